Source: an optimization exercise on an open RTL-to-GDS flow (aim: small area, a short achievable clock period and few clock cycles per item). Production flows keep margins and buffers that such runs may drop. At most, simulation tests tie the RTL to the original design; equivalence was not proved. The runs stand in the order in which they began. Some may have run side by side, so a run need not build on the results above it, and the first need not be the original design. Some runs may be left out. An edit can pass the tests and still lose a function that they never use. For runs 2 to 5, 7 to 9, 11, 12 and 16, only the layout was checked, not whether the RTL still works.

==> design/flow/design.v <==
`default_nettype none
package mexp_pkg;
  localparam int FIELD_W     = 62;
  localparam int IN_TDATA_W  = 192;
  localparam int OUT_TDATA_W = 64;
  localparam int PC_W        = 4;
  typedef logic [PC_W-1:0] pc_t;
  localparam pc_t STEP_IDLE     = 4'd0;
  localparam pc_t STEP_CHK_EXP  = 4'd1;
  localparam pc_t STEP_CHK_MOD  = 4'd2;
  localparam pc_t STEP_MOD      = 4'd3;
  localparam pc_t STEP_MOD_DONE = 4'd4;
  localparam pc_t STEP_LOOP     = 4'd5;
  localparam pc_t STEP_SETUP_A  = 4'd6;
  localparam pc_t STEP_MUL_A    = 4'd7;
  localparam pc_t STEP_STORE_A  = 4'd8;
  localparam pc_t STEP_SETUP_B  = 4'd9;
  localparam pc_t STEP_MUL_B    = 4'd10;
  localparam pc_t STEP_STORE_B  = 4'd11;
  localparam pc_t STEP_EMIT     = 4'd12;
  localparam pc_t STEP_RETURN   = 4'd13;
  typedef logic [3:0] op_t;
  localparam op_t OP_NOP = 4'd0;
  localparam op_t OP_LOAD = 4'd1;
  localparam op_t OP_SET_ONE = 4'd2;
  localparam op_t OP_CLR_ACC = 4'd3;
  localparam op_t OP_MOD_STEP = 4'd4;
  localparam op_t OP_MOD_DONE = 4'd5;
  localparam op_t OP_SETUP_A = 4'd6;
  localparam op_t OP_MUL_STEP = 4'd7;
  localparam op_t OP_STORE_A = 4'd8;
  localparam op_t OP_SETUP_B = 4'd9;
  localparam op_t OP_STORE_B = 4'd10;
  localparam op_t OP_EMIT = 4'd11;
  typedef logic [3:0] cond_t;
  localparam cond_t C_ALWAYS = 4'd0;
  localparam cond_t C_NO_INPUT = 4'd1;
  localparam cond_t C_EXP_ZERO = 4'd2;
  localparam cond_t C_MOD_ZERO = 4'd3;
  localparam cond_t C_CNT_MORE = 4'd4;
  localparam cond_t C_EBIT_CLEAR = 4'd5;
  localparam cond_t C_MUL_MORE = 4'd6;
  localparam cond_t C_EXP_MORE = 4'd7;
  localparam cond_t C_OUT_BUSY = 4'd8;
  typedef struct packed {
    op_t   op;
    cond_t cond;
    pc_t   target;
  } ctrl_t;
endpackage
`default_nettype wire
`default_nettype none
module mexp_add_mod #(
  parameter int WIDTH = 62
) (
  input  wire logic [WIDTH-1:0] x,
  input  wire logic [WIDTH-1:0] y,
  input  wire logic [WIDTH-1:0] m,
  output logic      [WIDTH-1:0] s
);
  logic [WIDTH:0] sum;
  logic [WIDTH:0] diff;
  always_comb begin
    sum  = {1'b0, x} + {1'b0, y};
    diff = sum - {1'b0, m};
    if (sum >= {1'b0, m}) begin
      s = diff[WIDTH-1:0];
    end else begin
      s = sum[WIDTH-1:0];
    end
  end
endmodule
`default_nettype wire
`default_nettype none
module modular_exponentiation #(
  parameter int WIDTH = 62
) (
  input  wire logic                                 clk,
  input  wire logic                                 rst_n,
  input  wire logic                                 in_tvalid,
  output logic                                      in_tready,
  input  wire logic [mexp_pkg::IN_TDATA_W-1:0]      in_tdata,
  output logic                                      out_tvalid,
  input  wire logic                                 out_tready,
  output logic      [mexp_pkg::OUT_TDATA_W-1:0]     out_tdata
);
  localparam int CNT_W = $clog2(WIDTH + 1);
  localparam int FW    = mexp_pkg::FIELD_W;
  mexp_pkg::pc_t   pc_r, pc_nxt;
  mexp_pkg::ctrl_t cw;
  logic            take;
  logic [WIDTH-1:0] m_r, m_nxt;
  logic [WIDTH-1:0] e_r, e_nxt;
  logic [WIDTH-1:0] b_r, b_nxt;
  logic [WIDTH-1:0] a_r, a_nxt;
  logic [WIDTH-1:0] mx_r, mx_nxt;
  logic [WIDTH-1:0] my_r, my_nxt;
  logic [WIDTH-1:0] mp_r, mp_nxt;
  logic [WIDTH-1:0] rem_r, rem_nxt;
  logic [CNT_W-1:0] cnt_r, cnt_nxt;
  logic             out_valid_r, out_valid_nxt;
  logic [WIDTH-1:0] out_data_r, out_data_nxt;
  logic [WIDTH-1:0] sum_red;
  logic [WIDTH-1:0] dbl_red;
  logic [WIDTH:0]   rem_dbl;
  logic [WIDTH:0]   rem_sub;
  logic [WIDTH-1:0] rem_red;
  logic [WIDTH-1:0] acc_red;
  logic             out_busy;
  assign out_busy  = out_valid_r && !out_tready;
  assign in_tready = (pc_r == mexp_pkg::STEP_IDLE);
  assign out_tvalid = out_valid_r;
  assign out_tdata  = mexp_pkg::OUT_TDATA_W'(out_data_r);
  mexp_add_mod #(.WIDTH(WIDTH)) u_add_acc (
    .x (mp_r),
    .y (mx_r),
    .m (m_r),
    .s (sum_red)
  );
  mexp_add_mod #(.WIDTH(WIDTH)) u_add_dbl (
    .x (mx_r),
    .y (mx_r),
    .m (m_r),
    .s (dbl_red)
  );
  always_comb begin
    case (pc_r)
      mexp_pkg::STEP_IDLE:       cw = {mexp_pkg::OP_LOAD, mexp_pkg::C_NO_INPUT, mexp_pkg::STEP_IDLE};
      mexp_pkg::STEP_CHK_EXP:    cw = {mexp_pkg::OP_SET_ONE, mexp_pkg::C_EXP_ZERO, mexp_pkg::STEP_EMIT};
      mexp_pkg::STEP_CHK_MOD:    cw = {mexp_pkg::OP_CLR_ACC, mexp_pkg::C_MOD_ZERO, mexp_pkg::STEP_EMIT};
      mexp_pkg::STEP_MOD:        cw = {mexp_pkg::OP_MOD_STEP, mexp_pkg::C_CNT_MORE, mexp_pkg::STEP_MOD};
      mexp_pkg::STEP_MOD_DONE:   cw = {mexp_pkg::OP_MOD_DONE, mexp_pkg::C_ALWAYS, mexp_pkg::STEP_LOOP};
      mexp_pkg::STEP_LOOP:       cw = {mexp_pkg::OP_NOP, mexp_pkg::C_EBIT_CLEAR, mexp_pkg::STEP_SETUP_B};
      mexp_pkg::STEP_SETUP_A:    cw = {mexp_pkg::OP_SETUP_A, mexp_pkg::C_ALWAYS, mexp_pkg::STEP_MUL_A};
      mexp_pkg::STEP_MUL_A:      cw = {mexp_pkg::OP_MUL_STEP, mexp_pkg::C_MUL_MORE, mexp_pkg::STEP_MUL_A};
      mexp_pkg::STEP_STORE_A:    cw = {mexp_pkg::OP_STORE_A, mexp_pkg::C_ALWAYS, mexp_pkg::STEP_SETUP_B};
      mexp_pkg::STEP_SETUP_B:    cw = {mexp_pkg::OP_SETUP_B, mexp_pkg::C_ALWAYS, mexp_pkg::STEP_MUL_B};
      mexp_pkg::STEP_MUL_B:      cw = {mexp_pkg::OP_MUL_STEP, mexp_pkg::C_MUL_MORE, mexp_pkg::STEP_MUL_B};
      mexp_pkg::STEP_STORE_B:    cw = {mexp_pkg::OP_STORE_B, mexp_pkg::C_EXP_MORE, mexp_pkg::STEP_LOOP};
      mexp_pkg::STEP_EMIT:       cw = {mexp_pkg::OP_EMIT, mexp_pkg::C_OUT_BUSY, mexp_pkg::STEP_EMIT};
      mexp_pkg::STEP_RETURN:     cw = {mexp_pkg::OP_NOP, mexp_pkg::C_ALWAYS, mexp_pkg::STEP_IDLE};
      default:                   cw = {mexp_pkg::OP_NOP, mexp_pkg::C_ALWAYS, mexp_pkg::STEP_IDLE};
    endcase
  end
  always_comb begin
    rem_dbl = {rem_r, b_r[WIDTH-1]};
    rem_sub = rem_dbl - {1'b0, m_r};
    if (rem_dbl >= {1'b0, m_r}) begin
      rem_red = rem_sub[WIDTH-1:0];
    end else begin
      rem_red = rem_dbl[WIDTH-1:0];
    end
    if (a_r >= m_r) begin
      acc_red = a_r - m_r;
    end else begin
      acc_red = a_r;
    end
  end
  always_comb begin
    case (cw.cond)
      mexp_pkg::C_ALWAYS:     take = 1'b1;
      mexp_pkg::C_NO_INPUT:   take = !in_tvalid;
      mexp_pkg::C_EXP_ZERO:   take = (e_r == '0);
      mexp_pkg::C_MOD_ZERO:   take = (m_r == '0);
      mexp_pkg::C_CNT_MORE:   take = (cnt_r != CNT_W'(1));
      mexp_pkg::C_EBIT_CLEAR: take = !e_r[0];
      mexp_pkg::C_MUL_MORE:   take = (my_r[WIDTH-1:1] != '0);
      mexp_pkg::C_EXP_MORE:   take = (e_r[WIDTH-1:1] != '0);
      mexp_pkg::C_OUT_BUSY:   take = out_busy;
      default:                take = 1'b0;
    endcase
    if (take) begin
      pc_nxt = cw.target;
    end else begin
      pc_nxt = pc_r + mexp_pkg::PC_W'(1);
    end
  end
  always_comb begin
    m_nxt         = m_r;
    e_nxt         = e_r;
    b_nxt         = b_r;
    a_nxt         = a_r;
    mx_nxt        = mx_r;
    my_nxt        = my_r;
    mp_nxt        = mp_r;
    rem_nxt       = rem_r;
    cnt_nxt       = cnt_r;
    out_valid_nxt = out_valid_r && !out_tready;
    out_data_nxt  = out_data_r;
    case (cw.op)
      mexp_pkg::OP_LOAD: begin
        if (in_tvalid) begin
          b_nxt   = in_tdata[WIDTH-1:0];
          e_nxt   = in_tdata[FW+WIDTH-1:FW];
          m_nxt   = in_tdata[2*FW+WIDTH-1:2*FW];
          rem_nxt = '0;
          cnt_nxt = CNT_W'(WIDTH);
        end
      end
      mexp_pkg::OP_SET_ONE: begin
        a_nxt = WIDTH'(1);
      end
      mexp_pkg::OP_CLR_ACC: begin
        a_nxt = '0;
      end
      mexp_pkg::OP_MOD_STEP: begin
        rem_nxt = rem_red;
        b_nxt   = {b_r[WIDTH-2:0], 1'b0};
        cnt_nxt = cnt_r - CNT_W'(1);
      end
      mexp_pkg::OP_MOD_DONE: begin
        b_nxt = rem_r;
        a_nxt = WIDTH'(1);
      end
      mexp_pkg::OP_SETUP_A: begin
        mx_nxt = acc_red;
        my_nxt = b_r;
        mp_nxt = '0;
      end
      mexp_pkg::OP_MUL_STEP: begin
        if (my_r[0]) begin
          mp_nxt = sum_red;
        end
        mx_nxt = dbl_red;
        my_nxt = {1'b0, my_r[WIDTH-1:1]};
      end
      mexp_pkg::OP_STORE_A: begin
        a_nxt = mp_r;
      end
      mexp_pkg::OP_SETUP_B: begin
        mx_nxt = b_r;
        my_nxt = b_r;
        mp_nxt = '0;
      end
      mexp_pkg::OP_STORE_B: begin
        b_nxt = mp_r;
        e_nxt = {1'b0, e_r[WIDTH-1:1]};
      end
      mexp_pkg::OP_EMIT: begin
        if (!out_busy) begin
          out_valid_nxt = 1'b1;
          out_data_nxt  = a_r;
        end
      end
      default: begin
      end
    endcase
  end
  always_ff @(posedge clk) begin
    if (!rst_n) begin
      pc_r        <= mexp_pkg::STEP_IDLE;
      out_valid_r <= 1'b0;
    end else begin
      pc_r        <= pc_nxt;
      out_valid_r <= out_valid_nxt;
    end
  end
  always_ff @(posedge clk) begin
    m_r        <= m_nxt;
    e_r        <= e_nxt;
    b_r        <= b_nxt;
    a_r        <= a_nxt;
    mx_r       <= mx_nxt;
    my_r       <= my_nxt;
    mp_r       <= mp_nxt;
    rem_r      <= rem_nxt;
    cnt_r      <= cnt_nxt;
    out_data_r <= out_data_nxt;
  end
endmodule
`default_nettype wire
==> design/flow/run.sh <==
#!/bin/bash
# synth_recipe.tcl (not shown) runs the flow's synth.tcl, then flattens the netlist and writes it again
# the make line also repeats each setting of config.mk as NAME=value (left out here)
make -C /OpenROAD-flow-scripts/flow DESIGN_CONFIG=/design/flow/config.mk WORK_HOME=/design/flow/orfs CLKGATE_MAP_FILE= SYNTH_SCRIPT=/design/flow/synth_recipe.tcl finish
==> design/flow/config.mk <==
export PLATFORM = sky130hd
export DESIGN_NAME = modular_exponentiation
export DESIGN_NICKNAME = modular_exponentiation
export VERILOG_FILES = /design/flow/design.v
export SDC_FILE = /design/flow/constraint.sdc
export NUM_CORES = 4
export LEC_CHECK = 0
export CAP_MARGIN = 20
export CORE_MARGIN = 2
export CORE_UTILIZATION = 40
export SLEW_MARGIN = 20
==> design/flow/constraint.sdc <==
create_clock -name core_clock -period 10.0 [get_ports {clk}]
set_input_delay 2.0000 -clock core_clock [delete_from_list [all_inputs] [get_ports {clk}]]
set_output_delay 2.0000 -clock core_clock [all_outputs]
set_load 0.01 [all_outputs]
==> out/qor.yml, run 1 <==
die:
  start_util_pct: 40.3
  placementRows: 121
  die-area_sq_um: 112000
  coreArea_sq_um: 109000
  die_h_um: 335
  die_w_um: 335
  io_pins: 262
global_route:
  grt-ovfl-total: 0
  antenna_found_initial: 0
  grt_start_max_net_pins: 79
  grt_pass1_vias: 35800
  grt_pass1_wl_mm: 235
  grt_use_total_pct: 28.3
logic_synthesis:
  ys.flop_type: "edfxtp_1"
  async_reset_ff_share_pct: 0
  yosysWarnings: 2
  synthesis.area_sq_um: 43800
  post_synth.cell_area_avg_sq_um: 9.35
  yosys_register_bits: 581
  yosysTopAreaCell: "edfxtp_1"
  synth_most_common_cell: "nand2_1"
  synth-edff-count: 564
  netlist-cell-type-count: 87
  yosysTopAreaCellShare_pct: 38.6
  synthTopCellsByArea: "edfxtp_1 (39%), ha_1 (9.1%), nand2_1 (5.2%)"
  ys_top_cells_by_count: "nand2_1 (602), edfxtp_1 (564), a21oi_1 (401), nor2_1 (327), ha_1 (320)"
  ys_seq_area_share_pct: 39.4
  syn_inst: 4689
drt:
  final_antenna_net_count: 0
  viasPerCell: 6.05
  drt_iter0_markers: 5173
  dr.pass1.iters: 10
  vias: 38300
  remaining_drc_errors: 0
  wirelength_mm: 163
  wl_per_cell_um: 25.8
clocking:
  cts_tree: "built"
  tritoncts_num_sinks: 581
  cts_setup_buffers: 0
  cts_inserted_buffers: 74
  path_clk_slew_ps: 60
  cts_root_buf: "clkbuf_16"
  clock_latency_ps: 690
  cts.htree.levels: 3
  holdBufCountCts: 0
  cts_resized: 0
  clock_path_buffers: 3
sta:
  fin_crit_ps: 7730
  maxSlewViolCount: 0
  hold_viol_final: 0
  finClkSkew_ps: 31.4
  finalSetupTns_ps: 0
  tightestPinTransition_ps: 1050
  min_period_over_period_pct: 77.3
  slew_headroom_pct: 30.0
  fmax_mhz: 129
  rsz0062_at_grt: "no"
  setup-violations-final: 0
final_layout:
  drive_gt1_share_pct: 6.01
  n_fill_cell: 10400
  synthToLayoutAreaGrowth_pct: 14.6
  post-route-util_pct: 46.2
  nNetsFinal: 5370
placement:
  portBuffers: 253
  place_hpwl_mm: 131
  gp_congestion: 0.947
critical_path:
  crit_fanout: 56
  crit_type: "reg -> reg"
  cp.required_ps: 10420
  critical_path_arrival_ps: 8160
  start_kind: "flip-flop"
  endpoint_kind: "flip-flop"
job:
  maxCapViolCount: 0
hold_path:
  hp-class: "reg -> reg"
run_status:
  outcome: "finished clean"
==> cells in the final DEF (no fill, tap or decap), types with 23 or more instances in the layout <==
cell type        Yosys  layout
edfxtp_1           564     564
a222oi_1            74      74
ha_1               320     320
a21o_1             211     209
and2_1              80      80
mux2_2              73      73
o211ai_1            41      41
nor3_1              72      69
clkbuf_16            0      74
a21oi_1            401     400
a211oi_1            41      40
o21ai_0            219     215
o21bai_1            71      71
xor2_1              94      94
nor2b_1             43      42
nand4_1             93      93
nand2b_1            41      41
o21a_1              37      36
nand3_1             86      85
xnor2_1            178     178
nor4_1              56      56
nand2_1            602     599
o221ai_1            28      28
a31oi_1             30      30
buf_4                3      49
o31ai_1             23      23
and3_1              39      39
clkdlybuf4s50_1      0     253
inv_1              185     184
mux2i_1            151     151
nor2_1             327     321
==> cell type report <==
cell class | instances | area (sq um) | area share [%]
sequential | 581 | 17300 | 34.4
timing repair buffer | 302 | 2900 | 5.77
clock inverter | 48 | 542 | 1.08
multi-input combinational | 3705 | 25200 | 50.1
tap | 1414 | 1770 | 3.52
clock buffer | 85 | 1890 | 3.77
antenna | 1 | 2.50 | 0.00498
inverter | 185 | 694 | 1.38
==> flip-flops by register name (all words and copies together) (netlist names), 62 cells and up <==
register,cells
my_r,62
rem_r,62
b_r,62
out_data_r,62
a_r,62
mx_r,62
mp_r,62
m_r,62
e_r,62
==> worst paths after layout <==
kind / from / to / slack, ps / cells after the start
setup / recovery: mp_r[0] / mp_r[22] / 2270 / 25
hold / removal: a_r[3] / out_data_r[3] / 490 / 0
setup reg to reg: mp_r[0] / mp_r[22] / 2270 / 25
hold reg to reg: a_r[3] / out_data_r[3] / 490 / 0
==> worst max-delay path, cell delays in order (launching register included) <==
cell       delay (ps)
edfxtp_1          440
ha_1              260
inv_1              70
fa_1              400
nand2b_1          180
a211o_1           320
a211oi_2          290
nor4_1            200
o31ai_1           490
a21boi_0          340
o311a_1           460
o21ai_0           280
xor2_1            280
ha_1              360
a21oi_1           210
o21ai_0           130
a2111oi_0         350
o31ai_1           130
a21oi_1           160
nand2_1           150
nand3_1           110
nand3_1           180
a211oi_4          290
buf_4             730
nand2b_1          400
o21ai_0           150
==> cells by family (layout without fill, tap and decap cells) <==
logic type	Yosys count	count (layout)	synth area share [%]
XOR/XNOR	272	272	5.43
adder cells (fa/ha/maj)	325	325	9.36
multiplexers	224	224	5.32
buffers and inverters	404	620	3.58
AO/OA/AOI/OAI	1362	1362	20.7
other	1	3	0.00855
flip-flops	581	581	39.4
AND/OR/NAND/NOR	1520	1520	16.2
==> metrics by stage <==
stage / hold slack, ps / setup slack (ps) / cell area (sq um) / std cells
5_1_grt: 512 / 1860 / 50200 / 6320
6_report: 492 / 2270 / 50200 / 6321
3_3_place_gp: 472 / 2420 / 47800 / 6187
4_1_cts: 490 / 2210 / 50200 / 6320
3_5_place_dp: 480 / 2250 / 47800 / 6187
2_1_floorplan: 443 / 4180 / 43800 / 4690
==> layer usage <==
| layer | up-vias | GRT usage (%) | part of all wire, % |
|---|---|---|---|
| met3 | 192 | 4.64 | 9.6 |
| met4 | 0 | 9.69 | 3.5 |
| li1 | 18000 | - | - |
| met1 | 18300 | 42.3 | 46 |
| met5 | - | 0 | 0 |
| met2 | 1817 | 41.0 | 41 |
Testbench counts, summed over its fixed seeds: cycles 1,118,836, items 192.
Power of run 1 is not shown: the default activity estimate is doubtful for this run.
==> run 2, diff against run 1 <==
==> design/flow/design.v (replaced) <==
`default_nettype none
package mexp_pkg;
  localparam int FIELD_W     = 62;
  localparam int IN_TDATA_W  = 192;
  localparam int OUT_TDATA_W = 64;
  localparam int PC_W        = 4;
  typedef logic [PC_W-1:0] pc_t;
  localparam pc_t STEP_IDLE     = 4'd0;
  localparam pc_t STEP_CHK_EXP  = 4'd1;
  localparam pc_t STEP_CHK_MOD  = 4'd2;
  localparam pc_t STEP_MOD      = 4'd3;
  localparam pc_t STEP_MOD_DONE = 4'd4;
  localparam pc_t STEP_LOOP     = 4'd5;
  localparam pc_t STEP_SETUP_A  = 4'd6;
  localparam pc_t STEP_MUL_A    = 4'd7;
  localparam pc_t STEP_STORE_A  = 4'd8;
  localparam pc_t STEP_SETUP_B  = 4'd9;
  localparam pc_t STEP_MUL_B    = 4'd10;
  localparam pc_t STEP_STORE_B  = 4'd11;
  localparam pc_t STEP_EMIT     = 4'd12;
  localparam pc_t STEP_RETURN   = 4'd13;
  typedef logic [3:0] op_t;
  localparam op_t OP_NOP = 4'd0;
  localparam op_t OP_LOAD = 4'd1;
  localparam op_t OP_SET_ONE = 4'd2;
  localparam op_t OP_CLR_ACC = 4'd3;
  localparam op_t OP_MOD_STEP = 4'd4;
  localparam op_t OP_MOD_DONE = 4'd5;
  localparam op_t OP_SETUP_A = 4'd6;
  localparam op_t OP_MUL_STEP = 4'd7;
  localparam op_t OP_STORE_A = 4'd8;
  localparam op_t OP_SETUP_B = 4'd9;
  localparam op_t OP_STORE_B = 4'd10;
  localparam op_t OP_EMIT = 4'd11;
  typedef logic [3:0] cond_t;
  localparam cond_t C_ALWAYS = 4'd0;
  localparam cond_t C_NO_INPUT = 4'd1;
  localparam cond_t C_EXP_ZERO = 4'd2;
  localparam cond_t C_MOD_ZERO = 4'd3;
  localparam cond_t C_CNT_MORE = 4'd4;
  localparam cond_t C_EBIT_CLEAR = 4'd5;
  localparam cond_t C_MUL_MORE = 4'd6;
  localparam cond_t C_EXP_MORE = 4'd7;
  localparam cond_t C_OUT_BUSY = 4'd8;
  typedef struct packed {
    op_t   op;
    cond_t cond;
    pc_t   target;
  } ctrl_t;
endpackage
`default_nettype wire
`default_nettype none
module mexp_add_mod #(
  parameter int WIDTH = 62
) (
  input  wire logic [WIDTH-1:0] x,
  input  wire logic [WIDTH-1:0] y,
  input  wire logic [WIDTH-1:0] m,
  output logic      [WIDTH-1:0] s
);
  logic [WIDTH:0] sum;
  logic [WIDTH:0] diff;
  always_comb begin
    sum  = {1'b0, x} + {1'b0, y};
    diff = sum - {1'b0, m};
    if (sum >= {1'b0, m}) begin
      s = diff[WIDTH-1:0];
    end else begin
      s = sum[WIDTH-1:0];
    end
  end
endmodule
`default_nettype wire
`default_nettype none
module modular_exponentiation #(
  parameter int WIDTH = 62,
  parameter int R     = 2
) (
  input  wire logic                                 clk,
  input  wire logic                                 rst_n,
  input  wire logic                                 in_tvalid,
  output logic                                      in_tready,
  input  wire logic [mexp_pkg::IN_TDATA_W-1:0]      in_tdata,
  output logic                                      out_tvalid,
  input  wire logic                                 out_tready,
  output logic      [mexp_pkg::OUT_TDATA_W-1:0]     out_tdata
);
  localparam int N  = 62;
  localparam int PW = 65;            
  localparam int FW = mexp_pkg::FIELD_W;
  typedef enum logic [3:0] {
    ST_IDLE  = 4'd0,
    ST_CHECK = 4'd1,
    ST_NORM  = 4'd2,
    ST_SETUP = 4'd3,
    ST_STEP  = 4'd4,
    ST_CPA   = 4'd5,
    ST_FIX   = 4'd6,
    ST_SHR   = 4'd7,
    ST_EMIT  = 4'd8
  } state_t;
  localparam logic [1:0] OP_RED = 2'd0;
  localparam logic [1:0] OP_SQR = 2'd1;
  localparam logic [1:0] OP_MUL = 2'd2;
  state_t            st_r;
  logic              in_ready_r;
  logic              out_valid_r;
  logic [1:0]        op_r;
  logic              pend_mul_r;
  logic [N-1:0]      m_r;
  logic [N-1:0]      e_r;
  logic [N-1:0]      b_r;
  logic [N-1:0]      acc_r;
  logic [PW-1:0]     s_r;
  logic [PW-1:0]     c_r;
  logic [5:0]        sh_r;           
  logic [5:0]        ecnt_r;         
  logic [6:0]        idx_r;          
  logic [5:0]        ng_r;           
  logic [R-1:0]      yd_r;           
  logic              neg_r;
  assign in_tready  = in_ready_r;
  assign out_tvalid = out_valid_r;
  assign out_tdata  = {2'b00, acc_r};
  logic [N-1:0]      yv;
  logic [N+R-1:0]    yext;
  logic [R-1:0]      ynext;
  assign yv   = (op_r == OP_SQR) ? acc_r : b_r;
  assign yext = {yv, {R{1'b0}}};
  logic [6:0]      fidx;           
  logic [N+R-1:0]  ysh;
  assign ysh   = yext >> (fidx + 7'd1);
  assign ynext = ysh[R-1:0];
  logic [5:0] lo;
  assign lo = (op_r == OP_RED) ? 6'd0 : sh_r;
  logic [7:0] ndig;       
  logic [7:0] ngrp8;
  logic [7:0] itop8;
  logic [5:0] ngrp;
  logic [6:0] itop;
  assign ndig  = 8'd62 - {2'b00, lo};
  assign ngrp8 = (ndig + 8'(R - 1)) / 8'(R);
  assign itop8 = {2'b00, lo} + 8'(R) * ngrp8 - 8'd1;
  assign ngrp  = ngrp8[5:0];
  assign itop  = itop8[6:0];
  assign fidx  = (st_r == ST_SETUP) ? itop : idx_r;
  logic [PW-1:0] xs;
  assign xs = {3'b000, acc_r};
  logic          grp_b;
  assign grp_b = m_r[N-2];
  logic [PW-1:0] m_pos, m_neg1, m_neg2;
  assign m_pos  = {3'b000, m_r};
  assign m_neg1 = ~{3'b000, m_r};
  assign m_neg2 = ~{2'b00, m_r, 1'b0};
  logic [R:0][PW-1:0] ss;
  logic [R:0][PW-1:0] cs;
  always_comb begin
    logic [PW-1:0] a, b2, yx, s1, c1, v;
    logic [6:0]    t;
    logic          qm1, q1, q2, inj;
    ss[0] = s_r;
    cs[0] = c_r;
    for (int k = 0; k < R; k++) begin
      a  = ss[k] << 1;
      b2 = cs[k] << 1;
      yx = yd_r[R-1-k] ? xs : '0;
      t  = ss[k][63:57] + cs[k][63:57] + yx[64:58];
      qm1 = $signed(t) < -7'sd4;
      q2  = grp_b ? ($signed(t) >= 7'sd19) : ($signed(t) >= 7'sd13);
      q1  = !q2 && ($signed(t) >= 7'sd3);
      s1 = a ^ b2 ^ yx;
      c1 = ((a & b2) | (a & yx) | (b2 & yx)) << 1;
      inj = q1 | q2;
      c1[0] = inj;
      v = qm1 ? m_pos : (q1 ? m_neg1 : (q2 ? m_neg2 : '0));
      ss[k+1] = s1 ^ c1 ^ v;
      cs[k+1] = ((s1 & c1) | (s1 & v) | (c1 & v)) << 1;
    end
  end
  logic [PW-1:0] fs, fc, fsum;
  always_comb begin
    logic [PW-1:0] d;
    d   = neg_r ? m_pos : '0;
    fs  = s_r ^ c_r ^ d;
    fc  = ((s_r & c_r) | (s_r & d) | (c_r & d)) << 1;
    fsum = fs + fc;
  end
  state_t st_n;
  logic in_ready_n;
  logic out_valid_n;
  logic [1:0] op_n;
  logic pend_mul_n;
  logic [N-1:0] m_n;
  logic [N-1:0] e_n;
  logic [N-1:0] b_n;
  logic [N-1:0] acc_n;
  logic [PW-1:0] s_n;
  logic [PW-1:0] c_n;
  logic [5:0] sh_n;
  logic [5:0] ecnt_n;
  logic [6:0] idx_n;
  logic [5:0] ng_n;
  logic [R-1:0] yd_n;
  logic neg_n;
  always_comb begin
    st_n = st_r;
    in_ready_n = in_ready_r;
    out_valid_n = out_valid_r;
    op_n = op_r;
    pend_mul_n = pend_mul_r;
    m_n = m_r;
    e_n = e_r;
    b_n = b_r;
    acc_n = acc_r;
    s_n = s_r;
    c_n = c_r;
    sh_n = sh_r;
    ecnt_n = ecnt_r;
    idx_n = idx_r;
    ng_n = ng_r;
    yd_n = yd_r;
    neg_n = neg_r;
      case (st_r)
      ST_IDLE: begin
        if (in_tvalid) begin
          b_n         = in_tdata[WIDTH-1:0];
          e_n         = in_tdata[FW+WIDTH-1:FW];
          m_n         = in_tdata[2*FW+WIDTH-1:2*FW];
          acc_n       = 62'd1;
          sh_n        = '0;
          ecnt_n      = 6'd61;
          in_ready_n  = 1'b0;
          st_n        = ST_CHECK;
        end
      end
      ST_CHECK: begin
        if (e_r == '0) begin
          out_valid_n  = 1'b1;
          st_n         = ST_EMIT;
        end else if (m_r == '0) begin
          acc_n        = '0;
          out_valid_n  = 1'b1;
          st_n         = ST_EMIT;
        end else begin
          st_n  = ST_NORM;
        end
      end
      ST_NORM: begin
        if (!m_r[N-1]) begin
          m_n    = m_r << 1;
          acc_n  = acc_r << 1;
          sh_n   = sh_r + 6'd1;
        end
        if (!e_r[N-1]) begin
          e_n     = e_r << 1;
          ecnt_n  = ecnt_r - 6'd1;
        end
        if (m_r[N-1] && e_r[N-1]) begin
          op_n  = OP_RED;
          st_n  = ST_SETUP;
        end
      end
      ST_SETUP: begin
        idx_n  = itop - 7'(R);
        yd_n   = ynext;
        ng_n   = ngrp;
        s_n    = '0;
        c_n    = '0;
        neg_n  = 1'b0;
        st_n   = ST_STEP;
      end
      ST_STEP: begin
        s_n    = ss[R];
        c_n    = cs[R];
        yd_n   = ynext;
        idx_n  = idx_r - 7'(R);
        ng_n   = ng_r - 6'd1;
        if (ng_r == 6'd1) st_n  = ST_CPA;
      end
      ST_CPA, ST_FIX: begin
        acc_n  = fsum[N-1:0];
        if (op_r == OP_RED) b_n  = fsum[N-1:0];
        if (st_r == ST_CPA && fsum[PW-1]) begin
          neg_n  = 1'b1;
          st_n   = ST_FIX;
        end else begin
          if (op_r == OP_SQR && pend_mul_r) begin
            op_n  = OP_MUL;
            st_n  = ST_SETUP;
          end else if (ecnt_r != '0) begin
            e_n         = e_r << 1;
            ecnt_n      = ecnt_r - 6'd1;
            pend_mul_n  = e_r[N-2];
            op_n        = OP_SQR;
            st_n        = ST_SETUP;
          end else begin
            st_n  = ST_SHR;
          end
        end
      end
      ST_SHR: begin
        if (sh_r != '0) begin
          acc_n  = acc_r >> 1;
          sh_n   = sh_r - 6'd1;
        end
        if (sh_r <= 6'd1) begin
          out_valid_n  = 1'b1;
          st_n         = ST_EMIT;
        end
      end
      ST_EMIT: begin
        if (out_tready) begin
          out_valid_n  = 1'b0;
          in_ready_n   = 1'b1;
          st_n         = ST_IDLE;
        end
      end
      default: st_n  = ST_IDLE;
    endcase
  end
  always_ff @(posedge clk) begin
    if (!rst_n) begin
      st_r        <= ST_IDLE;
      in_ready_r  <= 1'b1;
      out_valid_r <= 1'b0;
    end else begin
      st_r        <= st_n;
      in_ready_r  <= in_ready_n;
      out_valid_r <= out_valid_n;
    end
  end
  always_ff @(posedge clk) begin
    op_r <= op_n;
    pend_mul_r <= pend_mul_n;
    m_r <= m_n;
    e_r <= e_n;
    b_r <= b_n;
    acc_r <= acc_n;
    s_r <= s_n;
    c_r <= c_n;
    sh_r <= sh_n;
    ecnt_r <= ecnt_n;
    idx_r <= idx_n;
    ng_r <= ng_n;
    yd_r <= yd_n;
    neg_r <= neg_n;
  end
endmodule
`default_nettype wire
==> run 2 against run 1 <==
  * Sequential share of layout area is 2.7 points lower
  * Largest cell class unchanged
  * Clock-buffer cell count is 18 lower
  * Critical endpoint is now s_r[28]
  * Non-clock buffer count is 5 lower
==> out/qor.yml, run 2 <==
clocking:
  clock_path_buffers: 3  # unchanged
  tritoncts_num_sinks: 414  # was 581
  holdBufCountCts: 0  # unchanged
  path_clk_slew_ps: 60  # about the same
  cts_setup_buffers: 0  # unchanged
  cts_tree: "built"  # unchanged
  cts.htree.levels: 2  # was 3
  cts_inserted_buffers: 52  # was 74
  cts_resized: 0  # unchanged
  cts_root_buf: "clkbuf_16"  # unchanged
  clock_latency_ps: 630  # was 690 ps
die:
  die-area_sq_um: 87400  # was 112000 sq um
  coreArea_sq_um: 84000  # was 109000 sq um
  placementRows: 106  # was 121
  start_util_pct: 40.5  # was 40.3%
  die_w_um: 296  # was 335 um
  io_pins: 262  # unchanged
  die_h_um: 296  # was 335 um
sta:
  rsz0062_at_grt: "no"  # unchanged
  finClkSkew_ps: 24.6  # was 31.4 ps
  hold_viol_final: 0  # unchanged
  tightestPinTransition_ps: 1140  # was 1050 ps
  slew_headroom_pct: 23.7  # was 30.0%
  setup-violations-final: 0  # unchanged
  maxSlewViolCount: 0  # unchanged
  min_period_over_period_pct: 88.3  # was 77.3%
  fmax_mhz: 113  # was 129 MHz
  fin_crit_ps: 8830  # was 7730 ps
  finalSetupTns_ps: 0  # unchanged
global_route:
  grt_pass1_vias: 26700  # was 35800
  antenna_found_initial: 4  # was 0
  grt_use_total_pct: 24.8  # was 28.3%
  grt_pass1_wl_mm: 164  # was 235 mm
  grt_start_max_net_pins: 81  # was 79
  grt-ovfl-total: 0  # unchanged
critical_path:
  worst_path_most_repeated_cell: "fa_1"  # was o21ai_0
  critical_path_arrival_ps: 9200  # was 8160 ps
  crit_fanout: 32  # was 56
  rr_worst_depth: 30  # was 25
  max_stage_delay_ps: 600  # was 730 ps
  endpoint_kind: "flip-flop"  # unchanged
  start_kind: "flip-flop"  # unchanged
  crit_path_top_delay_cell: "fa_1"  # was buf_4
  cp.required_ps: 10360  # was 10420 ps
  crit_type: "reg -> reg"  # unchanged
logic_synthesis:
  synthesis.area_sq_um: 34000  # was 43800 sq um
  synthTopCellsByArea: "edfxtp_1 (36%), fa_1 (18%), nand2_1 (5.6%)"  # was edfxtp_1 (39%), ha_1 (9.1%), nand2_1 (5.2%)
  netlist-cell-type-count: 84  # was 87
  yosysTopAreaCellShare_pct: 36.0  # was 38.6%
  synth_most_common_cell: "nand2_1"  # unchanged
  ys.flop_type: "edfxtp_1"  # unchanged
  async_reset_ff_share_pct: 0  # unchanged
  yosys_register_bits: 414  # was 581
  yosysTopAreaCell: "edfxtp_1"  # unchanged
  post_synth.cell_area_avg_sq_um: 10.2  # was 9.35 sq um
  syn_inst: 3325  # was 4689
  ys_top_cells_by_count: "nand2_1 (510), edfxtp_1 (408), fa_1 (307), inv_1 (280), clkbuf_1 (218)"  # was nand2_1 (602), edfxtp_1 (564), a21oi_1 (401), nor2_1 (327), ha_1 (320)
  yosysWarnings: 1  # was 2
  ys_seq_area_share_pct: 36.4  # was 39.4%
  synth-edff-count: 408  # was 564
final_layout:
  nNetsFinal: 4007  # was 5370
  synthToLayoutAreaGrowth_pct: 14.8  # was 14.6%
  largest_register_ffs: 65
  reg_top3: "s_r: 65 flops, c_r: 64 flops"
  largest_register: "s_r"
  final_common_cell: "nand2_1"  # unchanged
  layout_common_cells: "nand2_1 (507), edfxtp_1 (408), fa_1 (307), inv_1 (280), clkdlybuf4s50_1 (253)"  # was nand2_1 (599), edfxtp_1 (564), a21oi_1 (400), nor2_1 (321), ha_1 (320)
  drive_gt1_share_pct: 5.86  # was 6.01%
  n_fill_cell: 7911  # was 10400
hold_path:
  hp-class: "reg -> reg"  # unchanged
  hold_depth: 1  # was 0
drt:
  viasPerCell: 5.77  # was 6.05
  vias: 26500  # was 38300
  wirelength_mm: 108  # was 163 mm
  dr.pass1.iters: 5  # was 10
  wl_per_cell_um: 23.6  # was 25.8 um
  remaining_drc_errors: 0  # unchanged
  final_antenna_net_count: 0  # unchanged
  drt_iter0_markers: 2273  # was 5173
run_status:
  outcome: "finished clean"  # unchanged
placement:
  portBuffers: 253  # unchanged
  gp_congestion: 0.916  # was 0.947
  place_hpwl_mm: 77.9  # was 131 mm
job:
  maxCapViolCount: 0  # unchanged
run 2: layer usage:
metal | up-vias | GRT usage [%] | share of wire, %
li1 | 12000 | - | -
met1 | 13200 | 33.7 | 42
met2 | 1112 | 39.6 | 46
met3 | 147 | 5.74 | 9.2
met4 | 2 | 7.02 | 2.7
met5 | - | 0 | 0.012
run 2: cell type report:
class,instances,area (sq um),share of cell area [%]
Sequential cell,414,12400,31.7
Antenna cell,1,2.50,0.00641
Tap cell,1134,1420,3.63
Clock inverter,30,318,0.814
Inverter,283,1060,2.72
Clock buffer,67,1360,3.48
Timing Repair Buffer,297,2860,7.33
Multi-Input combinational cell,2359,19600,50.3
run 2: worst max-delay path, delay by kind of cell, from the launching register on:
kind,cells,cell delay [ps]
compound gates,10,2480
flops,1,420
simple gates,6,1440
fa+ha+maj,7,2750
buf+inv,5,1040
xor+xnor,2,380
run 2: cell families (layout without fill, tap and decap cells):
group | count (synthesis) | count (layout) | share of synthesized area (%)
AOI/OAI and AO/OA | 730 | 730 | 14.8
and+or+nand+nor | 1028 | 1028 | 14.1
DFF | 414 | 414 | 36.4
buffers and inverters | 553 | 677 | 6.39
muxes | 107 | 107 | 4.31
adders and majority gates | 404 | 404 | 21.6
other | 1 | 3 | 0.0110
xor gates and xnor gates | 88 | 88 | 2.33
run 2: path summary, 6_finish.rpt:
path | start | end | slack, ps
worst max register to register | yd_r[1] | s_r[28] | 1170
worst min register to register | in_ready_r | in_ready_r | 470
worst max-delay path | yd_r[1] | s_r[28] | 1170
worst min-delay path | in_ready_r | in_ready_r | 470
run 2: through the flow:
step	std cells	area [sq um]	util [%]	hold WS [ps]	setup WS (ps)
4_1_cts	4584	39000	46.5	472	1250
6_report	4585	39000	46.5	472	1170
3_5_place_dp	4487	37400	44.5	447	1310
5_1_grt	4584	39000	46.5	481	714
2_1_floorplan	3326	34000	-	452	342
3_3_place_gp	4487	37400	44.5	461	1370
Power of run 2 is not shown: default switching activity piles up to over one toggle a cycle in this logic, so the estimate is an artifact.
==> run 3, diff against run 2 <==
--- a/design/flow/config.mk
+++ b/design/flow/config.mk
@@ -10,2 +10,3 @@
 export CORE_UTILIZATION = 40
+export SETUP_SLACK_MARGIN = 5
 export SLEW_MARGIN = 20
==> run 3 against run 2 <==
  * Non-clock buffer count is 126 higher
  * Synthesized cell count stayed put
  * Sequential share of layout area is 2.7 points lower
  * Critical path depth is 2 higher
  * Hold slack worse by 13 ps
  * Final cell count is 2.6% higher
  * Fmax is 21% higher
  * Critical path type unchanged
  * Critical endpoint is now s_r[4]
==> out/qor.yml, run 3 <==
final_layout:
  reg_top3: "s_r: 65 flops, c_r: 64 flops"  # unchanged
  nNetsFinal: 4133  # was 4007
  largest_register: "s_r"  # unchanged
  n_fill_cell: 7490  # was 7911
  synthToLayoutAreaGrowth_pct: 25.3  # was 14.8%
  layout_common_cells: "nand2_1 (498), edfxtp_1 (408), inv_1 (271), clkdlybuf4s50_1 (253), fa_1 (237)"  # was nand2_1 (507), edfxtp_1 (408), fa_1 (307), inv_1 (280), clkdlybuf4s50_1 (253)
  final_common_cell: "nand2_1"  # unchanged
  finalNonFillerCells: 4706  # was 4585
  drive_gt1_share_pct: 15.7  # was 5.86%
  largest_register_ffs: 65  # unchanged
critical_path:
  crit_path_top_delay_cell: "fa_1"  # unchanged
  endpoint_kind: "flip-flop"  # unchanged
  max_stage_delay_ps: 560  # was 600 ps
  worst_path_most_repeated_cell: "fa_2"  # was fa_1
  start_kind: "flip-flop"  # unchanged
  crit_fanout: 8  # was 32
  crit_type: "reg -> reg"  # unchanged
  cp.required_ps: 10370  # was 10360 ps
  critical_path_arrival_ps: 7700  # was 9200 ps
logic_synthesis:
  synthesis.area_sq_um: 34000  # unchanged
  synth_most_common_cell: "nand2_1"  # unchanged
  syn_inst: 3325  # unchanged
  synth-edff-count: 408  # unchanged
  async_reset_ff_share_pct: 0  # unchanged
  synthTopCellsByArea: "edfxtp_1 (36%), fa_1 (18%), nand2_1 (5.6%)"  # unchanged
  yosysTopAreaCell: "edfxtp_1"  # unchanged
  yosysWarnings: 1  # unchanged
  post_synth.cell_area_avg_sq_um: 10.2  # unchanged
  ys.flop_type: "edfxtp_1"  # unchanged
  netlist-cell-type-count: 84  # unchanged
  ys_seq_area_share_pct: 36.4  # unchanged
  yosys_register_bits: 414  # unchanged
  yosysTopAreaCellShare_pct: 36.0  # unchanged
  ys_top_cells_by_count: "nand2_1 (510), edfxtp_1 (408), fa_1 (307), inv_1 (280), clkbuf_1 (218)"  # unchanged
drt:
  dr.pass1.iters: 6  # was 5
  viasPerCell: 5.91  # was 5.77
  final_antenna_net_count: 0  # unchanged
  vias: 27800  # was 26500
  wirelength_mm: 119  # was 108 mm
  remaining_drc_errors: 0  # unchanged
  wl_per_cell_um: 25.2  # was 23.6 um
  drt_iter0_markers: 2484  # was 2273
sta:
  setup-violations-final: 0  # unchanged
  fin_crit_ps: 7330  # was 8830 ps
  finalSetupTns_ps: 0  # unchanged
  tightestPinTransition_ps: 1150  # was 1140 ps
  hold_viol_final: 0  # unchanged
  maxSlewViolCount: 0  # unchanged
  fmax_mhz: 137  # was 113 MHz
  rsz0062_at_grt: "yes"  # was no
  slew_headroom_pct: 23.4  # was 23.7%
  min_period_over_period_pct: 73.3  # was 88.3%
  finClkSkew_ps: 46.1  # was 24.6 ps
die:
  coreArea_sq_um: 84000  # unchanged
  io_pins: 262  # unchanged
  die_w_um: 296  # unchanged
  die_h_um: 296  # unchanged
  start_util_pct: 40.5  # unchanged
  placementRows: 106  # unchanged
  die-area_sq_um: 87400  # unchanged
global_route:
  grt_pass1_vias: 28000  # was 26700
  grt-ovfl-total: 0  # unchanged
  grt_use_total_pct: 27.0  # was 24.8%
  antenna_found_initial: 5  # was 4
  grt_start_max_net_pins: 77  # was 81
  grt_pass1_wl_mm: 178  # was 164 mm
run_status:
  outcome: "finished clean"  # unchanged
clocking:
  cts_inserted_buffers: 50  # was 52
  path_clk_slew_ps: 60  # about the same
  cts.htree.levels: 2  # unchanged
  cts_root_buf: "clkbuf_16"  # unchanged
  tritoncts_num_sinks: 414  # unchanged
  cts_tree: "built"  # unchanged
  clock_path_buffers: 3  # unchanged
  clock_latency_ps: 640  # was 630 ps
placement:
  placedCellCount: 4482  # was 4487
  gp_congestion: 0.922  # was 0.916
  place_hpwl_mm: 78.1  # was 77.9 mm
  portBuffers: 253  # unchanged
job:
  maxCapViolCount: 0  # unchanged
hold_path:
  hp-class: "reg -> reg"  # unchanged
==> run 3: timing repair <==
item	CTS	global route
hold buffers	0	0
pin swaps	109	63
setup buffers	81	28
gates cloned	23	1
gates resized for setup	270	61
endpoints found under the hold margin	0	0
setup endpoints to repair	210	209
==> run 3: critical path, delay by kind of cell, from the launching register on <==
family	cells	cell delay [ps]
AO/OA/AOI/OAI	8	1610
XOR/XNOR	3	550
adder cells (fa/ha/maj)	8	2870
buffers and inverters	6	770
flip-flops	1	430
AND/OR/NAND/NOR	7	840
==> run 3: kinds of logic (layout without fill, tap and decap cells) <==
family / after synthesis / after routing / synth area share (%)
simple gates: 1028 / 1030 / 14.1
compound gates: 730 / 730 / 14.8
buf+inv: 553 / 796 / 6.39
flops: 414 / 414 / 36.4
fa+ha+maj: 404 / 404 / 21.6
mux: 107 / 107 / 4.31
xor+xnor: 88 / 88 / 2.33
other cells: 1 / 3 / 0.0110
==> run 3: area by class of cell <==
cell class / count / area [sq um] / share of cell area, %
clock buffer: 66 / 1380 / 3.25
timing repair buffer: 423 / 4670 / 11.0
inverter: 283 / 1060 / 2.50
clock inverter: 24 / 250 / 0.587
multi-input combinational: 2361 / 21500 / 50.3
antenna: 1 / 2.50 / 0.00587
tap: 1134 / 1420 / 3.33
sequential: 414 / 12400 / 29.0
==> run 3: metrics by stage <==
stage                     area (sq um)  worst slack (ps)  util (%)  hold slack, ps
after detailed placement         37700              1360      44.9             446
after global routing             42600              2540      50.8             482
after floorplan                  34500              3210         -             452
after global placement           37700              1400      44.9             436
final                            42600              2670      50.8             459
after CTS                        42000              2820      50.0             465
==> run 3: path summary, 6_finish.rpt <==
| kind | startpoint | cells past startpoint | endpoint | slack, ps |
|---|---|---|---|---|
| worst max register to register | yd_r[1] | 32 | s_r[4] | 2670 |
| worst min-delay path | in_ready_r | 1 | in_ready_r | 460 |
| worst min register to register | in_ready_r | 1 | in_ready_r | 460 |
| worst max-delay path | yd_r[1] | 32 | s_r[4] | 2670 |
==> run 3: layer usage <==
layer	vias up	share of wire, %	GRT usage [%]	routed length [um]
met5	-	0.055	0	65
met4	10	4.1	9.97	4900
met3	257	8.5	5.30	10100
met2	1261	46	43.4	54900
met1	14000	41	36.4	48600
li1	12200	-	-	-
Power of run 3 is left out for the same reason.
==> run 4, diff against run 3 <==
--- a/design/flow/design.v
+++ b/design/flow/design.v
@@ -154,27 +154,51 @@
   assign m_neg2 = ~{2'b00, m_r, 1'b0};
+  function automatic logic [2:0] qsel(input logic [6:0] st, input logic [6:0] ct,
+                                      input logic y, input logic [3:0] xt, input logic gb);
+    logic [6:0] t;
+    logic       qm1, q1, q2;
+    t   = st + ct + (y ? {3'b000, xt} : 7'd0);
+    qm1 = $signed(t) < -7'sd4;
+    q2  = gb ? ($signed(t) >= 7'sd19) : ($signed(t) >= 7'sd13);
+    q1  = !q2 && ($signed(t) >= 7'sd3);
+    qsel = {qm1, q1, q2};
+  endfunction
+  logic [2:0]         q0_r, q0_n;
   logic [R:0][PW-1:0] ss;
   logic [R:0][PW-1:0] cs;
+  logic [R:0][2:0]    qs;
+  logic [R:0]         yk;
   always_comb begin
-    logic [PW-1:0] a, b2, yx, s1, c1, v;
-    logic [6:0]    t;
-    logic          qm1, q1, q2, inj;
-    ss[0] = s_r;
-    cs[0] = c_r;
-    for (int k = 0; k < R; k++) begin
-      a  = ss[k] << 1;
-      b2 = cs[k] << 1;
-      yx = yd_r[R-1-k] ? xs : '0;
-      t  = ss[k][63:57] + cs[k][63:57] + yx[64:58];
-      qm1 = $signed(t) < -7'sd4;
-      q2  = grp_b ? ($signed(t) >= 7'sd19) : ($signed(t) >= 7'sd13);
-      q1  = !q2 && ($signed(t) >= 7'sd3);
-      s1 = a ^ b2 ^ yx;
-      c1 = ((a & b2) | (a & yx) | (b2 & yx)) << 1;
-      inj = q1 | q2;
-      c1[0] = inj;
-      v = qm1 ? m_pos : (q1 ? m_neg1 : (q2 ? m_neg2 : '0));
-      ss[k+1] = s1 ^ c1 ^ v;
-      cs[k+1] = ((s1 & c1) | (s1 & v) | (c1 & v)) << 1;
+    for (int k = 0; k < R; k++) yk[k] = yd_r[R-1-k];
+    yk[R] = ynext[R-1];
+  end
+  assign ss[0] = s_r;
+  assign cs[0] = c_r;
+  assign qs[0] = q0_r;
+  logic [3:0][8:0] tv;
+  assign tv[0] = 9'd0;
+  assign tv[1] = m_pos[63:55];
+  assign tv[2] = m_neg1[63:55];
+  assign tv[3] = m_neg2[63:55];
+  for (genvar k = 0; k < R; k++) begin : g_step
+    logic [PW-1:0]   a, b2, yx, s1, c1, v;
+    logic [11:0]     cq;
+    assign a  = {ss[k][PW-2:0], 1'b0};
+    assign b2 = {cs[k][PW-2:0], 1'b0};
+    assign yx = yk[k] ? xs : '0;
+    assign s1 = a ^ b2 ^ yx;
+    assign c1 = {((a[PW-2:0] & b2[PW-2:0]) | (a[PW-2:0] & yx[PW-2:0]) | (b2[PW-2:0] & yx[PW-2:0])),
+                 qs[k][1] | qs[k][0]};
+    assign v  = qs[k][2] ? m_pos : (qs[k][1] ? m_neg1 : (qs[k][0] ? m_neg2 : '0));
+    assign ss[k+1] = s1 ^ c1 ^ v;
+    assign cs[k+1] = {((s1[PW-2:0] & c1[PW-2:0]) | (s1[PW-2:0] & v[PW-2:0]) | (c1[PW-2:0] & v[PW-2:0])), 1'b0};
+    for (genvar j = 0; j < 4; j++) begin : g_cand
+      logic [8:0] ns, nc;
+      assign ns = s1[63:55] ^ c1[63:55] ^ tv[j];
+      assign nc = {((s1[62:55] & c1[62:55]) | (s1[62:55] & tv[j][7:0]) | (c1[62:55] & tv[j][7:0])), 1'b0};
+      assign cq[3*j +: 3] = qsel(ns[8:2], nc[8:2], yk[k+1], acc_r[61:58], grp_b);
     end
+    assign qs[k+1] = qs[k][2] ? cq[5:3] : (qs[k][1] ? cq[8:6] : (qs[k][0] ? cq[11:9] : cq[2:0]));
   end
+  logic [2:0] qfirst;
+  assign qfirst = qsel(7'd0, 7'd0, ynext[R-1], acc_r[61:58], grp_b);
   logic [PW-1:0] fs, fc, fsum;
@@ -222,2 +246,3 @@
     neg_n = neg_r;
+    q0_n = q0_r;
       case (st_r)
@@ -265,2 +290,3 @@
         yd_n   = ynext;
+        q0_n   = qfirst;
         ng_n   = ngrp;
@@ -274,2 +300,3 @@
         c_n    = cs[R];
+        q0_n   = qs[R];
         yd_n   = ynext;
@@ -346,2 +373,3 @@
     neg_r <= neg_n;
+    q0_r <= q0_n;
   end
==> run 4 against run 3 <==
  * Still clean
  * Wire length is 19% higher
  * Global-route usage is 0.65 points higher
  * Fmax is 20% higher
  * Critical endpoint is now q0_r[0]
  * Largest cell class unchanged
==> out/qor.yml, run 4 <==
global_route:
  grt_pass1_wl_mm: 208  # was 178 mm
  grt-ovfl-total: 0  # unchanged
  grt_start_max_net_pins: 82  # was 77
  grt_use_total_pct: 27.7  # was 27.0%
  antenna_found_initial: 6  # was 5
  grt_pass1_vias: 32200  # was 28000
final_layout:
  drive_gt1_share_pct: 17.5  # was 15.7%
  n_fill_cell: 8753  # was 7490
  nNetsFinal: 4906  # was 4133
  synthToLayoutAreaGrowth_pct: 24.4  # was 25.3%
  reg_top3: "s_r: 65 flops, c_r: 64 flops"  # unchanged
  finalNonFillerCells: 5490  # was 4706
  final_common_cell: "nand2_1"  # unchanged
  antenna_cells: 0  # was 1
  largest_register: "s_r"  # unchanged
  largest_register_ffs: 65  # unchanged
  layout_common_cells: "nand2_1 (506), edfxtp_1 (411), inv_1 (386), fa_1 (306), clkdlybuf4s50_1 (253)"  # was nand2_1 (498), edfxtp_1 (408), inv_1 (271), clkdlybuf4s50_1 (253), fa_1 (237)
die:
  coreArea_sq_um: 96600  # was 84000 sq um
  io_pins: 262  # unchanged
  placementRows: 114  # was 106
  die-area_sq_um: 100000  # was 87400 sq um
  die_h_um: 316  # was 296 um
  start_util_pct: 40.4  # was 40.5%
  die_w_um: 316  # was 296 um
logic_synthesis:
  yosysTopAreaCell: "edfxtp_1"  # unchanged
  synth_comb_area_leader: "adder cells"  # unchanged
  synth.mux.area_fraction_pct: 4.77  # was 4.31%
  yosysTopAreaCellShare_pct: 31.7  # was 36.0%
  post_synth.cell_area_avg_sq_um: 9.88  # was 10.2 sq um
  async_reset_ff_share_pct: 0  # unchanged
  ys.flop_type: "edfxtp_1"  # unchanged
  ys_seq_area_share_pct: 32.0  # was 36.4%
  synth_fa_ha_area_share_pct: 24.5  # was 21.6%
  synthTopCellsByArea: "edfxtp_1 (32%), fa_1 (20%), nand2_1 (5.5%)"  # was edfxtp_1 (36%), fa_1 (18%), nand2_1 (5.6%)
  ys_top_cells_by_count: "nand2_1 (570), edfxtp_1 (411), inv_1 (397), fa_1 (381), clkbuf_1 (232)"  # was nand2_1 (510), edfxtp_1 (408), fa_1 (307), inv_1 (280), clkbuf_1 (218)
  syn_inst: 3945  # was 3325
  synthesis.area_sq_um: 39000  # was 34000 sq um
  synth_xor_area_share_pct: 2.47  # was 2.33%
  synth-edff-count: 411  # was 408
  synth-simple-area-share_pct: 15.0  # was 14.1%
  netlist-cell-type-count: 93  # was 84
  synth_most_common_cell: "nand2_1"  # unchanged
  yosys_register_bits: 417  # was 414
  synth_compound_area_share_pct: 14.2  # was 14.8%
  yosysWarnings: 1  # unchanged
clocking:
  clock_latency_ps: 640  # about the same
  holdBufCountCts: 0  # unchanged
  cts_root_buf: "clkbuf_16"  # unchanged
  tritoncts_num_sinks: 417  # was 414
  cts_inserted_buffers: 52  # was 50
  path_clk_slew_ps: 70  # was 60 ps
  cts_tree: "built"  # unchanged
  clock_path_buffers: 3  # unchanged
  cts.htree.levels: 2  # unchanged
sta:
  rsz0062_at_grt: "yes"  # unchanged
  min_period_over_period_pct: 61.1  # was 73.3%
  finalSetupTns_ps: 0  # unchanged
  fmax_mhz: 164  # was 137 MHz
  fin_crit_ps: 6110  # was 7330 ps
  hold_viol_final: 0  # unchanged
  maxSlewViolCount: 0  # unchanged
  setup-violations-final: 0  # unchanged
  finClkSkew_ps: 19.7  # was 46.1 ps
  tightestPinTransition_ps: 1150  # about the same
  slew_headroom_pct: 22.4  # was 23.4%
drt:
  wirelength_mm: 141  # was 119 mm
  vias: 32900  # was 27800
  remaining_drc_errors: 0  # unchanged
  viasPerCell: 5.99  # was 5.91
  final_antenna_net_count: 0  # unchanged
  dr.pass1.iters: 8  # was 6
  drt_iter0_markers: 3322  # was 2484
  wl_per_cell_um: 25.8  # was 25.2 um
run_status:
  outcome: "finished clean"  # unchanged
critical_path:
  crit_fanout: 8  # unchanged
  endpoint_kind: "flip-flop"  # unchanged
  rr_worst_depth: 28  # was 32
  critical_path_arrival_ps: 6470  # was 7700 ps
  crit_path_top_delay_cell: "fa_1"  # unchanged
  start_kind: "flip-flop"  # unchanged
  max_stage_delay_ps: 470  # was 560 ps
  cp.required_ps: 10370  # about the same
  crit_type: "reg -> reg"  # unchanged
placement:
  placedCellCount: 5231  # was 4482
  gp_congestion: 0.943  # was 0.922
  place_hpwl_mm: 95.7  # was 78.1 mm
  portBuffers: 253  # unchanged
job:
  maxCapViolCount: 0  # unchanged
hold_path:
  hp-class: "reg -> reg"  # unchanged
  hold_depth: 1  # unchanged
## run 4: logic make-up (layout without fill, tap and decap cells)
family / count (synthesis) / in the layout
AOI/OAI and AO/OA: 803 / 807
xor gates and xnor gates: 110 / 110
adders and majority gates: 536 / 536
buffers and inverters: 695 / 956
DFF: 417 / 417
muxes: 151 / 151
other: 1 / 2
and+or+nand+nor: 1232 / 1235
## run 4: layer usage
metal / track usage [%] / vias up / share of wire [%]
met5: 0 / - / 0.045
li1: - / 14300 / -
met1: 38.5 / 16600 / 41
met4: 10.2 / 10 / 3.9
met2: 42.7 / 1649 / 45
met3: 5.74 / 268 / 10
## run 4: stage by stage
step / hold WS (ps) / area, sq um / utilization, % / setup WS [ps]
2_1_floorplan: 451 / 40300 / - / 3780
3_3_place_gp: 516 / 43400 / 44.9 / 2560
3_5_place_dp: 519 / 43400 / 45.0 / 2510
4_1_cts: 535 / 47000 / 48.7 / 4020
5_1_grt: 546 / 48500 / 50.2 / 3740
6_report: 531 / 48500 / 50.2 / 3890
## run 4: worst max-delay path, delay by kind of cell, from the launching register on
kind / cells / cell delay (ps)
AND/OR/NAND/NOR: 8 / 1630
multiplexers: 2 / 430
flip-flops: 1 / 350
buffers and inverters: 4 / 420
adder cells (fa/ha/maj): 4 / 1200
AO/OA/AOI/OAI: 9 / 1580
XOR/XNOR: 1 / 220
## run 4: final timing paths
check / to / slack [ps] / startpoint
worst max register to register: q0_r[0] / 3890 / st_r[2]
worst max-delay path: q0_r[0] / 3890 / st_r[2]
worst min register to register: out_valid_r / 530 / out_valid_r
worst min-delay path: out_valid_r / 530 / out_valid_r
## run 4: what timing repair did
action	CTS	global route
resized for setup	182	139
pin swaps	63	82
setup endpoints to repair	263	270
cloned	20	8
endpoints found under the hold margin	0	0
setup buffers	70	67
## run 4: layout make-up
class / instances / area [sq um] / share of cell area (%)
Timing Repair Buffer: 458 / 4870 / 10.0
Multi-Input combinational cell: 2841 / 26300 / 54.2
Inverter: 403 / 1550 / 3.19
Tap cell: 1276 / 1600 / 3.29
Clock buffer: 61 / 1360 / 2.80
Sequential cell: 417 / 12500 / 25.7
Clock inverter: 33 / 350 / 0.723
Timing Repair inverter: 1 / 3.75 / 0.00774
Power of run 4 is left out for the same reason.
==> run 5, diff against run 4 <==
--- a/design/flow/design.v
+++ b/design/flow/design.v
@@ -159,5 +159,5 @@
     t   = st + ct + (y ? {3'b000, xt} : 7'd0);
-    qm1 = $signed(t) < -7'sd4;
-    q2  = gb ? ($signed(t) >= 7'sd19) : ($signed(t) >= 7'sd13);
-    q1  = !q2 && ($signed(t) >= 7'sd3);
+    qm1 = (t ^ 7'h40) < 7'd60;
+    q2  = gb ? ((t ^ 7'h40) >= 7'd83) : ((t ^ 7'h40) >= 7'd77);
+    q1  = !q2 && ((t ^ 7'h40) >= 7'd67);
     qsel = {qm1, q1, q2};
--- a/design/flow/config.mk
+++ b/design/flow/config.mk
@@ -10,3 +10,2 @@
 export CORE_UTILIZATION = 40
-export SETUP_SLACK_MARGIN = 5
 export SLEW_MARGIN = 20
==> run 5 against run 4 <==
  * Global-route usage shrank 1.5 points
  * Synthesized cell count decreased by 2.6%
  * First-iteration DRC count fell by 9.6%
  * Sequential cell count is the same
  * Clock-buffer cell count unchanged
  * Worst setup slack got worse by 2000 ps
  * Final cell count is 4.2% lower
==> out/qor.yml, run 5 <==
critical_path:
  endpoint_kind: "flip-flop"  # unchanged
  crit_fanout: 25  # was 8
  start_kind: "flip-flop"  # unchanged
  critical_path_arrival_ps: 8480  # was 6470 ps
  crit_family: "simple AND/OR/NAND/NOR gates"  # unchanged
  max_stage_delay_ps: 670  # was 470 ps
  crit_path_top_delay_cell: "dfxtp_1"  # was fa_1
  crit_buf_inv: 6  # was 4
  cp.required_ps: 10380  # was 10370 ps
  crit_type: "reg -> reg"  # unchanged
global_route:
  met2_usage_pct: 43.9  # was 42.7%
  grt_use_met3_pct: 3.46  # was 5.74%
  grt_pass1_vias: 30700  # was 32200
  grt-ovfl-total: 0  # unchanged
  grt_pass1_wl_mm: 196  # was 208 mm
  antenna_found_initial: 2  # was 6
  grt.met1_usage_pct: 33.2  # was 38.5%
  grt_use_total_pct: 26.2  # was 27.7%
  top_usage_layer: "met2"  # unchanged
  grt_start_max_net_pins: 117  # was 82
clocking:
  cts_setup_buffers: 0  # was 70
  clock_path_buffers: 3  # unchanged
  cts_root_buf: "clkbuf_16"  # unchanged
  path_clk_slew_ps: 60  # was 70 ps
  holdBufCountCts: 0  # unchanged
  tritoncts_num_sinks: 417  # unchanged
  cts.htree.levels: 2  # unchanged
  cts_inserted_buffers: 53  # was 52
  clock_latency_ps: 640  # about the same
  cts_resized: 0  # was 182
  cts_tree: "built"  # unchanged
sta:
  slew_headroom_pct: 25.8  # was 22.4%
  fmax_mhz: 123  # was 164 MHz
  setup-violations-final: 0  # unchanged
  rsz0062_at_grt: "no"  # was yes
  finClkSkew_ps: 19.7  # about the same
  min_period_over_period_pct: 81.0  # was 61.1%
  maxSlewViolCount: 0  # unchanged
  tightestPinTransition_ps: 1100  # was 1150 ps
  finalWorstSetupSlack_ps: 1900  # was 3890 ps
  fin_crit_ps: 8100  # was 6110 ps
  hold_viol_final: 0  # unchanged
  finalSetupTns_ps: 0  # unchanged
placement:
  portBuffers: 253  # unchanged
  placedCellCount: 5158  # was 5231
  dp_slack_ps: 2030  # was 2510 ps
  place_hpwl_mm: 96.5  # was 95.7 mm
  gp_congestion: 0.933  # was 0.943
logic_synthesis:
  yosysTopAreaCellShare_pct: 31.9  # was 31.7%
  yosysTopAreaCell: "edfxtp_1"  # unchanged
  synth_xor_area_share_pct: 2.78  # was 2.47%
  synth_fa_ha_area_share_pct: 24.8  # was 24.5%
  ys_top_cells_by_count: "nand2_1 (480), edfxtp_1 (411), inv_1 (391), fa_1 (382), clkbuf_1 (246)"  # was nand2_1 (570), edfxtp_1 (411), inv_1 (397), fa_1 (381), clkbuf_1 (232)
  synth-simple-area-share_pct: 13.3  # was 15.0%
  synth_comb_area_leader: "adder cells"  # unchanged
  yosysWarnings: 1  # unchanged
  synthTopCellsByArea: "edfxtp_1 (32%), fa_1 (20%), ha_1 (5.0%)"  # was edfxtp_1 (32%), fa_1 (20%), nand2_1 (5.5%)
  ys_seq_area_share_pct: 32.2  # was 32.0%
  post_synth.cell_area_avg_sq_um: 10.1  # was 9.88 sq um
  synth_compound_area_share_pct: 13.5  # was 14.2%
  synth-edff-count: 411  # unchanged
  synthesis.area_sq_um: 38700  # was 39000 sq um
  yosys_register_bits: 417  # unchanged
  async_reset_ff_share_pct: 0  # unchanged
  synth.mux.area_fraction_pct: 6.62  # was 4.77%
  netlist-cell-type-count: 79  # was 93
  synth_most_common_cell: "nand2_1"  # unchanged
  syn_inst: 3844  # was 3945
  ys.flop_type: "edfxtp_1"  # unchanged
job:
  maxCapViolCount: 0  # unchanged
drt:
  vias: 30600  # was 32900
  remaining_drc_errors: 0  # unchanged
  wl_per_cell_um: 24.6  # was 25.8 um
  dr.pass1.iters: 6  # was 8
  wirelength_mm: 130  # was 141 mm
  drt_iter0_markers: 3003  # was 3322
  final_antenna_net_count: 0  # unchanged
  viasPerCell: 5.82  # was 5.99
die:
  placementRows: 114  # unchanged
  die_w_um: 315  # was 316 um
  coreArea_sq_um: 96300  # was 96600 sq um
  die_h_um: 315  # was 316 um
  start_util_pct: 40.2  # was 40.4%
  die-area_sq_um: 99200  # was 100000 sq um
  io_pins: 262  # unchanged
final_layout:
  largest_register: "s_r"  # unchanged
  largest_register_ffs: 65  # unchanged
  drive_gt1_share_pct: 7.36  # was 17.5%
  reg_top3: "s_r: 65 flops, c_r: 64 flops"  # unchanged
  layout_common_cells: "nand2_1 (476), edfxtp_1 (411), inv_1 (390), fa_1 (382), clkdlybuf4s50_1 (253)"  # was nand2_1 (506), edfxtp_1 (411), inv_1 (386), fa_1 (306), clkdlybuf4s50_1 (253)
  finalNonFillerCells: 5257  # was 5490
  final_common_cell: "nand2_1"  # unchanged
  antenna_cells: 0  # unchanged
  n_fill_cell: 9118  # was 8753
  nNetsFinal: 4670  # was 4906
  synthToLayoutAreaGrowth_pct: 14.5  # was 24.4%
hold_path:
  hp-class: "reg -> reg"  # unchanged
run_status:
  outcome: "finished clean"  # unchanged
==> run 5: cell types whose count changed in the layout (fill, tap and decap cells not counted), moves of 29 or more <==
cell | before | now
o221ai_2 | 29 | 0
o21ai_0 | 135 | 169
nand2_1 | 506 | 476
mux2_2 | 5 | 58
nand2_4 | 35 | 4
buf_4 | 139 | 73
o22ai_1 | 63 | 122
fa_1 | 306 | 382
fa_2 | 75 | 0
==> run 5: routing by layer <==
metal | wire [um] | vias up
met2 | 63300 | 1211
met4 | 7670 | 4
met5 | 32 | -
li1 | - | 13700
met3 | 8280 | 276
met1 | 50300 | 15400
==> run 5: final timing paths <==
path                     from           to  slack (ps)  cells after the start
setup reg to reg      st_r[1]      q0_r[0]        1900                     31
setup / recovery      st_r[1]      q0_r[0]        1900                     31
hold reg to reg   out_valid_r  out_valid_r         520                      2
hold / removal    out_valid_r  out_valid_r         520                      2
==> run 5: cell families (layout without fill, tap and decap cells) <==
kind of cell	Yosys count	after routing
AND/OR/NAND/NOR	1084	1084
other	1	2
multiplexers	206	206
adder cells (fa/ha/maj)	537	537
flip-flops	417	417
buffers and inverters	686	822
AO/OA/AOI/OAI	790	790
XOR/XNOR	123	123
==> run 5: final cells by class <==
type                       instances  area (sq um)  area share [%]
inverter                         395          1480            3.35
timing repair buffer             328          3120            7.05
clock inverter                    38           488            1.10
clock buffer                      61          1360            3.06
multi-input combinational       2742         23800            53.7
sequential                       417         12500            28.1
tap                             1276          1600            3.61
==> run 5: stage by stage <==
| step | util [%] | area (sq um) | hold slack (ps) |
|---|---|---|---|
| 6_report | 46.0 | 44300 | 520 |
| 5_1_grt | 46.0 | 44300 | 529 |
| 4_1_cts | 46.0 | 44300 | 518 |
| 3_5_place_dp | 44.1 | 42400 | 501 |
| 3_3_place_gp | 44.1 | 42400 | 500 |
| 2_1_floorplan | - | 38700 | 451 |
==> run 5: tightest hold or removal path: stages (launching register included) <==
cell and delay (ps):
dfxtp_1 310, nor2_1 100, a211oi_1 60
Power of run 5 is left out for the same reason.
==> run 6, diff against run 5 <==
--- a/design/flow/design.v
+++ b/design/flow/design.v
@@ -95,2 +95,3 @@
     ST_SETUP = 4'd3,
+    ST_SETUP2 = 4'd9,
     ST_STEP  = 4'd4,
@@ -120,2 +121,3 @@
   logic [R-1:0]      yd_r;           
+  logic [R-1:0]      yn_r;           
   logic              neg_r;
@@ -171,3 +173,3 @@
     for (int k = 0; k < R; k++) yk[k] = yd_r[R-1-k];
-    yk[R] = ynext[R-1];
+    yk[R] = yn_r[R-1];
   end
@@ -202,3 +204,3 @@
   logic [2:0] qfirst;
-  assign qfirst = qsel(7'd0, 7'd0, ynext[R-1], acc_r[61:58], grp_b);
+  assign qfirst = qsel(7'd0, 7'd0, yn_r[R-1], acc_r[61:58], grp_b);
   logic [PW-1:0] fs, fc, fsum;
@@ -227,2 +229,3 @@
   logic [R-1:0] yd_n;
+  logic [R-1:0] yn_n;
   logic neg_n;
@@ -245,2 +248,3 @@
     yd_n = yd_r;
+    yn_n = yn_r;
     neg_n = neg_r;
@@ -289,4 +293,3 @@
         idx_n  = itop - 7'(R);
-        yd_n   = ynext;
-        q0_n   = qfirst;
+        yn_n   = ynext;
         ng_n   = ngrp;
@@ -295,2 +298,9 @@
         neg_n  = 1'b0;
+        st_n   = ST_SETUP2;
+      end
+      ST_SETUP2: begin
+        yd_n   = yn_r;
+        yn_n   = ynext;
+        idx_n  = idx_r - 7'(R);
+        q0_n   = qfirst;
         st_n   = ST_STEP;
@@ -301,3 +311,4 @@
         q0_n   = qs[R];
-        yd_n   = ynext;
+        yd_n   = yn_r;
+        yn_n   = ynext;
         idx_n  = idx_r - 7'(R);
@@ -372,2 +383,3 @@
     yd_r <= yd_n;
+    yn_r <= yn_n;
     neg_r <= neg_n;
==> run 6 against run 5 <==
  * Global-route usage shrank 0.41 points
  * Utilization fell by 0.090 points
  * Clock-buffer cell count decreased by 6
  * Critical path depth fell by 12
  * Largest cell class unchanged
  * First-iteration DRC count fell by 6.9%
  * Worst setup slack improved by 1000 ps
  * Wire length down 1.9%
==> out/qor.yml, run 6 <==
sta:
  fmax_mhz: 141  # was 123 MHz
  tightestPinTransition_ps: 1100  # about the same
  fin_crit_ps: 7070  # was 8100 ps
  hold_viol_final: 0  # unchanged
  maxSlewViolCount: 0  # unchanged
  slew_headroom_pct: 26.4  # was 25.8%
  setup-violations-final: 0  # unchanged
  finClkSkew_ps: 29.1  # was 19.7 ps
  rsz0062_at_grt: "no"  # unchanged
  min_period_over_period_pct: 70.7  # was 81.0%
  finalSetupTns_ps: 0  # unchanged
final_layout:
  largest_register: "s_r"  # unchanged
  post-route-util_pct: 45.9  # was 46.0%
  drive_gt1_share_pct: 5.64  # was 7.36%
  nNetsFinal: 4610  # was 4670
  synthToLayoutAreaGrowth_pct: 14.0  # was 14.5%
  reg_top3: "s_r: 65 flops, c_r: 64 flops"  # unchanged
  final_common_cell: "nand2_1"  # unchanged
  layout_common_cells: "nand2_1 (529), edfxtp_1 (413), inv_1 (390), fa_1 (382), clkdlybuf4s50_1 (253)"  # was nand2_1 (476), edfxtp_1 (411), inv_1 (390), fa_1 (382), clkdlybuf4s50_1 (253)
  largest_register_ffs: 65  # unchanged
  finalNonFillerCells: 5186  # was 5257
  n_fill_cell: 9010  # was 9118
drt:
  wl_per_cell_um: 24.5  # was 24.6 um
  drt_iter0_markers: 2797  # was 3003
  wl_met2_mm: 64.4  # was 63.3 mm
  met3_length_mm: 8.04  # was 8.28 mm
  remaining_drc_errors: 0  # unchanged
  wl_met1_mm: 49.1  # was 50.3 mm
  final_antenna_net_count: 0  # unchanged
  topRoutingLayerUsed: "met4"  # was met5
  wirelength_mm: 127  # was 130 mm
  vias: 29800  # was 30600
  viasPerCell: 5.75  # was 5.82
  dr.pass1.iters: 6  # unchanged
global_route:
  grt_start_max_net_pins: 114  # was 117
  grt_pass1_vias: 29900  # was 30700
  grt_pass1_wl_mm: 191  # was 196 mm
  grt_use_total_pct: 25.8  # was 26.2%
  antenna_found_initial: 1  # was 2
  grt-ovfl-total: 0  # unchanged
logic_synthesis:
  yosysTopAreaCellShare_pct: 32.5  # was 31.9%
  yosysWarnings: 1  # unchanged
  synth_fa_ha_area_share_pct: 25.1  # was 24.8%
  async_reset_ff_share_pct: 0  # unchanged
  synth_most_common_cell: "nand2_1"  # unchanged
  synthTopCellsByArea: "edfxtp_1 (32%), fa_1 (20%), nand2_1 (5.2%)"  # was edfxtp_1 (32%), fa_1 (20%), ha_1 (5.0%)
  yosys_register_bits: 419  # was 417
  synth-edff-count: 413  # was 411
  netlist-cell-type-count: 95  # was 79
  yosysTopAreaCell: "edfxtp_1"  # unchanged
  ys_seq_area_share_pct: 32.8  # was 32.2%
  synthesis.area_sq_um: 38200  # was 38700 sq um
  synth_compound_area_share_pct: 13.7  # was 13.5%
  post_synth.cell_area_avg_sq_um: 10.1  # about the same
  synth_comb_area_leader: "adder cells"  # unchanged
  syn_inst: 3771  # was 3844
  synth-simple-area-share_pct: 13.7  # was 13.3%
  synth.mux.area_fraction_pct: 5.21  # was 6.62%
  ys.flop_type: "edfxtp_1"  # unchanged
  ys_top_cells_by_count: "nand2_1 (531), edfxtp_1 (413), inv_1 (391), fa_1 (382), clkbuf_1 (213)"  # was nand2_1 (480), edfxtp_1 (411), inv_1 (391), fa_1 (382), clkbuf_1 (246)
  synth_xor_area_share_pct: 2.79  # was 2.78%
placement:
  gp_congestion: 0.921  # was 0.933
  placedCellCount: 5090  # was 5158
  portBuffers: 253  # unchanged
  place_hpwl_mm: 95.2  # was 96.5 mm
critical_path:
  start_kind: "flip-flop"  # unchanged
  cp.required_ps: 10380  # about the same
  critical_path_arrival_ps: 7450  # was 8480 ps
  r2r-end: "s_r[55]"  # was q0_r[0]
  crit_fanout: 58  # was 25
  crit_type: "reg -> reg"  # unchanged
  reg2reg_from: "yd_r[1]"  # was st_r[1]
  rr_worst_depth: 19  # was 31
  critPathLaunch: "yd_r[1]"  # was st_r[1]
  endpoint_kind: "flip-flop"  # unchanged
  r2r_setup_slack_ps: 2930  # was 1900 ps
clocking:
  clock_latency_ps: 630  # was 640 ps
  tritoncts_num_sinks: 419  # was 417
  cts.htree.levels: 2  # unchanged
  cts_tree: "built"  # unchanged
  cts_inserted_buffers: 50  # was 53
  cts_root_buf: "clkbuf_16"  # unchanged
  cts_resized: 0  # unchanged
  cts_setup_buffers: 0  # unchanged
  clock_path_buffers: 3  # unchanged
  holdBufCountCts: 0  # unchanged
  path_clk_slew_ps: 60  # about the same
die:
  die_h_um: 313  # was 315 um
  placementRows: 113  # was 114
  io_pins: 262  # unchanged
  die-area_sq_um: 98000  # was 99200 sq um
  start_util_pct: 40.3  # was 40.2%
  coreArea_sq_um: 94900  # was 96300 sq um
  die_w_um: 313  # was 315 um
hold_path:
  hp-class: "reg -> reg"  # unchanged
  worstHoldStart: "yn_r[0]"  # was out_valid_r
  hold_depth: 0  # was 2
  min_delay_worst_endpoint: "yd_r[0]"  # was out_valid_r
job:
  maxCapViolCount: 0  # unchanged
run_status:
  outcome: "finished clean"  # unchanged
==> run 6: cell types whose count changed in the layout (fill, tap and decap cells not counted), moves of 9 or more <==
cell      before  now
buf_4         73   58
nand4_1       38   29
o221ai_1       4   59
a21o_1        68   52
nand2_1      476  529
clkinv_1       6   15
o22ai_1      122   50
o21ai_0      169  178
and3_1       146  136
nor2_1       146  160
a21oi_1      138  121
mux2_2        58    9
==> run 6: how the worst max path moves through the flow <==
stage,end
2_1_floorplan,acc_r[0]
3_3_place_gp,s_r[55]
3_5_place_dp,s_r[55]
4_1_cts,s_r[55]
5_1_grt,q0_r[0]
6_report,s_r[55]
==> run 6: layout make-up <==
| cell class | count | area, sq um | area share, % |
|---|---|---|---|
| antenna | 2 | 5.00 | 0.0115 |
| clock buffer | 55 | 1270 | 2.92 |
| clock inverter | 39 | 415 | 0.954 |
| inverter | 397 | 1500 | 3.43 |
| multi-input combinational | 2697 | 23300 | 53.4 |
| sequential | 419 | 12500 | 28.8 |
| tap | 1265 | 1580 | 3.63 |
| timing repair buffer | 312 | 2990 | 6.86 |
==> run 6: per-stage QoR <==
| stage | area [sq um] | setup slack, ps | hold WS, ps |
|---|---|---|---|
| 6_report | 43600 | 2930 | 439 |
| 3_5_place_dp | 41900 | 3040 | 407 |
| 5_1_grt | 43500 | 2540 | 455 |
| 2_1_floorplan | 38200 | 354 | 400 |
| 4_1_cts | 43500 | 2980 | 442 |
| 3_3_place_gp | 41900 | 3040 | 407 |
==> run 6: cell families after synthesis <==
logic type                 count (synthesis)
xor gates and xnor gates                 121
buffers and inverters                    656
adders and majority gates                537
and+or+nand+nor                         1116
AOI/OAI and AO/OA                        761
other                                      1
DFF                                      419
muxes                                    160
==> run 6: routing by layer <==
metal  GRT usage [%]  vias up
li1                -    13400
met1            32.1    15100
met2            45.3     1121
met3            3.63      221
met4            9.90        0
met5               0        -
==> run 6: critical path, cell delays in order, from the launching register on <==
cell and delay [ps]:
edfxtp_1 400, buf_4 590, nand2_1 150, fa_1 540
fa_1 520, fa_1 400, inv_1 90, ha_1 200
inv_1 70, fa_1 460, xor2_1 200, or2_1 230
o31a_1 270, and3_1 200, or4b_1 180, nor4bb_4 960
buf_12 410, o221ai_1 230, fa_1 510, and3_1 180
Testbench counts for the RTL of run 6, summed over its fixed seeds: cycles 601,749, items 192.
Power of run 6 is not shown: the default activity estimate is doubtful for this run.
==> run 7, diff against run 6 <==
--- a/design/flow/design.v
+++ b/design/flow/design.v
@@ -156,12 +156,16 @@
   assign m_neg2 = ~{2'b00, m_r, 1'b0};
-  function automatic logic [2:0] qsel(input logic [6:0] st, input logic [6:0] ct,
-                                      input logic y, input logic [3:0] xt, input logic gb);
-    logic [6:0] t;
+  function automatic logic [2:0] qsel(input logic [7:0] t, input logic gb);
+    logic [7:0] u;
     logic       qm1, q1, q2;
-    t   = st + ct + (y ? {3'b000, xt} : 7'd0);
-    qm1 = (t ^ 7'h40) < 7'd60;
-    q2  = gb ? ((t ^ 7'h40) >= 7'd83) : ((t ^ 7'h40) >= 7'd77);
-    q1  = !q2 && ((t ^ 7'h40) >= 7'd67);
+    u   = t ^ 8'h80;
+    qm1 = u < 8'd118;
+    q2  = gb ? (u >= 8'd165) : (u >= 8'd153);
+    q1  = !q2 && !qm1 && (u >= 8'd133);
     qsel = {qm1, q1, q2};
   endfunction
+  function automatic logic [7:0] top8(input logic [PW-1:0] v, input int sh);
+    logic [PW-1:0] w;
+    w    = v << sh;
+    top8 = w[64:57];
+  endfunction
   logic [2:0]         q0_r, q0_n;
@@ -171,2 +175,4 @@
   logic [R:0]         yk;
+  logic [R:0][PW-1:0] yxs;
+  logic [R:0][PW-1:0] vs;
   always_comb begin
@@ -174,2 +180,6 @@
     yk[R] = yn_r[R-1];
+    for (int k = 0; k <= R; k++) yxs[k] = yk[k] ? xs : '0;
+    for (int k = 0; k <= R; k++) begin
+      vs[k] = qs[k][2] ? m_pos : (qs[k][1] ? m_neg1 : (qs[k][0] ? m_neg2 : '0));
+    end
   end
@@ -178,29 +188,32 @@
   assign qs[0] = q0_r;
-  logic [3:0][8:0] tv;
-  assign tv[0] = 9'd0;
-  assign tv[1] = m_pos[63:55];
-  assign tv[2] = m_neg1[63:55];
-  assign tv[3] = m_neg2[63:55];
+  logic [3:0][PW-1:0] tv;
+  assign tv[0] = '0;
+  assign tv[1] = m_pos;
+  assign tv[2] = m_neg1;
+  assign tv[3] = m_neg2;
   for (genvar k = 0; k < R; k++) begin : g_step
-    logic [PW-1:0]   a, b2, yx, s1, c1, v;
-    logic [11:0]     cq;
+    logic [PW-1:0]   a, b2, s1, c1;
     assign a  = {ss[k][PW-2:0], 1'b0};
     assign b2 = {cs[k][PW-2:0], 1'b0};
-    assign yx = yk[k] ? xs : '0;
-    assign s1 = a ^ b2 ^ yx;
-    assign c1 = {((a[PW-2:0] & b2[PW-2:0]) | (a[PW-2:0] & yx[PW-2:0]) | (b2[PW-2:0] & yx[PW-2:0])),
+    assign s1 = a ^ b2 ^ yxs[k];
+    assign c1 = {((a[PW-2:0] & b2[PW-2:0]) | (a[PW-2:0] & yxs[k][PW-2:0]) | (b2[PW-2:0] & yxs[k][PW-2:0])),
                  qs[k][1] | qs[k][0]};
-    assign v  = qs[k][2] ? m_pos : (qs[k][1] ? m_neg1 : (qs[k][0] ? m_neg2 : '0));
-    assign ss[k+1] = s1 ^ c1 ^ v;
-    assign cs[k+1] = {((s1[PW-2:0] & c1[PW-2:0]) | (s1[PW-2:0] & v[PW-2:0]) | (c1[PW-2:0] & v[PW-2:0])), 1'b0};
+    assign ss[k+1] = s1 ^ c1 ^ vs[k];
+    assign cs[k+1] = {((s1[PW-2:0] & c1[PW-2:0]) | (s1[PW-2:0] & vs[k][PW-2:0]) | (c1[PW-2:0] & vs[k][PW-2:0])), 1'b0};
+  end
+  for (genvar k = 1; k <= R; k++) begin : g_q
+    logic [7:0]  base;
+    logic [11:0] cq;
+    always_comb begin
+      base = top8(s_r, k + 1) + top8(c_r, k + 1);
+      for (int i = 0; i <= k; i++) base = base + top8(yxs[i], k - i);
+      for (int i = 0; i + 1 < k; i++) base = base + top8(vs[i], k - i);
+    end
     for (genvar j = 0; j < 4; j++) begin : g_cand
-      logic [8:0] ns, nc;
-      assign ns = s1[63:55] ^ c1[63:55] ^ tv[j];
-      assign nc = {((s1[62:55] & c1[62:55]) | (s1[62:55] & tv[j][7:0]) | (c1[62:55] & tv[j][7:0])), 1'b0};
-      assign cq[3*j +: 3] = qsel(ns[8:2], nc[8:2], yk[k+1], acc_r[61:58], grp_b);
+      assign cq[3*j +: 3] = qsel(base + top8(tv[j], 1), grp_b);
     end
-    assign qs[k+1] = qs[k][2] ? cq[5:3] : (qs[k][1] ? cq[8:6] : (qs[k][0] ? cq[11:9] : cq[2:0]));
+    assign qs[k] = qs[k-1][2] ? cq[5:3] : (qs[k-1][1] ? cq[8:6] : (qs[k-1][0] ? cq[11:9] : cq[2:0]));
   end
   logic [2:0] qfirst;
-  assign qfirst = qsel(7'd0, 7'd0, yn_r[R-1], acc_r[61:58], grp_b);
+  assign qfirst = qsel(top8(yn_r[R-1] ? xs : '0, 0), grp_b);
   logic [PW-1:0] fs, fc, fsum;
--- a/design/flow/config.mk
+++ b/design/flow/config.mk
@@ -10,2 +10,3 @@
 export CORE_UTILIZATION = 40
+export SETUP_SLACK_MARGIN = 5
 export SLEW_MARGIN = 20
==> run 7 against run 6 <==
  * First-iteration DRC count up 5.0%
  * Die area is 1.5% lower
  * Sequential cell count is the same
  * Area after synthesis shrank 1.5%
  * Largest cell class unchanged
==> out/qor.yml, run 7 <==
run_status:
  outcome: "finished clean"  # unchanged
logic_synthesis:
  yosys_register_bits: 419  # unchanged
  yosysWarnings: 1  # unchanged
  syn_inst: 3750  # was 3771
  post_synth.cell_area_avg_sq_um: 10.0  # was 10.1 sq um
  yosysTopAreaCell: "edfxtp_1"  # unchanged
  synthesis.area_sq_um: 37600  # was 38200 sq um
  ys_seq_area_share_pct: 33.3  # was 32.8%
  yosysTopAreaCellShare_pct: 33.0  # was 32.5%
  synth-edff-count: 413  # unchanged
  async_reset_ff_share_pct: 0  # unchanged
  synth_most_common_cell: "nand2_1"  # unchanged
  netlist-cell-type-count: 87  # was 95
  ys.flop_type: "edfxtp_1"  # unchanged
  ys_top_cells_by_count: "nand2_1 (484), edfxtp_1 (413), inv_1 (355), fa_1 (336), and2_1 (220)"  # was nand2_1 (531), edfxtp_1 (413), inv_1 (391), fa_1 (382), clkbuf_1 (213)
  synthTopCellsByArea: "edfxtp_1 (33%), fa_1 (18%), nand2_1 (4.8%)"  # was edfxtp_1 (32%), fa_1 (20%), nand2_1 (5.2%)
final_layout:
  multi_input_area_sq_um: 24500  # was 23300 sq um
  largest_register: "s_r"  # unchanged
  reg_top3: "s_r: 65 flops, c_r: 64 flops"  # unchanged
  nNetsFinal: 4659  # was 4610
  regArea_sq_um: 12500  # unchanged
  layout_common_cells: "nand2_1 (478), edfxtp_1 (413), inv_1 (344), fa_1 (269), clkdlybuf4s50_1 (253)"  # was nand2_1 (529), edfxtp_1 (413), inv_1 (390), fa_1 (382), clkdlybuf4s50_1 (253)
  drive_gt1_share_pct: 15.0  # was 5.64%
  largest_register_ffs: 65  # unchanged
  final_common_cell: "nand2_1"  # unchanged
  synthToLayoutAreaGrowth_pct: 24.4  # was 14.0%
  n_fill_cell: 8396  # was 9010
clocking:
  clock_path_buffers: 3  # unchanged
  tritoncts_num_sinks: 419  # unchanged
  cts_tree: "built"  # unchanged
  holdBufCountCts: 0  # unchanged
  path_clk_slew_ps: 60  # about the same
  cts_inserted_buffers: 53  # was 50
  cts.htree.levels: 2  # unchanged
  clock_latency_ps: 660  # was 630 ps
  cts_root_buf: "clkbuf_16"  # unchanged
global_route:
  grt_use_total_pct: 26.4  # was 25.8%
  grt_pass1_wl_mm: 195  # was 191 mm
  antenna_found_initial: 3  # was 1
  grt-ovfl-total: 0  # unchanged
  grt_pass1_vias: 30800  # was 29900
  grt_start_max_net_pins: 86  # was 114
critical_path:
  critical_path_arrival_ps: 6650  # was 7450 ps
  start_kind: "flip-flop"  # unchanged
  endpoint_kind: "flip-flop"  # unchanged
  reg2reg_from: "yd_r[1]"  # unchanged
  crit_type: "reg -> reg"  # unchanged
  rr_worst_depth: 27  # was 19
  crit_fanout: 8  # was 58
  r2r_setup_slack_ps: 3760  # was 2930 ps
  r2r-end: "s_r[25]"  # was s_r[55]
  cp.required_ps: 10410  # was 10380 ps
drt:
  dr.pass1.iters: 5  # was 6
  wl_per_cell_um: 24.9  # was 24.5 um
  viasPerCell: 5.82  # was 5.75
  remaining_drc_errors: 0  # unchanged
  wirelength_mm: 132  # was 127 mm
  vias: 30700  # was 29800
  drt_iter0_markers: 2938  # was 2797
  final_antenna_net_count: 0  # unchanged
sta:
  min_period_over_period_pct: 62.4  # was 70.7%
  fmax_mhz: 160  # was 141 MHz
  finClkSkew_ps: 21.8  # was 29.1 ps
  maxSlewViolCount: 0  # unchanged
  hold_viol_final: 0  # unchanged
  finalSetupTns_ps: 0  # unchanged
  slew_headroom_pct: 24.2  # was 26.4%
  setup-violations-final: 0  # unchanged
  fin_crit_ps: 6240  # was 7070 ps
  tightestPinTransition_ps: 1140  # was 1100 ps
  rsz0062_at_grt: "yes"  # was no
die:
  coreArea_sq_um: 93200  # was 94900 sq um
  die_h_um: 311  # was 313 um
  die-area_sq_um: 96500  # was 98000 sq um
  placementRows: 112  # was 113
  io_pins: 262  # unchanged
  die_w_um: 311  # was 313 um
  start_util_pct: 40.4  # was 40.3%
placement:
  place_hpwl_mm: 84.9  # was 95.2 mm
  gp_congestion: 0.875  # was 0.921
  portBuffers: 253  # unchanged
hold_path:
  hold_depth: 0  # unchanged
  min_delay_worst_endpoint: "yd_r[0]"  # unchanged
  worstHoldStart: "yn_r[0]"  # unchanged
  hp-class: "reg -> reg"  # unchanged
job:
  maxCapViolCount: 0  # unchanged
[run 7: changes by cell type after synthesis, moves of 25 or more]
cell	before	now
inv_1	391	355
o21ai_0	180	211
nand2_1	531	484
clkbuf_1	213	188
and2_1	82	220
fa_1	382	336
nor2_1	163	134
and3_1	136	25
[run 7: worst max-delay path by stage]
stage               from  endpoint  slack (ps)  cells past startpoint
2_1_floorplan  acc_r[57]   s_r[17]        4120                     23
3_3_place_gp     yd_r[1]    s_r[0]        2480                     21
3_5_place_dp     yd_r[1]    s_r[0]        2440                     21
4_1_cts          yd_r[1]   s_r[23]        3880                     26
5_1_grt          yd_r[1]   s_r[56]        3580                     26
6_report         yd_r[1]   s_r[25]        3760                     27
[run 7: area by class of cell]
type                    instances  area share, %
diodes                          1        0.00535
clock buffers                  65           2.98
clock inverters                31          0.799
inverters                     359           2.94
multi-input cells            2704           52.4
flip-flops and latches        419           26.8
well taps                    1254           3.35
repair buffers                449           10.7
repair inverters                2         0.0374
[run 7: cells by family (layout without fill, tap and decap cells)]
| kind of cell | after synthesis | after routing | share of synthesized area, % |
|---|---|---|---|
| AOI/OAI and AO/OA | 822 | 822 | 14.8 |
| buffers and inverters | 628 | 906 | 6.59 |
| adders and majority gates | 475 | 475 | 22.5 |
| and+or+nand+nor | 1115 | 1115 | 14.4 |
| DFF | 419 | 419 | 33.3 |
| xor gates and xnor gates | 129 | 129 | 3.12 |
| other | 1 | 3 | 0.00997 |
| muxes | 161 | 161 | 5.23 |
[run 7: per-layer routing]
metal	share of wire [%]	GRT usage [%]	up-vias	routed length (um)
met3	9.6	5.60	213	12600
met5	0	0	-	0
met1	42	36.9	15400	55000
met2	45	41.0	1422	59400
li1	-	-	13600	-
met4	3.5	8.53	0	4620
[run 7: timing repair]
item                                   4_1_cts  5_1_grt
setup endpoints to repair                  226      220
gates cloned                                19       10
setup buffers                               63       63
gates resized for setup                    120      110
pin swaps                                   53       49
endpoints found under the hold margin        0        0
[run 7: critical path, stage by stage, from the launching register on]
cell      delay, ps
edfxtp_1        410
buf_6           150
and2_4          140
fa_2            560
inv_2            40
fa_1            510
inv_2            50
ha_4            160
fa_2            390
a211oi_4        250
nor2_2           70
xor2_2          150
buf_6           150
ha_4            290
inv_2            50
a221oi_2        250
nand3_1         170
o41ai_2          90
nand4b_1        240
buf_4           210
a32o_2          260
a21oi_4         150
buf_12          190
buf_12          150
buf_16          160
o221ai_4        110
fa_2            470
and2_4          150
[run 7: metrics by stage]
step | instance area [sq um] | hold slack [ps] | setup WS, ps | util, % | cells
after floorplan | 38600 | 400 | 4120 | - | 3751
after global placement | 41800 | 403 | 2480 | 44.8 | 5031
after detailed placement | 41800 | 412 | 2440 | 44.8 | 5031
after CTS | 45400 | 426 | 3880 | 48.7 | 5209
after global routing | 46800 | 442 | 3580 | 50.2 | 5283
final | 46800 | 428 | 3760 | 50.2 | 5284
Power of run 7 is not shown: default switching activity piles up to over one toggle a cycle in this logic, so the estimate is an artifact.
==> run 8, diff against run 7 <==
--- a/design/flow/design.v
+++ b/design/flow/design.v
@@ -76,3 +76,3 @@
   parameter int WIDTH = 62,
-  parameter int R     = 2
+  parameter int R     = 3
 ) (
==> run 8 against run 7 <==
  * Fmax decreased by 35%
  * First-iteration DRC count increased by 22%
  * Register-to-register slack got worse by 3300 ps
  * Utilization decreased by 0.31 points
  * Via count increased by 21%
  * Die area increased by 18%
  * Global-route usage increased by 1.3 points
  * Wire length increased by 21%
  * Sequential cell count increased by 2
  * Final area increased by 18%
==> out/qor.yml, run 8 <==
sta:
  slew_headroom_pct: 20.6  # was 24.2%
  hold_viol_final: 0  # unchanged
  setup-violations-final: 0  # unchanged
  finalSetupTns_ps: 0  # unchanged
  maxSlewViolCount: 0  # unchanged
  fmax_mhz: 105  # was 160 MHz
  min_period_over_period_pct: 95.3  # was 62.4%
  tightestPinTransition_ps: 1180  # was 1140 ps
  rsz0062_at_grt: "yes"  # unchanged
  finClkSkew_ps: 51.6  # was 21.8 ps
  fin_crit_ps: 9530  # was 6240 ps
drt:
  vias: 37300  # was 30700
  viasPerCell: 5.89  # was 5.82
  remaining_drc_errors: 0  # unchanged
  dr.pass1.iters: 6  # was 5
  wirelength_mm: 159  # was 132 mm
  wl_per_cell_um: 25.2  # was 24.9 um
  drt_iter0_markers: 3585  # was 2938
  final_antenna_net_count: 0  # unchanged
clocking:
  cts_tree: "built"  # unchanged
  clock_path_buffers: 3  # unchanged
  path_clk_slew_ps: 60  # about the same
  cts.htree.levels: 2  # unchanged
  tritoncts_num_sinks: 421  # was 419
  cts_root_buf: "clkbuf_16"  # unchanged
  cts_inserted_buffers: 55  # was 53
  holdBufCountCts: 0  # unchanged
  clock_latency_ps: 700  # was 660 ps
logic_synthesis:
  synthesis.area_sq_um: 44400  # was 37600 sq um
  synth_comb_area_leader: "adder cells"  # unchanged
  yosys_register_bits: 421  # was 419
  ys_seq_area_share_pct: 28.3  # was 33.3%
  synth-simple-area-share_pct: 14.3  # was 14.4%
  synth_xor_area_share_pct: 3.34  # was 3.12%
  synthTopCellsByArea: "edfxtp_1 (28%), fa_1 (22%), ha_1 (5.2%)"  # was edfxtp_1 (33%), fa_1 (18%), nand2_1 (4.8%)
  netlist-cell-type-count: 99  # was 87
  async_reset_ff_share_pct: 0  # unchanged
  synth-edff-count: 415  # was 413
  synth.mux.area_fraction_pct: 5.49  # was 5.23%
  syn_inst: 4496  # was 3750
  yosysTopAreaCell: "edfxtp_1"  # unchanged
  synth_most_common_cell: "nand2_1"  # unchanged
  synth_compound_area_share_pct: 15.2  # was 14.8%
  ys.flop_type: "edfxtp_1"  # unchanged
  post_synth.cell_area_avg_sq_um: 9.87  # was 10.0 sq um
  yosysWarnings: 1  # unchanged
  yosysTopAreaCellShare_pct: 28.1  # was 33.0%
  ys_top_cells_by_count: "nand2_1 (574), fa_1 (486), edfxtp_1 (415), inv_1 (400), nor2_1 (268)"  # was nand2_1 (484), edfxtp_1 (413), inv_1 (355), fa_1 (336), and2_1 (220)
  synth_fa_ha_area_share_pct: 27.2  # was 22.5%
die:
  die_h_um: 337  # was 311 um
  coreArea_sq_um: 110000  # was 93200 sq um
  die_w_um: 337  # was 311 um
  die-area_sq_um: 114000  # was 96500 sq um
  placementRows: 122  # was 112
  start_util_pct: 40.2  # was 40.4%
  io_pins: 262  # unchanged
critical_path:
  crit_fanout: 8  # unchanged
  crit_path_top_delay_cell: "fa_2"  # unchanged
  endpoint_kind: "flip-flop"  # unchanged
  start_kind: "flip-flop"  # unchanged
  r2r_setup_slack_ps: 470  # was 3760 ps
  crit_type: "reg -> reg"  # unchanged
  critical_path_arrival_ps: 10030  # was 6650 ps
  max_stage_delay_ps: 660  # was 560 ps
  cp.required_ps: 10490  # was 10410 ps
run_status:
  outcome: "finished clean"  # unchanged
final_layout:
  antenna_cells: 0  # was 1
  post-route-cell-area_sq_um: 55100  # was 46800 sq um
  reg_top3: "s_r: 65 flops, c_r: 64 flops"  # unchanged
  final_common_cell: "nand2_1"  # unchanged
  nNetsFinal: 5665  # was 4659
  synthToLayoutAreaGrowth_pct: 24.1  # was 24.4%
  drive_gt1_share_pct: 17.8  # was 15.0%
  largest_register: "s_r"  # unchanged
  largest_register_ffs: 65  # unchanged
  finalNonFillerCells: 6328  # was 5284
  layout_common_cells: "nand2_1 (561), fa_1 (429), edfxtp_1 (415), inv_1 (370), clkdlybuf4s50_1 (253)"  # was nand2_1 (478), edfxtp_1 (413), inv_1 (344), fa_1 (269), clkdlybuf4s50_1 (253)
hold_path:
  hp-class: "reg -> reg"  # unchanged
placement:
  gp_congestion: 0.922  # was 0.875
  post_dp_cell_area_sq_um: 49200  # was 41800 sq um
  place_hpwl_mm: 110  # was 84.9 mm
  portBuffers: 253  # unchanged
  placedCellCount: 6022  # was 5031
global_route:
  grt_pass1_vias: 37300  # was 30800
  grt-ovfl-total: 0  # unchanged
  grt_pass1_wl_mm: 238  # was 195 mm
  antenna_found_initial: 1  # was 3
  grt_start_max_net_pins: 91  # was 86
  grt_use_total_pct: 27.7  # was 26.4%
job:
  maxCapViolCount: 0  # unchanged
-- run 8: changes by cell type after synthesis, moves of 19 or more --
cell,previous run,this run
inv_1,355,400
ha_1,139,186
fa_1,336,486
xnor2_1,71,92
and2_1,220,105
a21o_1,67,86
clkbuf_1,188,241
nor2_1,134,268
o22ai_1,32,68
and3_1,25,142
nand2_1,484,574
a211oi_1,26,76
mux2i_1,128,159
-- run 8: worst max-delay path, delay by kind of cell, from the launching register on --
family	cells	cell delay, ps
AOI/OAI and AO/OA	11	1900
xor gates and xnor gates	1	410
adders and majority gates	11	4220
buffers and inverters	6	680
DFF	1	510
and+or+nand+nor	7	1600
-- run 8: cells by family after synthesis --
| group | after synthesis |
|---|---|
| flops | 421 |
| fa+ha+maj | 672 |
| simple gates | 1356 |
| other cells | 1 |
| buf+inv | 709 |
| compound gates | 971 |
| xor+xnor | 164 |
| mux | 202 |
-- run 8: timing repair --
action                                 CTS  global route
gates resized for setup                242           248
setup endpoints to repair              313           239
endpoints found under the hold margin    0             0
pin swaps                              102           145
setup buffers                          113            67
cloned                                  20             6
-- run 8: per-stage QoR --
stage / util, % / hold WS (ps) / worst slack [ps]
6_report: 49.9 / 436 / 468
5_1_grt: 49.9 / 441 / 191
4_1_cts: 48.4 / 434 / 621
3_5_place_dp: 44.6 / 410 / 340
3_3_place_gp: 44.6 / 407 / 337
2_1_floorplan: - / 400 / 658
-- run 8: final timing paths --
kind | depth (start not counted) | start | end
worst max-delay path | 36 | yd_r[2] | q0_r[0]
worst min-delay path | 0 | yn_r[0] | yd_r[0]
worst max register to register | 36 | yd_r[2] | q0_r[0]
worst min register to register | 0 | yn_r[0] | yd_r[0]
-- run 8: metal layers --
layer | track usage (%) | share of wire, % | vias up
met5 | 0 | 0.0069 | -
met4 | 9.75 | 4.0 | 2
met3 | 5.66 | 8.7 | 280
met2 | 44.2 | 46 | 1675
met1 | 37.4 | 41 | 18900
li1 | - | - | 16400
-- run 8: area by class of cell --
class	count	area, sq um
fillers	10000	55300
multi-input cells	3370	31600
flip-flops and latches	421	12600
repair buffers	544	5710
well taps	1488	1860
inverters	405	1530
clock buffers	65	1410
clock inverters	35	355
Power of run 8 is left out for the same reason.
==> run 9, diff against run 8 <==
--- a/design/flow/design.v
+++ b/design/flow/design.v
@@ -76,3 +76,3 @@
   parameter int WIDTH = 62,
-  parameter int R     = 3
+  parameter int R     = 2
 ) (
@@ -156,17 +156,21 @@
   assign m_neg2 = ~{2'b00, m_r, 1'b0};
-  function automatic logic [2:0] qsel(input logic [7:0] t, input logic gb);
-    logic [7:0] u;
+  localparam int HA = 55 - R;        
+  localparam int HW = 8 + R;
+  function automatic logic [2:0] qsel(input logic [8:0] t, input logic gb);
+    logic [8:0] u;
     logic       qm1, q1, q2;
-    u   = t ^ 8'h80;
-    qm1 = u < 8'd118;
-    q2  = gb ? (u >= 8'd165) : (u >= 8'd153);
-    q1  = !q2 && !qm1 && (u >= 8'd133);
+    u   = t ^ 9'h100;
+    qm1 = u < 9'd236;
+    q2  = gb ? (u >= 9'd332) : (u >= 9'd308);
+    q1  = !q2 && !qm1 && (u >= 9'd268);
     qsel = {qm1, q1, q2};
   endfunction
-  function automatic logic [7:0] top8(input logic [PW-1:0] v, input int sh);
+  function automatic logic [8:0] top9(input logic [PW-1:0] v, input int sh);
     logic [PW-1:0] w;
     w    = v << sh;
-    top8 = w[64:57];
+    top9 = w[64:56];
   endfunction
   logic [2:0]         q0_r, q0_n;
+  logic [HW-1:0]      h_r, h_n;
+  logic [R*9-1:0]     yt_r, yt_n;
   logic [R:0][PW-1:0] ss;
@@ -174,4 +178,3 @@
   logic [R:0][2:0]    qs;
-  logic [R:0]         yk;
-  logic [R:0][PW-1:0] yxs;
+  logic [R-1:0]       yk;
   logic [R:0][PW-1:0] vs;
@@ -179,4 +182,2 @@
     for (int k = 0; k < R; k++) yk[k] = yd_r[R-1-k];
-    yk[R] = yn_r[R-1];
-    for (int k = 0; k <= R; k++) yxs[k] = yk[k] ? xs : '0;
     for (int k = 0; k <= R; k++) begin
@@ -193,8 +194,10 @@
   assign tv[3] = m_neg2;
+  logic [PW-1:0] s1_last, c1_last;
   for (genvar k = 0; k < R; k++) begin : g_step
-    logic [PW-1:0]   a, b2, s1, c1;
+    logic [PW-1:0]   a, b2, yx, s1, c1;
     assign a  = {ss[k][PW-2:0], 1'b0};
     assign b2 = {cs[k][PW-2:0], 1'b0};
-    assign s1 = a ^ b2 ^ yxs[k];
-    assign c1 = {((a[PW-2:0] & b2[PW-2:0]) | (a[PW-2:0] & yxs[k][PW-2:0]) | (b2[PW-2:0] & yxs[k][PW-2:0])),
+    assign yx = yk[k] ? xs : '0;
+    assign s1 = a ^ b2 ^ yx;
+    assign c1 = {((a[PW-2:0] & b2[PW-2:0]) | (a[PW-2:0] & yx[PW-2:0]) | (b2[PW-2:0] & yx[PW-2:0])),
                  qs[k][1] | qs[k][0]};
@@ -202,13 +205,16 @@
     assign cs[k+1] = {((s1[PW-2:0] & c1[PW-2:0]) | (s1[PW-2:0] & vs[k][PW-2:0]) | (c1[PW-2:0] & vs[k][PW-2:0])), 1'b0};
+    if (k == R - 1) begin : g_last
+      assign s1_last = s1;
+      assign c1_last = c1;
+    end
   end
   for (genvar k = 1; k <= R; k++) begin : g_q
-    logic [7:0]  base;
+    logic [8:0]  base;
     logic [11:0] cq;
     always_comb begin
-      base = top8(s_r, k + 1) + top8(c_r, k + 1);
-      for (int i = 0; i <= k; i++) base = base + top8(yxs[i], k - i);
-      for (int i = 0; i + 1 < k; i++) base = base + top8(vs[i], k - i);
+      base = h_r[8+R-k:R-k] + yt_r[9*(k-1) +: 9];
+      for (int i = 0; i + 1 < k; i++) base = base + top9(vs[i], k - i);
     end
     for (genvar j = 0; j < 4; j++) begin : g_cand
-      assign cq[3*j +: 3] = qsel(base + top8(tv[j], 1), grp_b);
+      assign cq[3*j +: 3] = qsel(base + top9(tv[j], 1), grp_b);
     end
@@ -216,4 +222,23 @@
   end
+  logic [4*HW-1:0] hc;
+  for (genvar j = 0; j < 4; j++) begin : g_h
+    assign hc[HW*j +: HW] = s1_last[HA+HW-1:HA] + c1_last[HA+HW-1:HA] + tv[j][HA+HW-1:HA];
+  end
+  logic [HW-1:0] h_next;
+  assign h_next = qs[R-1][2] ? hc[2*HW-1:HW] : (qs[R-1][1] ? hc[3*HW-1:2*HW] :
+                  (qs[R-1][0] ? hc[4*HW-1:3*HW] : hc[HW-1:0]));
+  logic [R:0]     dn;
+  logic [R*9-1:0] yt_next;
+  always_comb begin
+    for (int i = 0; i < R; i++) dn[i] = yn_r[R-1-i];
+    dn[R] = ynext[R-1];
+    for (int k = 1; k <= R; k++) begin
+      yt_next[9*(k-1) +: 9] = '0;
+      for (int i = 0; i <= k; i++) begin
+        yt_next[9*(k-1) +: 9] = yt_next[9*(k-1) +: 9] + top9(dn[i] ? xs : '0, k - i);
+      end
+    end
+  end
   logic [2:0] qfirst;
-  assign qfirst = qsel(top8(yn_r[R-1] ? xs : '0, 0), grp_b);
+  assign qfirst = qsel(top9(yn_r[R-1] ? xs : '0, 0), grp_b);
   logic [PW-1:0] fs, fc, fsum;
@@ -264,2 +289,4 @@
     q0_n = q0_r;
+    h_n = h_r;
+    yt_n = yt_r;
       case (st_r)
@@ -318,2 +345,4 @@
         q0_n   = qfirst;
+        h_n    = '0;
+        yt_n   = yt_next;
         st_n   = ST_STEP;
@@ -324,2 +353,4 @@
         q0_n   = qs[R];
+        h_n    = h_next;
+        yt_n   = yt_next;
         yd_n   = yn_r;
@@ -399,2 +430,4 @@
     q0_r <= q0_n;
+    h_r <= h_n;
+    yt_r <= yt_n;
   end
==> run 9 against run 8 <==
  * Clock skew fell by 12 ps
  * Critical path type unchanged
  * Die area fell by 9.0%
  * Utilization rose by 1.4 points
  * Sequential share of layout area rose by 3.2 points
  * Final cell count fell by 9.3%
  * Non-clock buffer count fell by 37
  * Fmax rose by 75%
  * Clock-buffer cell count fell by 4
  * Critical path depth fell by 14
==> out/qor.yml, run 9 <==
final_layout:
  largest_register_ffs: 65  # unchanged
  reg_top3: "s_r: 65 flops, c_r: 64 flops"  # unchanged
  largest_register: "s_r"  # unchanged
  drive_gt1_share_pct: 18.9  # was 17.8%
  final_common_cell: "nand2_1"  # unchanged
  post-route-cell-area_sq_um: 51300  # was 55100 sq um
  nNetsFinal: 5120  # was 5665
  layout_common_cells: "nand2_1 (468), edfxtp_1 (440), inv_1 (347), fa_1 (261), clkdlybuf4s50_1 (253)"  # was nand2_1 (561), fa_1 (429), edfxtp_1 (415), inv_1 (370), clkdlybuf4s50_1 (253)
  synthToLayoutAreaGrowth_pct: 27.2  # was 24.1%
  finalNonFillerCells: 5740  # was 6328
critical_path:
  reg2reg_from: "yd_r[1]"  # was yd_r[2]
  rr_worst_depth: 22  # was 36
  crit_type: "reg -> reg"  # unchanged
  critical_path_arrival_ps: 5910  # was 10030 ps
  crit_fanout: 6  # was 8
  endpoint_kind: "flip-flop"  # unchanged
  r2r-end: "h_r[9]"  # was q0_r[0]
  critPathLaunch: "yd_r[1]"  # was yd_r[2]
  cp.required_ps: 10460  # was 10490 ps
  r2r_setup_slack_ps: 4550  # was 470 ps
  crit_end: "h_r[9]"  # was q0_r[0]
  start_kind: "flip-flop"  # unchanged
logic_synthesis:
  yosysWarnings: 1  # unchanged
  ys_seq_area_share_pct: 33.0  # was 28.3%
  yosys_register_bits: 446  # was 421
  ys_top_cells_by_count: "nand2_1 (537), edfxtp_1 (440), inv_1 (369), fa_1 (333), ha_1 (196)"  # was nand2_1 (574), fa_1 (486), edfxtp_1 (415), inv_1 (400), nor2_1 (268)
  async_reset_ff_share_pct: 0  # unchanged
  ys.flop_type: "edfxtp_1"  # unchanged
  yosysTopAreaCell: "edfxtp_1"  # unchanged
  syn_inst: 4092  # was 4496
  yosysTopAreaCellShare_pct: 32.7  # was 28.1%
  synth-edff-count: 440  # was 415
  synthesis.area_sq_um: 40400  # was 44400 sq um
  synthTopCellsByArea: "edfxtp_1 (33%), fa_1 (17%), ha_1 (6.1%)"  # was edfxtp_1 (28%), fa_1 (22%), ha_1 (5.2%)
  post_synth.cell_area_avg_sq_um: 9.86  # was 9.87 sq um
  synth_most_common_cell: "nand2_1"  # unchanged
  netlist-cell-type-count: 91  # was 99
sta:
  min_period_over_period_pct: 54.5  # was 95.3%
  fmax_mhz: 184  # was 105 MHz
  setup-violations-final: 0  # unchanged
  maxSlewViolCount: 0  # unchanged
  tightestPinTransition_ps: 1240  # was 1180 ps
  hold_viol_final: 0  # unchanged
  finalSetupTns_ps: 0  # unchanged
  fin_crit_ps: 5450  # was 9530 ps
  rsz0062_at_grt: "yes"  # unchanged
  finalWorstSetupSlack_ps: 4550  # was 468 ps
  finClkSkew_ps: 39.7  # was 51.6 ps
  slew_headroom_pct: 16.7  # was 20.6%
die:
  io_pins: 262  # unchanged
  placementRows: 116  # was 122
  die_h_um: 322  # was 337 um
  start_util_pct: 40.4  # was 40.2%
  coreArea_sq_um: 100000  # was 110000 sq um
  die-area_sq_um: 103000  # was 114000 sq um
  die_w_um: 322  # was 337 um
clocking:
  cts_inserted_buffers: 56  # was 55
  cts_root_buf: "clkbuf_16"  # unchanged
  path_clk_slew_ps: 60  # about the same
  cts.htree.levels: 2  # unchanged
  clock_latency_ps: 660  # was 700 ps
  cts_tree: "built"  # unchanged
  tritoncts_num_sinks: 446  # was 421
  clock_path_buffers: 3  # unchanged
  holdBufCountCts: 0  # unchanged
placement:
  place_hpwl_mm: 92.3  # was 110 mm
  dp_slack_ps: 2500  # was 340 ps
  post_dp_cell_area_sq_um: 44400  # was 49200 sq um
  gp_congestion: 0.909  # was 0.922
  portBuffers: 253  # unchanged
  placedCellCount: 5416  # was 6022
drt:
  vias: 34500  # was 37300
  dr.pass1.iters: 6  # unchanged
  drt_iter0_markers: 3284  # was 3585
  remaining_drc_errors: 0  # unchanged
  final_antenna_net_count: 0  # unchanged
  viasPerCell: 6.01  # was 5.89
  wl_per_cell_um: 25.6  # was 25.2 um
  wirelength_mm: 147  # was 159 mm
global_route:
  antenna_found_initial: 5  # was 1
  grt_start_max_net_pins: 107  # was 91
  grt_pass1_vias: 34100  # was 37300
  grt_use_total_pct: 27.3  # was 27.7%
  grt_pass1_wl_mm: 215  # was 238 mm
  grt-ovfl-total: 0  # unchanged
run_status:
  outcome: "finished clean"  # unchanged
job:
  maxCapViolCount: 0  # unchanged
hold_path:
  hp-class: "reg -> reg"  # unchanged
## run 9: critical path, stage by stage, from the launching register on
cell      delay, ps
edfxtp_1        430
buf_12          160
and2_4          150
fa_1            490
inv_2            40
fa_1            550
fa_1            420
inv_2            90
ha_4            130
inv_2            40
fa_2            550
inv_2            70
ha_1            310
a21oi_2         160
o21bai_2        110
a21oi_2         160
nor2_1          100
nor4_2          340
nor2_1          140
a21oi_1         200
o21bai_1        120
o221ai_2        230
mux2i_2         280
## run 9: layout make-up
class | count | area (sq um)
Inverter | 373 | 1460
Antenna cell | 1 | 2.50
Timing Repair inverter | 1 | 8.76
Clock buffer | 61 | 1420
Sequential cell | 446 | 13300
Timing Repair Buffer | 507 | 5520
Clock inverter | 43 | 380
Multi-Input combinational cell | 3010 | 27600
Tap cell | 1298 | 1620
Fill cell | 8851 | 48700
## run 9: logic make-up (layout without fill, tap and decap cells)
kind of cell	count (synthesis)	count (layout)	synth area share, %
multiplexers	159	159	4.42
flip-flops	446	446	33.0
XOR/XNOR	149	149	3.23
AND/OR/NAND/NOR	1197	1202	14.2
other	1	3	0.00929
buffers and inverters	643	985	6.10
AO/OA/AOI/OAI	968	969	16.4
adder cells (fa/ha/maj)	529	529	22.6
## run 9: how the worst min path moves through the flow
stage,startpoint,end,depth (start not counted)
after floorplan,e_r[60],pend_mul_r,0
after global placement,in_ready_r,in_ready_r,2
after detailed placement,in_ready_r,in_ready_r,2
after CTS,in_ready_r,in_ready_r,2
after global routing,in_ready_r,in_ready_r,2
final,in_ready_r,in_ready_r,2
## run 9: repair_timing
item / in CTS / in global routing
setup buffers: 112 / 66
resized for setup: 298 / 303
pin swaps: 77 / 103
endpoints found under the hold margin: 0 / 0
gates cloned: 29 / 12
endpoints found under the setup margin: 257 / 224
## run 9: per-stage QoR
stage	utilization, %	hold WS [ps]
after detailed placement	44.4	468
after floorplan	-	451
after global routing	51.3	495
after CTS	49.1	484
after global placement	44.4	461
final	51.3	481
## run 9: per-layer routing
layer	wire length, um	track usage, %	vias up
met5	23	0	-
met2	66300	42.5	1630
li1	-	-	15200
met1	60300	37.0	17300
met4	6730	11.1	4
met3	13600	5.70	322
Power of run 9 is not shown: the default activity estimate is doubtful for this run.
==> run 10, diff against run 9 <==
==> design/flow/design.v: back to that of run 6 <==
==> run 10 against run 9 <==
  * Highest routed layer unchanged
  * Largest cell class unchanged
  * Hold slack lost 45 ps
  * Worst setup slack lost 330 ps
  * Utilization shrank 1.3 points
  * Critical path type unchanged
  * Final area is 7.6% lower
  * Final cell count is 7.3% lower
  * Clock-buffer cell count fell by 7
  * Register-to-register slack got worse by 330 ps
  * Critical path depth is 4 higher
  * Via count shrank 11%
  * Area after synthesis decreased by 5.4%
==> out/qor.yml, run 10 <==
global_route:
  antenna_found_initial: 4  # was 5
  grt_pass1_vias: 31300  # was 34100
  grt_start_max_net_pins: 108  # was 107
  grt_use_total_pct: 28.0  # was 27.3%
  grt_pass1_wl_mm: 205  # was 215 mm
  grt-ovfl-total: 0  # unchanged
logic_synthesis:
  yosys_register_bits: 419  # was 446
  synth-edff-count: 413  # was 440
  yosysTopAreaCellShare_pct: 32.5  # was 32.7%
  yosysTopAreaCell: "edfxtp_1"  # unchanged
  netlist-cell-type-count: 95  # was 91
  syn_inst: 3771  # was 4092
  synthTopCellsByArea: "edfxtp_1 (32%), fa_1 (20%), nand2_1 (5.2%)"  # was edfxtp_1 (33%), fa_1 (17%), ha_1 (6.1%)
  ys.flop_type: "edfxtp_1"  # unchanged
  ys_seq_area_share_pct: 32.8  # was 33.0%
  synthesis.area_sq_um: 38200  # was 40400 sq um
  synth_most_common_cell: "nand2_1"  # unchanged
  ys_top_cells_by_count: "nand2_1 (531), edfxtp_1 (413), inv_1 (391), fa_1 (382), clkbuf_1 (213)"  # was nand2_1 (537), edfxtp_1 (440), inv_1 (369), fa_1 (333), ha_1 (196)
  yosysWarnings: 1  # unchanged
  post_synth.cell_area_avg_sq_um: 10.1  # was 9.86 sq um
  async_reset_ff_share_pct: 0  # unchanged
placement:
  portBuffers: 253  # unchanged
  dp_slack_ps: 2850  # was 2500 ps
  post_dp_cell_area_sq_um: 42700  # was 44400 sq um
  gp_congestion: 0.920  # was 0.909
  place_hpwl_mm: 95.9  # was 92.3 mm
clocking:
  clock_latency_ps: 650  # was 660 ps
  cts.htree.levels: 2  # unchanged
  clock_path_buffers: 3  # unchanged
  holdBufCountCts: 0  # unchanged
  cts_inserted_buffers: 50  # was 56
  path_clk_slew_ps: 60  # about the same
  cts_root_buf: "clkbuf_16"  # unchanged
  tritoncts_num_sinks: 419  # was 446
  cts_tree: "built"  # unchanged
sta:
  fin_crit_ps: 5780  # was 5450 ps
  finalWorstSetupSlack_ps: 4220  # was 4550 ps
  finClkSkew_ps: 37.0  # was 39.7 ps
  fmax_mhz: 173  # was 184 MHz
  slew_headroom_pct: 26.9  # was 16.7%
  finalSetupTns_ps: 0  # unchanged
  min_period_over_period_pct: 57.8  # was 54.5%
  tightestPinTransition_ps: 1100  # was 1240 ps
  rsz0062_at_grt: "yes"  # unchanged
  maxSlewViolCount: 0  # unchanged
  setup-violations-final: 0  # unchanged
  hold_viol_final: 0  # unchanged
drt:
  dr.pass1.iters: 5  # was 6
  wl_per_cell_um: 26.0  # was 25.6 um
  remaining_drc_errors: 0  # unchanged
  viasPerCell: 5.78  # was 6.01
  vias: 30800  # was 34500
  wirelength_mm: 139  # was 147 mm
  drt_iter0_markers: 2882  # was 3284
  final_antenna_net_count: 0  # unchanged
die:
  start_util_pct: 40.3  # was 40.4%
  io_pins: 262  # unchanged
  die_w_um: 313  # was 322 um
  coreArea_sq_um: 94900  # was 100000 sq um
  die-area_sq_um: 98000  # was 103000 sq um
  placementRows: 113  # was 116
  die_h_um: 313  # was 322 um
final_layout:
  layout_common_cells: "nand2_1 (517), edfxtp_1 (413), inv_1 (369), fa_1 (301), clkdlybuf4s50_1 (253)"  # was nand2_1 (468), edfxtp_1 (440), inv_1 (347), fa_1 (261), clkdlybuf4s50_1 (253)
  largest_register_ffs: 65  # unchanged
  synthToLayoutAreaGrowth_pct: 24.3  # was 27.2%
  nNetsFinal: 4745  # was 5120
  final_common_cell: "nand2_1"  # unchanged
  drive_gt1_share_pct: 15.7  # was 18.9%
  largest_register: "s_r"  # unchanged
  post-route-cell-area_sq_um: 47500  # was 51300 sq um
  post-route-util_pct: 50.0  # was 51.3%
  reg_top3: "s_r: 65 flops, c_r: 64 flops"  # unchanged
run_status:
  outcome: "finished clean"  # unchanged
critical_path:
  crit_fanout: 6  # unchanged
  start_kind: "flip-flop"  # unchanged
  cp.required_ps: 10380  # was 10460 ps
  crit_type: "reg -> reg"  # unchanged
  critical_path_arrival_ps: 6150  # was 5910 ps
  endpoint_kind: "flip-flop"  # unchanged
hold_path:
  hp-class: "reg -> reg"  # unchanged
job:
  maxCapViolCount: 0  # unchanged
-- run 10: area by class of cell --
class / instances / area [sq um]
Inverter: 397 / 1540
Fill cell: 8594 / 47400
Clock inverter: 39 / 440
Tap cell: 1265 / 1580
Antenna cell: 3 / 7.51
Clock buffer: 54 / 1270
Sequential cell: 419 / 12500
Timing Repair Buffer: 447 / 4910
Multi-Input combinational cell: 2697 / 25200
-- run 10: through the flow --
| step | std cells | hold slack [ps] |
|---|---|---|
| after floorplan | 3772 | 400 |
| after global placement | 5105 | 426 |
| after detailed placement | 5105 | 426 |
| after CTS | 5283 | 448 |
| after global routing | 5319 | 453 |
| final | 5321 | 436 |
-- run 10: logic make-up (layout without fill, tap and decap cells) --
logic type	after synthesis	in the layout	share of synthesized area, %
simple gates	1116	1116	13.7
compound gates	761	761	13.7
buf+inv	656	937	6.71
fa+ha+maj	537	537	25.1
flops	419	419	32.8
mux	160	160	5.21
xor+xnor	121	121	2.79
other cells	1	5	0.00982
-- run 10: critical path: stages (launching register included) --
cell and delay (ps):
edfxtp_1 430, buf_12 170, nand2_4 50, fa_2 460
buf_6 150, buf_4 130, fa_1 460, fa_1 400
inv_1 100, ha_4 150, inv_2 30, fa_2 360
xor2_2 170, or2_1 250, o31a_1 280, and3_4 160
a2111oi_4 240, a211oi_4 110, buf_12 170, buf_12 150
buf_4 140, buf_12 120, buf_16 140, buf_4 140
and3_1 150, o21ai_0 230, a21oi_1 130
-- run 10: final timing paths --
check,start,to,slack (ps),depth (start not counted)
max,yd_r[1],q0_r[0],4220,26
min,yn_r[0],yd_r[0],440,0
max reg2reg,yd_r[1],q0_r[0],4220,26
min reg2reg,yn_r[0],yd_r[0],440,0
-- run 10: per-layer routing --
metal  track usage, %  wire [um]  vias to the layer above
li1                 -          -                    13700
met1             34.2      52300                    15500
met2             48.1      68400                     1252
met3             4.85       9970                      308
met4             13.5       7900                        2
met5                0         14                        -
-- run 10: timing repair --
action	in CTS	in global routing
pin swaps	68	54
setup buffers	63	30
cloned	22	5
resized for setup	205	86
endpoints found under the setup margin	224	270
Testbench counts for the RTL of run 10, summed over its fixed seeds: cycles 601,749, items 192.
Power of run 10 is left out: the tool's default activity adds up to more than one toggle a clock period on the data nets, which glitch-free logic cannot reach.
==> run 11, diff against run 10 <==
--- a/design/flow/design.v
+++ b/design/flow/design.v
@@ -156,13 +156,18 @@
   assign m_neg2 = ~{2'b00, m_r, 1'b0};
-  function automatic logic [2:0] qsel(input logic [6:0] st, input logic [6:0] ct,
-                                      input logic y, input logic [3:0] xt, input logic gb);
-    logic [6:0] t;
+  function automatic logic [2:0] qsel(input logic [8:0] t, input logic gb);
+    logic [8:0] u;
     logic       qm1, q1, q2;
-    t   = st + ct + (y ? {3'b000, xt} : 7'd0);
-    qm1 = (t ^ 7'h40) < 7'd60;
-    q2  = gb ? ((t ^ 7'h40) >= 7'd83) : ((t ^ 7'h40) >= 7'd77);
-    q1  = !q2 && ((t ^ 7'h40) >= 7'd67);
+    u   = t ^ 9'h100;
+    qm1 = u < 9'd236;
+    q2  = gb ? (u >= 9'd332) : (u >= 9'd308);
+    q1  = !q2 && !qm1 && (u >= 9'd268);
     qsel = {qm1, q1, q2};
   endfunction
+  function automatic logic [8:0] top9(input logic [PW-1:0] v, input int sh);
+    logic [PW-1:0] w;
+    w    = v << sh;
+    top9 = w[64:56];
+  endfunction
   logic [2:0]         q0_r, q0_n;
+  logic [R*9-1:0]     yt_r, yt_n;
   logic [R:0][PW-1:0] ss;
@@ -170,6 +175,9 @@
   logic [R:0][2:0]    qs;
-  logic [R:0]         yk;
+  logic [R-1:0]       yk;
+  logic [R:0][PW-1:0] vs;
   always_comb begin
     for (int k = 0; k < R; k++) yk[k] = yd_r[R-1-k];
-    yk[R] = yn_r[R-1];
+    for (int k = 0; k <= R; k++) begin
+      vs[k] = qs[k][2] ? m_pos : (qs[k][1] ? m_neg1 : (qs[k][0] ? m_neg2 : '0));
+    end
   end
@@ -178,10 +186,10 @@
   assign qs[0] = q0_r;
-  logic [3:0][8:0] tv;
-  assign tv[0] = 9'd0;
-  assign tv[1] = m_pos[63:55];
-  assign tv[2] = m_neg1[63:55];
-  assign tv[3] = m_neg2[63:55];
+  logic [3:0][PW-1:0] tv;
+  assign tv[0] = '0;
+  assign tv[1] = m_pos;
+  assign tv[2] = m_neg1;
+  assign tv[3] = m_neg2;
+  logic [PW-1:0] s1_last, c1_last;
   for (genvar k = 0; k < R; k++) begin : g_step
-    logic [PW-1:0]   a, b2, yx, s1, c1, v;
-    logic [11:0]     cq;
+    logic [PW-1:0]   a, b2, yx, s1, c1;
     assign a  = {ss[k][PW-2:0], 1'b0};
@@ -192,15 +200,35 @@
                  qs[k][1] | qs[k][0]};
-    assign v  = qs[k][2] ? m_pos : (qs[k][1] ? m_neg1 : (qs[k][0] ? m_neg2 : '0));
-    assign ss[k+1] = s1 ^ c1 ^ v;
-    assign cs[k+1] = {((s1[PW-2:0] & c1[PW-2:0]) | (s1[PW-2:0] & v[PW-2:0]) | (c1[PW-2:0] & v[PW-2:0])), 1'b0};
+    assign ss[k+1] = s1 ^ c1 ^ vs[k];
+    assign cs[k+1] = {((s1[PW-2:0] & c1[PW-2:0]) | (s1[PW-2:0] & vs[k][PW-2:0]) | (c1[PW-2:0] & vs[k][PW-2:0])), 1'b0};
+    if (k == R - 1) begin : g_last
+      assign s1_last = s1;
+      assign c1_last = c1;
+    end
+  end
+  for (genvar k = 1; k <= R; k++) begin : g_q
+    logic [8:0]  base;
+    logic [11:0] cq;
+    always_comb begin
+      base = top9(s_r, k + 1) + top9(c_r, k + 1) + yt_r[9*(k-1) +: 9];
+      for (int i = 0; i + 1 < k; i++) base = base + top9(vs[i], k - i);
+    end
     for (genvar j = 0; j < 4; j++) begin : g_cand
-      logic [8:0] ns, nc;
-      assign ns = s1[63:55] ^ c1[63:55] ^ tv[j];
-      assign nc = {((s1[62:55] & c1[62:55]) | (s1[62:55] & tv[j][7:0]) | (c1[62:55] & tv[j][7:0])), 1'b0};
-      assign cq[3*j +: 3] = qsel(ns[8:2], nc[8:2], yk[k+1], acc_r[61:58], grp_b);
+      assign cq[3*j +: 3] = qsel(base + top9(tv[j], 1), grp_b);
+    end
+    assign qs[k] = qs[k-1][2] ? cq[5:3] : (qs[k-1][1] ? cq[8:6] : (qs[k-1][0] ? cq[11:9] : cq[2:0]));
+  end
+  logic [R:0]     dn;
+  logic [R*9-1:0] yt_next;
+  always_comb begin
+    for (int i = 0; i < R; i++) dn[i] = yn_r[R-1-i];
+    dn[R] = ynext[R-1];
+    for (int k = 1; k <= R; k++) begin
+      yt_next[9*(k-1) +: 9] = '0;
+      for (int i = 0; i <= k; i++) begin
+        yt_next[9*(k-1) +: 9] = yt_next[9*(k-1) +: 9] + top9(dn[i] ? xs : '0, k - i);
+      end
     end
-    assign qs[k+1] = qs[k][2] ? cq[5:3] : (qs[k][1] ? cq[8:6] : (qs[k][0] ? cq[11:9] : cq[2:0]));
   end
   logic [2:0] qfirst;
-  assign qfirst = qsel(7'd0, 7'd0, yn_r[R-1], acc_r[61:58], grp_b);
+  assign qfirst = qsel(top9(yn_r[R-1] ? xs : '0, 0), grp_b);
   logic [PW-1:0] fs, fc, fsum;
@@ -251,2 +279,3 @@
     q0_n = q0_r;
+    yt_n = yt_r;
       case (st_r)
@@ -305,2 +334,3 @@
         q0_n   = qfirst;
+        yt_n   = yt_next;
         st_n   = ST_STEP;
@@ -311,2 +341,3 @@
         q0_n   = qs[R];
+        yt_n   = yt_next;
         yd_n   = yn_r;
@@ -386,2 +417,3 @@
     q0_r <= q0_n;
+    yt_r <= yt_n;
   end
==> run 11 against run 10 <==
  * Still clean on timing, DRC and antenna
  * Critical path depth decreased by 4
  * Final area up 5.1%
  * Non-clock buffer count increased by 62
  * Clock skew is 6.4 ps lower
  * Sequential cell count increased by 17
  * Utilization increased by 1.5 points
  * Synthesized cell count up 3.2%
  * Area after synthesis rose by 2.4%
  * Clock-buffer cell count rose by 11
  * Die area increased by 2.4%
  * Global-route usage rose by 0.95 points
  * Critical path type unchanged
  * Highest routed layer is now met4
==> out/qor.yml, run 11 <==
hold_path:
  hold_depth: 1  # was 0
  min_delay_worst_endpoint: "in_ready_r"  # was yd_r[0]
  hp-class: "reg -> reg"  # unchanged
  worstHoldStart: "in_ready_r"  # was yn_r[0]
critical_path:
  crit_path_top_delay_cell: "fa_1"  # was fa_2
  path_cells: "fa_1 -> inv_1 -> fa_2 -> nand2b_4 -> a21oi_4 -> xor2_4 -> ha_4 -> nor2b_1 -> nor2_1 -> o31a_1 -> o21ai_1 -> xnor2_1 -> a21o_1 -> a221oi_4 -> buf_6 -> buf_12 -> buf_12 -> buf_16 -> nand2_2 -> o211ai_1 -> fa_2 -> and2_1"
  r2r-end: "s_r[0]"  # was q0_r[0]
  reg2reg_from: "c_r[56]"  # was yd_r[1]
  max_stage_delay_ps: 650  # was 460 ps
  start_kind: "flip-flop"  # unchanged
  r2r_setup_slack_ps: 4490  # was 4220 ps
  critical_path_arrival_ps: 5930  # was 6150 ps
  cp.required_ps: 10420  # was 10380 ps
  crit_fanout: 7  # was 6
  rr_worst_depth: 22  # was 26
  crit_type: "reg -> reg"  # unchanged
  endpoint_kind: "flip-flop"  # unchanged
logic_synthesis:
  post_synth.cell_area_avg_sq_um: 10.1  # about the same
  syn_inst: 3890  # was 3771
  synth_most_common_cell: "nand2_1"  # unchanged
  async_reset_ff_share_pct: 0  # unchanged
  yosysTopAreaCell: "edfxtp_1"  # unchanged
  ys_top_cells_by_count: "nand2_1 (511), edfxtp_1 (430), inv_1 (366), fa_1 (346), and2_1 (219)"  # was nand2_1 (531), edfxtp_1 (413), inv_1 (391), fa_1 (382), clkbuf_1 (213)
  yosysTopAreaCellShare_pct: 33.0  # was 32.5%
  ys_seq_area_share_pct: 33.3  # was 32.8%
  netlist-cell-type-count: 99  # was 95
  synthesis.area_sq_um: 39100  # was 38200 sq um
  yosysWarnings: 1  # unchanged
  yosys_register_bits: 436  # was 419
  synth-edff-count: 430  # was 413
  synthTopCellsByArea: "edfxtp_1 (33%), fa_1 (18%), ha_1 (5.0%)"  # was edfxtp_1 (32%), fa_1 (20%), nand2_1 (5.2%)
  ys.flop_type: "edfxtp_1"  # unchanged
final_layout:
  layout_common_cells: "nand2_1 (451), edfxtp_1 (430), inv_1 (349), fa_1 (279), clkdlybuf4s50_1 (253)"  # was nand2_1 (517), edfxtp_1 (413), inv_1 (369), fa_1 (301), clkdlybuf4s50_1 (253)
  drive_gt1_share_pct: 18.4  # was 15.7%
  reg_top3: "s_r: 65 flops, c_r: 64 flops"  # unchanged
  multi_input_area_sq_um: 26200  # was 25200 sq um
  regArea_sq_um: 13000  # was 12500 sq um
  largest_register_ffs: 65  # unchanged
  n_fill_cell: 8622  # was 8594
  largest_register: "s_r"  # unchanged
  final_common_cell: "nand2_1"  # unchanged
  synthToLayoutAreaGrowth_pct: 27.5  # was 24.3%
  nNetsFinal: 4899  # was 4745
clocking:
  cts_tree: "built"  # unchanged
  clock_path_buffers: 3  # unchanged
  path_clk_slew_ps: 60  # about the same
  cts_root_buf: "clkbuf_16"  # unchanged
  cts_inserted_buffers: 56  # was 50
  clock_latency_ps: 680  # was 650 ps
  cts.htree.levels: 2  # unchanged
  tritoncts_num_sinks: 436  # was 419
drt:
  final_antenna_net_count: 0  # unchanged
  wl_per_cell_um: 26.4  # was 26.0 um
  vias: 32700  # was 30800
  viasPerCell: 5.92  # was 5.78
  drt_iter0_markers: 3526  # was 2882
  dr.pass1.iters: 6  # was 5
  wirelength_mm: 146  # was 139 mm
  remaining_drc_errors: 0  # unchanged
global_route:
  grt_pass1_vias: 32600  # was 31300
  grt.met1_usage_pct: 40.1  # was 34.2%
  grt_use_met3_pct: 6.21  # was 4.85%
  grt_pass1_wl_mm: 215  # was 205 mm
  met2_usage_pct: 44.4  # was 48.1%
  grt-ovfl-total: 0  # unchanged
  grt_start_max_net_pins: 101  # was 108
  top_usage_layer: "met2"  # unchanged
  antenna_found_initial: 1  # was 4
  grt_use_total_pct: 29.0  # was 28.0%
die:
  coreArea_sq_um: 96900  # was 94900 sq um
  placementRows: 114  # was 113
  die_w_um: 317  # was 313 um
  start_util_pct: 40.4  # was 40.3%
  die-area_sq_um: 100000  # was 98000 sq um
  io_pins: 262  # unchanged
  die_h_um: 317  # was 313 um
sta:
  worst_hold_slack_ps: 463  # was 436 ps
  setup-violations-final: 0  # unchanged
  min_period_over_period_pct: 55.1  # was 57.8%
  tightestPinTransition_ps: 1100  # about the same
  fmax_mhz: 181  # was 173 MHz
  finalSetupTns_ps: 0  # unchanged
  fin_crit_ps: 5510  # was 5780 ps
  rsz0062_at_grt: "yes"  # unchanged
  slew_headroom_pct: 26.8  # was 26.9%
  hold_viol_final: 0  # unchanged
  maxSlewViolCount: 0  # unchanged
  finClkSkew_ps: 30.6  # was 37.0 ps
placement:
  place_hpwl_mm: 93.4  # was 95.9 mm
  gp_congestion: 0.926  # was 0.920
  portBuffers: 253  # unchanged
job:
  maxCapViolCount: 0  # unchanged
run_status:
  outcome: "finished clean"  # unchanged
[run 11: cell types whose count changed after synthesis, sizes merged, moves of 13 or more]
cell    previous run  this run
edfxtp           413       430
and3             136        22
nand2            531       511
a21o              53        82
fa               382       346
inv              393       368
and2              82       219
mux2i            122       168
a21oi            123       147
o21ai            184       170
mux4              29        16
[run 11: logic make-up (layout without fill, tap and decap cells)]
group	Yosys count	after routing	synth area share, %
AOI/OAI and AO/OA	831	833	14.7
xor gates and xnor gates	134	134	3.02
adders and majority gates	502	502	22.7
buffers and inverters	631	981	6.35
DFF	436	436	33.3
muxes	198	198	5.65
other	1	3	0.00958
and+or+nand+nor	1157	1159	14.3
[run 11: critical path, delay by kind of cell (launching register included)]
kind	cells	cell delay [ps]
AOI/OAI and AO/OA	6	1130
xor gates and xnor gates	2	500
adders and majority gates	4	1840
buffers and inverters	5	640
DFF	1	460
and+or+nand+nor	5	680
[run 11: routing by layer]
layer | vias up | routed length [um]
met5 | - | 0
met3 | 316 | 15100
met2 | 1718 | 64800
li1 | 14300 | -
met1 | 16300 | 59700
met4 | 0 | 6320
[run 11: timing repair]
item                                    CTS  global route
endpoints found under the hold margin     0             0
gates cloned                             36             0
hold buffers                              0             0
resized for setup                       369           139
pin swaps                               108           105
setup buffers                           138            40
endpoints found under the setup margin  222           225
[run 11: worst max-delay path by stage]
stage	start	end	slack, ps	cells past startpoint
finish	c_r[56]	s_r[0]	4490	22
global route	s_r[55]	s_r[27]	4320	25
CTS	s_r[55]	s_r[54]	4560	25
detailed placement	st_r[0]	yt_r[17]	2890	22
global placement	st_r[0]	yt_r[17]	2990	22
floorplan	neg_r	e_r[0]	4750	14
[run 11: final cells by class]
class	instances	share of cell area, %
Clock buffer	65	2.96
Sequential cell	436	26.2
Multi-Input combinational cell	2828	52.6
Inverter	370	2.83
Timing Repair Buffer	509	11.3
Clock inverter	37	0.923
Antenna cell	1	0.00502
Tap cell	1276	3.20
[run 11: through the flow]
stage	instance area (sq um)	util (%)	instances	setup WS (ps)
finish	49900	51.5	5522	4490
detailed placement	43200	44.6	5204	2890
global placement	43200	44.6	5204	2990
global route	49900	51.5	5521	4320
floorplan	39700	-	3891	4750
CTS	48900	50.5	5480	4560
Power of run 11 is left out for the same reason.
==> run 12, diff against run 11 <==
--- a/design/flow/design.v
+++ b/design/flow/design.v
@@ -76,3 +76,3 @@
   parameter int WIDTH = 62,
-  parameter int R     = 2
+  parameter int R     = 3
 ) (
==> run 12 against run 11 <==
  * Via count increased by 21%
  * Critical path depth increased by 21
  * First-iteration DRC count increased by 10%
  * Sequential cell count increased by 11
  * Clock skew decreased by 13 ps
  * Area after synthesis increased by 19%
  * Final area increased by 21%
  * Non-clock buffer count increased by 135
  * Utilization increased by 0.40 points
  * Register-to-register slack got worse by 3400 ps
  * Hold slack improved by 68 ps
  * Critical endpoint is now yn_r[0]
==> out/qor.yml, run 12 <==
logic_synthesis:
  yosysTopAreaCellShare_pct: 28.4  # was 33.0%
  post_synth.cell_area_avg_sq_um: 9.95  # was 10.1 sq um
  yosysTopAreaCell: "edfxtp_1"  # unchanged
  synthTopCellsByArea: "edfxtp_1 (28%), fa_1 (22%), ha_1 (5.8%)"  # was edfxtp_1 (33%), fa_1 (18%), ha_1 (5.0%)
  yosysWarnings: 1  # unchanged
  async_reset_ff_share_pct: 0  # unchanged
  yosys_register_bits: 447  # was 436
  ys.flop_type: "edfxtp_1"  # unchanged
  synthesis.area_sq_um: 46600  # was 39100 sq um
  synth_most_common_cell: "nand2_1"  # unchanged
  ys_top_cells_by_count: "nand2_1 (560), fa_1 (507), edfxtp_1 (441), inv_1 (393), nor2_1 (272)"  # was nand2_1 (511), edfxtp_1 (430), inv_1 (366), fa_1 (346), and2_1 (219)
  synth-edff-count: 441  # was 430
  ys_seq_area_share_pct: 28.7  # was 33.3%
  netlist-cell-type-count: 95  # was 99
  syn_inst: 4686  # was 3890
die:
  placementRows: 125  # was 114
  die_w_um: 345  # was 317 um
  coreArea_sq_um: 116000  # was 96900 sq um
  start_util_pct: 40.2  # was 40.4%
  die_h_um: 345  # was 317 um
  die-area_sq_um: 119000  # was 100000 sq um
  io_pins: 262  # unchanged
clocking:
  path_clk_slew_ps: 60  # about the same
  cts.htree.levels: 2  # unchanged
  cts_root_buf: "clkbuf_16"  # unchanged
  cts_inserted_buffers: 58  # was 56
  holdBufCountCts: 0  # unchanged
  cts_tree: "built"  # unchanged
  tritoncts_num_sinks: 447  # was 436
  clock_path_buffers: 3  # unchanged
  clock_latency_ps: 680  # about the same
final_layout:
  antenna_cells: 0  # was 1
  reg_top3: "s_r: 65 flops, c_r: 64 flops"  # unchanged
  n_fill_cell: 10200  # was 8622
  largest_register: "s_r"  # unchanged
  drive_gt1_share_pct: 23.5  # was 18.4%
  layout_common_cells: "nand2_1 (549), edfxtp_1 (441), fa_1 (405), inv_1 (334), clkdlybuf4s50_1 (253)"  # was nand2_1 (451), edfxtp_1 (430), inv_1 (349), fa_1 (279), clkdlybuf4s50_1 (253)
  nNetsFinal: 6015  # was 4899
  post-route-cell-area_sq_um: 60200  # was 49900 sq um
  final_common_cell: "nand2_1"  # unchanged
  synthToLayoutAreaGrowth_pct: 29.1  # was 27.5%
  largest_register_ffs: 65  # unchanged
drt:
  dr.pass1.iters: 6  # unchanged
  wirelength_mm: 172  # was 146 mm
  vias: 39500  # was 32700
  drt_iter0_markers: 3888  # was 3526
  remaining_drc_errors: 0  # unchanged
  viasPerCell: 5.92  # about the same
  final_antenna_net_count: 0  # unchanged
  wl_per_cell_um: 25.8  # was 26.4 um
placement:
  place_hpwl_mm: 113  # was 93.4 mm
  portBuffers: 253  # unchanged
  gp_congestion: 0.922  # was 0.926
  post_dp_cell_area_sq_um: 51500  # was 43200 sq um
global_route:
  grt_use_total_pct: 27.9  # was 29.0%
  grt_pass1_wl_mm: 252  # was 215 mm
  antenna_found_initial: 0  # was 1
  grt_pass1_vias: 39200  # was 32600
  grt-ovfl-total: 0  # unchanged
  grt_start_max_net_pins: 81  # was 101
critical_path:
  start_kind: "flip-flop"  # unchanged
  crit_type: "reg -> reg"  # unchanged
  endpoint_kind: "flip-flop"  # unchanged
  crit_path_top_delay_cell: "fa_2"  # was fa_1
  max_stage_delay_ps: 590  # was 650 ps
  critical_path_arrival_ps: 9360  # was 5930 ps
  crit_buf_inv: 21  # was 5
  crit_family: "buffers and inverters"  # was adder cells
  cp.required_ps: 10410  # was 10420 ps
  worst_path_most_repeated_cell: "buf_4"
  crit_fanout: 7  # unchanged
sta:
  min_period_over_period_pct: 89.4  # was 55.1%
  setup-violations-final: 0  # unchanged
  tightestPinTransition_ps: 1060  # was 1100 ps
  rsz0062_at_grt: "yes"  # unchanged
  fmax_mhz: 112  # was 181 MHz
  fin_crit_ps: 8940  # was 5510 ps
  maxSlewViolCount: 0  # unchanged
  finClkSkew_ps: 17.6  # was 30.6 ps
  finalSetupTns_ps: 0  # unchanged
  hold_viol_final: 0  # unchanged
  slew_headroom_pct: 28.8  # was 26.8%
run_status:
  outcome: "finished clean"  # unchanged
hold_path:
  hp-class: "reg -> reg"  # unchanged
job:
  maxCapViolCount: 0  # unchanged
==> run 12: changes by cell type after synthesis, sizes merged, moves of 55 or more <==
cell    before  now
nor2       163  272
o221ai      64    9
o22ai       54  124
ha         156  215
fa         346  507
a211oi      25   92
==> run 12: path summary, 6_finish.rpt <==
path / start / end / slack, ps / cells past startpoint
max: op_r[0] / yn_r[0] / 1060 / 43
max reg2reg: op_r[0] / yn_r[0] / 1060 / 43
min reg2reg: out_valid_r / out_valid_r / 530 / 2
min: out_valid_r / out_valid_r / 530 / 2
==> run 12: layout make-up <==
type / instances / area (sq um) / area share [%]
clock inverters: 35 / 423 / 0.703
clock buffers: 75 / 1540 / 2.55
multi-input cells: 3551 / 34300 / 57.0
repair buffers: 644 / 7160 / 11.9
flip-flops and latches: 447 / 13400 / 22.2
well taps: 1524 / 1910 / 3.17
inverters: 395 / 1500 / 2.50
==> run 12: logic make-up after synthesis <==
group	after synthesis	share of synthesized area (%)
other	1	0.00805
xor gates and xnor gates	189	3.58
and+or+nand+nor	1343	13.6
buffers and inverters	694	5.69
adders and majority gates	722	27.5
muxes	239	5.72
DFF	447	28.7
AOI/OAI and AO/OA	1051	15.2
==> run 12: worst reg2reg max path: cells and delay by family, from the launching register on <==
family | cells | cell delay, ps
xor gates and xnor gates | 1 | 150
AOI/OAI and AO/OA | 10 | 2370
buffers and inverters | 21 | 2540
adders and majority gates | 5 | 1820
DFF | 1 | 380
and+or+nand+nor | 3 | 450
muxes | 3 | 990
==> run 12: repair_timing <==
item | 4_1_cts | 5_1_grt
setup buffers | 194 | 80
endpoints found under the hold margin | 0 | 0
resized for setup | 366 | 439
pin swaps | 140 | 263
gates cloned | 40 | 6
endpoints found under the setup margin | 271 | 259
==> run 12: per-stage QoR <==
| step | instances | utilization (%) | worst slack [ps] | hold WS, ps |
|---|---|---|---|---|
| floorplan | 4687 | - | 1680 | 451 |
| global placement | 6239 | 44.4 | 375 | 510 |
| detailed placement | 6240 | 44.4 | 270 | 525 |
| CTS | 6584 | 49.8 | 1190 | 539 |
| global route | 6671 | 51.9 | 689 | 558 |
| finish | 6671 | 51.9 | 1060 | 531 |
==> run 12: routing by layer <==
layer  share of wire [%]  global-route usage (%)  vias up
met1                  41                    38.2    20100
li1                    -                       -    17200
met4                 4.6                    11.1        0
met5                   0                       0        -
met3                 9.3                    5.48      355
met2                  46                    43.4     1829
Power of run 12 is left out for the same reason.
==> run 13, diff against run 12 <==
==> design/flow/design.v: back to that of run 6 <==
--- a/design/flow/config.mk
+++ b/design/flow/config.mk
@@ -12 +12,2 @@
 export SLEW_MARGIN = 20
+export TNS_END_PERCENT = 5
==> run 13 against run 12 <==
  * Wire length decreased by 20%
  * Final cell count shrank 21%
  * Final area fell by 24%
  * Via count fell by 22%
  * Die area fell by 18%
  * Still clean on timing, DRC and antenna
==> out/qor.yml, run 13 <==
critical_path:
  cp.required_ps: 10350  # was 10410 ps
  start_kind: "flip-flop"  # unchanged
  crit_type: "reg -> reg"  # unchanged
  endpoint_kind: "flip-flop"  # unchanged
  r2r_setup_slack_ps: 4270  # was 1060 ps
  critical_path_arrival_ps: 6080  # was 9360 ps
  crit_fanout: 7  # unchanged
global_route:
  grt-ovfl-total: 0  # unchanged
  grt_pass1_wl_mm: 204  # was 252 mm
  grt_use_total_pct: 27.8  # was 27.9%
  grt_start_max_net_pins: 114  # was 81
  antenna_found_initial: 4  # was 0
  grt_pass1_vias: 31400  # was 39200
clocking:
  clock_latency_ps: 640  # was 680 ps
  path_clk_slew_ps: 60  # about the same
  holdBufCountCts: 0  # unchanged
  tritoncts_num_sinks: 419  # was 447
  cts_inserted_buffers: 49  # was 58
  cts.htree.levels: 2  # unchanged
  clock_path_buffers: 3  # unchanged
  cts_root_buf: "clkbuf_16"  # unchanged
  cts_tree: "built"  # unchanged
placement:
  dp_slack_ps: 2790  # was 270 ps
  post_dp_cell_area_sq_um: 41900  # was 51500 sq um
  place_hpwl_mm: 95.2  # was 113 mm
  portBuffers: 253  # unchanged
  gp_congestion: 0.938  # was 0.922
logic_synthesis:
  ys_seq_area_share_pct: 32.8  # was 28.7%
  netlist-cell-type-count: 95  # unchanged
  yosys_register_bits: 419  # was 447
  ys_top_cells_by_count: "nand2_1 (531), edfxtp_1 (413), inv_1 (391), fa_1 (382), clkbuf_1 (213)"  # was nand2_1 (560), fa_1 (507), edfxtp_1 (441), inv_1 (393), nor2_1 (272)
  yosysWarnings: 1  # unchanged
  synth.mux.area_fraction_pct: 5.21  # was 5.72%
  synthesis.area_sq_um: 38200  # was 46600 sq um
  synth_most_common_cell: "nand2_1"  # unchanged
  yosysTopAreaCellShare_pct: 32.5  # was 28.4%
  async_reset_ff_share_pct: 0  # unchanged
  synth_comb_area_leader: "adder cells"  # unchanged
  synth-edff-count: 413  # was 441
  syn_inst: 3771  # was 4686
  post_synth.cell_area_avg_sq_um: 10.1  # was 9.95 sq um
  synthTopCellsByArea: "edfxtp_1 (32%), fa_1 (20%), nand2_1 (5.2%)"  # was edfxtp_1 (28%), fa_1 (22%), ha_1 (5.8%)
  synth_fa_ha_area_share_pct: 25.1  # was 27.5%
  ys.flop_type: "edfxtp_1"  # unchanged
  yosysTopAreaCell: "edfxtp_1"  # unchanged
  synth_compound_area_share_pct: 13.7  # was 15.2%
  synth_xor_area_share_pct: 2.79  # was 3.58%
  synth-simple-area-share_pct: 13.7  # was 13.6%
drt:
  dr.pass1.iters: 6  # unchanged
  viasPerCell: 5.81  # was 5.92
  wl_per_cell_um: 26.0  # was 25.8 um
  drt_iter0_markers: 2971  # was 3888
  final_antenna_net_count: 0  # unchanged
  remaining_drc_errors: 0  # unchanged
  wirelength_mm: 138  # was 172 mm
  vias: 30800  # was 39500
sta:
  worst_hold_slack_ps: 438  # was 531 ps
  fin_crit_ps: 5730  # was 8940 ps
  rsz0062_at_grt: "yes"  # unchanged
  slew_headroom_pct: 30.0  # was 28.8%
  finalWorstSetupSlack_ps: 4270  # was 1060 ps
  finClkSkew_ps: 30.7  # was 17.6 ps
  finalSetupTns_ps: 0  # unchanged
  min_period_over_period_pct: 57.3  # was 89.4%
  hold_viol_final: 0  # unchanged
  setup-violations-final: 0  # unchanged
  tightestPinTransition_ps: 1050  # was 1060 ps
  maxSlewViolCount: 0  # unchanged
  fmax_mhz: 174  # was 112 MHz
final_layout:
  layout_common_cells: "nand2_1 (524), edfxtp_1 (413), inv_1 (376), fa_1 (365), clkdlybuf4s50_1 (253)"  # was nand2_1 (549), edfxtp_1 (441), fa_1 (405), inv_1 (334), clkdlybuf4s50_1 (253)
  largest_register_ffs: 65  # unchanged
  nNetsFinal: 4720  # was 6015
  final_common_cell: "nand2_1"  # unchanged
  largest_register: "s_r"  # unchanged
  drive_gt1_share_pct: 11.7  # was 23.5%
  synthToLayoutAreaGrowth_pct: 20.5  # was 29.1%
  post-route-cell-area_sq_um: 46000  # was 60200 sq um
  reg_top3: "s_r: 65 flops, c_r: 64 flops"  # unchanged
job:
  maxCapViolCount: 0  # unchanged
die:
  coreArea_sq_um: 94900  # was 116000 sq um
  placementRows: 113  # was 125
  start_util_pct: 40.3  # was 40.2%
  die_h_um: 313  # was 345 um
  die-area_sq_um: 98000  # was 119000 sq um
  io_pins: 262  # unchanged
  die_w_um: 313  # was 345 um
run_status:
  outcome: "finished clean"  # unchanged
hold_path:
  hp-class: "reg -> reg"  # unchanged
run 13: cell types whose count changed in the layout (fill, tap and decap cells not counted), moves of 42 or more:
cell      delta
nor2_4      -46
o22ai_1     -55
buf_4      -119
and2_1     -103
fa_2        -85
and3_1     +123
nor2_1      -44
and2_4      -70
inv_1       +42
a211oi_2    -55
buf_6       -50
a21o_1      -43
run 13: area by class of cell:
cell class	instances	area, sq um
fillers	8653	48900
flip-flops and latches	419	12500
inverters	397	1510
repair buffers	423	4580
multi-input cells	2697	24100
clock buffers	57	1260
clock inverters	35	439
well taps	1265	1580
diodes	2	5.00
run 13: worst max-delay path, cell delays in order (launching register included):
cell and delay [ps]:
edfxtp_1 490, buf_12 180, buf_4 180, and2_1 180
fa_1 620, inv_1 150, fa_1 530, inv_1 50
ha_1 270, ha_1 320, nor3b_2 270, o22ai_2 140
xnor2_2 210, or4b_1 510, nor4bb_4 190, buf_12 180
buf_16 170, nor2_1 120, a211oi_2 60, fa_1 560
nor2_1 50
run 13: through the flow:
step           utilization, %  std cells
4_1_cts                  47.8       5261
2_1_floorplan               -       3772
6_report                 48.5       5295
5_1_grt                  48.5       5293
3_3_place_gp             44.2       5097
3_5_place_dp             44.2       5097
run 13: metal layers:
layer / wire (um) / global-route usage, %
met1: 52200 / 34.3
met2: 66700 / 46.5
met3: 10600 / 5.54
met4: 8360 / 14.1
met5: 34 / 0
run 13: kinds of logic (layout without fill, tap and decap cells):
group           after synthesis  after routing
simple gates               1116           1116
compound gates              761            761
buf+inv                     656            912
fa+ha+maj                   537            537
flops                       419            419
mux                         160            160
xor+xnor                    121            121
other cells                   1              4
run 13: repair_timing:
item | in CTS | in global routing
setup endpoints to repair | 270 | 247
resized for setup | 178 | 57
cloned | 20 | 3
pin swaps | 43 | 42
setup buffers | 52 | 27
run 13: worst paths after layout:
| kind | from | endpoint | cells after the start |
|---|---|---|---|
| worst max-delay path | yd_r[1] | s_r[61] | 20 |
| worst min-delay path | yn_r[0] | yd_r[0] | 0 |
| worst max register to register | yd_r[1] | s_r[61] | 20 |
| worst min register to register | yn_r[0] | yd_r[0] | 0 |
Testbench counts for the RTL of run 13, summed over its fixed seeds: cycles 601,749, items 192.
Power of run 13 is not shown: the default activity estimate is doubtful for this run.
==> run 14, diff against run 13 <==
--- a/design/flow/config.mk
+++ b/design/flow/config.mk
@@ -12,2 +12,2 @@
 export SLEW_MARGIN = 20
-export TNS_END_PERCENT = 5
+export TNS_END_PERCENT = 1
==> run 14 against run 13 <==
  * Still clean
  * Global-route usage down 0.14 points
  * First-iteration DRC count down 2.7%
  * Sequential cell count unchanged
  * Critical path depth unchanged
  * Worst setup slack worse by 58 ps
  * Final area down 1.2%
  * Area after synthesis unchanged
  * Final cell count down 0.47%
  * Register-to-register slack worse by 60 ps
  * Hold slack better by 0.86 ps
  * Critical endpoint is now s_r[51]
  * Largest cell class unchanged
==> out/qor.yml, run 14 <==
die:
  io_pins: 262  # unchanged
  placementRows: 113  # unchanged
  die-area_sq_um: 98000  # unchanged
  coreArea_sq_um: 94900  # unchanged
  start_util_pct: 40.3  # unchanged
  die_w_um: 313  # unchanged
  die_h_um: 313  # unchanged
critical_path:
  cp.required_ps: 10400  # was 10350 ps
  critical_path_arrival_ps: 6190  # was 6080 ps
  start_kind: "flip-flop"  # unchanged
  crit_type: "reg -> reg"  # unchanged
  crit_fanout: 14  # was 7
  endpoint_kind: "flip-flop"  # unchanged
clocking:
  clock_path_buffers: 3  # unchanged
  cts.htree.levels: 2  # unchanged
  tritoncts_num_sinks: 419  # unchanged
  cts_tree: "built"  # unchanged
  cts_root_buf: "clkbuf_16"  # unchanged
  path_clk_slew_ps: 60  # about the same
  clock_latency_ps: 640  # about the same
  cts_inserted_buffers: 49  # unchanged
run_status:
  outcome: "finished clean"  # unchanged
placement:
  gp_congestion: 0.938  # unchanged
  place_hpwl_mm: 95.2  # unchanged
  portBuffers: 253  # unchanged
global_route:
  antenna_found_initial: 4  # unchanged
  grt_pass1_vias: 31300  # was 31400
  grt_use_total_pct: 27.7  # was 27.8%
  grt-ovfl-total: 0  # unchanged
  grt_start_max_net_pins: 114  # unchanged
  grt_pass1_wl_mm: 203  # was 204 mm
logic_synthesis:
  ys_seq_area_share_pct: 32.8  # unchanged
  yosysWarnings: 1  # unchanged
  synth_compound_area_share_pct: 13.7  # unchanged
  synth-edff-count: 413  # unchanged
  synthTopCellsByArea: "edfxtp_1 (32%), fa_1 (20%), nand2_1 (5.2%)"  # unchanged
  synth_fa_ha_area_share_pct: 25.1  # unchanged
  ys.flop_type: "edfxtp_1"  # unchanged
  yosys_register_bits: 419  # unchanged
  syn_inst: 3771  # unchanged
  netlist-cell-type-count: 95  # unchanged
  yosysTopAreaCellShare_pct: 32.5  # unchanged
  async_reset_ff_share_pct: 0  # unchanged
  synth_xor_area_share_pct: 2.79  # unchanged
  yosysTopAreaCell: "edfxtp_1"  # unchanged
  synth_comb_area_leader: "adder cells"  # unchanged
  post_synth.cell_area_avg_sq_um: 10.1  # unchanged
  ys_top_cells_by_count: "nand2_1 (531), edfxtp_1 (413), inv_1 (391), fa_1 (382), clkbuf_1 (213)"  # unchanged
  synth.mux.area_fraction_pct: 5.21  # unchanged
  synth_most_common_cell: "nand2_1"  # unchanged
  synthesis.area_sq_um: 38200  # unchanged
  synth-simple-area-share_pct: 13.7  # unchanged
job:
  maxCapViolCount: 0  # unchanged
final_layout:
  n_fill_cell: 8688  # was 8653
  layout_common_cells: "nand2_1 (524), edfxtp_1 (413), inv_1 (378), fa_1 (366), clkdlybuf4s50_1 (253)"  # was nand2_1 (524), edfxtp_1 (413), inv_1 (376), fa_1 (365), clkdlybuf4s50_1 (253)
  largest_register_ffs: 65  # unchanged
  final_common_cell: "nand2_1"  # unchanged
  largest_register: "s_r"  # unchanged
  drive_gt1_share_pct: 10.5  # was 11.7%
  reg_top3: "s_r: 65 flops, c_r: 64 flops"  # unchanged
  nNetsFinal: 4695  # was 4720
  synthToLayoutAreaGrowth_pct: 19.0  # was 20.5%
sta:
  rsz0062_at_grt: "yes"  # unchanged
  setup-violations-final: 0  # unchanged
  maxSlewViolCount: 0  # unchanged
  finalSetupTns_ps: 0  # unchanged
  fin_crit_ps: 5790  # was 5730 ps
  finClkSkew_ps: 30.7  # about the same
  tightestPinTransition_ps: 1200  # was 1050 ps
  hold_viol_final: 0  # unchanged
  worst_hold_slack_ps: 439  # was 438 ps
  min_period_over_period_pct: 57.9  # was 57.3%
  fmax_mhz: 173  # was 174 MHz
  slew_headroom_pct: 20.2  # was 30.0%
hold_path:
  hp-class: "reg -> reg"  # unchanged
drt:
  topRoutingLayerUsed: "met5"  # unchanged
  final_antenna_net_count: 0  # unchanged
  drt_iter0_markers: 2890  # was 2971
  remaining_drc_errors: 0  # unchanged
  dr.pass1.iters: 6  # unchanged
  vias: 30700  # was 30800
  wl_met2_mm: 66.6  # was 66.7 mm
  wirelength_mm: 137  # was 138 mm
  met3_length_mm: 10.8  # was 10.6 mm
  wl_met1_mm: 51.7  # was 52.2 mm
  wl_per_cell_um: 26.0  # about the same
  viasPerCell: 5.82  # was 5.81
[run 14: cell counts after synthesis]
No cell type changed its count.
[run 14: kinds of logic after synthesis]
logic type / Yosys count
and+or+nand+nor: 1116
AOI/OAI and AO/OA: 761
buffers and inverters: 656
adders and majority gates: 537
DFF: 419
muxes: 160
xor gates and xnor gates: 121
other: 1
[run 14: final timing paths]
path / start / cells after the start / to / slack, ps
setup / recovery: yd_r[1] / 20 / s_r[51] / 4210
hold reg to reg: yn_r[0] / 0 / yd_r[0] / 440
hold / removal: yn_r[0] / 0 / yd_r[0] / 440
setup reg to reg: yd_r[1] / 20 / s_r[51] / 4210
[run 14: layout make-up]
cell class,count,area [sq um],share of cell area (%)
clock inverters,35,439,0.966
well taps,1265,1580,3.48
flip-flops and latches,419,12500,27.5
multi-input cells,2697,23900,52.6
clock buffers,57,1260,2.76
diodes,2,5.00,0.0110
inverters,397,1510,3.33
repair buffers,398,4250,9.34
[run 14: critical path, stage by stage (launching register included)]
cell,delay [ps]
edfxtp_1,500
nand2_1,140
fa_1,450
buf_4,160
fa_1,510
fa_1,540
inv_1,50
ha_2,180
fa_2,390
xor2_2,170
a211o_1,310
or2_0,210
a211o_1,270
nor3b_1,170
a211oi_4,220
buf_4,180
buf_16,200
buf_12,150
o221ai_4,110
fa_1,460
and3_1,150
[run 14: routing by layer]
metal	GRT usage [%]	vias to the layer above
met5	0	-
met4	13.6	2
met3	5.12	303
met2	46.5	1333
met1	34.3	15500
li1	-	13600
[run 14: what timing repair did]
item	4_1_cts	5_1_grt
pin swaps	37	20
setup buffers	44	15
resized for setup	151	35
gates cloned	17	2
hold buffers	0	0
setup endpoints to repair	270	306
[run 14: per-stage QoR]
step | instances | setup slack [ps] | instance area [sq um] | utilization [%]
after floorplan | 3772 | 3600 | 38200 | -
after global placement | 5097 | 2880 | 41900 | 44.2
after detailed placement | 5097 | 2790 | 41900 | 44.2
after CTS | 5250 | 4320 | 45100 | 47.6
after global routing | 5268 | 4060 | 45500 | 47.9
final | 5270 | 4210 | 45500 | 47.9
Power of run 14 is not shown: the default activity estimate is doubtful for this run.
==> run 15, diff against run 14 <==
--- a/design/flow/design.v
+++ b/design/flow/design.v
@@ -206,2 +206,3 @@
   logic [PW-1:0] fs, fc, fsum;
+  mexp_bk_add #(.W(PW)) u_cpa (.a(fs), .b(fc), .s(fsum));
   always_comb begin
@@ -211,3 +212,2 @@
     fc  = ((s_r & c_r) | (s_r & d) | (c_r & d)) << 1;
-    fsum = fs + fc;
   end
@@ -387,2 +387,33 @@
   end
+endmodule
+`default_nettype wire
+`default_nettype none
+module mexp_bk_add #(
+  parameter int W = 65
+) (
+  input  wire logic [W-1:0] a,
+  input  wire logic [W-1:0] b,
+  output logic      [W-1:0] s
+);
+  logic [W-1:0] p0, g, p;
+  always_comb begin
+    p0 = a ^ b;
+    g  = a & b;
+    p  = p0;
+    for (int l = 0; (1 << l) < W; l++) begin
+      for (int i = (2 << l) - 1; i < W; i += (2 << l)) begin
+        g[i] = g[i] | (p[i] & g[i - (1 << l)]);
+        p[i] = p[i] & p[i - (1 << l)];
+      end
+    end
+    for (int l = 6; l >= 0; l--) begin
+      if ((2 << l) < W) begin
+        for (int i = 3 * (1 << l) - 1; i < W; i += (2 << l)) begin
+          g[i] = g[i] | (p[i] & g[i - (1 << l)]);
+          p[i] = p[i] & p[i - (1 << l)];
+        end
+      end
+    end
+    s = p0 ^ {g[W-2:0], 1'b0};
+  end
 endmodule
--- a/design/flow/config.mk
+++ b/design/flow/config.mk
@@ -10,4 +10,4 @@
 export CORE_UTILIZATION = 40
-export SETUP_SLACK_MARGIN = 5
+export SETUP_SLACK_MARGIN = 4
 export SLEW_MARGIN = 20
-export TNS_END_PERCENT = 1
+export TNS_END_PERCENT = 5
==> run 15 against run 14 <==
  * Global-route usage fell by 2.9 points
  * Critical path depth fell by 2
  * Still clean
  * Fmax shrank 1.6%
==> out/qor.yml, run 15 <==
run_status:
  outcome: "finished clean"  # unchanged
global_route:
  grt_pass1_vias: 28600  # was 31300
  grt_pass1_wl_mm: 179  # was 203 mm
  grt-ovfl-total: 0  # unchanged
  top_usage_layer: "met2"  # unchanged
  grt_use_met3_pct: 4.61  # was 5.12%
  met2_usage_pct: 40.6  # was 46.5%
  grt_use_total_pct: 24.9  # was 27.7%
  grt_start_max_net_pins: 78  # was 114
  grt.met1_usage_pct: 33.8  # was 34.3%
  antenna_found_initial: 3  # was 4
clocking:
  tritoncts_num_sinks: 419  # unchanged
  cts_inserted_buffers: 53  # was 49
  clock_path_buffers: 3  # unchanged
  cts_root_buf: "clkbuf_16"  # unchanged
  cts.htree.levels: 2  # unchanged
  cts_tree: "built"  # unchanged
  clock_latency_ps: 650  # was 640 ps
  path_clk_slew_ps: 60  # about the same
  holdBufCountCts: 0  # unchanged
critical_path:
  crit_family: "adder cells"  # unchanged
  path_cells: "buf_12 -> nand2_1 -> fa_2 -> inv_4 -> fa_1 -> fa_2 -> fa_1 -> fa_1 -> ha_2 -> fa_2 -> xor2_2 -> or3_4 -> a22oi_2 -> nor2_1 -> a211o_1 -> nand3_1 -> o211ai_1 -> o31a_1"  # was nand2_1 -> fa_1 -> buf_4 -> fa_1 -> fa_1 -> inv_1 -> ha_2 -> fa_2 -> xor2_2 -> a211o_1 -> or2_0 -> a211o_1 -> nor3b_1 -> a211oi_4 -> buf_4 -> buf_16 -> buf_12 -> o221ai_4 -> fa_1 -> and3_1
  crit_path_top_delay_cell: "fa_2"  # was fa_1
  start_kind: "flip-flop"  # unchanged
  critical_path_arrival_ps: 6260  # was 6190 ps
  crit_buf_inv: 2  # was 5
  endpoint_kind: "flip-flop"  # unchanged
  crit_fanout: 6  # was 14
  max_stage_delay_ps: 660  # was 540 ps
  crit_type: "reg -> reg"  # unchanged
  cp.required_ps: 10370  # was 10400 ps
drt:
  final_antenna_net_count: 0  # unchanged
  vias: 28000  # was 30700
  viasPerCell: 5.63  # was 5.82
  drt_iter0_markers: 2536  # was 2890
  dr.pass1.iters: 8  # was 6
  wirelength_mm: 120  # was 137 mm
  remaining_drc_errors: 0  # unchanged
  wl_per_cell_um: 24.2  # was 26.0 um
sta:
  finalSetupTns_ps: 0  # unchanged
  fmax_mhz: 170  # was 173 MHz
  slew_headroom_pct: 25.8  # was 20.2%
  rsz0062_at_grt: "yes"  # unchanged
  finClkSkew_ps: 46.4  # was 30.7 ps
  fin_crit_ps: 5890  # was 5790 ps
  hold_viol_final: 0  # unchanged
  maxSlewViolCount: 0  # unchanged
  setup-violations-final: 0  # unchanged
  tightestPinTransition_ps: 1110  # was 1200 ps
  min_period_over_period_pct: 58.9  # was 57.9%
placement:
  portBuffers: 253  # unchanged
  gp_congestion: 0.883  # was 0.938
  place_hpwl_mm: 84.5  # was 95.2 mm
die:
  die_w_um: 309  # was 313 um
  die-area_sq_um: 95200  # was 98000 sq um
  placementRows: 111  # was 113
  coreArea_sq_um: 91800  # was 94900 sq um
  io_pins: 262  # unchanged
  start_util_pct: 40.4  # was 40.3%
  die_h_um: 309  # was 313 um
logic_synthesis:
  yosysTopAreaCell: "edfxtp_1"  # unchanged
  synthesis.area_sq_um: 37100  # was 38200 sq um
  syn_inst: 3504  # was 3771
  async_reset_ff_share_pct: 0  # unchanged
  yosysWarnings: 2  # was 1
  synthTopCellsByArea: "edfxtp_1 (33%), fa_1 (22%), ha_1 (5.2%)"  # was edfxtp_1 (32%), fa_1 (20%), nand2_1 (5.2%)
  yosys_register_bits: 419  # unchanged
  ys_seq_area_share_pct: 33.7  # was 32.8%
  post_synth.cell_area_avg_sq_um: 10.6  # was 10.1 sq um
  netlist-cell-type-count: 89  # was 95
  ys_top_cells_by_count: "nand2_1 (494), edfxtp_1 (413), fa_1 (411), inv_1 (391), and2_1 (199)"  # was nand2_1 (531), edfxtp_1 (413), inv_1 (391), fa_1 (382), clkbuf_1 (213)
  ys.flop_type: "edfxtp_1"  # unchanged
  yosysTopAreaCellShare_pct: 33.4  # was 32.5%
  synth-edff-count: 413  # unchanged
  synth_most_common_cell: "nand2_1"  # unchanged
final_layout:
  reg_top3: "s_r: 65 flops, c_r: 64 flops"  # unchanged
  final_common_cell: "nand2_1"  # unchanged
  layout_common_cells: "nand2_1 (490), edfxtp_1 (413), fa_1 (398), inv_1 (381), clkdlybuf4s50_1 (253)"  # was nand2_1 (524), edfxtp_1 (413), inv_1 (378), fa_1 (366), clkdlybuf4s50_1 (253)
  largest_register: "s_r"  # unchanged
  synthToLayoutAreaGrowth_pct: 17.9  # was 19.0%
  largest_register_ffs: 65  # unchanged
  n_fill_cell: 8442  # was 8688
  drive_gt1_share_pct: 9.28  # was 10.5%
  nNetsFinal: 4451  # was 4695
job:
  maxCapViolCount: 0  # unchanged
hold_path:
  hp-class: "reg -> reg"  # unchanged
[run 15: final timing paths]
path                              start  endpoint  slack, ps  depth (start not counted)
worst min-delay path            yn_r[0]   yd_r[0]        480                          0
worst min register to register  yn_r[0]   yd_r[0]        480                          0
worst max-delay path            yd_r[1]   q0_r[1]       4110                         18
worst max register to register  yd_r[1]   q0_r[1]       4110                         18
[run 15: metal layers]
| metal | part of all wire [%] | routed length (um) |
|---|---|---|
| met3 | 7.9 | 9530 |
| met2 | 47 | 56800 |
| met4 | 3.1 | 3760 |
| met1 | 42 | 50100 |
| met5 | 0.011 | 13 |
[run 15: per-stage QoR]
stage	hold slack (ps)	std cells	setup slack, ps	area [sq um]	util, %
6_report	476	4974	4110	43800	47.7
5_1_grt	463	4973	3910	43800	47.7
4_1_cts	464	4925	3890	42700	46.5
3_5_place_dp	419	4820	3090	40800	44.4
3_3_place_gp	441	4820	3110	40800	44.4
2_1_floorplan	400	3505	3540	37100	-
[run 15: repair_timing]
| action | 4_1_cts | 5_1_grt |
|---|---|---|
| pin swaps | 1 | 34 |
| gates resized for setup | 39 | 110 |
| setup buffers | 7 | 42 |
| gates cloned | 2 | 6 |
| setup endpoints to repair | 219 | 220 |
[run 15: kinds of logic after synthesis]
logic type / synth area share, %
AO/OA/AOI/OAI: 11.9
XOR/XNOR: 2.32
adder cells (fa/ha/maj): 27.4
other: 0.0101
AND/OR/NAND/NOR: 12.8
multiplexers: 5.34
flip-flops: 33.7
buffers and inverters: 6.46
[run 15: final cells by class]
cell class	instances	area (sq um)	share of cell area (%)
repair buffers	350	3550	8.12
multi-input cells	2464	22900	52.4
diodes	1	2.50	0.00572
inverters	401	1520	3.47
clock buffers	59	1350	3.08
clock inverters	37	337	0.769
flip-flops and latches	419	12500	28.6
well taps	1243	1560	3.55
[run 15: worst reg2reg max path: stages (launching register included)]
cell and delay (ps):
edfxtp_1 410, buf_12 150, nand2_1 80, fa_2 660
inv_4 70, fa_1 530, fa_2 660, fa_1 470
fa_1 500, ha_2 210, fa_2 370, xor2_2 180
or3_4 380, a22oi_2 150, nor2_1 60, a211o_1 250
nand3_1 90, o211ai_1 100, o31a_1 330
Testbench counts for the RTL of run 15, summed over its fixed seeds: cycles 601,749, items 192.
Power of run 15 is left out: the tool's default activity adds up to more than one toggle a clock period on the data nets, which glitch-free logic cannot reach.
==> run 16, diff against run 15 <==
--- a/design/flow/design.v
+++ b/design/flow/design.v
@@ -195,7 +195,26 @@
     assign cs[k+1] = {((s1[PW-2:0] & c1[PW-2:0]) | (s1[PW-2:0] & v[PW-2:0]) | (c1[PW-2:0] & v[PW-2:0])), 1'b0};
-    for (genvar j = 0; j < 4; j++) begin : g_cand
-      logic [8:0] ns, nc;
-      assign ns = s1[63:55] ^ c1[63:55] ^ tv[j];
-      assign nc = {((s1[62:55] & c1[62:55]) | (s1[62:55] & tv[j][7:0]) | (c1[62:55] & tv[j][7:0])), 1'b0};
-      assign cq[3*j +: 3] = qsel(ns[8:2], nc[8:2], yk[k+1], acc_r[61:58], grp_b);
+    if (k == 0) begin : g_first
+      logic [11:0] cq0, cq1;
+      logic [8:0]  s1y0, c1y0, s1y1, c1y1;
+      assign s1y0 = a[63:55] ^ b2[63:55];
+      assign c1y0 = a[62:54] & b2[62:54];
+      assign s1y1 = a[63:55] ^ b2[63:55] ^ xs[63:55];
+      assign c1y1 = (a[62:54] & b2[62:54]) | (a[62:54] & xs[62:54]) | (b2[62:54] & xs[62:54]);
+      for (genvar j = 0; j < 4; j++) begin : g_cand
+        logic [8:0] ns0, nc0, ns1, nc1;
+        assign ns0 = s1y0 ^ c1y0 ^ tv[j];
+        assign nc0 = {((s1y0[7:0] & c1y0[7:0]) | (s1y0[7:0] & tv[j][7:0]) | (c1y0[7:0] & tv[j][7:0])), 1'b0};
+        assign ns1 = s1y1 ^ c1y1 ^ tv[j];
+        assign nc1 = {((s1y1[7:0] & c1y1[7:0]) | (s1y1[7:0] & tv[j][7:0]) | (c1y1[7:0] & tv[j][7:0])), 1'b0};
+        assign cq0[3*j +: 3] = qsel(ns0[8:2], nc0[8:2], yk[k+1], acc_r[61:58], grp_b);
+        assign cq1[3*j +: 3] = qsel(ns1[8:2], nc1[8:2], yk[k+1], acc_r[61:58], grp_b);
+      end
+      assign cq = yk[k] ? cq1 : cq0;
+    end else begin : g_next
+      for (genvar j = 0; j < 4; j++) begin : g_cand
+        logic [8:0] ns, nc;
+        assign ns = s1[63:55] ^ c1[63:55] ^ tv[j];
+        assign nc = {((s1[62:55] & c1[62:55]) | (s1[62:55] & tv[j][7:0]) | (c1[62:55] & tv[j][7:0])), 1'b0};
+        assign cq[3*j +: 3] = qsel(ns[8:2], nc[8:2], yk[k+1], acc_r[61:58], grp_b);
+      end
     end
--- a/design/flow/config.mk
+++ b/design/flow/config.mk
@@ -10,3 +10,3 @@
 export CORE_UTILIZATION = 40
-export SETUP_SLACK_MARGIN = 4
+export SETUP_SLACK_MARGIN = 5
 export SLEW_MARGIN = 20
==> run 16 against run 15 <==
  * First-iteration DRC count up 19%
  * Worst setup slack better by 190 ps
  * Clock-buffer cell count unchanged
  * Hold slack worse by 50 ps
  * Utilization up 1.4 points
  * Die area up 6.8%
  * Non-clock buffer count up 96
  * Clock skew up 0.89 ps
  * Wire length up 13%
==> out/qor.yml, run 16 <==
placement:
  dp_slack_ps: 2970  # was 3090 ps
  post_dp_cell_area_sq_um: 43500  # was 40800 sq um
  portBuffers: 253  # unchanged
  gp_congestion: 0.888  # was 0.883
  place_hpwl_mm: 90.5  # was 84.5 mm
global_route:
  grt_pass1_vias: 31800  # was 28600
  antenna_found_initial: 2  # was 3
  grt-ovfl-total: 0  # unchanged
  grt_start_max_net_pins: 84  # was 78
  grt_pass1_wl_mm: 203  # was 179 mm
  grt_use_total_pct: 26.6  # was 24.9%
job:
  maxCapViolCount: 0  # unchanged
final_layout:
  largest_register: "s_r"  # unchanged
  reg_top3: "s_r: 65 flops, c_r: 64 flops"  # unchanged
  drive_gt1_share_pct: 12.7  # was 9.28%
  post-route-cell-area_sq_um: 48200  # was 43800 sq um
  largest_register_ffs: 65  # unchanged
  nNetsFinal: 4960  # was 4451
  layout_common_cells: "nand2_1 (600), inv_1 (454), fa_1 (433), edfxtp_1 (413), clkdlybuf4s50_1 (253)"  # was nand2_1 (490), edfxtp_1 (413), fa_1 (398), inv_1 (381), clkdlybuf4s50_1 (253)
  synthToLayoutAreaGrowth_pct: 21.6  # was 17.9%
  final_common_cell: "nand2_1"  # unchanged
logic_synthesis:
  netlist-cell-type-count: 78  # was 89
  ys_top_cells_by_count: "nand2_1 (608), inv_1 (476), fa_1 (456), edfxtp_1 (413)"  # was nand2_1 (494), edfxtp_1 (413), fa_1 (411), inv_1 (391), and2_1 (199)
  yosysTopAreaCell: "edfxtp_1"  # unchanged
  yosysWarnings: 2  # unchanged
  yosys_register_bits: 419  # unchanged
  ys_seq_area_share_pct: 31.6  # was 33.7%
  ys.flop_type: "edfxtp_1"  # unchanged
  syn_inst: 3839  # was 3504
  synth-edff-count: 413  # unchanged
  synth_most_common_cell: "nand2_1"  # unchanged
  synthesis.area_sq_um: 39700  # was 37100 sq um
  yosysTopAreaCellShare_pct: 31.3  # was 33.4%
  async_reset_ff_share_pct: 0  # unchanged
  post_synth.cell_area_avg_sq_um: 10.3  # was 10.6 sq um
  synthTopCellsByArea: "edfxtp_1 (31%), fa_1 (23%), ha_1 (6.2%)"  # was edfxtp_1 (33%), fa_1 (22%), ha_1 (5.2%)
critical_path:
  cp.required_ps: 10410  # was 10370 ps
  r2r_setup_slack_ps: 4300  # was 4110 ps
  reg2reg_from: "acc_r[57]"  # was yd_r[1]
  crit_fanout: 6  # unchanged
  endpoint_kind: "flip-flop"  # unchanged
  start_kind: "flip-flop"  # unchanged
  critPathLaunch: "acc_r[57]"  # was yd_r[1]
  crit_type: "reg -> reg"  # unchanged
  critical_path_arrival_ps: 6110  # was 6260 ps
  crit_end: "s_r[55]"  # was q0_r[1]
  rr_worst_depth: 22  # was 18
  r2r-end: "s_r[55]"  # was q0_r[1]
drt:
  viasPerCell: 5.74  # was 5.63
  wl_per_cell_um: 25.0  # was 24.2 um
  final_antenna_net_count: 0  # unchanged
  vias: 31200  # was 28000
  drt_iter0_markers: 3017  # was 2536
  wirelength_mm: 136  # was 120 mm
  remaining_drc_errors: 0  # unchanged
  dr.pass1.iters: 6  # was 8
clocking:
  clock_path_buffers: 3  # unchanged
  holdBufCountCts: 0  # unchanged
  tritoncts_num_sinks: 419  # unchanged
  path_clk_slew_ps: 60  # about the same
  cts.htree.levels: 2  # unchanged
  cts_tree: "built"  # unchanged
  clock_latency_ps: 670  # was 650 ps
  cts_root_buf: "clkbuf_16"  # unchanged
  cts_inserted_buffers: 52  # was 53
die:
  die_h_um: 319  # was 309 um
  die_w_um: 319  # was 309 um
  die-area_sq_um: 102000  # was 95200 sq um
  start_util_pct: 40.4  # about the same
  io_pins: 262  # unchanged
  placementRows: 115  # was 111
  coreArea_sq_um: 98300  # was 91800 sq um
sta:
  min_period_over_period_pct: 57.0  # was 58.9%
  worst_hold_slack_ps: 425  # was 476 ps
  setup-violations-final: 0  # unchanged
  finalSetupTns_ps: 0  # unchanged
  finClkSkew_ps: 47.3  # was 46.4 ps
  maxSlewViolCount: 0  # unchanged
  tightestPinTransition_ps: 1140  # was 1110 ps
  fin_crit_ps: 5700  # was 5890 ps
  fmax_mhz: 175  # was 170 MHz
  slew_headroom_pct: 23.4  # was 25.8%
  hold_viol_final: 0  # unchanged
  finalWorstSetupSlack_ps: 4300  # was 4110 ps
  rsz0062_at_grt: "yes"  # unchanged
hold_path:
  hp-class: "reg -> reg"  # unchanged
run_status:
  outcome: "finished clean"  # unchanged
==> run 16: cell types whose count changed in the layout (fill, tap and decap cells not counted), moves of 12 or more <==
cell      previous run  this run
buf_16               1        17
inv_1              381       454
a21oi_1             95        73
a221o_1             31         3
o221ai_2            42        29
ha_1               153       182
buf_4               74       133
o32ai_1             12         0
xor2_1              27        60
a22oi_1             32        61
nor2_1             131       118
fa_1               398       433
nand2_1            490       600
xnor2_1             59        39
==> run 16: cell families after synthesis <==
family | count (synthesis) | synth area share (%)
fa+ha+maj | 652 | 29.2
other cells | 1 | 0.00945
simple gates | 1123 | 13.1
buf+inv | 710 | 6.84
xor+xnor | 115 | 2.59
compound gates | 655 | 11.7
mux | 164 | 5.07
flops | 419 | 31.6
==> run 16: routing by layer <==
metal | global-route usage [%] | wire length (um)
met3 | 5.05 | 12900
met5 | 0 | 0
met4 | 9.55 | 5290
met1 | 37.4 | 56500
met2 | 41.1 | 61400
==> run 16: cell type report <==
type | instances | area, sq um
diodes | 2 | 5.00
clock buffers | 59 | 1330
clock inverters | 37 | 475
fillers | 8949 | 50000
inverters | 481 | 1850
multi-input cells | 2712 | 25700
flip-flops and latches | 419 | 12500
well taps | 1287 | 1610
repair buffers | 446 | 4800
==> run 16: stage by stage <==
stage | std cells | utilization [%]
after global routing | 5441 | 49.1
after detailed placement | 5203 | 44.3
after CTS | 5419 | 48.4
after floorplan | 3840 | -
after global placement | 5202 | 44.3
final | 5443 | 49.1
==> run 16: worst max-delay path, stage by stage (launching register included) <==
cell and delay [ps]:
edfxtp_1 490, buf_6 170, fa_2 480, fa_1 530, inv_1 50, fa_1 480
inv_2 90, ha_4 130, inv_1 50, fa_2 340, buf_4 150, xnor2_2 130
a211oi_2 170, nand2_1 100, a221o_1 330, and4_4 210, o31ai_4 310, buf_6 210
buf_12 120, buf_16 150, o221ai_2 120, fa_1 470, and2_1 160
==> run 16: worst min-delay path by stage <==
stage          startpoint  endpoint  slack [ps]  depth (start not counted)
2_1_floorplan     yn_r[0]   yd_r[0]         400                          0
6_report          yn_r[0]   yd_r[0]         430                          0
5_1_grt           yn_r[0]   yd_r[0]         430                          0
3_5_place_dp      yn_r[0]   yd_r[0]         410                          0
4_1_cts           yn_r[0]   yd_r[0]         430                          0
3_3_place_gp      yn_r[0]   yd_r[0]         400                          0
==> run 16: timing repair <==
| action | in CTS | in global routing |
|---|---|---|
| gates cloned | 20 | 2 |
| setup endpoints to repair | 339 | 255 |
| setup buffers | 100 | 19 |
| gates resized for setup | 196 | 83 |
| pin swaps | 56 | 61 |
Power of run 16 is left out for the same reason.
==> run 17, diff against run 16 <==
--- a/design/flow/design.v
+++ b/design/flow/design.v
@@ -195,26 +195,7 @@
     assign cs[k+1] = {((s1[PW-2:0] & c1[PW-2:0]) | (s1[PW-2:0] & v[PW-2:0]) | (c1[PW-2:0] & v[PW-2:0])), 1'b0};
-    if (k == 0) begin : g_first
-      logic [11:0] cq0, cq1;
-      logic [8:0]  s1y0, c1y0, s1y1, c1y1;
-      assign s1y0 = a[63:55] ^ b2[63:55];
-      assign c1y0 = a[62:54] & b2[62:54];
-      assign s1y1 = a[63:55] ^ b2[63:55] ^ xs[63:55];
-      assign c1y1 = (a[62:54] & b2[62:54]) | (a[62:54] & xs[62:54]) | (b2[62:54] & xs[62:54]);
-      for (genvar j = 0; j < 4; j++) begin : g_cand
-        logic [8:0] ns0, nc0, ns1, nc1;
-        assign ns0 = s1y0 ^ c1y0 ^ tv[j];
-        assign nc0 = {((s1y0[7:0] & c1y0[7:0]) | (s1y0[7:0] & tv[j][7:0]) | (c1y0[7:0] & tv[j][7:0])), 1'b0};
-        assign ns1 = s1y1 ^ c1y1 ^ tv[j];
-        assign nc1 = {((s1y1[7:0] & c1y1[7:0]) | (s1y1[7:0] & tv[j][7:0]) | (c1y1[7:0] & tv[j][7:0])), 1'b0};
-        assign cq0[3*j +: 3] = qsel(ns0[8:2], nc0[8:2], yk[k+1], acc_r[61:58], grp_b);
-        assign cq1[3*j +: 3] = qsel(ns1[8:2], nc1[8:2], yk[k+1], acc_r[61:58], grp_b);
-      end
-      assign cq = yk[k] ? cq1 : cq0;
-    end else begin : g_next
-      for (genvar j = 0; j < 4; j++) begin : g_cand
-        logic [8:0] ns, nc;
-        assign ns = s1[63:55] ^ c1[63:55] ^ tv[j];
-        assign nc = {((s1[62:55] & c1[62:55]) | (s1[62:55] & tv[j][7:0]) | (c1[62:55] & tv[j][7:0])), 1'b0};
-        assign cq[3*j +: 3] = qsel(ns[8:2], nc[8:2], yk[k+1], acc_r[61:58], grp_b);
-      end
+    for (genvar j = 0; j < 4; j++) begin : g_cand
+      logic [8:0] ns, nc;
+      assign ns = s1[63:55] ^ c1[63:55] ^ tv[j];
+      assign nc = {((s1[62:55] & c1[62:55]) | (s1[62:55] & tv[j][7:0]) | (c1[62:55] & tv[j][7:0])), 1'b0};
+      assign cq[3*j +: 3] = qsel(ns[8:2], nc[8:2], yk[k+1], acc_r[61:58], grp_b);
     end
==> run 17 against run 16 <==
  * First-iteration DRC count fell by 22%
  * Clock skew rose by 1.8 ps
  * Final area fell by 7.8%
  * Utilization fell by 0.63 points
  * Clock-buffer cell count fell by 3
  * Critical path depth fell by 2
  * Sequential cell count did not move
  * Hold slack got worse by 1.9 ps
  * Non-clock buffer count fell by 90
  * Worst setup slack got worse by 64 ps
==> out/qor.yml, run 17 <==
sta:
  hold_viol_final: 0  # unchanged
  setup-violations-final: 0  # unchanged
  rsz0062_at_grt: "yes"  # unchanged
  finClkSkew_ps: 49.1  # was 47.3 ps
  maxSlewViolCount: 0  # unchanged
  finalWorstSetupSlack_ps: 4230  # was 4300 ps
  min_period_over_period_pct: 57.7  # was 57.0%
  slew_headroom_pct: 25.6  # was 23.4%
  finalSetupTns_ps: 0  # unchanged
  tightestPinTransition_ps: 1110  # was 1140 ps
  fin_crit_ps: 5770  # was 5700 ps
  fmax_mhz: 173  # was 175 MHz
critical_path:
  cp.depth: 20  # was 22
  cp.required_ps: 10410  # about the same
  crit_buf_inv: 5  # was 8
  crit_family: "adder cells"  # unchanged
  crit_type: "reg -> reg"  # unchanged
  rr_worst_depth: 20  # was 22
  endpoint_kind: "flip-flop"  # unchanged
  start_kind: "flip-flop"  # unchanged
  crit_path_top_delay_cell: "fa_2"  # was fa_1
  path_cells: "buf_12 -> nand2_2 -> fa_2 -> inv_4 -> fa_1 -> fa_2 -> inv_2 -> fa_1 -> inv_1 -> fa_1 -> ha_1 -> inv_1 -> fa_2 -> xor2_2 -> or2_2 -> o2bb2ai_1 -> nand2_1 -> a31oi_2 -> o31ai_1 -> a31oi_1"  # was buf_6 -> fa_2 -> fa_1 -> inv_1 -> fa_1 -> inv_2 -> ha_4 -> inv_1 -> fa_2 -> buf_4 -> xnor2_2 -> a211oi_2 -> nand2_1 -> a221o_1 -> and4_4 -> o31ai_4 -> buf_6 -> buf_12 -> buf_16 -> o221ai_2 -> fa_1 -> and2_1
  crit_fanout: 7  # was 6
  max_stage_delay_ps: 640  # was 530 ps
  critical_path_arrival_ps: 6170  # was 6110 ps
clocking:
  clock_path_buffers: 3  # unchanged
  tritoncts_num_sinks: 419  # unchanged
  holdBufCountCts: 0  # unchanged
  cts_tree: "built"  # unchanged
  cts_inserted_buffers: 52  # unchanged
  cts_root_buf: "clkbuf_16"  # unchanged
  clock_latency_ps: 660  # was 670 ps
  path_clk_slew_ps: 60  # about the same
  cts.htree.levels: 2  # unchanged
drt:
  met3_length_mm: 9.89  # was 12.9 mm
  topRoutingLayerUsed: "met5"  # was met4
  wirelength_mm: 122  # was 136 mm
  wl_met1_mm: 51.3  # was 56.5 mm
  final_antenna_net_count: 0  # unchanged
  remaining_drc_errors: 0  # unchanged
  vias: 28300  # was 31200
  drt_iter0_markers: 2344  # was 3017
  wl_met2_mm: 56.8  # was 61.4 mm
  dr.pass1.iters: 5  # was 6
  wl_per_cell_um: 24.5  # was 25.0 um
  viasPerCell: 5.68  # was 5.74
global_route:
  grt_start_max_net_pins: 115  # was 84
  antenna_found_initial: 4  # was 2
  grt-ovfl-total: 0  # unchanged
  grt_pass1_wl_mm: 183  # was 203 mm
  grt_use_total_pct: 25.7  # was 26.6%
  grt_pass1_vias: 28900  # was 31800
logic_synthesis:
  netlist-cell-type-count: 89  # was 78
  yosysTopAreaCell: "edfxtp_1"  # unchanged
  syn_inst: 3504  # was 3839
  ys.flop_type: "edfxtp_1"  # unchanged
  synthTopCellsByArea: "edfxtp_1 (33%), fa_1 (22%), ha_1 (5.2%)"  # was edfxtp_1 (31%), fa_1 (23%), ha_1 (6.2%)
  synth-edff-count: 413  # unchanged
  yosys_register_bits: 419  # unchanged
  synthesis.area_sq_um: 37100  # was 39700 sq um
  yosysWarnings: 2  # unchanged
  ys_top_cells_by_count: "nand2_1 (494), edfxtp_1 (413), fa_1 (411), inv_1 (391), and2_1 (199)"  # was nand2_1 (608), inv_1 (476), fa_1 (456), edfxtp_1 (413)
  ys_seq_area_share_pct: 33.7  # was 31.6%
  async_reset_ff_share_pct: 0  # unchanged
  post_synth.cell_area_avg_sq_um: 10.6  # was 10.3 sq um
  synth_most_common_cell: "nand2_1"  # unchanged
  yosysTopAreaCellShare_pct: 33.4  # was 31.3%
die:
  io_pins: 262  # unchanged
  die-area_sq_um: 95200  # was 102000 sq um
  die_h_um: 309  # was 319 um
  placementRows: 111  # was 115
  coreArea_sq_um: 91800  # was 98300 sq um
  start_util_pct: 40.4  # about the same
  die_w_um: 309  # was 319 um
hold_path:
  hp-class: "reg -> reg"  # unchanged
  hold_depth: 0  # unchanged
placement:
  place_hpwl_mm: 85.2  # was 90.5 mm
  portBuffers: 253  # unchanged
  gp_congestion: 0.900  # was 0.888
  dp_slack_ps: 3160  # was 2970 ps
final_layout:
  largest_register: "s_r"  # unchanged
  n_fill_cell: 8376  # was 8949
  nNetsFinal: 4456  # was 4960
  reg_top3: "s_r: 65 flops, c_r: 64 flops"  # unchanged
  drive_gt1_share_pct: 10.8  # was 12.7%
  final_common_cell: "nand2_1"  # unchanged
  synthToLayoutAreaGrowth_pct: 19.9  # was 21.6%
  layout_common_cells: "nand2_1 (488), edfxtp_1 (413), fa_1 (390), inv_1 (376), clkdlybuf4s50_1 (253)"  # was nand2_1 (600), inv_1 (454), fa_1 (433), edfxtp_1 (413), clkdlybuf4s50_1 (253)
  antenna_cells: 0  # was 2
  largest_register_ffs: 65  # unchanged
run_status:
  outcome: "finished clean"  # unchanged
job:
  maxCapViolCount: 0  # unchanged
==> run 17: cell count changes after synthesis, sizes merged, moves of 12 or more <==
| cell | previous run | this run |
|---|---|---|
| a211oi | 31 | 16 |
| a21oi | 87 | 99 |
| a221o | 3 | 31 |
| a22oi | 62 | 33 |
| clkbuf | 187 | 171 |
| fa | 456 | 411 |
| ha | 196 | 155 |
| inv | 481 | 396 |
| nand2 | 608 | 494 |
| o32ai | 0 | 13 |
| xnor2 | 49 | 64 |
| xor2 | 65 | 31 |
==> run 17: layout make-up <==
class	count	area, sq um	area share (%)
Multi-Input combinational cell	2464	23300	52.3
Sequential cell	419	12500	28.2
Timing Repair Buffer	356	3780	8.50
Tap cell	1243	1560	3.50
Inverter	401	1530	3.44
Clock buffer	56	1320	2.96
Clock inverter	40	504	1.13
==> run 17: logic make-up (layout without fill, tap and decap cells) <==
| kind of cell | Yosys count | count (layout) | share of synthesized area (%) |
|---|---|---|---|
| and+or+nand+nor | 1008 | 1009 | 12.8 |
| AOI/OAI and AO/OA | 626 | 626 | 11.9 |
| buffers and inverters | 623 | 853 | 6.46 |
| adders and majority gates | 566 | 566 | 27.4 |
| DFF | 419 | 419 | 33.7 |
| muxes | 165 | 165 | 5.34 |
| xor gates and xnor gates | 96 | 96 | 2.32 |
| other | 1 | 2 | 0.0101 |
==> run 17: path summary, 6_finish.rpt <==
kind                            slack, ps     from      end
worst min register to register        420  yn_r[0]  yd_r[0]
worst max register to register       4230  yd_r[1]  q0_r[0]
worst max-delay path                 4230  yd_r[1]  q0_r[0]
worst min-delay path                  420  yn_r[0]  yd_r[0]
==> run 17: timing repair <==
action,4_1_cts,5_1_grt
gates resized for setup,115,24
gates cloned,11,0
setup buffers,38,11
setup endpoints to repair,247,250
pin swaps,36,14
==> run 17: worst reg2reg max path, cell delays in order (launching register included) <==
cell and delay, ps:
edfxtp_1 390, buf_12 150, nand2_2 60, fa_2 600, inv_4 60, fa_1 500, fa_2 640, inv_2 80
fa_1 490, inv_1 60, fa_1 550, ha_1 180, inv_1 70, fa_2 410, xor2_2 200, or2_2 310
o2bb2ai_1 120, nand2_1 80, a31oi_2 220, o31ai_1 100, a31oi_1 280
==> run 17: layer usage <==
metal | GRT usage, % | vias up
li1 | - | 12500
met1 | 35.3 | 14400
met2 | 41.2 | 1215
met3 | 4.39 | 198
met4 | 8.60 | 6
met5 | 0 | -
==> run 17: through the flow <==
stage / utilization (%) / instances / area [sq um] / hold WS (ps)
after floorplan: - / 3505 / 37700 / 400
after global placement: 44.9 / 4823 / 41200 / 405
after detailed placement: 44.9 / 4823 / 41200 / 407
after CTS: 48.2 / 4968 / 44300 / 421
after global routing: 48.5 / 4979 / 44500 / 438
final: 48.5 / 4979 / 44500 / 424
Testbench counts for the RTL of run 17, summed over its fixed seeds: cycles 601,749, items 192.
Power of run 17 is left out for the same reason.
==> run 18, diff against run 17 <==
--- a/design/flow/design.v
+++ b/design/flow/design.v
@@ -102,5 +102,12 @@
   } state_t;
-  localparam logic [1:0] OP_RED = 2'd0;
-  localparam logic [1:0] OP_SQR = 2'd1;
-  localparam logic [1:0] OP_MUL = 2'd2;
+  localparam logic [2:0] OP_RED  = 3'd0;    
+  localparam logic [2:0] OP_SQR  = 3'd1;    
+  localparam logic [2:0] OP_MUL  = 3'd2;    
+  localparam logic [2:0] OP_MUL3 = 3'd3;    
+  localparam logic [2:0] OP_PRE  = 3'd4;    
+  localparam logic [2:0] PD_NONE     = 3'd0;
+  localparam logic [2:0] PD_MUL      = 3'd1;
+  localparam logic [2:0] PD_MUL3     = 3'd2;
+  localparam logic [2:0] PD_SQR_MUL3 = 3'd3;
+  localparam logic [2:0] PD_PRE      = 3'd4;
   state_t            st_r;
@@ -108,4 +115,6 @@
   logic              out_valid_r;
-  logic [1:0]        op_r;
-  logic              pend_mul_r;
+  logic [2:0]        op_r;
+  logic [2:0]        pend_r;
+  logic              keep3_r;        
+  logic [N-1:0]      b3_r;
   logic [N-1:0]      m_r;
@@ -129,3 +138,3 @@
   logic [R-1:0]      ynext;
-  assign yv   = (op_r == OP_SQR) ? acc_r : b_r;
+  assign yv   = (op_r == OP_SQR) ? acc_r : ((op_r == OP_MUL3) ? b3_r : b_r);
   assign yext = {yv, {R{1'b0}}};
@@ -216,4 +225,6 @@
   logic out_valid_n;
-  logic [1:0] op_n;
-  logic pend_mul_n;
+  logic [2:0] op_n;
+  logic [2:0] pend_n;
+  logic keep3_n;
+  logic [N-1:0] b3_n;
   logic [N-1:0] m_n;
@@ -236,3 +247,5 @@
     op_n = op_r;
-    pend_mul_n = pend_mul_r;
+    pend_n = pend_r;
+    keep3_n = keep3_r;
+    b3_n = b3_r;
     m_n = m_r;
@@ -318,4 +331,5 @@
       ST_CPA, ST_FIX: begin
-        acc_n  = fsum[N-1:0];
+        if (op_r != OP_PRE || keep3_r) acc_n = fsum[N-1:0];
         if (op_r == OP_RED) b_n  = fsum[N-1:0];
+        if (op_r == OP_PRE) b3_n = fsum[N-1:0];
         if (st_r == ST_CPA && fsum[PW-1]) begin
@@ -324,13 +338,39 @@
         end else begin
-          if (op_r == OP_SQR && pend_mul_r) begin
-            op_n  = OP_MUL;
-            st_n  = ST_SETUP;
-          end else if (ecnt_r != '0) begin
-            e_n         = e_r << 1;
-            ecnt_n      = ecnt_r - 6'd1;
-            pend_mul_n  = e_r[N-2];
-            op_n        = OP_SQR;
-            st_n        = ST_SETUP;
+          st_n = ST_SETUP;
+          pend_n = PD_NONE;
+          if (op_r == OP_RED) begin
+            if (ecnt_r != '0) begin
+              e_n     = e_r << 1;
+              ecnt_n  = ecnt_r - 6'd1;
+              keep3_n = e_r[N-2];
+              op_n    = OP_SQR;
+              pend_n  = PD_PRE;
+            end else begin
+              st_n = ST_SHR;
+            end
+          end else if (pend_r == PD_MUL) begin
+            op_n = OP_MUL;
+          end else if (pend_r == PD_MUL3) begin
+            op_n = OP_MUL3;
+          end else if (pend_r == PD_SQR_MUL3) begin
+            op_n   = OP_SQR;
+            pend_n = PD_MUL3;
+          end else if (pend_r == PD_PRE) begin
+            op_n = OP_PRE;
+          end else if (ecnt_r == '0) begin
+            st_n = ST_SHR;
+          end else if (!e_r[N-2]) begin
+            e_n    = e_r << 1;
+            ecnt_n = ecnt_r - 6'd1;
+            op_n   = OP_SQR;
+          end else if (ecnt_r != 6'd1 && e_r[N-3]) begin
+            e_n    = e_r << 2;
+            ecnt_n = ecnt_r - 6'd2;
+            op_n   = OP_SQR;
+            pend_n = PD_SQR_MUL3;
           end else begin
-            st_n  = ST_SHR;
+            e_n    = e_r << 1;
+            ecnt_n = ecnt_r - 6'd1;
+            op_n   = OP_SQR;
+            pend_n = PD_MUL;
           end
@@ -371,3 +411,5 @@
     op_r <= op_n;
-    pend_mul_r <= pend_mul_n;
+    pend_r <= pend_n;
+    keep3_r <= keep3_n;
+    b3_r <= b3_n;
     m_r <= m_n;
==> run 18 against run 17 <==
  * Clock-buffer cell count increased by 14
  * Worst setup slack got worse by 27 ps
  * Wire length increased by 12%
  * Critical path depth decreased by 1
  * Area after synthesis increased by 8.8%
  * Final cell count increased by 8.4%
  * Non-clock buffer count increased by 47
  * Via count increased by 12%
  * First-iteration DRC count increased by 36%
  * Hold slack improved by 2.7 ps
  * Global-route usage increased by 0.53 points
  * Critical path type unchanged
  * Critical endpoint is now s_r[21]
  * Largest cell class unchanged
==> out/qor.yml, run 18 <==
final_layout:
  regArea_sq_um: 14500  # was 12500 sq um
  n_fill_cell: 9143  # was 8376
  nNetsFinal: 4814  # was 4456
  post-route-util_pct: 48.6  # was 48.5%
  synthToLayoutAreaGrowth_pct: 20.5  # was 19.9%
  antenna_cells: 0  # unchanged
  drive_gt1_share_pct: 12.1  # was 10.8%
  final_common_cell: "nand2_1"  # unchanged
  multi_input_area_sq_um: 24500  # was 23300 sq um
  layout_common_cells: "nand2_1 (493), edfxtp_1 (479), inv_1 (442), fa_1 (391), clkdlybuf4s50_1 (253)"  # was nand2_1 (488), edfxtp_1 (413), fa_1 (390), inv_1 (376), clkdlybuf4s50_1 (253)
  reg_top3: "s_r: 65 flops, c_r: 64 flops"  # unchanged
  largest_register: "s_r"  # unchanged
  largest_register_ffs: 65  # unchanged
  finalNonFillerCells: 5396  # was 4979
clocking:
  tritoncts_num_sinks: 485  # was 419
  cts_tree: "built"  # unchanged
  clock_latency_ps: 690  # was 660 ps
  clock_path_buffers: 3  # unchanged
  path_clk_slew_ps: 60  # about the same
  cts.htree.levels: 2  # unchanged
  holdBufCountCts: 0  # unchanged
  cts_inserted_buffers: 58  # was 52
  cts_root_buf: "clkbuf_16"  # unchanged
placement:
  portBuffers: 253  # unchanged
  placedCellCount: 5179  # was 4823
  place_hpwl_mm: 90.1  # was 85.2 mm
  gp_congestion: 0.909  # was 0.900
critical_path:
  rr_worst_depth: 19  # was 20
  crit_type: "reg -> reg"  # unchanged
  endpoint_kind: "flip-flop"  # unchanged
  crit_fanout: 9  # was 7
  cp.required_ps: 10420  # was 10410 ps
  start_kind: "flip-flop"  # unchanged
  critical_path_arrival_ps: 6210  # was 6170 ps
  critPathLaunch: "yd_r[1]"  # unchanged
  reg2reg_from: "yd_r[1]"  # unchanged
drt:
  vias: 31800  # was 28300
  viasPerCell: 5.89  # was 5.68
  final_antenna_net_count: 0  # unchanged
  wirelength_mm: 136  # was 122 mm
  wl_per_cell_um: 25.3  # was 24.5 um
  remaining_drc_errors: 0  # unchanged
  dr.pass1.iters: 7  # was 5
  drt_iter0_markers: 3193  # was 2344
global_route:
  grt_start_max_net_pins: 82  # was 115
  antenna_found_initial: 2  # was 4
  grt_pass1_vias: 32400  # was 28900
  grt_use_total_pct: 26.2  # was 25.7%
  grt-ovfl-total: 0  # unchanged
  grt_pass1_wl_mm: 205  # was 183 mm
logic_synthesis:
  synth_most_common_cell: "nand2_1"  # unchanged
  yosysTopAreaCell: "edfxtp_1"  # unchanged
  yosysTopAreaCellShare_pct: 35.6  # was 33.4%
  syn_inst: 3852  # was 3504
  synthesis.area_sq_um: 40400  # was 37100 sq um
  ys_top_cells_by_count: "nand2_1 (500), edfxtp_1 (479), inv_1 (460), fa_1 (411), clkbuf_1 (201)"  # was nand2_1 (494), edfxtp_1 (413), fa_1 (411), inv_1 (391), and2_1 (199)
  netlist-cell-type-count: 88  # was 89
  ys_seq_area_share_pct: 35.9  # was 33.7%
  yosys_register_bits: 485  # was 419
  synth-edff-count: 479  # was 413
  yosysWarnings: 2  # unchanged
  async_reset_ff_share_pct: 0  # unchanged
  synthTopCellsByArea: "edfxtp_1 (36%), fa_1 (20%), ha_1 (4.9%)"  # was edfxtp_1 (33%), fa_1 (22%), ha_1 (5.2%)
  post_synth.cell_area_avg_sq_um: 10.5  # was 10.6 sq um
  ys.flop_type: "edfxtp_1"  # unchanged
sta:
  maxSlewViolCount: 0  # unchanged
  finalSetupTns_ps: 0  # unchanged
  fin_crit_ps: 5790  # was 5770 ps
  fmax_mhz: 173  # about the same
  rsz0062_at_grt: "yes"  # unchanged
  setup-violations-final: 0  # unchanged
  min_period_over_period_pct: 57.9  # was 57.7%
  hold_viol_final: 0  # unchanged
  finClkSkew_ps: 32.4  # was 49.1 ps
  slew_headroom_pct: 18.8  # was 25.6%
  tightestPinTransition_ps: 1210  # was 1110 ps
run_status:
  outcome: "finished clean"  # unchanged
die:
  placementRows: 116  # was 111
  coreArea_sq_um: 100000  # was 91800 sq um
  die-area_sq_um: 103000  # was 95200 sq um
  io_pins: 262  # unchanged
  die_w_um: 322  # was 309 um
  start_util_pct: 40.4  # about the same
  die_h_um: 322  # was 309 um
job:
  maxCapViolCount: 0  # unchanged
hold_path:
  hold_depth: 0  # unchanged
  hp-class: "reg -> reg"  # unchanged
  worstHoldStart: "yn_r[0]"  # unchanged
[run 18: changes by cell type after synthesis, moves of 64 or more]
cell / change
and2_1: -94
inv_1: +69
and3_1: +110
a21oi_1: +97
edfxtp_1: +66
nor2_1: +64
[run 18: metal layers]
metal / share of wire (%) / global-route usage (%)
met5: 0.020 / 0
met4: 3.9 / 9.40
met3: 9.5 / 5.73
met2: 46 / 41.9
met1: 40 / 35.0
[run 18: timing repair]
action / in CTS / in global routing
endpoints found under the setup margin: 281 / 283
gates resized for setup: 224 / 54
setup buffers: 74 / 13
pin swaps: 113 / 42
cloned: 19 / 2
[run 18: area by class of cell]
class | instances | area share (%)
clock buffer | 70 | 3.12
inverter | 466 | 3.68
timing repair buffer | 403 | 8.72
tap | 1298 | 3.34
sequential | 485 | 29.8
multi-input combinational | 2635 | 50.5
clock inverter | 39 | 0.823
[run 18: path summary, 6_finish.rpt]
check	to	slack, ps
setup / recovery	s_r[21]	4210
hold reg to reg	yd_r[0]	430
hold / removal	yd_r[0]	430
setup reg to reg	s_r[21]	4210
[run 18: cells by family (layout without fill, tap and decap cells)]
group           count (synthesis)  in the layout  synth area share (%)
compound gates                754            757                  13.2
xor+xnor                      105            105                  2.30
fa+ha+maj                     569            569                  25.3
buf+inv                       739            978                  7.10
flops                         485            485                  35.9
mux                           105            105                  3.56
other cells                     1              2               0.00929
simple gates                 1094           1097                  12.6
[run 18: critical path: stages (launching register included)]
cell,delay [ps]
edfxtp_1,420
buf_6,140
buf_6,110
nand2_4,60
fa_2,480
fa_1,520
fa_1,530
buf_6,150
fa_2,410
xor2_2,210
buf_6,140
o41ai_4,350
nor3_2,80
or3_4,350
o311a_4,450
buf_12,170
buf_16,170
o221ai_4,180
fa_1,460
and3_1,170
[run 18: through the flow]
step / hold WS, ps / setup WS, ps / cell area, sq um
finish: 426 / 4210 / 48600
global route: 428 / 4100 / 48600
CTS: 425 / 4360 / 48100
detailed placement: 421 / 2440 / 44000
global placement: 402 / 2460 / 44000
floorplan: 400 / -2680 / 40400
Testbench counts for the RTL of run 18, summed over its fixed seeds: cycles 540,547, items 192.
Power of run 18 is left out for the same reason.
==> run 19, diff against run 18 <==
==> design/flow/design.v: back to that of run 15 <==
--- a/design/flow/config.mk
+++ b/design/flow/config.mk
@@ -12,2 +12,2 @@
 export SLEW_MARGIN = 20
-export TNS_END_PERCENT = 5
+export TNS_END_PERCENT = 0
==> run 19 against run 18 <==
  * Final cell count decreased by 7.8%
  * Die area is 8.0% lower
  * Synthesized cell count down 9.0%
  * Hold slack improved by 52 ps
  * Fmax about the same
  * Sequential cell count fell by 66
  * Register-to-register slack is essentially flat
  * Critical path depth is 1 higher
  * Area after synthesis down 8.1%
  * Critical endpoint is now s_r[51]
  * Largest cell class unchanged
==> out/qor.yml, run 19 <==
die:
  io_pins: 262  # unchanged
  die-area_sq_um: 95200  # was 103000 sq um
  die_h_um: 309  # was 322 um
  placementRows: 111  # was 116
  coreArea_sq_um: 91800  # was 100000 sq um
  die_w_um: 309  # was 322 um
  start_util_pct: 40.4  # about the same
clocking:
  cts_root_buf: "clkbuf_16"  # unchanged
  tritoncts_num_sinks: 419  # was 485
  clock_latency_ps: 650  # was 690 ps
  cts_tree: "built"  # unchanged
  holdBufCountCts: 0  # unchanged
  path_clk_slew_ps: 60  # about the same
  cts.htree.levels: 2  # unchanged
  cts_inserted_buffers: 52  # was 58
  clock_path_buffers: 3  # unchanged
drt:
  vias: 28000  # was 31800
  wl_per_cell_um: 24.0  # was 25.3 um
  drt_iter0_markers: 2436  # was 3193
  viasPerCell: 5.63  # was 5.89
  remaining_drc_errors: 0  # unchanged
  dr.pass1.iters: 5  # was 7
  final_antenna_net_count: 0  # unchanged
  wirelength_mm: 119  # was 136 mm
logic_synthesis:
  synthesis.area_sq_um: 37100  # was 40400 sq um
  ys_top_cells_by_count: "nand2_1 (494), edfxtp_1 (413), fa_1 (411), inv_1 (391), and2_1 (199)"  # was nand2_1 (500), edfxtp_1 (479), inv_1 (460), fa_1 (411), clkbuf_1 (201)
  netlist-cell-type-count: 89  # was 88
  async_reset_ff_share_pct: 0  # unchanged
  synth-edff-count: 413  # was 479
  yosysTopAreaCell: "edfxtp_1"  # unchanged
  synthTopCellsByArea: "edfxtp_1 (33%), fa_1 (22%), ha_1 (5.2%)"  # was edfxtp_1 (36%), fa_1 (20%), ha_1 (4.9%)
  yosysTopAreaCellShare_pct: 33.4  # was 35.6%
  ys.flop_type: "edfxtp_1"  # unchanged
  yosysWarnings: 2  # unchanged
  post_synth.cell_area_avg_sq_um: 10.6  # was 10.5 sq um
  yosys_register_bits: 419  # was 485
  synth_most_common_cell: "nand2_1"  # unchanged
  syn_inst: 3504  # was 3852
  ys_seq_area_share_pct: 33.7  # was 35.9%
critical_path:
  crit_family: "adder cells"  # unchanged
  cp.depth: 20  # was 19
  cp.required_ps: 10380  # was 10420 ps
  rr_worst_depth: 20  # was 19
  crit_type: "reg -> reg"  # unchanged
  path_cells: "buf_6 -> nand2_2 -> fa_2 -> inv_4 -> fa_1 -> fa_1 -> inv_2 -> ha_4 -> fa_2 -> xor2_2 -> a211oi_2 -> nand2_1 -> mux2_4 -> or4_4 -> and3_4 -> buf_12 -> clkbuf_16 -> o221ai_4 -> fa_1 -> and2_1"  # was buf_6 -> buf_6 -> nand2_4 -> fa_2 -> fa_1 -> fa_1 -> buf_6 -> fa_2 -> xor2_2 -> buf_6 -> o41ai_4 -> nor3_2 -> or3_4 -> o311a_4 -> buf_12 -> buf_16 -> o221ai_4 -> fa_1 -> and3_1
  crit_path_top_delay_cell: "fa_2"  # was fa_1
  max_stage_delay_ps: 610  # was 530 ps
  worst_path_most_repeated_cell: "fa_1"  # was buf_6
  crit_buf_inv: 5  # was 6
  endpoint_kind: "flip-flop"  # unchanged
  critPathLaunch: "yd_r[1]"  # unchanged
  start_kind: "flip-flop"  # unchanged
  reg2reg_from: "yd_r[1]"  # unchanged
  critical_path_arrival_ps: 6170  # was 6210 ps
  crit_fanout: 6  # was 9
final_layout:
  largest_register: "s_r"  # unchanged
  n_fill_cell: 8439  # was 9143
  multi_input_area_sq_um: 23200  # was 24500 sq um
  drive_gt1_share_pct: 10.0  # was 12.1%
  reg_top3: "s_r: 65 flops, c_r: 64 flops"  # unchanged
  regArea_sq_um: 12500  # was 14500 sq um
  final_common_cell: "nand2_1"  # unchanged
  synthToLayoutAreaGrowth_pct: 18.8  # was 20.5%
  nNetsFinal: 4449  # was 4814
  largest_register_ffs: 65  # unchanged
  layout_common_cells: "nand2_1 (489), edfxtp_1 (413), fa_1 (392), inv_1 (374), clkdlybuf4s50_1 (253)"  # was nand2_1 (493), edfxtp_1 (479), inv_1 (442), fa_1 (391), clkdlybuf4s50_1 (253)
sta:
  finalWorstSetupSlack_ps: 4210  # about the same
  worst_hold_slack_ps: 478  # was 426 ps
  maxSlewViolCount: 0  # unchanged
  min_period_over_period_pct: 57.9  # about the same
  fmax_mhz: 173  # about the same
  hold_viol_final: 0  # unchanged
  finalSetupTns_ps: 0  # unchanged
  rsz0062_at_grt: "yes"  # unchanged
  fin_crit_ps: 5790  # about the same
  finClkSkew_ps: 53.6  # was 32.4 ps
  slew_headroom_pct: 28.5  # was 18.8%
  setup-violations-final: 0  # unchanged
  tightestPinTransition_ps: 1070  # was 1210 ps
global_route:
  grt_pass1_wl_mm: 180  # was 205 mm
  grt_start_max_net_pins: 71  # was 82
  grt_pass1_vias: 28800  # was 32400
  antenna_found_initial: 3  # was 2
  grt_use_total_pct: 25.0  # was 26.2%
  grt-ovfl-total: 0  # unchanged
hold_path:
  hp-class: "reg -> reg"  # unchanged
  worstHoldStart: "yn_r[0]"  # unchanged
  hold_depth: 0  # unchanged
placement:
  dp_slack_ps: 3130  # was 2440 ps
  portBuffers: 253  # unchanged
  place_hpwl_mm: 85.0  # was 90.1 mm
  gp_congestion: 0.890  # was 0.909
run_status:
  outcome: "finished clean"  # unchanged
job:
  maxCapViolCount: 0  # unchanged
[run 19: worst paths after layout]
| check | slack, ps | end |
|---|---|---|
| min | 480 | yd_r[0] |
| max | 4210 | s_r[51] |
| max reg2reg | 4210 | s_r[51] |
| min reg2reg | 480 | yd_r[0] |
[run 19: final cells by class]
cell class              count  area share, %
clock inverters            35          0.872
diodes                      2         0.0114
flip-flops and latches    419           28.4
well taps                1243           3.53
multi-input cells        2463           52.6
clock buffers              60           3.02
inverters                 401           3.48
repair buffers            350           8.08
[run 19: logic make-up (layout without fill, tap and decap cells)]
kind of cell	count (synthesis)	after routing	synth area share, %
simple gates	1008	1008	12.8
compound gates	626	626	11.9
buf+inv	623	846	6.46
fa+ha+maj	566	566	27.4
flops	419	419	33.7
mux	165	165	5.34
xor+xnor	96	96	2.32
other cells	1	4	0.0101
[run 19: per-stage QoR]
stage / utilization (%) / cells / area (sq um)
after floorplan: - / 3505 / 37700
after global placement: 44.9 / 4821 / 41200
after global routing: 48.0 / 4972 / 44100
after CTS: 47.5 / 4961 / 43600
after detailed placement: 44.9 / 4821 / 41200
final: 48.0 / 4973 / 44100
[run 19: repair_timing]
action                                 CTS  global route
resized for setup                       74            47
gates cloned                             3             3
pin swaps                               36            32
endpoints found under the hold margin    0             0
setup endpoints to repair              282           243
setup buffers                           42             7
[run 19: routing by layer]
metal  part of all wire [%]  vias to the layer above  global-route usage [%]
met4                    2.8                        4                    6.75
met5                  0.023                        -                       0
met2                     46                     1127                    40.4
li1                       -                    12500                       -
met3                    8.8                      170                    5.11
met1                     42                    14200                    34.4
[run 19: worst reg2reg max path, cell delays in order (launching register included)]
cell and delay (ps):
edfxtp_1 370, buf_6 150, nand2_2 60, fa_2 610, inv_4 80, fa_1 480, fa_1 530, inv_2 50
ha_4 160, fa_2 410, xor2_2 170, a211oi_2 240, nand2_1 100, mux2_4 280, or4_4 520, and3_4 260
buf_12 160, clkbuf_16 190, o221ai_4 170, fa_1 440, and2_1 150
Testbench counts for the RTL of run 19, summed over its fixed seeds: cycles 601,749, items 192.
Power of run 19 is left out for the same reason.
==> run 20, diff against run 19 <==
--- a/design/flow/config.mk
+++ b/design/flow/config.mk
@@ -7,2 +7,3 @@
 export LEC_CHECK = 0
+export ABC_AREA = 1
 export CAP_MARGIN = 20
@@ -12,2 +13,2 @@
 export SLEW_MARGIN = 20
-export TNS_END_PERCENT = 0
+export TNS_END_PERCENT = 5
==> run 20 against run 19 <==
  * Hold slack got worse by 42 ps
  * Sequential cell count did not move
  * Die area up 1.9%
  * Synthesized cell count is 18% higher
  * Area after synthesis is 1.9% higher
  * Clock-buffer cell count increased by 1
  * First-iteration DRC count is 28% higher
  * Sequential share of layout area shrank 0.87 points
  * Wire length is 7.9% higher
  * Clock skew fell by 11 ps
==> out/qor.yml, run 20 <==
logic_synthesis:
  yosysWarnings: 2  # unchanged
  synth-edff-count: 413  # unchanged
  async_reset_ff_share_pct: 0  # unchanged
  ys_seq_area_share_pct: 33.1  # was 33.7%
  netlist-cell-type-count: 62  # was 89
  syn_inst: 4119  # was 3504
  synth_most_common_cell: "nand2_1"  # unchanged
  ys.flop_type: "edfxtp_1"  # unchanged
  yosysTopAreaCell: "edfxtp_1"  # unchanged
  synthTopCellsByArea: "edfxtp_1 (33%), fa_1 (22%), nand2_1 (8.3%)"  # was edfxtp_1 (33%), fa_1 (22%), ha_1 (5.2%)
  synthesis.area_sq_um: 37800  # was 37100 sq um
  post_synth.cell_area_avg_sq_um: 9.18  # was 10.6 sq um
  yosys_register_bits: 419  # unchanged
  ys_top_cells_by_count: "nand2_1 (835), inv_1 (797), edfxtp_1 (413), fa_1 (411), nor2_1 (270)"  # was nand2_1 (494), edfxtp_1 (413), fa_1 (411), inv_1 (391), and2_1 (199)
  yosysTopAreaCellShare_pct: 32.8  # was 33.4%
critical_path:
  crit_path_top_delay_cell: "fa_2"  # unchanged
  crit_fanout: 5  # was 6
  r2r-end: "s_r[19]"  # was s_r[51]
  r2r_setup_slack_ps: 4570  # was 4210 ps
  start_kind: "flip-flop"  # unchanged
  rr_worst_depth: 31  # was 20
  worst_path_most_repeated_cell: "buf_6"  # was fa_1
  max_stage_delay_ps: 590  # was 610 ps
  reg2reg_from: "yd_r[1]"  # unchanged
  endpoint_kind: "flip-flop"  # unchanged
  critical_path_arrival_ps: 5780  # was 6170 ps
  crit_type: "reg -> reg"  # unchanged
  cp.required_ps: 10350  # was 10380 ps
sta:
  fmax_mhz: 184  # was 173 MHz
  finClkSkew_ps: 43.0  # was 53.6 ps
  slew_headroom_pct: 27.8  # was 28.5%
  finalWorstSetupSlack_ps: 4570  # was 4210 ps
  setup-violations-final: 0  # unchanged
  min_period_over_period_pct: 54.3  # was 57.9%
  finalSetupTns_ps: 0  # unchanged
  maxSlewViolCount: 0  # unchanged
  hold_viol_final: 0  # unchanged
  rsz0062_at_grt: "yes"  # unchanged
  tightestPinTransition_ps: 1080  # was 1070 ps
  fin_crit_ps: 5430  # was 5790 ps
die:
  coreArea_sq_um: 93500  # was 91800 sq um
  die_h_um: 311  # was 309 um
  io_pins: 262  # unchanged
  die-area_sq_um: 97000  # was 95200 sq um
  die_w_um: 311  # was 309 um
  placementRows: 112  # was 111
  start_util_pct: 40.4  # about the same
placement:
  dp_slack_ps: 2610  # was 3130 ps
  gp_congestion: 0.884  # was 0.890
  portBuffers: 253  # unchanged
  place_hpwl_mm: 88.4  # was 85.0 mm
global_route:
  grt_pass1_vias: 30600  # was 28800
  grt_pass1_wl_mm: 191  # was 180 mm
  grt_use_total_pct: 26.0  # was 25.0%
  antenna_found_initial: 5  # was 3
  grt-ovfl-total: 0  # unchanged
  grt_start_max_net_pins: 92  # was 71
drt:
  final_antenna_net_count: 0  # unchanged
  remaining_drc_errors: 0  # unchanged
  wirelength_mm: 129  # was 119 mm
  wl_per_cell_um: 22.7  # was 24.0 um
  drt_iter0_markers: 3117  # was 2436
  dr.pass1.iters: 7  # was 5
  vias: 31100  # was 28000
  viasPerCell: 5.47  # was 5.63
final_layout:
  largest_register: "s_r"  # unchanged
  synthToLayoutAreaGrowth_pct: 20.3  # was 18.8%
  nNetsFinal: 5147  # was 4449
  final_common_cell: "nand2_1"  # unchanged
  post-route-util_pct: 48.6  # was 48.0%
  layout_common_cells: "nand2_1 (802), inv_1 (763), edfxtp_1 (413), fa_1 (379), nor2_1 (259)"  # was nand2_1 (489), edfxtp_1 (413), fa_1 (392), inv_1 (374), clkdlybuf4s50_1 (253)
  drive_gt1_share_pct: 11.2  # was 10.0%
  largest_register_ffs: 65  # unchanged
  reg_top3: "s_r: 65 flops, c_r: 64 flops"  # unchanged
hold_path:
  worstHoldStart: "yn_r[0]"  # unchanged
  hp-class: "reg -> reg"  # unchanged
  hold_depth: 0  # unchanged
  min_delay_worst_endpoint: "yd_r[0]"  # unchanged
clocking:
  holdBufCountCts: 0  # unchanged
  clock_path_buffers: 3  # unchanged
  path_clk_slew_ps: 60  # about the same
  clock_latency_ps: 640  # was 650 ps
  cts_tree: "built"  # unchanged
  cts_inserted_buffers: 53  # was 52
  tritoncts_num_sinks: 419  # unchanged
  cts.htree.levels: 2  # unchanged
  cts_root_buf: "clkbuf_16"  # unchanged
job:
  maxCapViolCount: 0  # unchanged
run_status:
  outcome: "finished clean"  # unchanged
[run 20: cell families (layout without fill, tap and decap cells)]
kind of cell | Yosys count | in the layout | share of synthesized area, %
buffers and inverters | 992 | 1293 | 10.4
DFF | 419 | 419 | 33.1
adders and majority gates | 566 | 566 | 26.9
other | 1 | 3 | 0.00992
muxes | 5 | 5 | 0.132
and+or+nand+nor | 1400 | 1404 | 15.3
AOI/OAI and AO/OA | 656 | 656 | 12.3
xor gates and xnor gates | 80 | 80 | 1.89
[run 20: worst max path at each step]
| stage | end | slack [ps] | from | cells after the start |
|---|---|---|---|---|
| global route | q0_r[0] | 4370 | yd_r[1] | 25 |
| detailed placement | s_r[27] | 2610 | yd_r[1] | 20 |
| CTS | q0_r[1] | 4550 | yd_r[1] | 23 |
| finish | s_r[19] | 4570 | yd_r[1] | 31 |
| global placement | s_r[26] | 2730 | yd_r[1] | 20 |
| floorplan | e_r[0] | 3800 | neg_r | 20 |
[run 20: area by class of cell]
class                      instances  area [sq um]
fill                            8760         48000
multi-input combinational       2713         22300
sequential                       419         12500
timing repair buffer             381          4100
inverter                         816          3110
tap                             1254          1570
clock buffer                      61          1360
clock inverter                    34           537
timing repair inverter             1          6.26
antenna                            1          2.50
[run 20: per-stage QoR]
stage	hold slack [ps]	cell area, sq um	std cells
final	436	45500	5680
after CTS	439	44700	5656
after global placement	409	41300	5480
after detailed placement	413	41300	5480
after global routing	453	45500	5679
after floorplan	400	37800	4120
[run 20: what timing repair did]
action	4_1_cts	5_1_grt
setup buffers	64	19
setup endpoints to repair	206	227
gates cloned	17	4
gates resized for setup	166	112
pin swaps	69	74
[run 20: worst max-delay path, delay by kind of cell, from the launching register on]
family / cells / cell delay (ps)
AOI/OAI and AO/OA: 1 / 90
xor gates and xnor gates: 1 / 210
adders and majority gates: 6 / 2520
buffers and inverters: 10 / 960
DFF: 1 / 410
and+or+nand+nor: 13 / 940
[run 20: per-layer routing]
metal / vias up / routed length (um) / track usage, %
met5: - / 41 / 0
met4: 6 / 5760 / 9.94
met3: 265 / 11100 / 4.02
met2: 1403 / 59300 / 41.6
met1: 15400 / 52500 / 35.5
li1: 14000 / - / -
Power of run 20 is left out for the same reason.
==> run 21, diff against run 20 <==
==> design/flow/design.v: back to that of run 18 <==
--- a/design/flow/config.mk
+++ b/design/flow/config.mk
@@ -7,3 +7,2 @@
 export LEC_CHECK = 0
-export ABC_AREA = 1
 export CAP_MARGIN = 20
@@ -13,2 +12,2 @@
 export SLEW_MARGIN = 20
-export TNS_END_PERCENT = 5
+export TNS_END_PERCENT = 0
==> run 21 against run 20 <==
  * Highest routed layer unchanged
  * First-iteration DRC count up 3.0%
  * Critical path depth shrank 10
  * Worst setup slack got worse by 350 ps
  * Hold slack got worse by 6.5 ps
  * Final area grew 5.7%
  * Clock-buffer cell count is 9 higher
==> out/qor.yml, run 21 <==
die:
  die_h_um: 322  # was 311 um
  die_w_um: 322  # was 311 um
  start_util_pct: 40.4  # about the same
  coreArea_sq_um: 100000  # was 93500 sq um
  io_pins: 262  # unchanged
  placementRows: 116  # was 112
  die-area_sq_um: 103000  # was 97000 sq um
clocking:
  cts_inserted_buffers: 58  # was 53
  clock_path_buffers: 3  # unchanged
  cts.htree.levels: 2  # unchanged
  cts_root_buf: "clkbuf_16"  # unchanged
  clock_latency_ps: 690  # was 640 ps
  path_clk_slew_ps: 60  # about the same
  cts_tree: "built"  # unchanged
  holdBufCountCts: 0  # unchanged
  tritoncts_num_sinks: 485  # was 419
drt:
  wl_per_cell_um: 25.1  # was 22.7 um
  drt_iter0_markers: 3211  # was 3117
  wirelength_mm: 135  # was 129 mm
  remaining_drc_errors: 0  # unchanged
  vias: 31700  # was 31100
  viasPerCell: 5.90  # was 5.47
  dr.pass1.iters: 10  # was 7
  final_antenna_net_count: 0  # unchanged
logic_synthesis:
  ys.flop_type: "edfxtp_1"  # unchanged
  ys_top_cells_by_count: "nand2_1 (500), edfxtp_1 (479), inv_1 (460), fa_1 (411), clkbuf_1 (201)"  # was nand2_1 (835), inv_1 (797), edfxtp_1 (413), fa_1 (411), nor2_1 (270)
  yosysTopAreaCell: "edfxtp_1"  # unchanged
  ys_seq_area_share_pct: 35.9  # was 33.1%
  synth_most_common_cell: "nand2_1"  # unchanged
  synthesis.area_sq_um: 40400  # was 37800 sq um
  post_synth.cell_area_avg_sq_um: 10.5  # was 9.18 sq um
  synthTopCellsByArea: "edfxtp_1 (36%), fa_1 (20%), ha_1 (4.9%)"  # was edfxtp_1 (33%), fa_1 (22%), nand2_1 (8.3%)
  netlist-cell-type-count: 88  # was 62
  syn_inst: 3852  # was 4119
  async_reset_ff_share_pct: 0  # unchanged
  yosysTopAreaCellShare_pct: 35.6  # was 32.8%
  yosys_register_bits: 485  # was 419
  synth-edff-count: 479  # was 413
  yosysWarnings: 2  # unchanged
critical_path:
  critical_path_arrival_ps: 6190  # was 5780 ps
  endpoint_kind: "flip-flop"  # unchanged
  cp.required_ps: 10420  # was 10350 ps
  crit_type: "reg -> reg"  # unchanged
  reg2reg_from: "yd_r[1]"  # unchanged
  start_kind: "flip-flop"  # unchanged
  r2r-end: "s_r[21]"  # was s_r[19]
  crit_fanout: 9  # was 5
  rr_worst_depth: 21  # was 31
  r2r_setup_slack_ps: 4220  # was 4570 ps
hold_path:
  worstHoldStart: "yn_r[0]"  # unchanged
  hp-class: "reg -> reg"  # unchanged
  min_delay_worst_endpoint: "yd_r[0]"  # unchanged
  hold_depth: 0  # unchanged
final_layout:
  reg_top3: "s_r: 65 flops, c_r: 64 flops"  # unchanged
  layout_common_cells: "nand2_1 (495), edfxtp_1 (479), inv_1 (450), fa_1 (397), clkdlybuf4s50_1 (253)"  # was nand2_1 (802), inv_1 (763), edfxtp_1 (413), fa_1 (379), nor2_1 (259)
  regArea_sq_um: 14500  # was 12500 sq um
  n_fill_cell: 9209  # was 8760
  final_common_cell: "nand2_1"  # unchanged
  largest_register_ffs: 65  # unchanged
  largest_register: "s_r"  # unchanged
  drive_gt1_share_pct: 10.5  # was 11.2%
  multi_input_area_sq_um: 24200  # was 22300 sq um
  synthToLayoutAreaGrowth_pct: 19.0  # was 20.3%
  nNetsFinal: 4795  # was 5147
job:
  maxCapViolCount: 0  # unchanged
global_route:
  grt_use_total_pct: 26.2  # was 26.0%
  grt_pass1_vias: 32500  # was 30600
  grt-ovfl-total: 0  # unchanged
  antenna_found_initial: 3  # was 5
  grt_pass1_wl_mm: 204  # was 191 mm
  grt_start_max_net_pins: 82  # was 92
sta:
  rsz0062_at_grt: "yes"  # unchanged
  fin_crit_ps: 5780  # was 5430 ps
  finClkSkew_ps: 31.2  # was 43.0 ps
  hold_viol_final: 0  # unchanged
  fmax_mhz: 173  # was 184 MHz
  maxSlewViolCount: 0  # unchanged
  worst_hold_slack_ps: 430  # was 436 ps
  tightestPinTransition_ps: 1230  # was 1080 ps
  min_period_over_period_pct: 57.8  # was 54.3%
  slew_headroom_pct: 17.3  # was 27.8%
  setup-violations-final: 0  # unchanged
placement:
  portBuffers: 253  # unchanged
  place_hpwl_mm: 90.1  # was 88.4 mm
  gp_congestion: 0.909  # was 0.884
run_status:
  outcome: "finished clean"  # unchanged
==> run 21: cell types whose count changed after synthesis, moves of 66 or more <==
cell | before | now
and2_1 | 2 | 105
and3_1 | 1 | 122
clkbuf_1 | 112 | 201
edfxtp_1 | 413 | 479
inv_1 | 797 | 460
mux2i_1 | 5 | 71
nand2_1 | 835 | 500
nand3_1 | 186 | 22
nor2_1 | 270 | 197
o21ai_0 | 181 | 108
==> run 21: kinds of logic (layout without fill, tap and decap cells) <==
family                     count (synthesis)  after routing  synth area share (%)
other                                      1              3               0.00929
DFF                                      485            485                  35.9
AOI/OAI and AO/OA                        754            757                  13.2
muxes                                    105            105                  3.56
xor gates and xnor gates                 105            105                  2.30
and+or+nand+nor                         1094           1097                  12.6
adders and majority gates                569            569                  25.3
buffers and inverters                    739            959                  7.10
==> run 21: final cells by class <==
| class | count | area share [%] |
|---|---|---|
| Timing Repair Buffer | 384 | 8.32 |
| Tap cell | 1298 | 3.38 |
| Inverter | 466 | 3.72 |
| Clock buffer | 70 | 3.16 |
| Multi-Input combinational cell | 2635 | 50.4 |
| Antenna cell | 1 | 0.00521 |
| Clock inverter | 39 | 0.833 |
| Sequential cell | 485 | 30.2 |
==> run 21: how the worst max path moves through the flow <==
stage              start  slack, ps       end
2_1_floorplan  in_tvalid      -2680  acc_r[0]
3_3_place_gp     q0_r[2]       2460   q0_r[0]
3_5_place_dp     q0_r[2]       2440   q0_r[0]
4_1_cts          yd_r[1]       4360   s_r[35]
5_1_grt          yd_r[1]       4070   q0_r[1]
6_report         yd_r[1]       4220   s_r[21]
==> run 21: critical path, cell delays in order (launching register included) <==
cell,delay (ps)
edfxtp_1,370
buf_6,130
nand2_1,60
fa_1,520
inv_2,70
fa_1,480
inv_1,60
fa_1,550
inv_2,50
ha_4,160
inv_1,70
fa_2,450
buf_6,140
o41ai_4,350
nor3_1,100
or3_4,340
o311a_4,450
buf_12,170
buf_16,160
o221ai_4,180
fa_1,460
and3_1,170
==> run 21: per-layer routing <==
metal / part of all wire, % / track usage (%)
met3: 9.5 / 5.58
met2: 46 / 41.7
met4: 3.8 / 9.63
met1: 40 / 35.1
met5: 0.020 / 0
==> run 21: metrics by stage <==
stage          util, %  area, sq um  instances  TNS, ps  setup slack, ps
6_report          48.0        48000       5378        0             4220
5_1_grt           48.0        48000       5377        0             4070
4_1_cts           48.0        48000       5376        0             4360
3_5_place_dp      44.0        44000       5179        0             2440
3_3_place_gp      44.0        44000       5179        0             2460
2_1_floorplan        -        40400       3853  -166200            -2680
==> run 21: what timing repair did <==
action | in CTS | in global routing
setup endpoints to repair | 281 | 283
cloned | 19 | 0
endpoints found under the hold margin | 0 | 0
setup buffers | 69 | 1
pin swaps | 92 | 10
resized for setup | 198 | 7
Testbench counts for the RTL of run 21, summed over its fixed seeds: cycles 540,547, items 192.
Power of run 21 is left out for the same reason.
==> run 22, diff against run 21 <==
--- a/design/flow/config.mk
+++ b/design/flow/config.mk
@@ -7,2 +7,3 @@
 export LEC_CHECK = 0
+export ABC_AREA = 1
 export CAP_MARGIN = 20
@@ -12,2 +13,2 @@
 export SLEW_MARGIN = 20
-export TNS_END_PERCENT = 0
+export TNS_END_PERCENT = 5
==> run 22 against run 21 <==
  * Via count increased by 4.7%
  * Register-to-register slack better by 280 ps
  * Die area increased by 1.7%
  * Wire length grew 0.30%
  * Critical path depth grew 5
  * Synthesized cell count is 15% higher
  * Non-clock buffer count grew 11
  * Utilization increased by 0.19 points
  * Largest cell class unchanged
  * Highest routed layer unchanged
==> out/qor.yml, run 22 <==
final_layout:
  largest_register: "s_r"  # unchanged
  post-route-cell-area_sq_um: 49100  # was 48000 sq um
  synthToLayoutAreaGrowth_pct: 19.5  # was 19.0%
  final_common_cell: "nand2_1"  # unchanged
  reg_top3: "s_r: 65 flops, c_r: 64 flops"  # unchanged
  largest_register_ffs: 65  # unchanged
  drive_gt1_share_pct: 10.4  # was 10.5%
  nNetsFinal: 5488  # was 4795
  finalNonFillerCells: 6143  # was 5378
  layout_common_cells: "nand2_1 (1032), inv_1 (834), edfxtp_1 (479), fa_1 (386), clkdlybuf4s50_1 (253)"  # was nand2_1 (495), edfxtp_1 (479), inv_1 (450), fa_1 (397), clkdlybuf4s50_1 (253)
logic_synthesis:
  ys_top_cells_by_count: "nand2_1 (1058), inv_1 (865), edfxtp_1 (479), fa_1 (411), nor2_1 (217)"  # was nand2_1 (500), edfxtp_1 (479), inv_1 (460), fa_1 (411), clkbuf_1 (201)
  netlist-cell-type-count: 73  # was 88
  async_reset_ff_share_pct: 0  # unchanged
  yosys_register_bits: 485  # unchanged
  synthesis.area_sq_um: 41100  # was 40400 sq um
  ys_seq_area_share_pct: 35.3  # was 35.9%
  post_synth.cell_area_avg_sq_um: 9.25  # was 10.5 sq um
  synth_most_common_cell: "nand2_1"  # unchanged
  synthTopCellsByArea: "edfxtp_1 (35%), fa_1 (20%), nand2_1 (9.7%)"  # was edfxtp_1 (36%), fa_1 (20%), ha_1 (4.9%)
  syn_inst: 4440  # was 3852
  synth-edff-count: 479  # unchanged
  ys.flop_type: "edfxtp_1"  # unchanged
  yosysTopAreaCellShare_pct: 35.0  # was 35.6%
  yosysWarnings: 2  # unchanged
  yosysTopAreaCell: "edfxtp_1"  # unchanged
critical_path:
  crit_type: "reg -> reg"  # unchanged
  reg2reg_from: "yd_r[1]"  # unchanged
  endpoint_kind: "flip-flop"  # unchanged
  cp.required_ps: 10390  # was 10420 ps
  crit_end: "q0_r[0]"  # was s_r[21]
  crit_path_top_delay_cell: "fa_2"  # was fa_1
  r2r_setup_slack_ps: 4510  # was 4220 ps
  start_kind: "flip-flop"  # unchanged
  critPathLaunch: "yd_r[1]"  # unchanged
  worst_path_most_repeated_cell: "fa_2"  # was fa_1
  rr_worst_depth: 26  # was 21
  r2r-end: "q0_r[0]"  # was s_r[21]
  max_stage_delay_ps: 510  # was 550 ps
  critical_path_arrival_ps: 5880  # was 6190 ps
  crit_fanout: 6  # was 9
drt:
  wirelength_mm: 136  # was 135 mm
  remaining_drc_errors: 0  # unchanged
  wl_per_cell_um: 22.1  # was 25.1 um
  dr.pass1.iters: 7  # was 10
  viasPerCell: 5.41  # was 5.90
  drt_iter0_markers: 3078  # was 3211
  final_antenna_net_count: 0  # unchanged
  vias: 33200  # was 31700
hold_path:
  hp-class: "reg -> reg"  # unchanged
global_route:
  grt_use_total_pct: 25.2  # was 26.2%
  grt_pass1_wl_mm: 204  # about the same
  grt_start_max_net_pins: 82  # unchanged
  grt-ovfl-total: 0  # unchanged
  antenna_found_initial: 15  # was 3
  grt_pass1_vias: 33500  # was 32500
clocking:
  cts_tree: "built"  # unchanged
  cts_inserted_buffers: 59  # was 58
  holdBufCountCts: 0  # unchanged
  cts_root_buf: "clkbuf_16"  # unchanged
  clock_path_buffers: 3  # unchanged
  cts.htree.levels: 2  # unchanged
  path_clk_slew_ps: 60  # about the same
  clock_latency_ps: 660  # was 690 ps
  tritoncts_num_sinks: 485  # unchanged
sta:
  fin_crit_ps: 5490  # was 5780 ps
  fmax_mhz: 182  # was 173 MHz
  finalWorstSetupSlack_ps: 4510  # was 4220 ps
  slew_headroom_pct: 25.6  # was 17.3%
  finClkSkew_ps: 28.0  # was 31.2 ps
  setup-violations-final: 0  # unchanged
  tightestPinTransition_ps: 1120  # was 1230 ps
  rsz0062_at_grt: "yes"  # unchanged
  finalSetupTns_ps: 0  # unchanged
  maxSlewViolCount: 0  # unchanged
  hold_viol_final: 0  # unchanged
  min_period_over_period_pct: 54.9  # was 57.8%
die:
  coreArea_sq_um: 102000  # was 100000 sq um
  die_h_um: 324  # was 322 um
  die_w_um: 324  # was 322 um
  start_util_pct: 40.4  # about the same
  die-area_sq_um: 105000  # was 103000 sq um
  placementRows: 117  # was 116
  io_pins: 262  # unchanged
placement:
  place_hpwl_mm: 90.6  # was 90.1 mm
  post_dp_cell_area_sq_um: 44700  # was 44000 sq um
  placedCellCount: 5914  # was 5179
  dp_slack_ps: 2780  # was 2440 ps
  portBuffers: 253  # unchanged
  gp_congestion: 0.904  # was 0.909
job:
  maxCapViolCount: 0  # unchanged
run_status:
  outcome: "finished clean"  # unchanged
## run 22: cell types whose count changed after synthesis, sizes merged, moves of 77 or more
cell	previous run	this run
a21oi	196	109
and2	105	1
and3	122	0
clkbuf	201	108
inv	464	883
nand2	500	1077
nand3	22	121
o21ai	113	190
o221ai	62	159
## run 22: per-layer routing
layer / vias to the layer above / GRT usage, % / share of wire, %
li1: 15200 / - / -
met1: 16400 / 33.1 / 40
met2: 1403 / 41.5 / 47
met3: 238 / 5.47 / 9.1
met4: 22 / 8.32 / 3.6
met5: - / 0 / 0.11
## run 22: critical path: cells and delay by family, from the launching register on
kind / cells / cell delay, ps
AO/OA/AOI/OAI: 1 / 300
adder cells (fa/ha/maj): 7 / 2800
AND/OR/NAND/NOR: 9 / 770
flip-flops: 1 / 420
buffers and inverters: 9 / 940
## run 22: timing repair
item	in CTS	in global routing
gates resized for setup	181	40
cloned	20	4
setup buffers	86	5
pin swaps	58	20
setup endpoints to repair	199	223
## run 22: cell families (layout without fill, tap and decap cells)
logic type / after synthesis / after routing / synth area share (%)
other cells: 1 / 5 / 0.00913
simple gates: 1539 / 1546 / 15.5
fa+ha+maj: 569 / 569 / 24.9
xor+xnor: 82 / 82 / 1.88
flops: 485 / 485 / 35.3
buf+inv: 1067 / 1391 / 10.3
compound gates: 697 / 697 / 12.2
## run 22: area by class of cell
class | instances | area, sq um
antenna | 3 | 7.51
fill | 9558 | 52700
clock buffer | 70 | 1560
timing repair inverter | 1 | 8.76
multi-input combinational | 2896 | 23100
timing repair buffer | 395 | 4310
tap | 1368 | 1710
clock inverter | 40 | 485
inverter | 885 | 3400
sequential | 485 | 14500
## run 22: worst min-delay path by stage
stage / start / to / slack, ps / cells after the start
floorplan: yn_r[0] / yd_r[0] / 400 / 0
global placement: yn_r[0] / yd_r[0] / 410 / 0
detailed placement: yn_r[0] / yd_r[0] / 410 / 0
CTS: yn_r[0] / yd_r[0] / 420 / 0
global route: yn_r[0] / yd_r[0] / 440 / 0
finish: yn_r[0] / yd_r[0] / 420 / 0
## run 22: through the flow
stage,utilization [%],hold slack [ps]
floorplan,-,400
finish,48.2,422
detailed placement,44.0,410
CTS,47.9,424
global placement,44.0,407
global route,48.2,436
Power of run 22 is left out for the same reason.
==> run 23, diff against run 22 <==
--- a/design/flow/config.mk
+++ b/design/flow/config.mk
@@ -13,2 +13,2 @@
 export SLEW_MARGIN = 20
-export TNS_END_PERCENT = 5
+export TNS_END_PERCENT = 0
==> run 23 against run 22 <==
  * Global-route usage is 0.41 points lower
  * Non-clock buffer count is 16 lower
  * Largest cell class unchanged
  * Final area is 0.94% lower
  * Critical path depth is 4 lower
  * Clock skew is 5.1 ps lower
  * Wire length is 1.1% lower
  * Fmax is 1.2% lower
  * Utilization is 0.45 points lower
==> out/qor.yml, run 23 <==
global_route:
  grt-ovfl-total: 0  # unchanged
  grt_use_total_pct: 24.8  # was 25.2%
  grt_start_max_net_pins: 82  # unchanged
  grt_pass1_vias: 33200  # was 33500
  antenna_found_initial: 15  # unchanged
  grt_pass1_wl_mm: 201  # was 204 mm
logic_synthesis:
  post_synth.cell_area_avg_sq_um: 9.25  # unchanged
  yosysWarnings: 2  # unchanged
  netlist-cell-type-count: 73  # unchanged
  syn_inst: 4440  # unchanged
  yosys_register_bits: 485  # unchanged
  yosysTopAreaCellShare_pct: 35.0  # unchanged
  ys_seq_area_share_pct: 35.3  # unchanged
  ys_top_cells_by_count: "nand2_1 (1058), inv_1 (865), edfxtp_1 (479), fa_1 (411), nor2_1 (217)"  # unchanged
  synth-edff-count: 479  # unchanged
  async_reset_ff_share_pct: 0  # unchanged
  ys.flop_type: "edfxtp_1"  # unchanged
  yosysTopAreaCell: "edfxtp_1"  # unchanged
  synth_most_common_cell: "nand2_1"  # unchanged
  synthTopCellsByArea: "edfxtp_1 (35%), fa_1 (20%), nand2_1 (9.7%)"  # unchanged
  synthesis.area_sq_um: 41100  # unchanged
critical_path:
  r2r-end: "q0_r[0]"  # unchanged
  critical_path_arrival_ps: 5950  # was 5880 ps
  start_kind: "flip-flop"  # unchanged
  reg2reg_from: "yd_r[1]"  # unchanged
  endpoint_kind: "flip-flop"  # unchanged
  cp.required_ps: 10390  # about the same
  crit_type: "reg -> reg"  # unchanged
  critPathLaunch: "yd_r[1]"  # unchanged
  crit_fanout: 8  # was 6
  r2r_setup_slack_ps: 4440  # was 4510 ps
  crit_end: "q0_r[0]"  # unchanged
  rr_worst_depth: 22  # was 26
die:
  io_pins: 262  # unchanged
  placementRows: 117  # unchanged
  die_h_um: 324  # unchanged
  start_util_pct: 40.4  # unchanged
  die_w_um: 324  # unchanged
  die-area_sq_um: 105000  # unchanged
  coreArea_sq_um: 102000  # unchanged
sta:
  rsz0062_at_grt: "yes"  # unchanged
  slew_headroom_pct: 24.8  # was 25.6%
  maxSlewViolCount: 0  # unchanged
  finalSetupTns_ps: 0  # unchanged
  finClkSkew_ps: 22.9  # was 28.0 ps
  tightestPinTransition_ps: 1130  # was 1120 ps
  setup-violations-final: 0  # unchanged
  fin_crit_ps: 5560  # was 5490 ps
  fmax_mhz: 180  # was 182 MHz
  min_period_over_period_pct: 55.6  # was 54.9%
  worst_hold_slack_ps: 425  # was 422 ps
  hold_viol_final: 0  # unchanged
clocking:
  tritoncts_num_sinks: 485  # unchanged
  cts_root_buf: "clkbuf_16"  # unchanged
  clock_path_buffers: 3  # unchanged
  path_clk_slew_ps: 60  # about the same
  clock_latency_ps: 660  # about the same
  cts.htree.levels: 2  # unchanged
  cts_inserted_buffers: 59  # unchanged
  cts_tree: "built"  # unchanged
drt:
  viasPerCell: 5.39  # was 5.41
  final_antenna_net_count: 0  # unchanged
  wirelength_mm: 134  # was 136 mm
  remaining_drc_errors: 0  # unchanged
  drt_iter0_markers: 3179  # was 3078
  dr.pass1.iters: 7  # unchanged
  wl_per_cell_um: 21.9  # was 22.1 um
  vias: 33000  # was 33200
final_layout:
  largest_register_ffs: 65  # unchanged
  n_fill_cell: 9610  # was 9558
  post-route-util_pct: 47.8  # was 48.2%
  largest_register: "s_r"  # unchanged
  drive_gt1_share_pct: 9.04  # was 10.4%
  synthToLayoutAreaGrowth_pct: 18.4  # was 19.5%
  layout_common_cells: "nand2_1 (1044), inv_1 (842), edfxtp_1 (479), fa_1 (395), clkdlybuf4s50_1 (253)"  # was nand2_1 (1032), inv_1 (834), edfxtp_1 (479), fa_1 (386), clkdlybuf4s50_1 (253)
  multi_input_area_sq_um: 22900  # was 23100 sq um
  nNetsFinal: 5471  # was 5488
  post-route-cell-area_sq_um: 48600  # was 49100 sq um
  final_common_cell: "nand2_1"  # unchanged
  reg_top3: "s_r: 65 flops, c_r: 64 flops"  # unchanged
  regArea_sq_um: 14500  # unchanged
placement:
  place_hpwl_mm: 90.6  # unchanged
  portBuffers: 253  # unchanged
  gp_congestion: 0.904  # unchanged
  post_dp_cell_area_sq_um: 44700  # unchanged
hold_path:
  hp-class: "reg -> reg"  # unchanged
run_status:
  outcome: "finished clean"  # unchanged
job:
  maxCapViolCount: 0  # unchanged
==> run 23: cell types whose count changed in the layout (fill, tap and decap cells not counted), moves of 7 or more <==
| cell | change |
|---|---|
| inv_1 | +8 |
| fa_1 | +9 |
| nand2_1 | +12 |
| fa_2 | -9 |
| nand3_2 | -7 |
| nand2_2 | -10 |
| nand3_1 | +7 |
==> run 23: logic make-up after synthesis <==
group	synth area share, %
AOI/OAI and AO/OA	12.2
xor gates and xnor gates	1.88
adders and majority gates	24.9
buffers and inverters	10.3
DFF	35.3
other	0.00913
and+or+nand+nor	15.5
==> run 23: worst min path at each step <==
stage,to,cells past startpoint,from,slack [ps]
after CTS,yd_r[0],0,yn_r[0],420
after global placement,yd_r[0],0,yn_r[0],410
final,yd_r[0],0,yn_r[0],430
after floorplan,yd_r[0],0,yn_r[0],400
after detailed placement,yd_r[0],0,yn_r[0],410
after global routing,yd_r[0],0,yn_r[0],440
==> run 23: metal layers <==
metal | wire [um] | part of all wire [%] | track usage, %
met5 | 162 | 0.12 | 0
met4 | 5360 | 4.0 | 8.13
met3 | 11900 | 8.9 | 5.58
met2 | 62200 | 46 | 40.5
met1 | 54400 | 41 | 32.7
==> run 23: cell type report <==
type | instances | area share (%)
clock buffers | 70 | 3.21
well taps | 1368 | 3.52
multi-input cells | 2895 | 47.0
inverters | 885 | 6.98
repair buffers | 379 | 8.41
flip-flops and latches | 485 | 29.8
diodes | 2 | 0.0103
repair inverters | 1 | 0.0232
clock inverters | 40 | 0.999
==> run 23: repair_timing <==
item	in CTS	in global routing
hold buffers	0	0
endpoints found under the setup margin	199	222
resized for setup	87	65
cloned	16	4
setup buffers	53	25
pin swaps	18	32
==> run 23: critical path, stage by stage, from the launching register on <==
cell and delay (ps):
edfxtp_1 390, buf_12 140, nand2_2 50, fa_2 590, inv_4 60, fa_1 510, fa_1 580, inv_2 80
fa_1 500, fa_1 600, inv_2 60, ha_4 160, fa_2 360, xor2_2 160, a211o_1 300, nor2_1 110
nor2_1 60, nor3_2 180, nor2_1 70, nand2_1 110, nand3_2 100, nand3_1 80, nand2_1 60
==> run 23: through the flow <==
stage	instances	worst slack [ps]
global route	6123	4250
detailed placement	5914	2780
CTS	6093	4440
finish	6125	4440
floorplan	4441	3860
global placement	5913	2810
Power of run 23 is left out for the same reason.
==> run 24, diff against run 23 <==
--- a/design/flow/config.mk
+++ b/design/flow/config.mk
@@ -10,5 +10,5 @@
 export CORE_MARGIN = 2
-export CORE_UTILIZATION = 40
+export CORE_UTILIZATION = 55
 export SETUP_SLACK_MARGIN = 5
 export SLEW_MARGIN = 20
-export TNS_END_PERCENT = 0
+export TNS_END_PERCENT = 5
==> run 24 against run 23 <==
  * Sequential cell count unchanged
  * Critical endpoint is now q0_r[1]
  * Area after synthesis unchanged
  * Sequential share of layout area about the same
  * Die area down 27%
  * Clock skew up 25 ps
  * Wire length down 2.0%
  * Register-to-register slack better by 80 ps
  * Non-clock buffer count up 17
  * Final area about the same
  * Fmax up 1.4%
  * Critical path depth unchanged
  * Final cell count down 6.2%
==> out/qor.yml, run 24 <==
run_status:
  outcome: "finished clean"  # unchanged
sta:
  finClkSkew_ps: 47.6  # was 22.9 ps
  hold_viol_final: 0  # unchanged
  min_period_over_period_pct: 54.8  # was 55.6%
  fmax_mhz: 182  # was 180 MHz
  finalSetupTns_ps: 0  # unchanged
  rsz0062_at_grt: "yes"  # unchanged
  tightestPinTransition_ps: 1110  # was 1130 ps
  maxSlewViolCount: 0  # unchanged
  fin_crit_ps: 5480  # was 5560 ps
  slew_headroom_pct: 26.0  # was 24.8%
  setup-violations-final: 0  # unchanged
die:
  die-area_sq_um: 76800  # was 105000 sq um
  die_h_um: 277  # was 324 um
  die_w_um: 277  # was 324 um
  start_util_pct: 55.3  # was 40.4%
  io_pins: 262  # unchanged
  placementRows: 100  # was 117
  coreArea_sq_um: 74200  # was 102000 sq um
global_route:
  grt_use_total_pct: 34.2  # was 24.8%
  grt_pass1_wl_mm: 199  # was 201 mm
  grt-ovfl-total: 0  # unchanged
  grt_pass1_vias: 33100  # was 33200
  antenna_found_initial: 6  # was 15
  grt_start_max_net_pins: 80  # was 82
hold_path:
  hp-class: "reg -> reg"  # unchanged
  hold_depth: 0  # unchanged
placement:
  place_hpwl_mm: 86.4  # was 90.6 mm
  gp_congestion: 0.913  # was 0.904
  portBuffers: 253  # unchanged
critical_path:
  start_kind: "flip-flop"  # unchanged
  crit_type: "reg -> reg"  # unchanged
  rr_worst_depth: 22  # unchanged
  endpoint_kind: "flip-flop"  # unchanged
  crit_fanout: 5  # was 8
  cp.required_ps: 10370  # was 10390 ps
  critical_path_arrival_ps: 5850  # was 5950 ps
logic_synthesis:
  yosysWarnings: 2  # unchanged
  synthTopCellsByArea: "edfxtp_1 (35%), fa_1 (20%), nand2_1 (9.7%)"  # unchanged
  async_reset_ff_share_pct: 0  # unchanged
  post_synth.cell_area_avg_sq_um: 9.25  # unchanged
  synth-edff-count: 479  # unchanged
  synth_most_common_cell: "nand2_1"  # unchanged
  synthesis.area_sq_um: 41100  # unchanged
  syn_inst: 4440  # unchanged
  ys_top_cells_by_count: "nand2_1 (1058), inv_1 (865), edfxtp_1 (479), fa_1 (411), nor2_1 (217)"  # unchanged
  netlist-cell-type-count: 73  # unchanged
  yosysTopAreaCellShare_pct: 35.0  # unchanged
  yosysTopAreaCell: "edfxtp_1"  # unchanged
  ys.flop_type: "edfxtp_1"  # unchanged
  ys_seq_area_share_pct: 35.3  # unchanged
  yosys_register_bits: 485  # unchanged
drt:
  final_antenna_net_count: 0  # unchanged
  remaining_drc_errors: 0  # unchanged
  dr.pass1.iters: 6  # was 7
  vias: 33300  # was 33000
  wirelength_mm: 131  # was 134 mm
  viasPerCell: 5.80  # was 5.39
  drt_iter0_markers: 3095  # was 3179
  wl_per_cell_um: 22.9  # was 21.9 um
job:
  maxCapViolCount: 0  # unchanged
clocking:
  tritoncts_num_sinks: 485  # unchanged
  clock_latency_ps: 650  # was 660 ps
  cts_inserted_buffers: 59  # unchanged
  clock_path_buffers: 3  # unchanged
  cts_root_buf: "clkbuf_16"  # unchanged
  cts_tree: "built"  # unchanged
  path_clk_slew_ps: 70  # was 60 ps
  holdBufCountCts: 0  # unchanged
  cts.htree.levels: 2  # unchanged
final_layout:
  reg_top3: "s_r: 65 flops, c_r: 64 flops"  # unchanged
  synthToLayoutAreaGrowth_pct: 18.4  # about the same
  largest_register: "s_r"  # unchanged
  nNetsFinal: 5490  # was 5471
  drive_gt1_share_pct: 10.3  # was 9.04%
  largest_register_ffs: 65  # unchanged
  layout_common_cells: "nand2_1 (1035), inv_1 (842), edfxtp_1 (479), fa_1 (390), clkdlybuf4s50_1 (253)"  # was nand2_1 (1044), inv_1 (842), edfxtp_1 (479), fa_1 (395), clkdlybuf4s50_1 (253)
  final_common_cell: "nand2_1"  # unchanged
run 24: cell counts after synthesis:
Identical to the previous run, type by type.
run 24: layout make-up:
cell class                 instances  area, sq um
inverter                         885         3380
tap                              969         1210
fill                            6194        25600
antenna                            4         10.0
clock buffer                      65         1520
timing repair inverter             1         11.3
multi-input combinational       2897        23200
clock inverter                    46          558
sequential                       485        14500
timing repair buffer             396         4230
run 24: what timing repair did:
action / CTS / global route
gates cloned: 19 / 3
setup buffers: 55 / 40
gates resized for setup: 136 / 78
setup endpoints to repair: 173 / 224
pin swaps: 28 / 44
run 24: worst max-delay path: stages (launching register included):
cell,delay [ps]
edfxtp_1,390
buf_4,150
nand2_2,60
fa_2,620
inv_4,80
buf_4,140
fa_1,470
inv_1,50
fa_2,490
fa_2,590
inv_1,70
fa_1,520
inv_1,70
fa_1,400
a21oi_1,170
o21ai_0,110
xor2_1,190
nor4_1,220
nor3_1,80
a21oi_1,150
nand3_1,80
nand2_1,70
nand2_1,60
run 24: per-layer routing:
layer  up-vias  share of wire (%)  GRT usage [%]
met4         2                4.2           13.1
met3       272                8.8           7.10
met1     16500                 41           46.4
met2      1415                 46           54.2
li1      15200                  -              -
met5         -              0.015              0
run 24: kinds of logic after synthesis:
kind of cell / after synthesis / share of synthesized area, %
flops: 485 / 35.3
buf+inv: 1067 / 10.3
xor+xnor: 82 / 1.88
simple gates: 1539 / 15.5
fa+ha+maj: 569 / 24.9
other cells: 1 / 0.00913
compound gates: 697 / 12.2
run 24: final timing paths:
path,from,endpoint,slack (ps)
max,yd_r[1],q0_r[1],4520
min,yn_r[0],yd_r[0],430
max reg2reg,yd_r[1],q0_r[1],4520
min reg2reg,yn_r[0],yd_r[0],430
run 24: through the flow:
stage	instance area (sq um)	setup WS, ps	hold WS [ps]	util [%]	instances
after detailed placement	44300	2600	412	59.6	5516
after CTS	47900	4510	433	64.6	5701
after floorplan	41100	3860	400	-	4441
after global placement	44300	2600	404	59.6	5516
after global routing	48600	4300	449	65.5	5748
final	48600	4520	432	65.5	5748
Power of run 24 is left out for the same reason.
==> run 25, diff against run 24 <==
--- a/design/flow/config.mk
+++ b/design/flow/config.mk
@@ -10,4 +10,4 @@
 export CORE_MARGIN = 2
-export CORE_UTILIZATION = 55
-export SETUP_SLACK_MARGIN = 5
+export CORE_UTILIZATION = 40
+export SETUP_SLACK_MARGIN = 4.5
 export SLEW_MARGIN = 20
==> run 25 against run 24 <==
  * Synthesized cell count is the same
  * First-iteration DRC count shrank 2.9%
  * Largest cell class unchanged
  * Utilization shrank 18 points
  * Final area is essentially flat
  * Highest routed layer unchanged
  * Fmax shrank 0.17%
  * Critical path type unchanged
  * Clock-buffer cell count grew 5
  * Final cell count grew 6.4%
  * Wire length grew 2.2%
  * Die area grew 37%
  * Worst setup slack lost 9.4 ps
  * Critical endpoint is now s_r[15]
  * Register-to-register slack is essentially flat
  * Still clean
==> out/qor.yml, run 25 <==
logic_synthesis:
  synthTopCellsByArea: "edfxtp_1 (35%), fa_1 (20%), nand2_1 (9.7%)"  # unchanged
  synth_most_common_cell: "nand2_1"  # unchanged
  yosysWarnings: 2  # unchanged
  synth.mux.area_fraction_pct: 0  # unchanged
  synth-edff-count: 479  # unchanged
  post_synth.cell_area_avg_sq_um: 9.25  # unchanged
  yosysTopAreaCell: "edfxtp_1"  # unchanged
  synth_fa_ha_area_share_pct: 24.9  # unchanged
  ys_seq_area_share_pct: 35.3  # unchanged
  synthesis.area_sq_um: 41100  # unchanged
  synth-simple-area-share_pct: 15.5  # unchanged
  yosys_register_bits: 485  # unchanged
  syn_inst: 4440  # unchanged
  synth_xor_area_share_pct: 1.88  # unchanged
  netlist-cell-type-count: 73  # unchanged
  ys_top_cells_by_count: "nand2_1 (1058), inv_1 (865), edfxtp_1 (479), fa_1 (411), nor2_1 (217)"  # unchanged
  synth_compound_area_share_pct: 12.2  # unchanged
  async_reset_ff_share_pct: 0  # unchanged
  ys.flop_type: "edfxtp_1"  # unchanged
  synth_comb_area_leader: "adder cells"  # unchanged
  yosysTopAreaCellShare_pct: 35.0  # unchanged
drt:
  vias: 33000  # was 33300
  wl_per_cell_um: 22.0  # was 22.9 um
  final_antenna_net_count: 0  # unchanged
  viasPerCell: 5.40  # was 5.80
  remaining_drc_errors: 0  # unchanged
  wirelength_mm: 134  # was 131 mm
  dr.pass1.iters: 6  # unchanged
  drt_iter0_markers: 3006  # was 3095
die:
  die_w_um: 324  # was 277 um
  io_pins: 262  # unchanged
  placementRows: 117  # was 100
  coreArea_sq_um: 102000  # was 74200 sq um
  start_util_pct: 40.4  # was 55.3%
  die-area_sq_um: 105000  # was 76800 sq um
  die_h_um: 324  # was 277 um
critical_path:
  crit_path_top_delay_cell: "fa_2"  # unchanged
  r2r-end: "s_r[15]"  # was q0_r[1]
  critical_path_arrival_ps: 5860  # was 5850 ps
  crit_fanout: 7  # was 5
  crit_type: "reg -> reg"  # unchanged
  start_kind: "flip-flop"  # unchanged
  cp.required_ps: 10360  # was 10370 ps
  endpoint_kind: "flip-flop"  # unchanged
  r2r_setup_slack_ps: 4510  # was 4520 ps
  critPathLaunch: "yd_r[1]"  # unchanged
  reg2reg_from: "yd_r[1]"  # unchanged
  rr_worst_depth: 29  # was 22
  max_stage_delay_ps: 610  # was 620 ps
  crit_end: "s_r[15]"  # was q0_r[1]
final_layout:
  largest_register_ffs: 65  # unchanged
  reg_top3: "s_r: 65 flops, c_r: 64 flops"  # unchanged
  drive_gt1_share_pct: 9.48  # was 10.3%
  layout_common_cells: "nand2_1 (1041), inv_1 (836), edfxtp_1 (479), fa_1 (393), clkdlybuf4s50_1 (253)"  # was nand2_1 (1035), inv_1 (842), edfxtp_1 (479), fa_1 (390), clkdlybuf4s50_1 (253)
  synthToLayoutAreaGrowth_pct: 18.4  # about the same
  final_common_cell: "nand2_1"  # unchanged
  nNetsFinal: 5462  # was 5490
  n_fill_cell: 9621  # was 6194
  largest_register: "s_r"  # unchanged
sta:
  setup-violations-final: 0  # unchanged
  min_period_over_period_pct: 54.9  # was 54.8%
  finClkSkew_ps: 21.2  # was 47.6 ps
  maxSlewViolCount: 0  # unchanged
  fmax_mhz: 182  # about the same
  hold_viol_final: 0  # unchanged
  rsz0062_at_grt: "yes"  # unchanged
  finalSetupTns_ps: 0  # unchanged
  fin_crit_ps: 5490  # was 5480 ps
  slew_headroom_pct: 24.2  # was 26.0%
  tightestPinTransition_ps: 1140  # was 1110 ps
clocking:
  tritoncts_num_sinks: 485  # unchanged
  cts_inserted_buffers: 59  # unchanged
  clock_path_buffers: 3  # unchanged
  cts.htree.levels: 2  # unchanged
  cts_tree: "built"  # unchanged
  clock_latency_ps: 660  # was 650 ps
  holdBufCountCts: 0  # unchanged
  path_clk_slew_ps: 70  # about the same
  cts_root_buf: "clkbuf_16"  # unchanged
global_route:
  grt_use_total_pct: 24.5  # was 34.2%
  grt-ovfl-total: 0  # unchanged
  antenna_found_initial: 14  # was 6
  grt_use_met3_pct: 5.40  # was 7.10%
  top_usage_layer: "met2"  # unchanged
  grt_pass1_wl_mm: 199  # about the same
  grt_pass1_vias: 33100  # about the same
  met2_usage_pct: 40.2  # was 54.2%
  grt_start_max_net_pins: 82  # was 80
  grt.met1_usage_pct: 32.4  # was 46.4%
hold_path:
  hp-class: "reg -> reg"  # unchanged
placement:
  place_hpwl_mm: 90.6  # was 86.4 mm
  gp_congestion: 0.904  # was 0.913
  portBuffers: 253  # unchanged
run_status:
  outcome: "finished clean"  # unchanged
job:
  maxCapViolCount: 0  # unchanged
==> run 25: cell types whose count changed in the layout (fill, tap and decap cells not counted), sizes merged <==
cell / change
clkinv: -9
bufbuf: -2
buf: -30
bufinv: -1
diode: -3
clkbuf: +13
nand2: -3
clkinvlp: +4
nor2: -1
==> run 25: area by class of cell <==
cell class / count / area, sq um / share of cell area, %
multi-input combinational: 2893 / 22900 / 47.2
inverter: 885 / 3400 / 7.00
tap: 1368 / 1710 / 3.52
timing repair inverter: 1 / 8.76 / 0.0180
clock buffer: 70 / 1560 / 3.21
clock inverter: 40 / 485 / 0.999
timing repair buffer: 372 / 3980 / 8.19
antenna: 1 / 2.50 / 0.00515
sequential: 485 / 14500 / 29.8
==> run 25: routing by layer <==
layer	up-vias	share of wire, %
li1	15100	-
met1	16200	41
met2	1413	47
met3	261	9.0
met4	22	3.6
met5	-	0.11
==> run 25: through the flow <==
| stage | cells | worst slack, ps | utilization [%] | hold slack [ps] | cell area [sq um] |
|---|---|---|---|---|---|
| after global routing | 6114 | 4300 | 47.8 | 436 | 48600 |
| final | 6115 | 4510 | 47.8 | 425 | 48600 |
| after detailed placement | 5914 | 2780 | 44.0 | 410 | 44700 |
| after global placement | 5913 | 2810 | 44.0 | 407 | 44700 |
| after CTS | 6086 | 4420 | 47.0 | 424 | 47800 |
| after floorplan | 4441 | 3860 | - | 400 | 41100 |
==> run 25: logic make-up after synthesis <==
kind of cell	Yosys count
AND/OR/NAND/NOR	1539
other	1
XOR/XNOR	82
buffers and inverters	1067
flip-flops	485
AO/OA/AOI/OAI	697
adder cells (fa/ha/maj)	569
==> run 25: worst min-delay path by stage <==
stage,cells after the start,slack [ps],endpoint,startpoint
3_5_place_dp,0,410,yd_r[0],yn_r[0]
5_1_grt,0,440,yd_r[0],yn_r[0]
6_report,0,420,yd_r[0],yn_r[0]
2_1_floorplan,0,400,yd_r[0],yn_r[0]
4_1_cts,0,420,yd_r[0],yn_r[0]
3_3_place_gp,0,410,yd_r[0],yn_r[0]
==> run 25: what timing repair did <==
action,4_1_cts,5_1_grt
setup buffers,51,17
setup endpoints to repair,132,131
pin swaps,24,51
cloned,11,10
hold endpoints to repair,0,0
resized for setup,86,98
==> run 25: worst max-delay path: cells and delay by family (launching register included) <==
family / cells / cell delay (ps)
adders and majority gates: 6 / 2720
and+or+nand+nor: 13 / 1210
AOI/OAI and AO/OA: 2 / 180
buffers and inverters: 8 / 710
DFF: 1 / 390
Power of run 25 is left out for the same reason.

-- port drivers added, routing unchanged --
In the flow no input, the clock included, has a driving cell. The finished layouts below were timed again as built, in two steps.
Step 1, drivers: a clkbuf_16 drives clk and a buf_2 each remaining input, both assumed.
Step 2 moves the port delays by t, midway between the first and last clock arrival at a register: inputs arrive t later, outputs are due t later. That takes back most of the time a late clock gives input paths.
a / b / c = ideal / step 1 / step 2; a / b = the first two.
run	t, ns	setup slack, ns	latest minus earliest clock arrival (ns)	worst register clock-pin slew, ns	pins driven straight from the clock port
run 1	0.751	2.266 / 2.266 / 2.266	0.031 / 0.032	0.07 / 0.07	1
run 2	0.678	1.167 / 1.167 / 1.167	0.026 / 0.026	0.07 / 0.07	1
run 3	0.680	2.674 / 2.674 / 2.674	0.046 / 0.047	0.07 / 0.07	1
run 4	0.698	3.895 / 3.895 / 3.895	0.023 / 0.023	0.07 / 0.07	1
run 5	0.694	1.897 / 1.897 / 1.897	0.020 / 0.020	0.07 / 0.07	1
run 6	0.692	2.927 / 2.927 / 2.927	0.029 / 0.029	0.07 / 0.07	1
run 7	0.722	3.765 / 3.765 / 3.765	0.022 / 0.021	0.07 / 0.07	1
run 8	0.749	0.468 / 0.468 / 0.468	0.052 / 0.052	0.07 / 0.07	1
run 9	0.713	4.551 / 4.551 / 4.551	0.040 / 0.040	0.07 / 0.07	1
run 10	0.706	4.224 / 4.224 / 4.224	0.037 / 0.037	0.07 / 0.07	1
run 11	0.732	4.490 / 4.490 / 4.490	0.030 / 0.031	0.07 / 0.07	1
run 12	0.749	1.057 / 1.057 / 1.057	0.018 / 0.018	0.07 / 0.07	1
run 13	0.699	4.265 / 4.265 / 4.265	0.032 / 0.033	0.07 / 0.07	1
run 14	0.695	4.208 / 4.208 / 4.208	0.033 / 0.032	0.07 / 0.07	1
run 15	0.699	4.112 / 4.112 / 4.112	0.047 / 0.047	0.07 / 0.07	1
run 16	0.720	4.298 / 4.298 / 4.298	0.047 / 0.047	0.07 / 0.07	1
run 17	0.702	4.234 / 4.234 / 4.234	0.049 / 0.050	0.07 / 0.07	1
run 18	0.740	4.207 / 4.207 / 4.207	0.033 / 0.033	0.07 / 0.07	1
run 19	0.696	4.213 / 4.213 / 4.213	0.053 / 0.054	0.07 / 0.07	1
run 20	0.691	4.572 / 4.572 / 4.572	0.043 / 0.043	0.07 / 0.07	1
run 21	0.746	4.225 / 4.225 / 4.225	0.033 / 0.033	0.07 / 0.07	1
run 22	0.720	4.509 / 4.509 / 4.509	0.028 / 0.028	0.07 / 0.07	1
run 23	0.717	4.440 / 4.440 / 4.440	0.024 / 0.024	0.07 / 0.07	1
run 24	0.699	4.517 / 4.517 / 4.517	0.047 / 0.048	0.07 / 0.07	1
run 25	0.718	4.507 / 4.507 / 4.507	0.021 / 0.021	0.07 / 0.07	1
After both steps every run listed still meets setup and hold.
